From an optimization exercise on the open Yosys and OpenROAD flow, aimed at small area, a short achievable clock period and few clock cycles per item; shortcuts taken in it are not production practice. In this exercise RTL edits were held to simulation tests only and were not proved equivalent to the original. The runs stand in the order in which they began. Some may have run side by side, so a run need not build on the results above it, and the first need not be the original design. The series may have gaps, and a smaller design here may also do less where the tests do not look. Power figures rest on the tool's default switching activity, not on a simulated workload.

`flow/run.sh`:
```
#!/bin/bash
# synth_recipe.tcl (not shown) runs the flow's synth.tcl, then flattens the netlist and writes it again
# the make line also repeats each setting of config.mk as NAME=value (left out here)
make -C /OpenROAD-flow-scripts/flow DESIGN_CONFIG=/design/flow/config.mk WORK_HOME=/design/flow/orfs CLKGATE_MAP_FILE= SYNTH_SCRIPT=/design/flow/synth_recipe.tcl finish
```
`flow/config.mk`:
```
export PLATFORM = sky130hd
export DESIGN_NAME = gaussian_bilinear_tap_weights
export DESIGN_NICKNAME = gaussian_bilinear_tap_weights
export VERILOG_FILES = /design/flow/design.v
export SDC_FILE = /design/flow/constraint.sdc
export NUM_CORES = 4
export LEC_CHECK = 0
export CAP_MARGIN = 20
export CORE_MARGIN = 2
export CORE_UTILIZATION = 40
export SLEW_MARGIN = 20
```
`flow/constraint.sdc`:
```
create_clock -name core_clock -period 12.0 [get_ports {clk}]
set_input_delay 2.4000 -clock core_clock [delete_from_list [all_inputs] [get_ports {clk}]]
set_output_delay 2.4000 -clock core_clock [all_outputs]
set_load 0.01 [all_outputs]
```
`flow/design.v`:
```
package gbtw_pkg;
	localparam logic [30:0] FX_ONE = 31'h4000_0000;
	localparam int SER_TERMS = 16;
	localparam int EXP_INT_LIMIT = 40;
	localparam int DIV_W = 56;
	localparam int DVS_W = 33;
	localparam int NB_W = 6;
	localparam logic [NB_W-1:0] NB_ARG = 6'd55;
	localparam logic [NB_W-1:0] NB_SER = 6'd31;
	localparam logic [NB_W-1:0] NB_OFF = 6'd44;
	localparam logic [NB_W-1:0] NB_NRM = 6'd45;
	localparam logic [1:0] DIV_ARG = 2'd0;
	localparam logic [1:0] DIV_SER = 2'd1;
	localparam logic [1:0] DIV_OFF = 2'd2;
	localparam logic [1:0] DIV_NRM = 2'd3;
	localparam int SUMW_W = 36;
	localparam int TAP_W = 3;
	localparam int OUT_W = 16;
	typedef struct packed {
		logic       ld_sigma;
		logic       sumw_clr;
		logic       idx_clr;
		logic       idx_inc;
		logic       half;
		logic       x_one;
		logic       ser_init;
		logic       mul_e1;
		logic       div_start;
		logic [1:0] div_mode;
		logic       r_ser;
		logic       e1_ld;
		logic       arg_ld;
		logic       r_zero;
		logic       pow_wr;
		logic       w_ld;
		logic       sum_ld;
		logic       store;
		logic       tot_ld;
		logic       rd;
		logic       emit;
		logic       emit_bad;
	} cmd_t;
	typedef struct packed {
		logic sigma_zero;
		logic div_done;
		logic arg_big;
		logic n_one;
		logic n_zero;
		logic k_one;
		logic sum_zero;
		logic total_zero;
		logic idx_last;
	} sts_t;
endpackage
module gbtw_div (
	input  logic                        clk,
	input  logic                        arst_n,
	input  logic                        start,
	input  logic [gbtw_pkg::DIV_W-1:0]  dividend,
	input  logic [gbtw_pkg::DVS_W-1:0]  divisor,
	input  logic [gbtw_pkg::NB_W-1:0]   nbits,
	output logic [gbtw_pkg::DIV_W-1:0]  quo,
	output logic                        done
);
	logic [gbtw_pkg::NB_W-1:0]  cnt_q;
	logic [gbtw_pkg::DVS_W-1:0] rem_q;
	logic [gbtw_pkg::DVS_W-1:0] dvs_q;
	logic [gbtw_pkg::DIV_W-1:0] quo_q;
	logic [gbtw_pkg::DVS_W:0]   trial;
	logic [gbtw_pkg::DVS_W:0]   diff;
	logic                       ge;
	assign trial = {rem_q, quo_q[gbtw_pkg::DIV_W-1]};
	assign diff  = trial - {1'b0, dvs_q};
	assign ge    = trial >= {1'b0, dvs_q};
	always_ff @(posedge clk or negedge arst_n) begin
		if (!arst_n) begin
			cnt_q <= '0;
		end else if (start) begin
			cnt_q <= nbits;
		end else if (cnt_q != '0) begin
			cnt_q <= cnt_q - 1'b1;
		end
	end
	always_ff @(posedge clk) begin
		if (start) begin
			rem_q <= '0;
			dvs_q <= divisor;
			quo_q <= dividend;
		end else if (cnt_q != '0) begin
			rem_q <= ge ? diff[gbtw_pkg::DVS_W-1:0] : trial[gbtw_pkg::DVS_W-1:0];
			quo_q <= {quo_q[gbtw_pkg::DIV_W-2:0], ge};
		end
	end
	assign quo  = quo_q;
	assign done = (cnt_q == '0);
endmodule
module gbtw_dp #(
	parameter int TAP_PAIRS = 8
) (
	input  logic                        clk,
	input  logic                        arst_n,
	input  logic [15:0]                 sigma,
	input  gbtw_pkg::cmd_t              cmd,
	output gbtw_pkg::sts_t              sts,
	output logic [gbtw_pkg::TAP_W-1:0]  tap,
	output logic [gbtw_pkg::OUT_W-1:0]  weight,
	output logic [gbtw_pkg::OUT_W-1:0]  offset,
	output logic                        bad_sigma,
	output logic                        last
);
	localparam int IW = (TAP_PAIRS > 1) ? $clog2(TAP_PAIRS) : 1;
	localparam int QW = IW + 1;
	logic [15:0]                s_q;
	logic [31:0]                s2_q;
	logic [30:0]                x_q;
	logic [30:0]                r_q;
	logic [30:0]                e1_q;
	logic [61:0]                prod_q;
	logic [5:0]                 n_q;
	logic [4:0]                 k_q;
	logic [30:0]                w0_q;
	logic [30:0]                w1_q;
	logic [31:0]                sum_q;
	logic [gbtw_pkg::SUMW_W-1:0] sumw_q;
	logic [31:0]                total_q;
	logic [IW-1:0]              idx_q;
	logic [31:0]                raw_mem [TAP_PAIRS];
	logic [15:0]                off_mem [TAP_PAIRS];
	logic [31:0]                rd_w_q;
	logic [15:0]                rd_off_q;
	logic [gbtw_pkg::TAP_W-1:0] tap_q;
	logic [15:0]                weight_q;
	logic [15:0]                offset_q;
	logic                       bad_q;
	logic                       last_q;
	logic [QW-1:0]              q;
	logic [2*QW-1:0]            q2;
	logic [gbtw_pkg::DIV_W-1:0] dividend;
	logic [gbtw_pkg::DVS_W-1:0] divisor;
	logic [gbtw_pkg::NB_W-1:0]  nbits;
	logic [gbtw_pkg::DIV_W-1:0] quo;
	logic                       div_done;
	logic [30:0]                mul_a;
	logic [30:0]                ser_r;
	logic [17:0]                off_full;
	logic [15:0]                off_sat;
	logic [15:0]                w_sat;
	logic                       idx_last;
	assign q        = {idx_q, cmd.half};
	assign q2       = q * q;
	assign idx_last = (idx_q == IW'(TAP_PAIRS - 1));
	assign mul_a    = cmd.mul_e1 ? e1_q : x_q;
	always_comb begin
		case (cmd.div_mode)
			gbtw_pkg::DIV_ARG: begin
				dividend = gbtw_pkg::DIV_W'(q2) << 46;
				divisor  = gbtw_pkg::DVS_W'(s2_q);
				nbits    = gbtw_pkg::NB_ARG;
			end
			gbtw_pkg::DIV_SER: begin
				dividend = gbtw_pkg::DIV_W'(prod_q[60:30]) << 25;
				divisor  = gbtw_pkg::DVS_W'(k_q);
				nbits    = gbtw_pkg::NB_SER;
			end
			gbtw_pkg::DIV_OFF: begin
				dividend = ((gbtw_pkg::DIV_W'(w1_q) << 13) + gbtw_pkg::DIV_W'(sum_q)) << 12;
				divisor  = {sum_q, 1'b0};
				nbits    = gbtw_pkg::NB_OFF;
			end
			default: begin
				dividend = ((gbtw_pkg::DIV_W'(rd_w_q) << 13) + gbtw_pkg::DIV_W'(total_q)) << 11;
				divisor  = {total_q, 1'b0};
				nbits    = gbtw_pkg::NB_NRM;
			end
		endcase
	end
	gbtw_div u_div (
		.clk      (clk),
		.arst_n   (arst_n),
		.start    (cmd.div_start),
		.dividend (dividend),
		.divisor  (divisor),
		.nbits    (nbits),
		.quo      (quo),
		.done     (div_done)
	);
	assign ser_r = (|quo[gbtw_pkg::DIV_W-1:30]) ? 31'd0 : gbtw_pkg::FX_ONE - quo[30:0];
	assign off_full = (18'({idx_q, 1'b0}) << 12) + (sts.sum_zero ? 18'd0 : 18'(quo[12:0]));
	assign off_sat  = (off_full > 18'h0FFFF) ? 16'hFFFF : off_full[15:0];
	assign w_sat    = (|quo[gbtw_pkg::DIV_W-1:16]) ? 16'hFFFF : quo[15:0];
	always_ff @(posedge clk or negedge arst_n) begin
		if (!arst_n) begin
			idx_q   <= '0;
			n_q     <= '0;
			k_q     <= '0;
			total_q <= '0;
		end else begin
			if (cmd.idx_clr) begin
				idx_q <= '0;
			end else if (cmd.idx_inc) begin
				idx_q <= idx_q + 1'b1;
			end
			if (cmd.arg_ld) begin
				n_q <= quo[35:30];
			end else if (cmd.pow_wr) begin
				n_q <= n_q - 1'b1;
			end
			if (cmd.ser_init) begin
				k_q <= 5'(gbtw_pkg::SER_TERMS);
			end else if (cmd.r_ser) begin
				k_q <= k_q - 1'b1;
			end
			if (cmd.tot_ld) begin
				total_q <= sumw_q[34:3];
			end
		end
	end
	always_ff @(posedge clk) begin
		s2_q   <= s_q * s_q;
		prod_q <= mul_a * r_q;
		if (cmd.ld_sigma) begin
			s_q <= sigma;
		end
		if (cmd.x_one) begin
			x_q <= gbtw_pkg::FX_ONE;
		end else if (cmd.arg_ld) begin
			x_q <= {1'b0, quo[29:0]};
		end
		if (cmd.ser_init) begin
			r_q <= gbtw_pkg::FX_ONE;
		end else if (cmd.r_ser) begin
			r_q <= ser_r;
		end else if (cmd.r_zero) begin
			r_q <= '0;
		end else if (cmd.pow_wr) begin
			r_q <= prod_q[60:30];
		end
		if (cmd.e1_ld) begin
			e1_q <= r_q;
		end
		if (cmd.w_ld) begin
			if (!cmd.half) begin
				w0_q <= (idx_q == '0) ? (r_q >> 1) : r_q;
			end else begin
				w1_q <= r_q;
			end
		end
		if (cmd.sum_ld) begin
			sum_q <= 32'(w0_q) + 32'(w1_q);
		end
		if (cmd.sumw_clr) begin
			sumw_q <= '0;
		end else if (cmd.store) begin
			sumw_q <= sumw_q + gbtw_pkg::SUMW_W'(sum_q);
		end
		if (cmd.store) begin
			raw_mem[idx_q] <= sum_q;
			off_mem[idx_q] <= off_sat;
		end
		if (cmd.rd) begin
			rd_w_q   <= raw_mem[idx_q];
			rd_off_q <= off_mem[idx_q];
		end
		if (cmd.emit || cmd.emit_bad) begin
			tap_q    <= gbtw_pkg::TAP_W'(idx_q);
			last_q   <= idx_last;
			bad_q    <= cmd.emit_bad;
			weight_q <= (cmd.emit_bad || sts.total_zero) ? 16'd0 : w_sat;
			offset_q <= cmd.emit_bad ? 16'd0 : rd_off_q;
		end
	end
	always_comb begin
		sts.sigma_zero = (s_q == '0);
		sts.div_done   = div_done;
		sts.arg_big    = (quo[gbtw_pkg::DIV_W-1:30] >= 26'(gbtw_pkg::EXP_INT_LIMIT));
		sts.n_one      = (n_q == 6'd1);
		sts.n_zero     = (n_q == '0);
		sts.k_one      = (k_q == 5'd1);
		sts.sum_zero   = (sum_q == '0);
		sts.total_zero = (total_q == '0);
		sts.idx_last   = idx_last;
	end
	assign tap       = tap_q;
	assign weight    = weight_q;
	assign offset    = offset_q;
	assign bad_sigma = bad_q;
	assign last      = last_q;
endmodule
module gbtw_ctrl (
	input  logic            clk,
	input  logic            arst_n,
	input  logic            start,
	input  gbtw_pkg::sts_t  sts,
	output gbtw_pkg::cmd_t  cmd,
	output logic            busy,
	output logic            strobe
);
	localparam logic [4:0] S_IDLE      = 5'd0;
	localparam logic [4:0] S_CHECK     = 5'd1;
	localparam logic [4:0] S_SER_MUL   = 5'd2;
	localparam logic [4:0] S_SER_DIVST = 5'd3;
	localparam logic [4:0] S_SER_DIVW  = 5'd4;
	localparam logic [4:0] S_SER_END   = 5'd5;
	localparam logic [4:0] S_G_DIVST   = 5'd6;
	localparam logic [4:0] S_G_DIVW    = 5'd7;
	localparam logic [4:0] S_POW_MUL   = 5'd8;
	localparam logic [4:0] S_POW_WR    = 5'd9;
	localparam logic [4:0] S_G_DONE    = 5'd10;
	localparam logic [4:0] S_SUM       = 5'd11;
	localparam logic [4:0] S_OFF_CHK   = 5'd12;
	localparam logic [4:0] S_OFF_DIVST = 5'd13;
	localparam logic [4:0] S_OFF_DIVW  = 5'd14;
	localparam logic [4:0] S_STORE     = 5'd15;
	localparam logic [4:0] S_TOT       = 5'd16;
	localparam logic [4:0] S_O_RD      = 5'd17;
	localparam logic [4:0] S_O_CHK     = 5'd18;
	localparam logic [4:0] S_O_DIVST   = 5'd19;
	localparam logic [4:0] S_O_DIVW    = 5'd20;
	localparam logic [4:0] S_O_EMIT    = 5'd21;
	localparam logic [4:0] S_BAD       = 5'd22;
	logic [4:0] state_q, state_d;
	logic       ret_e1_q, ret_e1_d;
	logic       half_q, half_d;
	logic       strobe_q, strobe_d;
	always_comb begin
		cmd      = '0;
		state_d  = state_q;
		ret_e1_d = ret_e1_q;
		half_d   = half_q;
		strobe_d = 1'b0;
		cmd.half = half_q;
		case (state_q)
			S_IDLE: begin
				if (start) begin
					cmd.ld_sigma = 1'b1;
					cmd.sumw_clr = 1'b1;
					cmd.idx_clr  = 1'b1;
					state_d      = S_CHECK;
				end
			end
			S_CHECK: begin
				if (sts.sigma_zero) begin
					state_d = S_BAD;
				end else begin
					cmd.x_one    = 1'b1;
					cmd.ser_init = 1'b1;
					ret_e1_d     = 1'b1;
					half_d       = 1'b0;
					state_d      = S_SER_MUL;
				end
			end
			S_SER_MUL: begin
				state_d = S_SER_DIVST;
			end
			S_SER_DIVST: begin
				cmd.div_start = 1'b1;
				cmd.div_mode  = gbtw_pkg::DIV_SER;
				state_d       = S_SER_DIVW;
			end
			S_SER_DIVW: begin
				cmd.div_mode = gbtw_pkg::DIV_SER;
				if (sts.div_done) begin
					cmd.r_ser = 1'b1;
					state_d   = sts.k_one ? S_SER_END : S_SER_MUL;
				end
			end
			S_SER_END: begin
				if (ret_e1_q) begin
					cmd.e1_ld = 1'b1;
					ret_e1_d  = 1'b0;
					state_d   = S_G_DIVST;
				end else begin
					state_d = sts.n_zero ? S_G_DONE : S_POW_MUL;
				end
			end
			S_G_DIVST: begin
				cmd.div_start = 1'b1;
				cmd.div_mode  = gbtw_pkg::DIV_ARG;
				state_d       = S_G_DIVW;
			end
			S_G_DIVW: begin
				cmd.div_mode = gbtw_pkg::DIV_ARG;
				if (sts.div_done) begin
					cmd.arg_ld = 1'b1;
					if (sts.arg_big) begin
						cmd.r_zero = 1'b1;
						state_d    = S_G_DONE;
					end else begin
						cmd.ser_init = 1'b1;
						state_d      = S_SER_MUL;
					end
				end
			end
			S_POW_MUL: begin
				cmd.mul_e1 = 1'b1;
				state_d    = S_POW_WR;
			end
			S_POW_WR: begin
				cmd.pow_wr = 1'b1;
				state_d    = sts.n_one ? S_G_DONE : S_POW_MUL;
			end
			S_G_DONE: begin
				cmd.w_ld = 1'b1;
				if (!half_q) begin
					half_d  = 1'b1;
					state_d = S_G_DIVST;
				end else begin
					state_d = S_SUM;
				end
			end
			S_SUM: begin
				cmd.sum_ld = 1'b1;
				state_d    = S_OFF_CHK;
			end
			S_OFF_CHK: begin
				state_d = sts.sum_zero ? S_STORE : S_OFF_DIVST;
			end
			S_OFF_DIVST: begin
				cmd.div_start = 1'b1;
				cmd.div_mode  = gbtw_pkg::DIV_OFF;
				state_d       = S_OFF_DIVW;
			end
			S_OFF_DIVW: begin
				cmd.div_mode = gbtw_pkg::DIV_OFF;
				if (sts.div_done) begin
					state_d = S_STORE;
				end
			end
			S_STORE: begin
				cmd.store = 1'b1;
				half_d    = 1'b0;
				if (sts.idx_last) begin
					state_d = S_TOT;
				end else begin
					cmd.idx_inc = 1'b1;
					state_d     = S_G_DIVST;
				end
			end
			S_TOT: begin
				cmd.tot_ld  = 1'b1;
				cmd.idx_clr = 1'b1;
				state_d     = S_O_RD;
			end
			S_O_RD: begin
				cmd.rd  = 1'b1;
				state_d = S_O_CHK;
			end
			S_O_CHK: begin
				state_d = sts.total_zero ? S_O_EMIT : S_O_DIVST;
			end
			S_O_DIVST: begin
				cmd.div_start = 1'b1;
				cmd.div_mode  = gbtw_pkg::DIV_NRM;
				state_d       = S_O_DIVW;
			end
			S_O_DIVW: begin
				cmd.div_mode = gbtw_pkg::DIV_NRM;
				if (sts.div_done) begin
					state_d = S_O_EMIT;
				end
			end
			S_O_EMIT: begin
				cmd.emit = 1'b1;
				strobe_d = 1'b1;
				if (sts.idx_last) begin
					state_d = S_IDLE;
				end else begin
					cmd.idx_inc = 1'b1;
					state_d     = S_O_RD;
				end
			end
			S_BAD: begin
				cmd.emit_bad = 1'b1;
				strobe_d     = 1'b1;
				if (sts.idx_last) begin
					state_d = S_IDLE;
				end else begin
					cmd.idx_inc = 1'b1;
				end
			end
			default: begin
				state_d = S_IDLE;
			end
		endcase
	end
	always_ff @(posedge clk or negedge arst_n) begin
		if (!arst_n) begin
			state_q  <= S_IDLE;
			ret_e1_q <= 1'b0;
			half_q   <= 1'b0;
			strobe_q <= 1'b0;
		end else begin
			state_q  <= state_d;
			ret_e1_q <= ret_e1_d;
			half_q   <= half_d;
			strobe_q <= strobe_d;
		end
	end
	assign busy     = (state_q != S_IDLE);
	assign strobe   = strobe_q;
endmodule
module gaussian_bilinear_tap_weights #(
	parameter int TAP_PAIRS = 8
) (
	input  logic                        clk,
	input  logic                        arst_n,
	input  logic                        start,
	output logic                        busy,
	input  logic [15:0]                 sigma,
	output logic                        strobe,
	output logic [gbtw_pkg::TAP_W-1:0]  tap,
	output logic [gbtw_pkg::OUT_W-1:0]  weight,
	output logic [gbtw_pkg::OUT_W-1:0]  offset,
	output logic                        bad_sigma,
	output logic                        last
);
	gbtw_pkg::cmd_t cmd;
	gbtw_pkg::sts_t sts;
	gbtw_dp #(
		.TAP_PAIRS (TAP_PAIRS)
	) u_dp (
		.clk       (clk),
		.arst_n    (arst_n),
		.sigma     (sigma),
		.cmd       (cmd),
		.sts       (sts),
		.tap       (tap),
		.weight    (weight),
		.offset    (offset),
		.bad_sigma (bad_sigma),
		.last      (last)
	);
	gbtw_ctrl u_ctrl (
		.clk    (clk),
		.arst_n (arst_n),
		.start  (start),
		.sts    (sts),
		.cmd    (cmd),
		.busy   (busy),
		.strobe (strobe)
	);
endmodule
```
==> impl_results.rst, run 1 <==
.. list-table::
   :header-rows: 1

   * - Metric
     - Value
   * - Outcome
     - no timing/DRC/antenna violations
   * - Final max-slew violation count
     - 0
   * - Number of buffers added to fix hold violations after cts
     - 0
   * - Sequential element share of the synthesized area
     - 32.7%
   * - Top cell by count, worst path
     - sky130_fd_sc_hd__fa_1
   * - DIE WIDTH
     - 453 um
   * - Placed wire-length estimate after detailed placement
     - 177,000 um
   * - Critical Path Start
     - u_ctrl.state_q[2]
   * - Clock tree buffer depth
     - 3
   * - Num Clock Sinks
     - 951
   * - Signal arrival time at the worst endpoint
     - 10,530 ps
   * - Area growth syn-to-layout
     - 8.36%
   * - CP max FO
     - 31
   * - Kind of start point of the critical path
     - flop
   * - Detailed-route via count
     - 57,600
   * - Syn nets
     - 9,263
   * - Floorplan die area
     - 205,000 sq um
   * - Crit Reg-Reg Startpoint
     - u_ctrl.state_q[2]
   * - Fin cells
     - 10,400
   * - Time the final worst path needs with I/O delays and setup
     - 9950 ps
   * - Global-route wire length before repair
     - 373,000 um
   * - Slew @ Worst Pin
     - 1220 ps
   * - Placed cell areas
     - 83,900 sq um
   * - Core area
     - 200,000 sq um
   * - Commonest non-fill, non-tap cells in the layout
     - sky130_fd_sc_hd__inv_1 (1,131), sky130_fd_sc_hd__fa_1 (1,005), sky130_fd_sc_hd__nand2_1 (855)
   * - Category of the most critical setup path
     - reg -> reg
   * - 1st-iter DRT viols
     - 5,674
   * - Initial antenna violation count
     - 9
   * - Syn avg cell area
     - 10.4 sq um
   * - Endpoint required time on the critical path
     - 12,580 ps
   * - Detail-routed via count per cell
     - 5.55
   * - Cts repair resizes
     - 0
   * - Drt pass-1 iters
     - 8
   * - Post-detailed-route count of antenna-violating nets
     - 0
   * - Total Routed Length
     - 246,000 um
   * - Largest clock skew in the final design
     - 75.0 ps
   * - Number of DRC violations after detailed routing
     - 0
   * - Post-CTS clock slew at the launch and capture registers of the worst setup and hold paths
     - 70 ps
   * - Count of synthesis-stage warnings from yosys
     - 3
   * - FF+latch count, synth
     - 951
   * - Initial cell density of the core
     - 40.3%
   * - Maximum number of pins on one net before global-route repair
     - 75
   * - Final hold violations
     - 0
   * - Die Span Y
     - 453 um
   * - Areal power density over the cells
     - 251 nW/um^2
   * - Number of buffers added by the clock tree synthesis step
     - 99
   * - Type of the most critical hold path
     - reg -> reg
   * - Global router's overall resource usage
     - 24.1%
   * - Number of cells produced by synthesis
     - 7,747
   * - Static Leakage
     - 0.0379 uW
   * - Count of final setup violators
     - 0
   * - Via count of the first global-routing pass
     - 59,300
   * - Final standard cell utilization of the core
     - 43.7%
   * - Max rail drop VDD
     - 0.783 mV
   * - Total negative slack for setup checks
     - 0 ps
   * - Net count, final
     - 9,135
   * - Worst max-slew margin expressed relative to the limit
     - 18.4%
   * - Fraction of registers with async set/reset
     - 6.31%
   * - Boundary pin count
     - 58
   * - Leading cell type in the layout, fill and taps excluded
     - sky130_fd_sc_hd__inv_1
   * - CP max stage delay
     - 710 ps
   * - Top achievable clock speed
     - 0.100 GHz
   * - Hold wc startpoint
     - u_dp.x_q[8]
   * - Post-Layout Inst Area
     - 87,300 sq um
   * - Unrepaired setup endpoints after global routing
     - false
   * - Distinct cell type count of the synthesized netlist
     - 92
   * - Top cells by area in the synthesized netlist
     - sky130_fd_sc_hd__edfxtp_1 (26%), sky130_fd_sc_hd__fa_1 (25%), sky130_fd_sc_hd__ha_1 (7.6%)
   * - Clock insertion delay at the later pin of the skew report
     - 760 ps
   * - Aggregate global routing overflow
     - 0
   * - Register-to-register setup slack
     - 2050 ps
   * - Cell type of the slowest stage on the worst timing path
     - sky130_fd_sc_hd__mux2_2
   * - Post-layout power
     - 21,900 uW
   * - Cell total after placement
     - 10,200
   * - Max cap viols
     - 0
   * - Count of port buffers added during placement
     - 57
   * - Routed len/inst
     - 23.7 um
   * - Post-CTS Setup Inserts
     - 0
   * - Share of the synthesized area in the top cell type
     - 26.1%
   * - Area of the mapped netlist
     - 80,600 sq um
   * - Count of flip-flops with a built-in enable after synthesis
     - 699
   * - Primary flip-flop cell chosen by synthesis mapping
     - sky130_fd_sc_hd__edfxtp_1
   * - Clock tree from TritonCTS
     - built
   * - Cell taking the most area after synthesis
     - sky130_fd_sc_hd__edfxtp_1
   * - Final worst-path cycle share
     - 82.9%
   * - H-tree levels
     - 3
   * - Standard-cell rows
     - 164
   * - Weighted congestion at the end of routability-driven global placement
     - 0.944
   * - Fraction of final layout cells sized beyond drive strength 1
     - 5.68%
   * - Sort of element at the end of the critical path
     - flop
   * - Root buffer selected by CTS
     - sky130_fd_sc_hd__clkbuf_16
-- power breakdown --
part	total (uW)	internal, uW	switching [uW]
combinational	13600	5220	8380
sequential	5140	4410	733
clock	3170	1750	1420
total	21900	11400	10500
-- path summary, 6_finish.rpt --
check                              endpoint  depth (start not counted)
max                         u_dp.prod_q[58]                         28
min reg2reg                     u_dp.x_q[8]                          2
max reg2reg                 u_dp.prod_q[58]                         28
min in group asynchronous  u_dp.total_q[16]                          1
min                             u_dp.x_q[8]                          2
max in group asynchronous     u_dp.idx_q[2]                          1
-- per-stage QoR --
| step | worst slack (ps) | hold WS, ps |
|---|---|---|
| finish | 2050 | 455 |
| global route | 1550 | 476 |
| CTS | 2140 | 454 |
| detailed placement | 2210 | 443 |
| global placement | 2230 | 431 |
| floorplan | 3670 | 369 |
-- cells by family after synthesis --
kind of cell | count (synthesis) | share of synthesized area, %
AO/OA/AOI/OAI | 1222 | 9.89
XOR/XNOR | 225 | 2.45
adder cells (fa/ha/maj) | 1497 | 32.6
buffers and inverters | 1525 | 7.13
flip-flops | 951 | 32.7
multiplexers | 133 | 1.95
AND/OR/NAND/NOR | 2194 | 13.3
-- flip-flops by register name (all words and copies together) (netlist names), 32 cells and up --
register and count:
u_dp.off_mem 128, u_dp.raw_mem 256, u_dp.rd_w_q 32, u_dp.sum_q 32
u_dp.sumw_q 35, u_dp.total_q 32, u_dp.u_div.dvs_q 33, u_dp.u_div.quo_q 56
u_dp.u_div.rem_q 33
-- cell usage after synthesis (all sizes together), types with 10 or more instances --
library cell  instances
a221oi               37
nand2b               21
mux2                101
o22ai                26
a31oi                37
or2                  10
nor2b                74
and2                579
o211ai               16
buf                  25
nor3                 81
o31ai                15
a22o                 24
a21oi               326
a21o                106
and3                 39
nor4                 45
o221ai               10
a21boi               10
inv                1133
o21bai               30
o21a                 45
clkbuf              364
or3                  21
nand4                52
nor2                298
o21ai               265
xnor2               151
a22oi               135
xor2                 74
nand2               856
nand3                88
a211oi               37
o211a                10
dfxtp               192
mux2i                23
edfxtp              699
ha                  492
dfrtp                60
fa                 1005
-- layout make-up --
type                    instances  area, sq um
fillers                     18900       113000
multi-input cells            5271        48700
flip-flops and latches        951        26300
inverters                    1136         4270
well taps                    2656         3320
clock buffers                 134         2760
repair buffers                160         1340
clock inverters                53          591
diodes                          4         10.0
-- per-layer routing --
metal	track usage (%)	share of wire, %	vias to the layer above
li1	-	-	25300
met1	32.4	41	29400
met2	38.6	46	2354
met3	4.00	8.2	470
met4	9.71	4.3	2
met5	0	0.0053	-
-- critical path: cells and delay by family, from the launching register on --
family,cells,cell delay (ps)
adders and majority gates,9,4250
AOI/OAI and AO/OA,9,2610
and+or+nand+nor,3,720
muxes,1,710
DFF,1,660
buffers and inverters,5,650
xor gates and xnor gates,1,140
Testbench counts, summed over its fixed seeds: cycles 5,215,981, items 512.
==> run 2, diff against run 1 <==
==> flow/design.v (replaced) <==
package gbtw_pkg;
	localparam logic [29:0] E1    = 30'h178B_5636;
	localparam logic [32:0] E1X16 = 33'h1_78B5_6360;
	localparam logic [36:0] ARG_ZERO = 37'd21 << 30;
	function automatic logic [32:0] recip(input logic [3:0] k);
		case (k)
			4'd3:    recip = 33'h1_5555_5556;
			4'd4:    recip = 33'h1_0000_0000;
			4'd5:    recip = 33'h0_CCCC_CCCD;
			4'd6:    recip = 33'h0_AAAA_AAAB;
			4'd7:    recip = 33'h0_9249_2493;
			4'd8:    recip = 33'h0_8000_0000;
			4'd9:    recip = 33'h0_71C7_1C72;
			4'd10:   recip = 33'h0_6666_6667;
			4'd11:   recip = 33'h0_5D17_45D2;
			4'd12:   recip = 33'h0_5555_5556;
			4'd13:   recip = 33'h0_4EC4_EC4F;
			4'd14:   recip = 33'h0_4924_924A;
			default: recip = 33'h0_4444_4445;
		endcase
	endfunction
endpackage
module gaussian_bilinear_tap_weights #(
	parameter int TAP_PAIRS = 8
) (
	input  logic        clk,
	input  logic        arst_n,
	input  logic        start,
	output logic        busy,
	input  logic [15:0] sigma,
	output logic        strobe,
	output logic [2:0]  tap,
	output logic [15:0] weight,
	output logic [15:0] offset,
	output logic        bad_sigma,
	output logic        last
);
	logic        pend_q;
	logic [15:0] sig_q;
	logic        au_take;
	always_ff @(posedge clk or negedge arst_n) begin
		if (!arst_n) begin
			pend_q <= 1'b0;
		end else if (start && !pend_q) begin
			pend_q <= 1'b1;
		end else if (au_take) begin
			pend_q <= 1'b0;
		end
	end
	always_ff @(posedge clk) begin
		if (start && !pend_q) begin
			sig_q <= sigma;
		end
	end
	assign busy = pend_q;
	localparam logic [1:0] AU_IDLE = 2'd0;
	localparam logic [1:0] AU_DIV  = 2'd1;
	localparam logic [1:0] AU_PREP = 2'd2;
	localparam logic [1:0] AU_RUN  = 2'd3;
	logic [1:0]  au_st;
	logic [5:0]  au_cnt;
	logic        au_bad;       
	logic        au_big;       
	logic [31:0] s_q;          
	logic [36:0] a_q;          
	logic [31:0] b_q;          
	logic [36:0] c_q;          
	logic [31:0] f_q;          
	logic [36:0] dq_q;         
	logic [31:0] dr_q;         
	logic [34:0] h_q;          
	logic        h_zero;
	logic        a_zero;       
	logic [3:0]  au_q;
	logic        au_fresh;
	logic        au_rdy;
	logic        e_load;
	logic [32:0] div_t2;
	logic        div_ge;
	logic [32:0] sb_sum, sf_sum;
	logic        sb_ge, sf_ge;
	logic [36:0] a_nxt, c_nxt;
	logic [31:0] b_nxt, f_nxt;
	logic [32:0] f2;
	logic        f2_ge;
	assign au_take = (au_st == AU_IDLE) && pend_q;
	assign au_rdy  = (au_st == AU_RUN) && au_q[0] && au_fresh;
	assign div_t2 = {f_q, 1'b0};
	assign div_ge = div_t2 >= {1'b0, s_q};
	assign sb_sum = {1'b0, b_q} + {1'b0, f_q};
	assign sb_ge  = sb_sum >= {1'b0, s_q};
	assign b_nxt  = sb_ge ? 32'(sb_sum - {1'b0, s_q}) : sb_sum[31:0];
	assign a_nxt  = a_q + c_q + 37'(sb_ge);
	assign sf_sum = {1'b0, f_q} + {1'b0, dr_q};
	assign sf_ge  = sf_sum >= {1'b0, s_q};
	assign f_nxt  = sf_ge ? 32'(sf_sum - {1'b0, s_q}) : sf_sum[31:0];
	assign c_nxt  = c_q + dq_q + 37'(sf_ge);
	assign f2    = {f_q, 1'b0};
	assign f2_ge = f2 >= {1'b0, s_q};
	always_ff @(posedge clk or negedge arst_n) begin
		if (!arst_n) begin
			au_st    <= AU_IDLE;
			au_cnt   <= '0;
			au_q     <= '0;
			au_fresh <= 1'b0;
		end else begin
			case (au_st)
				AU_IDLE: begin
					if (pend_q) begin
						au_st  <= AU_DIV;
						au_cnt <= 6'd36;
					end
				end
				AU_DIV: begin
					au_cnt <= au_cnt - 1'b1;
					if (au_cnt == 6'd1) begin
						au_st <= AU_PREP;
					end
				end
				AU_PREP: begin
					au_st    <= AU_RUN;
					au_q     <= '0;
					au_fresh <= 1'b0;
				end
				default: begin
					if (e_load) begin
						au_fresh <= 1'b0;
						if (au_q == 4'd15) begin
							au_st <= AU_IDLE;
						end
					end else if (!au_rdy) begin
						au_q     <= au_q + 1'b1;
						au_fresh <= !au_q[0];
					end
				end
			endcase
		end
	end
	always_ff @(posedge clk) begin
		case (au_st)
			AU_IDLE: begin
				s_q    <= 32'(sig_q) * 32'(sig_q);
				au_bad <= (sig_q == '0);
				f_q    <= 32'd1024;
				c_q    <= '0;
			end
			AU_DIV: begin
				if (au_cnt == 6'd36) begin
					au_big <= (s_q <= 32'd1024);
				end else begin
					f_q <= div_ge ? 32'(div_t2 - {1'b0, s_q}) : div_t2[31:0];
					c_q <= {c_q[35:0], div_ge};
				end
			end
			AU_PREP: begin
				a_q    <= '0;
				b_q    <= '0;
				a_zero <= au_bad;
				dq_q   <= {c_q[35:0], f2_ge};
				dr_q   <= f2_ge ? 32'(f2 - {1'b0, s_q}) : f2[31:0];
			end
			default: begin
				if (!e_load && !au_rdy) begin
					h_q    <= a_q[34:0];
					h_zero <= a_zero;
					a_q    <= a_nxt;
					b_q    <= b_nxt;
					c_q    <= c_nxt;
					f_q    <= f_nxt;
					a_zero <= a_zero || au_big || (a_nxt >= gbtw_pkg::ARG_ZERO);
				end
			end
		endcase
	end
	logic        ph;
	logic [29:0] r1_q, r2_q;
	logic [1:0]  act, ser, tf, fst, skp;
	logic [3:0]  k_q [2];
	logic [4:0]  n_q [2];
	logic [29:0] x_q [2];
	logic        e_run;
	logic [2:0]  e_pi;
	logic        e_bad;
	logic        s1, s2;
	logic [29:0] m1_b, m1_x;
	logic [60:0] m1_p;
	logic [29:0] p1;
	logic [32:0] m2_m;
	logic [62:0] m2_p;
	logic [29:0] t2;
	logic [3:0]  k2;
	logic [4:0]  n2;
	assign s1 = ph;
	assign s2 = !ph;
	always_comb begin
		if (fst[s1]) begin
			m1_b = ~(x_q[s1] >> 4);
		end else if (tf[s1]) begin
			m1_b = ~r2_q;
		end else begin
			m1_b = r2_q;
		end
		m1_x = ser[s1] ? x_q[s1] : gbtw_pkg::E1;
		m1_p = 61'(m1_x) * 61'(m1_b) + ((fst[s1] || tf[s1]) ? 61'(m1_x) : 61'd0);
		p1   = m1_p[59:30];
	end
	assign k2   = k_q[s2];
	assign n2   = n_q[s2];
	assign m2_m = ser[s2] ? gbtw_pkg::recip(k2) : gbtw_pkg::E1X16;
	assign m2_p = 63'(r1_q) * 63'(m2_m);
	always_comb begin
		if (!act[s2]) begin
			t2 = r1_q;
		end else if (ser[s2]) begin
			if (k2 == 4'd1) begin
				t2 = r1_q;
			end else if (k2 == 4'd2) begin
				t2 = r1_q >> 1;
			end else begin
				t2 = 30'(m2_p[62:34]);
			end
		end else if (n2 == 5'd1) begin
			t2 = r1_q;
		end else begin
			t2 = 30'(m2_p[62:34]);
		end
	end
	always_ff @(posedge clk) begin
		r1_q <= act[s1] ? p1 : r2_q;
		r2_q <= t2;
	end
	logic        both_done;
	logic [29:0] v0, v1;
	logic [30:0] g0, g1;
	logic [31:0] w0, w1, psum;
	logic        w_busy;
	logic [2:0]  w_idx;
	logic        wr_ok, pair_wr;
	assign both_done = e_run && !act[0] && !act[1];
	assign v0 = (ph == 1'b0) ? r2_q : r1_q;
	assign v1 = (ph == 1'b1) ? r2_q : r1_q;
	assign g0 = skp[0] ? 31'd0 : (tf[0] ? (31'h4000_0000 - 31'(v0)) : 31'(v0));
	assign g1 = skp[1] ? 31'd0 : (tf[1] ? (31'h4000_0000 - 31'(v1)) : 31'(v1));
	assign w0 = (e_pi == 3'd0) ? 32'(g0 >> 1) : 32'(g0);
	assign w1 = 32'(g1);
	assign psum = w0 + w1;
	assign wr_ok = !w_busy || (w_idx > e_pi);
	assign pair_wr = both_done && wr_ok;
	assign e_load = au_rdy && (!e_run || pair_wr);
	always_ff @(posedge clk or negedge arst_n) begin
		if (!arst_n) begin
			ph    <= 1'b0;
			e_run <= 1'b0;
			act   <= '0;
		end else begin
			ph <= !ph;
			if (e_load) begin
				e_run  <= 1'b1;
				act[0] <= !h_zero;
				act[1] <= !a_zero;
			end else begin
				if (pair_wr) begin
					e_run <= 1'b0;
				end
				if (act[s2] && ((ser[s2] && k2 == 4'd1 && n2 == 5'd0) ||
				                (!ser[s2] && n2 <= 5'd2))) begin
					act[s2] <= 1'b0;
				end
			end
		end
	end
	always_ff @(posedge clk) begin
		if (e_load) begin
			x_q[0] <= h_q[29:0];
			n_q[0] <= h_q[34:30];
			x_q[1] <= a_q[29:0];
			n_q[1] <= a_q[34:30];
			k_q[0] <= 4'd15;
			k_q[1] <= 4'd15;
			ser    <= 2'b11;
			tf     <= 2'b11;
			fst    <= 2'b11;
			skp    <= {a_zero, h_zero};
			e_pi   <= au_q[3:1];
			e_bad  <= au_bad;
		end else begin
			if (act[s1]) begin
				fst[s1] <= 1'b0;
			end
			if (act[s2]) begin
				if (ser[s2]) begin
					k_q[s2] <= k2 - 1'b1;
					if (k2 == 4'd1) begin
						ser[s2] <= 1'b0;
					end
				end else begin
					tf[s2]  <= 1'b0;
					n_q[s2] <= (n2 == 5'd1) ? 5'd0 : (n2 - 5'd2);
				end
			end
		end
	end
	logic [31:0] sum_mem [TAP_PAIRS];
	logic [12:0] off_mem [TAP_PAIRS];
	logic [34:0] acc_q;
	logic [34:0] acc_nxt;
	logic [31:0] tot_q;
	logic        w_bad;
	logic [3:0]  o_cnt;
	logic [32:0] o_rem;
	logic [12:0] o_low;
	logic [31:0] o_sum;
	logic [2:0]  o_idx;
	logic [33:0] o_t2;
	logic        o_ge;
	assign acc_nxt = ((e_pi == 3'd0) ? 35'd0 : acc_q) + 35'(psum);
	assign o_t2 = {o_rem, o_low[12]};
	assign o_ge = o_t2 >= {1'b0, o_sum, 1'b0};
	always_ff @(posedge clk or negedge arst_n) begin
		if (!arst_n) begin
			o_cnt <= '0;
		end else if (pair_wr && psum != '0) begin
			o_cnt <= 4'd13;
		end else if (o_cnt != '0) begin
			o_cnt <= o_cnt - 1'b1;
		end
	end
	always_ff @(posedge clk) begin
		if (pair_wr) begin
			sum_mem[e_pi] <= psum;
			acc_q         <= acc_nxt;
			if (psum == '0) begin
				off_mem[e_pi] <= '0;
			end
		end
		if (pair_wr && psum != '0) begin
			o_rem <= 33'(w1) + 33'(psum >> 13);
			o_low <= psum[12:0];
			o_sum <= psum;
			o_idx <= e_pi;
		end else if (o_cnt != '0) begin
			o_rem <= o_ge ? 33'(o_t2 - {1'b0, o_sum, 1'b0}) : o_t2[32:0];
			o_low <= {o_low[11:0], o_ge};
		end
		if (o_cnt == 4'd1) begin
			off_mem[o_idx] <= {o_low[11:0], o_ge};
		end
		if (pair_wr && e_pi == 3'd7) begin
			tot_q <= acc_nxt[34:3];
			w_bad <= e_bad;
		end
	end
	logic        w_load;
	logic [4:0]  w_cnt;
	logic [31:0] w_rem;
	logic [15:0] w_low;
	logic [44:0] w_dvd;
	logic [32:0] w_t2;
	logic        w_ge;
	logic        emit;
	logic        strobe_q, bad_q, last_q;
	logic [2:0]  tap_q;
	logic [15:0] weight_q, offset_q;
	assign w_dvd = {sum_mem[w_idx], 13'd0} + 45'(tot_q);
	assign w_t2  = {w_rem, w_low[15]};
	assign w_ge  = w_t2 >= {tot_q, 1'b0};
	assign emit  = w_busy && (w_bad || (!w_load && w_cnt == 5'd1));
	always_ff @(posedge clk or negedge arst_n) begin
		if (!arst_n) begin
			w_busy   <= 1'b0;
			w_load   <= 1'b0;
			w_idx    <= '0;
			w_cnt    <= '0;
			strobe_q <= 1'b0;
		end else begin
			strobe_q <= emit;
			if (pair_wr && e_pi == 3'd7) begin
				w_busy <= 1'b1;
				w_load <= 1'b1;
				w_idx  <= '0;
			end else if (w_busy) begin
				if (w_load) begin
					w_load <= 1'b0;
					w_cnt  <= 5'd16;
				end else if (!w_bad) begin
					w_cnt <= w_cnt - 1'b1;
				end
				if (emit) begin
					w_idx  <= w_idx + 1'b1;
					w_load <= 1'b1;
					if (w_idx == 3'd7) begin
						w_busy <= 1'b0;
					end
				end
			end
		end
	end
	always_ff @(posedge clk) begin
		if (w_busy && w_load) begin
			w_rem <= w_dvd[44:16];
			w_low <= w_dvd[15:0];
		end else begin
			w_rem <= w_ge ? 32'(w_t2 - {tot_q, 1'b0}) : w_t2[31:0];
			w_low <= {w_low[14:0], w_ge};
		end
		if (emit) begin
			tap_q    <= w_idx;
			last_q   <= (w_idx == 3'd7);
			bad_q    <= w_bad;
			weight_q <= w_bad ? 16'd0 : {w_low[14:0], w_ge};
			offset_q <= w_bad ? 16'd0 : {w_idx, off_mem[w_idx]};
		end
	end
	assign strobe    = strobe_q;
	assign tap       = tap_q;
	assign weight    = weight_q;
	assign offset    = offset_q;
	assign bad_sigma = bad_q;
	assign last      = last_q;
endmodule
==> run 2 against run 1 <==
- still clean
- cell count increased by 69%
- fmax is 14% lower
- setup slack got worse by 1600 ps
- flip-flop and latch count increased by 119
- worst hold slack got worse by 47 ps
- clock-buffer cell count decreased by 4
- global-route usage shrank 0.53 points
- critical path depth up 5
- non-clock buffer count increased by 144
- via count grew 63%
- routed wire length increased by 58%
- register-to-register slack got worse by 1600 ps
==> impl_results.rst, run 2 <==
.. list-table::
   :header-rows: 1

   * - Metric
     - Value
   * - Share of the synthesized area in the top cell type
     - 28.5% (+2.4 points)
   * - Final max-slew violation count
     - 0 (unchanged)
   * - Dominant cell by count in the synthesized netlist
     - sky130_fd_sc_hd__inv_1
   * - Register-to-register setup slack
     - 480 ps (-1570 ps)
   * - Clock tree buffer depth
     - 3 (unchanged)
   * - Area growth syn-to-layout
     - 7.80%
   * - Crit Reg-Reg Startpoint
     - ph
   * - Leading cell type in the layout, fill and taps excluded
     - sky130_fd_sc_hd__inv_1
   * - Max cap viols
     - 0 (unchanged)
   * - Category of the most critical setup path
     - reg -> reg
   * - Type of the most critical hold path
     - reg -> reg
   * - Cell type of the slowest stage on the worst timing path
     - sky130_fd_sc_hd__dfrtp_4
   * - Count of port buffers added during placement
     - 57 (unchanged)
   * - Post-CTS clock slew at the launch and capture registers of the worst setup and hold paths
     - 60 ps (about the same)
   * - Global-route wire length before repair
     - 595,000 um (+60%)
   * - Fraction of registers with async set/reset
     - 3.08% (-3.2 points)
   * - Floorplan die area
     - 329,000 sq um (+61%)
   * - Total negative slack for setup checks
     - 0 ps (unchanged)
   * - Global router's overall resource usage
     - 23.5% (-0.53 points)
   * - R2r worst-path depth
     - 33 (+18%)
   * - Final hold violations
     - 0 (unchanged)
   * - Signal arrival time at the worst endpoint
     - 12,170 ps (+1640 ps)
   * - Routed len/inst
     - 22.1 um (-6.9%)
   * - Clock tree from TritonCTS
     - built
   * - Post-CTS Setup Inserts
     - 0 (unchanged)
   * - Count of final setup violators
     - 0 (unchanged)
   * - Largest registers
     - sum_mem (256), off_mem (104), x_q (60)
   * - Count of filler cells inserted in the layout
     - 31,400 (+66%)
   * - Time the final worst path needs with I/O delays and setup
     - 11,520 ps (+1570 ps)
   * - Placed wire-length estimate after detailed placement
     - 299,000 um (+69%)
   * - Top cell by count, worst path
     - sky130_fd_sc_hd__fa_1
   * - Root buffer selected by CTS
     - sky130_fd_sc_hd__clkbuf_16
   * - Net count, final
     - 16,000 (+75%)
   * - Maximum number of pins on one net before global-route repair
     - 74 (-1.3%)
   * - Hold wc startpoint
     - h_zero
   * - Slew @ Worst Pin
     - 1220 ps (-4.42 ps)
   * - Count of synthesis-stage warnings from yosys
     - 2 (-1)
   * - Max FFs per register
     - 256 (unchanged)
   * - Initial antenna violation count
     - 16 (+7)
   * - DIE WIDTH
     - 574 um (+27%)
   * - Crit Reg-Reg Endpoint
     - r1_q[29]
   * - Cts repair resizes
     - 0 (unchanged)
   * - Via count of the first global-routing pass
     - 96,200 (+62%)
   * - Outcome
     - no timing/DRC/antenna violations
   * - Detail-routed via count per cell
     - 5.34 (-3.9%)
   * - Hold endpoint
     - skp[0]
   * - Hold_ws
     - 408 ps (-46.7 ps)
   * - Num Clock Sinks
     - 1,070 (+13%)
   * - Primary flip-flop cell chosen by synthesis mapping
     - sky130_fd_sc_hd__edfxtp_1
   * - Syn avg cell area
     - 9.78 sq um (-5.9%)
   * - Cell taking the most area after synthesis
     - sky130_fd_sc_hd__fa_1
   * - 1st-iter DRT viols
     - 8,246 (+45%)
   * - Post-detailed-route count of antenna-violating nets
     - 0 (unchanged)
   * - Core area
     - 324,000 sq um (+62%)
   * - H-tree levels
     - 3 (unchanged)
   * - Drt pass-1 iters
     - 6 (-2)
   * - Number of buffers added to fix hold violations after cts
     - 0 (unchanged)
   * - Syn nets
     - 16,200 (+75%)
   * - Unrepaired setup endpoints after global routing
     - false
   * - Total Routed Length
     - 388,000 um (+58%)
   * - Initial cell density of the core
     - 40.1% (-0.17 points)
   * - Count of flip-flops with a built-in enable after synthesis
     - 923 (+32%)
   * - Standard-cell rows
     - 209 (+27%)
   * - Commonest non-fill, non-tap cells in the layout
     - sky130_fd_sc_hd__inv_1 (2,299), sky130_fd_sc_hd__fa_1 (1,847), sky130_fd_sc_hd__nand2_1 (1,761)
   * - Clock insertion delay at the later pin of the skew report
     - 800 ps (+40 ps)
   * - CP max FO
     - 40 (+29%)
   * - Weighted congestion at the end of routability-driven global placement
     - 0.972 (+2.9%)
   * - Most flops, register
     - sum_mem
   * - Final standard cell utilization of the core
     - 43.3% (-0.41 points)
   * - CP max stage delay
     - 820 ps (+110 ps)
   * - Distinct cell type count of the synthesized netlist
     - 92 (unchanged)
   * - Worst max-slew margin expressed relative to the limit
     - 18.4% (about the same)
   * - Top cells by area in the synthesized netlist
     - sky130_fd_sc_hd__fa_1 (28%), sky130_fd_sc_hd__edfxtp_1 (21%), sky130_fd_sc_hd__ha_1 (9.9%)
   * - Kind of start point of the critical path
     - flop
   * - Hold Path Cell Cnt
     - 0 (-2)
   * - Area of the mapped netlist
     - 130,000 sq um (+61%)
   * - Sequential element share of the synthesized area
     - 23.7% (-9.0 points)
   * - Endpoint required time on the critical path
     - 12,650 ps (+70 ps)
   * - Final worst-path cycle share
     - 96.0% (+13 points)
   * - Aggregate global routing overflow
     - 0 (unchanged)
   * - Number of cells produced by synthesis
     - 13,300 (+71%)
   * - Detailed-route via count
     - 93,700 (+63%)
   * - Sort of element at the end of the critical path
     - flop
   * - Top cells by count, synth
     - sky130_fd_sc_hd__inv_1 (2,300), sky130_fd_sc_hd__fa_1 (1,847), sky130_fd_sc_hd__nand2_1 (1,763), sky130_fd_sc_hd__ha_1 (1,023), sky130_fd_sc_hd__edfxtp_1 (923)
   * - FF+latch count, synth
     - 1,070 (+13%)
   * - Largest clock skew in the final design
     - 89.9 ps (+15.0 ps)
   * - Top achievable clock speed
     - 0.0868 GHz (-14%)
   * - Die Span Y
     - 574 um (+27%)
   * - Fraction of final layout cells sized beyond drive strength 1
     - 5.90% (+0.21 points)
   * - Number of buffers added by the clock tree synthesis step
     - 111 (+12%)
   * - Number of DRC violations after detailed routing
     - 0 (unchanged)
   * - Boundary pin count
     - 58 (unchanged)
-- run 2: through the flow --
stage / cell area, sq um / setup WS, ps / instances
after CTS: 140000 / 567 / 17500
after global placement: 136000 / 640 / 17300
after global routing: 140000 / 32.9 / 17500
final: 140000 / 483 / 17600
after detailed placement: 136000 / 606 / 17300
after floorplan: 130000 / 1120 / 13300
-- run 2: how the worst max path moves through the flow --
stage               start        to  slack, ps  cells past startpoint
floorplan              ph  o_low[0]       1120                     32
detailed placement     ph  r1_q[29]        610                     33
global route           ph  r1_q[29]         30                     36
global placement       ph  r1_q[29]        640                     33
finish                 ph  r1_q[29]        480                     33
CTS                    ph  r1_q[29]        570                     33
-- run 2: area by class of cell --
| cell class | count | area [sq um] | area share [%] |
|---|---|---|---|
| antenna | 4 | 10.0 | 0.00715 |
| clock buffer | 130 | 2880 | 2.06 |
| clock inverter | 78 | 1000 | 0.716 |
| inverter | 2305 | 8650 | 6.18 |
| multi-input combinational | 9336 | 88800 | 63.4 |
| sequential | 1070 | 30800 | 22.0 |
| tap | 4325 | 5410 | 3.86 |
| timing repair buffer | 304 | 2490 | 1.78 |
-- run 2: cell families (layout without fill, tap and decap cells) --
logic type / Yosys count / count (layout) / share of synthesized area [%]
compound gates: 1758 / 1758 / 8.52
other cells: 0 / 4 / 0
flops: 1070 / 1070 / 23.7
simple gates: 3784 / 3784 / 13.6
xor+xnor: 545 / 545 / 3.67
mux: 379 / 379 / 3.88
buf+inv: 2875 / 2817 / 8.34
fa+ha+maj: 2870 / 2870 / 38.3
-- run 2: metal layers --
layer	GRT usage, %	share of wire (%)
met5	0	0.0072
met1	32.4	43
met4	6.87	3.4
met2	37.9	46
met3	4.24	8.0
-- run 2: critical path: cells and delay by family (launching register included) --
family | cells | cell delay, ps
AOI/OAI and AO/OA | 11 | 3910
xor gates and xnor gates | 1 | 80
adders and majority gates | 9 | 4190
buffers and inverters | 9 | 1440
DFF | 1 | 820
muxes | 2 | 760
and+or+nand+nor | 1 | 110
Testbench counts for the RTL of run 2, summed over its fixed seeds: cycles 128,943, items 512.
Power of run 2 is not shown: default switching activity piles up to over one toggle a cycle in this logic, so the estimate is an artifact.
## Run 3: large edit since run 2, in outline
flow/design.v: 420 -> 3662 lines; modules unchanged: 0
  gbtw_mul1: new, 1595 lines, not shown
  gbtw_mul2: new, 1603 lines, shown in part
  gaussian_bilinear_tap_weights: edited, 398 -> 442 lines
==> module gbtw_mul2 as of run 3, first 100 of 1603 lines <==
module gbtw_mul2 (
	input  logic [29:0] a,
	input  logic [32:0] b,
	output logic [28:0] p
);
	logic n1, n2;
	logic n3, n4;
	logic n5, n6;
	logic n7, n8;
	logic n9, n10;
	logic n11, n12;
	logic n13, n14;
	logic n15, n16;
	logic n17, n18;
	logic n19, n20;
	logic n21, n22;
	logic n23, n24;
	logic n25, n26;
	logic n27, n28;
	logic n29, n30;
	logic n31, n32;
	logic n33, n34;
	logic n35, n36;
	logic n37, n38;
	logic n39, n40;
	logic n41, n42;
	logic n43, n44;
	logic n45, n46;
	logic n47, n48;
	logic n49, n50;
	logic n51, n52;
	logic n53, n54;
	logic n55, n56;
	logic n57, n58;
	logic n59, n60;
	logic n61, n62;
	logic n63, n64;
	logic n65, n66;
	logic n67, n68;
	logic n69, n70;
	logic n71, n72;
	logic n73, n74;
	logic n75, n76;
	logic n77, n78;
	logic n79, n80;
	logic n81, n82;
	logic n83, n84;
	logic n85, n86;
	logic n87, n88;
	logic n89, n90;
	logic n91, n92;
	logic n93, n94;
	logic n95, n96;
	logic n97, n98;
	logic n99, n100;
	logic n101, n102;
	logic n103, n104;
	logic n105, n106;
	logic n107, n108;
	logic n109, n110;
	logic n111, n112;
	logic n113, n114;
	logic n115, n116;
	logic n117, n118;
	logic n119, n120;
	logic n121, n122;
	logic n123, n124;
	logic n125, n126;
	logic n127, n128;
	logic n129, n130;
	logic n131, n132;
	logic n133, n134;
	logic n135, n136;
	logic n137, n138;
	logic n139, n140;
	logic n141, n142;
	logic n143, n144;
	logic n145, n146;
	logic n147, n148;
	logic n149, n150;
	logic n151, n152;
	logic n153, n154;
	logic n155, n156;
	logic n157, n158;
	logic n159, n160;
	logic n161, n162;
	logic n163, n164;
	logic n165, n166;
	logic n167, n168;
	logic n169, n170;
	logic n171, n172;
	logic n173, n174;
	logic n175, n176;
	logic n177, n178;
	logic n179, n180;
	logic n181, n182;
	logic n183, n184;
	logic n185, n186;
	logic n187, n188;
	logic n189, n190;
==> module gaussian_bilinear_tap_weights as of run 3 <==
module gaussian_bilinear_tap_weights #(
	parameter int TAP_PAIRS = 8
) (
	input  logic        clk,
	input  logic        arst_n,
	input  logic        start,
	output logic        busy,
	input  logic [15:0] sigma,
	output logic        strobe,
	output logic [2:0]  tap,
	output logic [15:0] weight,
	output logic [15:0] offset,
	output logic        bad_sigma,
	output logic        last
);
	logic        pend_q;
	logic [15:0] sig_q;
	logic        au_take;
	always_ff @(posedge clk or negedge arst_n) begin
		if (!arst_n) begin
			pend_q <= 1'b0;
		end else if (start && !pend_q) begin
			pend_q <= 1'b1;
		end else if (au_take) begin
			pend_q <= 1'b0;
		end
	end
	always_ff @(posedge clk) begin
		if (start && !pend_q) begin
			sig_q <= sigma;
		end
	end
	assign busy = pend_q;
	localparam logic [1:0] AU_IDLE = 2'd0;
	localparam logic [1:0] AU_DIV  = 2'd1;
	localparam logic [1:0] AU_PREP = 2'd2;
	localparam logic [1:0] AU_RUN  = 2'd3;
	logic [1:0]  au_st;
	logic [5:0]  au_cnt;
	logic        au_bad;       
	logic        au_big;       
	logic [31:0] s_q;          
	logic [36:0] a_q;          
	logic [31:0] b_q;          
	logic [36:0] c_q;          
	logic [31:0] f_q;          
	logic [36:0] dq_q;         
	logic [31:0] dr_q;         
	logic [34:0] h_q;          
	logic        h_zero;
	logic        a_zero;       
	logic [3:0]  au_q;
	logic        au_fresh;
	logic        au_rdy;
	logic        e_load;
	logic [32:0] div_t2;
	logic        div_ge;
	logic [32:0] sb_sum, sf_sum;
	logic        sb_ge, sf_ge;
	logic [36:0] a_nxt, c_nxt;
	logic [31:0] b_nxt, f_nxt;
	logic [32:0] f2;
	logic        f2_ge;
	assign au_take = (au_st == AU_IDLE) && pend_q;
	assign au_rdy  = (au_st == AU_RUN) && au_q[0] && au_fresh;
	assign div_t2 = {f_q, 1'b0};
	assign div_ge = div_t2 >= {1'b0, s_q};
	assign sb_sum = {1'b0, b_q} + {1'b0, f_q};
	assign sb_ge  = sb_sum >= {1'b0, s_q};
	assign b_nxt  = sb_ge ? 32'(sb_sum - {1'b0, s_q}) : sb_sum[31:0];
	logic [36:0] a_p0, a_p1, c_p0, c_p1;
	assign a_p0   = a_q + c_q;
	assign a_p1   = a_q + c_q + 37'd1;
	assign a_nxt  = sb_ge ? a_p1 : a_p0;
	assign sf_sum = {1'b0, f_q} + {1'b0, dr_q};
	assign sf_ge  = sf_sum >= {1'b0, s_q};
	assign f_nxt  = sf_ge ? 32'(sf_sum - {1'b0, s_q}) : sf_sum[31:0];
	assign c_p0   = c_q + dq_q;
	assign c_p1   = c_q + dq_q + 37'd1;
	assign c_nxt  = sf_ge ? c_p1 : c_p0;
	assign f2    = {f_q, 1'b0};
	assign f2_ge = f2 >= {1'b0, s_q};
	always_ff @(posedge clk or negedge arst_n) begin
		if (!arst_n) begin
			au_st    <= AU_IDLE;
			au_cnt   <= '0;
			au_q     <= '0;
			au_fresh <= 1'b0;
		end else begin
			case (au_st)
				AU_IDLE: begin
					if (pend_q) begin
						au_st  <= AU_DIV;
						au_cnt <= 6'd36;
					end
				end
				AU_DIV: begin
					au_cnt <= au_cnt - 1'b1;
					if (au_cnt == 6'd1) begin
						au_st <= AU_PREP;
					end
				end
				AU_PREP: begin
					au_st    <= AU_RUN;
					au_q     <= '0;
					au_fresh <= 1'b0;
				end
				default: begin
					if (e_load) begin
						au_fresh <= 1'b0;
						if (au_q == 4'd15) begin
							au_st <= AU_IDLE;
						end
					end else if (!au_rdy) begin
						au_q     <= au_q + 1'b1;
						au_fresh <= !au_q[0];
					end
				end
			endcase
		end
	end
	always_ff @(posedge clk) begin
		case (au_st)
			AU_IDLE: begin
				s_q    <= 32'(sig_q) * 32'(sig_q);
				au_bad <= (sig_q == '0);
				f_q    <= 32'd1024;
				c_q    <= '0;
			end
			AU_DIV: begin
				if (au_cnt == 6'd36) begin
					au_big <= (s_q <= 32'd1024);
				end else begin
					f_q <= div_ge ? 32'(div_t2 - {1'b0, s_q}) : div_t2[31:0];
					c_q <= {c_q[35:0], div_ge};
				end
			end
			AU_PREP: begin
				a_q    <= '0;
				b_q    <= '0;
				a_zero <= au_bad;
				dq_q   <= {c_q[35:0], f2_ge};
				dr_q   <= f2_ge ? 32'(f2 - {1'b0, s_q}) : f2[31:0];
			end
			default: begin
				if (!e_load && !au_rdy) begin
					h_q    <= a_q[34:0];
					h_zero <= a_zero;
					a_q    <= a_nxt;
					b_q    <= b_nxt;
					c_q    <= c_nxt;
					f_q    <= f_nxt;
					a_zero <= a_zero || au_big || (a_nxt >= gbtw_pkg::ARG_ZERO);
				end
			end
		endcase
	end
	logic        ph;
	logic [1:0]  act, ser, tf, fst, skp;
	logic [3:0]  k_q [2];
	logic [4:0]  n_q [2];
	logic [29:0] x_q [2];
	logic        e_run;
	logic [2:0]  e_pi;
	logic        e_bad;
	logic [29:0] b1_q, x1_q, r1_q;
	logic        tf1_q, act1_q;
	logic [32:0] m2_q;
	logic [1:0]  md2_q;       
	logic        s1, s2;
	logic [29:0] p1;
	logic [28:0] p2;
	logic [29:0] t2;
	logic [3:0]  k1, k2;
	logic [4:0]  n1, n2;
	logic        fin2;        
	logic        ser2n;       
	assign s1 = ph;
	assign s2 = !ph;
	assign k1 = k_q[s1];
	assign n1 = n_q[s1];
	assign k2 = k_q[s2];
	assign n2 = n_q[s2];
	gbtw_mul1 u_mul1 (
		.a (x1_q),
		.b (tf1_q ? ~b1_q : b1_q),
		.c (tf1_q ? x1_q : 30'd0),
		.p (p1)
	);
	gbtw_mul2 u_mul2 (
		.a (r1_q),
		.b (m2_q),
		.p (p2)
	);
	always_comb begin
		case (md2_q)
			2'd1:    t2 = r1_q;
			2'd2:    t2 = r1_q >> 1;
			default: t2 = 30'(p2);
		endcase
	end
	assign fin2  = ser[s2] ? (k2 == 4'd1 && n2 == 5'd0) : (n2 <= 5'd2);
	assign ser2n = ser[s2] && (k2 != 4'd1);
	always_ff @(posedge clk) begin
		r1_q <= act1_q ? p1 : b1_q;
		if (!act[s1]) begin
			md2_q <= 2'd1;
		end else if (ser[s1]) begin
			md2_q <= (k1 == 4'd1) ? 2'd1 : (k1 == 4'd2) ? 2'd2 : 2'd0;
		end else begin
			md2_q <= (n1 == 5'd1) ? 2'd1 : 2'd0;
		end
		m2_q <= ser[s1] ? gbtw_pkg::recip(k1) : gbtw_pkg::E1X16;
	end
	always_ff @(posedge clk) begin
		if (e_load) begin
			b1_q   <= (s2 ? a_q[29:0] : h_q[29:0]) >> 4;
			x1_q   <= s2 ? a_q[29:0] : h_q[29:0];
			tf1_q  <= 1'b1;
			act1_q <= s2 ? !a_zero : !h_zero;
		end else if (fst[s2]) begin
			b1_q   <= x_q[s2] >> 4;
			x1_q   <= x_q[s2];
			tf1_q  <= 1'b1;
			act1_q <= act[s2];
		end else if (act[s2]) begin
			b1_q   <= t2;
			x1_q   <= ser2n ? x_q[s2] : gbtw_pkg::E1;
			tf1_q  <= ser[s2];
			act1_q <= !fin2;
		end else begin
			b1_q   <= r1_q;
			act1_q <= 1'b0;
		end
	end
	logic        both_done;
	logic [29:0] v0, v1;
	logic [30:0] g0, g1;
	logic [31:0] w0, w1, psum;
	logic        w_busy;
	logic [2:0]  w_idx;
	logic        wr_ok, pair_wr;
	assign both_done = e_run && !act[0] && !act[1];
	assign v0 = (ph == 1'b0) ? b1_q : r1_q;
	assign v1 = (ph == 1'b1) ? b1_q : r1_q;
	assign g0 = skp[0] ? 31'd0 : (tf[0] ? (31'h4000_0000 - 31'(v0)) : 31'(v0));
	assign g1 = skp[1] ? 31'd0 : (tf[1] ? (31'h4000_0000 - 31'(v1)) : 31'(v1));
	assign w0 = (e_pi == 3'd0) ? 32'(g0 >> 1) : 32'(g0);
	assign w1 = 32'(g1);
	assign psum = w0 + w1;
	assign wr_ok = w_busy ? (w_idx > e_pi) : !(pw_v && pw_i == 3'd7);
	assign pair_wr = both_done && wr_ok;
	assign e_load = au_rdy && (!e_run || pair_wr);
	always_ff @(posedge clk or negedge arst_n) begin
		if (!arst_n) begin
			ph    <= 1'b0;
			e_run <= 1'b0;
			act   <= '0;
		end else begin
			ph <= !ph;
			if (e_load) begin
				e_run  <= 1'b1;
				act[0] <= !h_zero;
				act[1] <= !a_zero;
			end else begin
				if (pair_wr) begin
					e_run <= 1'b0;
				end
				if (act[s2] && !fst[s2] && fin2) begin
					act[s2] <= 1'b0;
				end
			end
		end
	end
	always_ff @(posedge clk) begin
		if (e_load) begin
			x_q[0] <= h_q[29:0];
			n_q[0] <= h_q[34:30];
			x_q[1] <= a_q[29:0];
			n_q[1] <= a_q[34:30];
			k_q[0] <= 4'd15;
			k_q[1] <= 4'd15;
			ser    <= 2'b11;
			tf     <= 2'b11;
			fst[0] <= s2;
			fst[1] <= s1;
			skp    <= {a_zero, h_zero};
			e_pi   <= au_q[3:1];
			e_bad  <= au_bad;
		end else if (fst[s2]) begin
			fst[s2] <= 1'b0;
		end else if (act[s2]) begin
			if (ser[s2]) begin
				k_q[s2] <= k2 - 1'b1;
				if (k2 == 4'd1) begin
					ser[s2] <= 1'b0;
				end
			end else begin
				tf[s2]  <= 1'b0;
				n_q[s2] <= (n2 == 5'd1) ? 5'd0 : (n2 - 5'd2);
			end
		end
	end
	logic [31:0] sum_mem [TAP_PAIRS];
	logic [12:0] off_mem [TAP_PAIRS];
	logic [34:0] acc_q;
	logic [34:0] acc_nxt;
	logic [31:0] tot_q;
	logic        w_bad;
	logic [3:0]  o_cnt;
	logic [32:0] o_rem;
	logic [12:0] o_low;
	logic [31:0] o_sum;
	logic [2:0]  o_idx;
	logic [33:0] o_t2;
	logic        o_ge;
	logic        pw_v;
	logic [2:0]  pw_i;
	logic [31:0] pw_sum, pw_w1;
	logic        pw_zero;
	logic        pw_bad;
	always_ff @(posedge clk or negedge arst_n) begin
		if (!arst_n) begin
			pw_v <= 1'b0;
		end else begin
			pw_v <= pair_wr;
		end
	end
	always_ff @(posedge clk) begin
		if (pair_wr) begin
			pw_i    <= e_pi;
			pw_sum  <= psum;
			pw_w1   <= w1;
			pw_bad  <= e_bad;
		end
	end
	assign pw_zero = (pw_sum == '0);
	assign acc_nxt = ((pw_i == 3'd0) ? 35'd0 : acc_q) + 35'(pw_sum);
	assign o_t2 = {o_rem, o_low[12]};
	assign o_ge = o_t2 >= {1'b0, o_sum, 1'b0};
	always_ff @(posedge clk or negedge arst_n) begin
		if (!arst_n) begin
			o_cnt <= '0;
		end else if (pw_v && !pw_zero) begin
			o_cnt <= 4'd13;
		end else if (o_cnt != '0) begin
			o_cnt <= o_cnt - 1'b1;
		end
	end
	always_ff @(posedge clk) begin
		if (pw_v) begin
			sum_mem[pw_i] <= pw_sum;
			acc_q         <= acc_nxt;
			if (pw_zero) begin
				off_mem[pw_i] <= '0;
			end
		end
		if (pw_v && !pw_zero) begin
			o_rem <= 33'(pw_w1) + 33'(pw_sum >> 13);
			o_low <= pw_sum[12:0];
			o_sum <= pw_sum;
			o_idx <= pw_i;
		end else if (o_cnt != '0) begin
			o_rem <= o_ge ? 33'(o_t2 - {1'b0, o_sum, 1'b0}) : o_t2[32:0];
			o_low <= {o_low[11:0], o_ge};
		end
		if (o_cnt == 4'd1) begin
			off_mem[o_idx] <= {o_low[11:0], o_ge};
		end
		if (pw_v && pw_i == 3'd7) begin
			tot_q <= acc_nxt[34:3];
			w_bad <= pw_bad;
		end
	end
	logic        w_load;
	logic [4:0]  w_cnt;
	logic [31:0] w_rem;
	logic [15:0] w_low;
	logic [44:0] w_dvd;
	logic [32:0] w_t2;
	logic        w_ge;
	logic        emit;
	logic        strobe_q, bad_q, last_q;
	logic [2:0]  tap_q;
	logic [15:0] weight_q, offset_q;
	assign w_dvd = {sum_mem[w_idx], 13'd0} + 45'(tot_q);
	assign w_t2  = {w_rem, w_low[15]};
	assign w_ge  = w_t2 >= {tot_q, 1'b0};
	assign emit  = w_busy && (w_bad || (!w_load && w_cnt == 5'd1));
	always_ff @(posedge clk or negedge arst_n) begin
		if (!arst_n) begin
			w_busy   <= 1'b0;
			w_load   <= 1'b0;
			w_idx    <= '0;
			w_cnt    <= '0;
			strobe_q <= 1'b0;
		end else begin
			strobe_q <= emit;
			if (pw_v && pw_i == 3'd7) begin
				w_busy <= 1'b1;
				w_load <= 1'b1;
				w_idx  <= '0;
			end else if (w_busy) begin
				if (w_load) begin
					w_load <= 1'b0;
					w_cnt  <= 5'd16;
				end else if (!w_bad) begin
					w_cnt <= w_cnt - 1'b1;
				end
				if (emit) begin
					w_idx  <= w_idx + 1'b1;
					w_load <= 1'b1;
					if (w_idx == 3'd7) begin
						w_busy <= 1'b0;
					end
				end
			end
		end
	end
	always_ff @(posedge clk) begin
		if (w_busy && w_load) begin
			w_rem <= w_dvd[44:16];
			w_low <= w_dvd[15:0];
		end else begin
			w_rem <= w_ge ? 32'(w_t2 - {tot_q, 1'b0}) : w_t2[31:0];
			w_low <= {w_low[14:0], w_ge};
		end
		if (emit) begin
			tap_q    <= w_idx;
			last_q   <= (w_idx == 3'd7);
			bad_q    <= w_bad;
			weight_q <= w_bad ? 16'd0 : {w_low[14:0], w_ge};
			offset_q <= w_bad ? 16'd0 : {w_idx, off_mem[w_idx]};
		end
	end
	assign strobe    = strobe_q;
	assign tap       = tap_q;
	assign weight    = weight_q;
	assign offset    = offset_q;
	assign bad_sigma = bad_q;
	assign last      = last_q;
endmodule
==> run 3 against run 2 <==
- still clean on timing, DRC and antenna
- worst hold slack got worse by 28 ps
- register-to-register slack improved by 2300 ps
- cell area fell by 5.7%
- sequential share of layout area rose by 4.0 points
- fmax rose by 25%
- clock skew fell by 3.9 ps
- non-clock buffer count did not move
- flip-flop and latch count rose by 128
- clock-buffer cell count rose by 42
- global-route usage rose by 0.52 points
- cell count fell by 8.3%
- critical endpoint is now r1_q[28]
- largest cell class unchanged
- highest routed layer unchanged
==> impl_results.rst, run 3 <==
.. list-table::
   :header-rows: 1

   * - Metric
     - Value
   * - Outcome
     - no timing/DRC/antenna violations
   * - Fraction of final layout cells sized beyond drive strength 1
     - 7.47% (+1.6 points)
   * - Share of the synthesized area in the top cell type
     - 25.1% (-3.4 points)
   * - Signal arrival time at the worst endpoint
     - 9930 ps (-2240 ps)
   * - Net count, final
     - 13,700 (-14%)
   * - Final worst-path cycle share
     - 77.0% (-19 points)
   * - Boundary pin count
     - 58 (unchanged)
   * - Count of flip-flops with a built-in enable after synthesis
     - 1,022 (+11%)
   * - Final max-slew violation count
     - 0 (unchanged)
   * - Clock tree buffer depth
     - 4 (+1)
   * - Slew @ Worst Pin
     - 1200 ps (-22.0 ps)
   * - Number of buffers added to fix hold violations after cts
     - 0 (unchanged)
   * - Primary flip-flop cell chosen by synthesis mapping
     - sky130_fd_sc_hd__edfxtp_1
   * - Cell type of the slowest stage on the worst timing path
     - sky130_fd_sc_hd__dfxtp_4
   * - Number of buffers added by the clock tree synthesis step
     - 145 (+31%)
   * - Standard-cell rows
     - 202 (-3.3%)
   * - Root buffer selected by CTS
     - sky130_fd_sc_hd__clkbuf_16
   * - Endpoint required time on the critical path
     - 12,690 ps (+40 ps)
   * - Detail-routed via count per cell
     - 5.72 (+7.2%)
   * - 1st-iter DRT viols
     - 8,940 (+8.4%)
   * - Core area
     - 304,000 sq um (-6.2%)
   * - Time the final worst path needs with I/O delays and setup
     - 9240 ps (-2280 ps)
   * - Sort of element at the end of the critical path
     - flop
   * - Kind of start point of the critical path
     - flop
   * - Routed len/inst
     - 23.4 um (+5.9%)
   * - Area of the mapped netlist
     - 122,000 sq um (-5.9%)
   * - H-tree levels
     - 4 (+1)
   * - Drt pass-1 iters
     - 8 (+2)
   * - Largest clock skew in the final design
     - 86.1 ps (-3.88 ps)
   * - Worst path bufs/invs
     - 3 (-6)
   * - Max cap viols
     - 0 (unchanged)
   * - Count of synthesis-stage warnings from yosys
     - 2 (unchanged)
   * - Clock insertion delay at the later pin of the skew report
     - 840 ps (+40 ps)
   * - Cell taking the most area after synthesis
     - sky130_fd_sc_hd__edfxtp_1
   * - Num Clock Sinks
     - 1,198 (+12%)
   * - FF+latch count, synth
     - 1,198 (+12%)
   * - Worst max-slew margin expressed relative to the limit
     - 20.3% (+1.9 points)
   * - Max FFs per register
     - 256 (unchanged)
   * - Sequential element share of the synthesized area
     - 28.1% (+4.4 points)
   * - Total Routed Length
     - 376,000 um (-2.9%)
   * - Fraction of registers with async set/reset
     - 2.84% (-0.25 points)
   * - Initial cell density of the core
     - 40.3% (+0.14 points)
   * - Syn nets
     - 14,100 (-13%)
   * - Detailed-route via count
     - 92,100 (-1.7%)
   * - CP max stage delay
     - 700 ps (-120 ps)
   * - Floorplan die area
     - 310,000 sq um (-5.9%)
   * - Post-CTS Setup Inserts
     - 0 (unchanged)
   * - Kind of cell with the highest combined delay on the critical path
     - adder cells
   * - Syn avg cell area
     - 9.97 sq um (+1.9%)
   * - Die Span Y
     - 557 um (-3.0%)
   * - Leading cell type in the layout, fill and taps excluded
     - sky130_fd_sc_hd__inv_1
   * - Weighted congestion at the end of routability-driven global placement
     - 0.937 (-3.7%)
   * - Post-detailed-route count of antenna-violating nets
     - 0 (unchanged)
   * - Top cell by count, worst path
     - sky130_fd_sc_hd__fa_1
   * - Top cells by area in the synthesized netlist
     - sky130_fd_sc_hd__edfxtp_1 (25%), sky130_fd_sc_hd__fa_1 (17%), sky130_fd_sc_hd__ha_1 (8.0%)
   * - Most flops, register
     - sum_mem
   * - Category of the most critical setup path
     - reg -> reg
   * - Placed wire-length estimate after detailed placement
     - 262,000 um (-12%)
   * - Via count of the first global-routing pass
     - 93,400 (-2.9%)
   * - DIE WIDTH
     - 557 um (-3.0%)
   * - Unrepaired setup endpoints after global routing
     - false
   * - Top cells by count, synth
     - sky130_fd_sc_hd__inv_1 (1,303), sky130_fd_sc_hd__fa_1 (1,028), sky130_fd_sc_hd__edfxtp_1 (1,022), sky130_fd_sc_hd__xnor2_1 (912), sky130_fd_sc_hd__a22oi_1 (890)
   * - Aggregate global routing overflow
     - 0 (unchanged)
   * - Post-CTS clock slew at the launch and capture registers of the worst setup and hold paths
     - 60 ps (about the same)
   * - Global router's overall resource usage
     - 24.1% (+0.52 points)
   * - Number of DRC violations after detailed routing
     - 0 (unchanged)
   * - Initial antenna violation count
     - 3 (-13)
   * - Total negative slack for setup checks
     - 0 ps (unchanged)
   * - Top achievable clock speed
     - 0.108 GHz (+25%)
   * - Maximum number of pins on one net before global-route repair
     - 100 (+35%)
   * - Distinct cell type count of the synthesized netlist
     - 108 (+17%)
   * - CP max FO
     - 34 (-15%)
   * - Dominant cell by count in the synthesized netlist
     - sky130_fd_sc_hd__inv_1
   * - Area growth syn-to-layout
     - 8.08%
   * - Final hold violations
     - 0 (unchanged)
   * - Commonest non-fill, non-tap cells in the layout
     - sky130_fd_sc_hd__inv_1 (1,299), sky130_fd_sc_hd__fa_1 (1,028), sky130_fd_sc_hd__edfxtp_1 (1,022)
   * - Largest registers
     - sum_mem (256), off_mem (104), x_q (60)
   * - Clock tree from TritonCTS
     - built
   * - Cts repair resizes
     - 0 (unchanged)
   * - Number of cells produced by synthesis
     - 12,300 (-7.7%)
   * - Type of the most critical hold path
     - reg -> reg
   * - Count of final setup violators
     - 0 (unchanged)
   * - Global-route wire length before repair
     - 577,000 um (-3.1%)
   * - Count of port buffers added during placement
     - 57 (unchanged)
==> run 3: cell count changes in the layout (fill, tap and decap cells not counted), moves of 392 or more <==
cell / before / now
sky130_fd_sc_hd__a22oi_1: 32 / 890
sky130_fd_sc_hd__and2_1: 655 / 263
sky130_fd_sc_hd__fa_1: 1847 / 1028
sky130_fd_sc_hd__inv_1: 2299 / 1299
sky130_fd_sc_hd__nand2_1: 1761 / 701
sky130_fd_sc_hd__xnor2_1: 376 / 911
sky130_fd_sc_hd__xor2_1: 165 / 576
==> run 3: final cells by class <==
cell class	count	area [sq um]
Timing Repair Buffer	304	2440
Multi-Input combinational cell	8952	80500
Inverter	1312	4930
Antenna cell	1	2.50
Sequential cell	1198	34400
Clock inverter	77	752
Clock buffer	172	3940
Fill cell	28900	171000
Tap cell	4080	5100
==> run 3: kinds of logic (layout without fill, tap and decap cells) <==
family	count (synthesis)	after routing	synth area share, %
multiplexers	419	419	4.48
flip-flops	1198	1198	28.1
AND/OR/NAND/NOR	2403	2403	9.54
other	0	1	0
buffers and inverters	2114	1865	6.55
XOR/XNOR	1505	1505	10.8
adder cells (fa/ha/maj)	1806	1806	24.8
AO/OA/AOI/OAI	2819	2819	15.7
==> run 3: worst reg2reg max path: stages (launching register included) <==
cell	delay [ps]
sky130_fd_sc_hd__dfxtp_4	700
sky130_fd_sc_hd__buf_4	630
sky130_fd_sc_hd__nor2_1	180
sky130_fd_sc_hd__a21oi_4	130
sky130_fd_sc_hd__buf_4	570
sky130_fd_sc_hd__xnor2_1	220
sky130_fd_sc_hd__fa_1	580
sky130_fd_sc_hd__inv_1	50
sky130_fd_sc_hd__fa_1	490
sky130_fd_sc_hd__fa_1	580
sky130_fd_sc_hd__fa_1	460
sky130_fd_sc_hd__fa_1	600
sky130_fd_sc_hd__fa_1	430
sky130_fd_sc_hd__ha_1	330
sky130_fd_sc_hd__a21o_1	190
sky130_fd_sc_hd__a21o_1	190
sky130_fd_sc_hd__a211o_1	340
sky130_fd_sc_hd__a21oi_1	180
sky130_fd_sc_hd__o21bai_1	160
sky130_fd_sc_hd__and4_1	240
sky130_fd_sc_hd__a21boi_1	530
sky130_fd_sc_hd__a211oi_1	180
sky130_fd_sc_hd__or3_1	410
sky130_fd_sc_hd__a21o_1	220
sky130_fd_sc_hd__a41oi_1	230
sky130_fd_sc_hd__xnor2_1	80
sky130_fd_sc_hd__mux2_2	250
==> run 3: path summary, 6_finish.rpt <==
path,from,slack (ps),cells past startpoint,end
min in group asynchronous,arst_n,1650,2,strobe_q
max reg2reg,tf1_q,2760,26,r1_q[28]
max in group asynchronous,arst_n,9730,2,au_fresh
max,tf1_q,2760,26,r1_q[28]
min,h_q[23],380,0,x_q[0][23]
min reg2reg,h_q[23],380,0,x_q[0][23]
==> run 3: through the flow <==
| stage | util [%] | cell area [sq um] | hold slack [ps] | setup WS, ps | std cells |
|---|---|---|---|---|---|
| floorplan | - | 122000 | 400 | 1200 | 12300 |
| global placement | 42.0 | 127000 | 427 | 2940 | 15800 |
| detailed placement | 42.0 | 127000 | 434 | 2840 | 15800 |
| CTS | 43.5 | 132000 | 384 | 2810 | 16100 |
| global route | 43.5 | 132000 | 397 | 2420 | 16100 |
| finish | 43.5 | 132000 | 380 | 2760 | 16100 |
==> run 3: per-layer routing <==
metal / track usage [%] / up-vias / routed length, um
li1: - / 42100 / -
met1: 31.7 / 45400 / 157000
met2: 39.2 / 3793 / 173000
met3: 4.22 / 879 / 29400
met4: 9.54 / 6 / 17100
met5: 0.108 / - / 64
Testbench counts for the RTL of run 3, summed over its fixed seeds: cycles 132,503, items 512.
Power of run 3 is left out for the same reason.
--- run 4: outline of the changes from run 3 ---
flow/design.v: 3662 -> 3828 lines; modules unchanged: 0
  gbtw_mul1: edited, 1595 -> 1600 lines
  gbtw_mul2: edited, 1603 -> 1758 lines, shown in part
  gaussian_bilinear_tap_weights: edited, 442 -> 448 lines
==> module gbtw_mul1, changes in run 4 <==
@@ -2,7 +2,9 @@
 	input  logic [29:0] a,
 	input  logic [29:0] b,
 	input  logic [29:0] c,
-	output logic [29:0] p
+	output logic [29:0] h0,
+	output logic [29:0] h1,
+	output logic ci
 );
 	logic n1, n2;
 	logic n3, n4;
@@ -1587,9 +1589,12 @@
 	assign n988 = (~neg14 & pp15[29]) | (~neg14 & n868) | (pp15[29] & n868);
 	assign n989 = pp15[30] ^ 1'b1;
 	assign n990 = pp15[30] & 1'b1;
-	logic [61:0] s0, s1, sm;
+	logic [61:0] s0, s1;
+	logic [30:0] lo;
 	assign s0 = {~neg15, n989, n987, n985, n983, n981, n979, n977, n975, n973, n971, n969, n967, n965, n963, n961, n959, n957, n955, n953, n951, n949, n947, n945, n943, n941, n939, n937, n935, n933, n931, n929, n927, n925, n923, n921, n919, n917, n915, n913, n911, n909, n907, n905, n903, n901, n899, n897, n895, n893, n891, n889, n887, n885, n883, n881, n879, n877, n875, n873, n871, c[0]};
 	assign s1 = {n990, n988, n986, n984, n982, n980, n978, n976, n974, n972, n970, n968, n966, n964, n962, n960, n958, n956, n954, n952, n950, n948, n946, n944, n942, n940, n938, n936, n934, n932, n930, n928, n926, n924, n922, n920, n918, n916, n914, n912, n910, n908, n906, n904, n902, n900, n898, n896, n894, n892, n890, n888, n886, n884, n882, n880, n878, n876, n874, n872, n870, n869};
-	assign sm = s0 + s1;
-	assign p = sm[59:30];
+	assign lo = {1'b0, s0[29:0]} + {1'b0, s1[29:0]};
+	assign h0 = s0[59:30];
+	assign h1 = s1[59:30];
+	assign ci = lo[30];
 endmodule
==> module gbtw_mul2, changes in run 4, first 75 of 2237 lines <==
@@ -1,7 +1,9 @@
 module gbtw_mul2 (
-	input  logic [29:0] a,
-	input  logic [32:0] b,
-	output logic [28:0] p
+	input  logic [30:0] a,
+	input  logic [34:0] b,
+	output logic [29:0] h0,
+	output logic [29:0] h1,
+	output logic ci
 );
 	logic n1, n2;
 	logic n3, n4;
@@ -499,110 +501,164 @@
 	logic n987, n988;
 	logic n989, n990;
 	logic n991, n992;
-	logic [34:0] bx;
+	logic n993, n994;
+	logic n995, n996;
+	logic n997, n998;
+	logic n999, n1000;
+	logic n1001, n1002;
+	logic n1003, n1004;
+	logic n1005, n1006;
+	logic n1007, n1008;
+	logic n1009, n1010;
+	logic n1011, n1012;
+	logic n1013, n1014;
+	logic n1015, n1016;
+	logic n1017, n1018;
+	logic n1019, n1020;
+	logic n1021, n1022;
+	logic n1023, n1024;
+	logic n1025, n1026;
+	logic n1027, n1028;
+	logic n1029, n1030;
+	logic n1031, n1032;
+	logic n1033, n1034;
+	logic n1035, n1036;
+	logic n1037, n1038;
+	logic n1039, n1040;
+	logic n1041, n1042;
+	logic n1043, n1044;
+	logic n1045, n1046;
+	logic n1047, n1048;
+	logic n1049, n1050;
+	logic n1051, n1052;
+	logic n1053, n1054;
+	logic n1055, n1056;
+	logic n1057, n1058;
+	logic n1059, n1060;
+	logic n1061, n1062;
+	logic n1063, n1064;
+	logic n1065, n1066;
+	logic n1067, n1068;
+	logic n1069, n1070;
+	logic n1071, n1072;
+	logic n1073, n1074;
+	logic n1075, n1076;
+	logic n1077, n1078;
+	logic n1079, n1080;
+	logic n1081, n1082;
+	logic n1083, n1084;
+	logic n1085, n1086;
+	logic n1087, n1088;
+	logic [36:0] bx;
 	assign bx = {1'd0, b, 1'b0};
 	logic neg0, one0, two0;
-	logic [30:0] pp0;
+	logic [31:0] pp0;
 	assign one0 = bx[0] ^ bx[1];
 	assign two0 = (bx[2] & ~bx[1] & ~bx[0]) | (~bx[2] & bx[1] & bx[0]);
 	assign neg0 = bx[2] & ~(bx[1] & bx[0]);
-	assign pp0 = (({1'b0, a} & {31{one0}}) | ({a, 1'b0} & {31{two0}})) ^ {31{neg0}};
==> module gaussian_bilinear_tap_weights as of run 4 <==
module gaussian_bilinear_tap_weights #(
	parameter int TAP_PAIRS = 8
) (
	input  logic        clk,
	input  logic        arst_n,
	input  logic        start,
	output logic        busy,
	input  logic [15:0] sigma,
	output logic        strobe,
	output logic [2:0]  tap,
	output logic [15:0] weight,
	output logic [15:0] offset,
	output logic        bad_sigma,
	output logic        last
);
	logic        pend_q;
	logic [15:0] sig_q;
	logic        au_take;
	always_ff @(posedge clk or negedge arst_n) begin
		if (!arst_n) begin
			pend_q <= 1'b0;
		end else if (start && !pend_q) begin
			pend_q <= 1'b1;
		end else if (au_take) begin
			pend_q <= 1'b0;
		end
	end
	always_ff @(posedge clk) begin
		if (start && !pend_q) begin
			sig_q <= sigma;
		end
	end
	assign busy = pend_q;
	localparam logic [1:0] AU_IDLE = 2'd0;
	localparam logic [1:0] AU_DIV  = 2'd1;
	localparam logic [1:0] AU_PREP = 2'd2;
	localparam logic [1:0] AU_RUN  = 2'd3;
	logic [1:0]  au_st;
	logic [5:0]  au_cnt;
	logic        au_bad;       
	logic        au_big;       
	logic [31:0] s_q;          
	logic [36:0] a_q;          
	logic [31:0] b_q;          
	logic [36:0] c_q;          
	logic [31:0] f_q;          
	logic [36:0] dq_q;         
	logic [31:0] dr_q;         
	logic [34:0] h_q;          
	logic        h_zero;
	logic        a_zero;       
	logic [3:0]  au_q;
	logic        au_fresh;
	logic        au_rdy;
	logic        e_load;
	logic [32:0] div_t2;
	logic        div_ge;
	logic [32:0] sb_sum, sf_sum;
	logic        sb_ge, sf_ge;
	logic [36:0] a_nxt, c_nxt;
	logic [31:0] b_nxt, f_nxt;
	logic [32:0] f2;
	logic        f2_ge;
	assign au_take = (au_st == AU_IDLE) && pend_q;
	assign au_rdy  = (au_st == AU_RUN) && au_q[0] && au_fresh;
	assign div_t2 = {f_q, 1'b0};
	assign div_ge = div_t2 >= {1'b0, s_q};
	assign sb_sum = {1'b0, b_q} + {1'b0, f_q};
	assign sb_ge  = sb_sum >= {1'b0, s_q};
	assign b_nxt  = sb_ge ? 32'(sb_sum - {1'b0, s_q}) : sb_sum[31:0];
	logic [36:0] a_p0, a_p1, c_p0, c_p1;
	assign a_p0   = a_q + c_q;
	assign a_p1   = a_q + c_q + 37'd1;
	assign a_nxt  = sb_ge ? a_p1 : a_p0;
	assign sf_sum = {1'b0, f_q} + {1'b0, dr_q};
	assign sf_ge  = sf_sum >= {1'b0, s_q};
	assign f_nxt  = sf_ge ? 32'(sf_sum - {1'b0, s_q}) : sf_sum[31:0];
	assign c_p0   = c_q + dq_q;
	assign c_p1   = c_q + dq_q + 37'd1;
	assign c_nxt  = sf_ge ? c_p1 : c_p0;
	assign f2    = {f_q, 1'b0};
	assign f2_ge = f2 >= {1'b0, s_q};
	always_ff @(posedge clk or negedge arst_n) begin
		if (!arst_n) begin
			au_st    <= AU_IDLE;
			au_cnt   <= '0;
			au_q     <= '0;
			au_fresh <= 1'b0;
		end else begin
			case (au_st)
				AU_IDLE: begin
					if (pend_q) begin
						au_st  <= AU_DIV;
						au_cnt <= 6'd36;
					end
				end
				AU_DIV: begin
					au_cnt <= au_cnt - 1'b1;
					if (au_cnt == 6'd1) begin
						au_st <= AU_PREP;
					end
				end
				AU_PREP: begin
					au_st    <= AU_RUN;
					au_q     <= '0;
					au_fresh <= 1'b0;
				end
				default: begin
					if (e_load) begin
						au_fresh <= 1'b0;
						if (au_q == 4'd15) begin
							au_st <= AU_IDLE;
						end
					end else if (!au_rdy) begin
						au_q     <= au_q + 1'b1;
						au_fresh <= !au_q[0];
					end
				end
			endcase
		end
	end
	always_ff @(posedge clk) begin
		case (au_st)
			AU_IDLE: begin
				s_q    <= 32'(sig_q) * 32'(sig_q);
				au_bad <= (sig_q == '0);
				f_q    <= 32'd1024;
				c_q    <= '0;
			end
			AU_DIV: begin
				if (au_cnt == 6'd36) begin
					au_big <= (s_q <= 32'd1024);
				end else begin
					f_q <= div_ge ? 32'(div_t2 - {1'b0, s_q}) : div_t2[31:0];
					c_q <= {c_q[35:0], div_ge};
				end
			end
			AU_PREP: begin
				a_q    <= '0;
				b_q    <= '0;
				a_zero <= au_bad;
				dq_q   <= {c_q[35:0], f2_ge};
				dr_q   <= f2_ge ? 32'(f2 - {1'b0, s_q}) : f2[31:0];
			end
			default: begin
				if (!e_load && !au_rdy) begin
					h_q    <= a_q[34:0];
					h_zero <= a_zero;
					a_q    <= a_nxt;
					b_q    <= b_nxt;
					c_q    <= c_nxt;
					f_q    <= f_nxt;
					a_zero <= a_zero || au_big || (a_nxt >= gbtw_pkg::ARG_ZERO);
				end
			end
		endcase
	end
	logic        pw_v;
	logic [2:0]  pw_i;
	logic [31:0] pw_sum, pw_w1;
	logic        pw_bad;
	logic [1:0]  cc;
	logic [3:0]  act, ser, fst;
	logic [3:0]  k_q [4];
	logic [4:0]  n_q [4];
	logic [29:0] x_q [4];
	logic [30:0] gres [4];
	logic [1:0]  grun, gbad;
	logic [2:0]  gpi [2];
	logic        wtok;
	logic [29:0] b1_q, x1_q;
	logic        tf1_q;
	logic [29:0] ha0_q, ha1_q;
	logic        hac_q;
	logic [30:0] r1_q;
	logic [34:0] m2_q;
	logic [29:0] hb0_q, hb1_q;
	logic        hbc_q;
	logic [1:0]  sb, sd;
	logic [29:0] ha0, ha1, hb0, hb1, p1, t2;
	logic        hac, hbc;
	logic [3:0]  kb, kd;
	logic [4:0]  nb, nd;
	logic        fin;
	logic        mrg;
	logic [30:0] r1n;
	assign sb = cc - 2'd1;
	assign sd = cc + 2'd1;
	assign kb = k_q[sb];
	assign nb = n_q[sb];
	assign kd = k_q[sd];
	assign nd = n_q[sd];
	gbtw_mul1 u_mul1 (
		.a  (x1_q),
		.b  (tf1_q ? ~b1_q : b1_q),
		.c  (tf1_q ? x1_q : 30'd0),
		.h0 (ha0),
		.h1 (ha1),
		.ci (hac)
	);
	assign p1 = ha0_q + ha1_q + 30'(hac_q);
	assign mrg = ser[sb] && (kb == 4'd2);
	assign r1n = mrg ? (31'h4000_0000 - 31'(p1 >> 1)) : 31'(p1);
	gbtw_mul2 u_mul2 (
		.a  (r1_q),
		.b  (m2_q),
		.h0 (hb0),
		.h1 (hb1),
		.ci (hbc)
	);
	assign t2  = hb0_q + hb1_q + 30'(hbc_q);
	assign fin = ser[sd] ? (kd == 4'd2 && nd == 5'd0) : (nd <= 5'd2);
	always_ff @(posedge clk) begin
		ha0_q <= ha0;
		ha1_q <= ha1;
		hac_q <= hac;
		r1_q  <= r1n;
		hb0_q <= hb0;
		hb1_q <= hb1;
		hbc_q <= hbc;
		if (ser[sb]) begin
			m2_q <= (kb == 4'd2) ? {1'b0, x_q[sb], 4'd0} : 35'(gbtw_pkg::recip(kb));
		end else begin
			m2_q <= (nb == 5'd1) ? 35'h4_0000_0000 : 35'(gbtw_pkg::E1X16);
		end
		if (fst[sd]) begin
			b1_q  <= x_q[sd] >> 4;
			x1_q  <= x_q[sd];
			tf1_q <= 1'b1;
		end else begin
			b1_q  <= t2;
			x1_q  <= (ser[sd] && kd != 4'd2) ? x_q[sd] : gbtw_pkg::E1;
			tf1_q <= ser[sd];
		end
	end
	logic        gl;           
	logic        pair_wr;
	logic        wr_ok;
	logic        w_busy;
	logic [2:0]  w_idx;
	logic [2:0]  wpi;
	logic [30:0] g0, g1;
	logic [31:0] w0, w1, psum;
	assign gl      = au_q[1];
	assign wpi     = gpi[wtok];
	assign g0      = gres[{wtok, 1'b0}];
	assign g1      = gres[{wtok, 1'b1}];
	assign w0      = (wpi == 3'd0) ? 32'(g0 >> 1) : 32'(g0);
	assign w1      = 32'(g1);
	assign psum    = w0 + w1;
	assign wr_ok   = w_busy ? (w_idx > wpi) : !(pw_v && pw_i == 3'd7);
	assign pair_wr = grun[wtok] && !act[{wtok, 1'b0}] && !act[{wtok, 1'b1}] && wr_ok;
	assign e_load  = au_rdy && (!grun[gl] || (pair_wr && wtok == gl));
	always_ff @(posedge clk or negedge arst_n) begin
		if (!arst_n) begin
			cc   <= '0;
			grun <= '0;
			act  <= '0;
			fst  <= '0;
			wtok <= 1'b0;
		end else begin
			cc <= cc + 1'b1;
			if (pair_wr) begin
				wtok       <= !wtok;
				grun[wtok] <= 1'b0;
			end
			if (e_load) begin
				grun[gl]          <= 1'b1;
				act[{gl, 1'b0}]   <= !h_zero;
				act[{gl, 1'b1}]   <= !a_zero;
				fst[{gl, 1'b0}]   <= !h_zero;
				fst[{gl, 1'b1}]   <= !a_zero;
			end
			if (fst[sd]) begin
				fst[sd] <= 1'b0;
			end else if (act[sd] && fin) begin
				act[sd] <= 1'b0;
			end
		end
	end
	always_ff @(posedge clk) begin
		if (e_load) begin
			x_q[{gl, 1'b0}] <= h_q[29:0];
			n_q[{gl, 1'b0}] <= h_q[34:30];
			x_q[{gl, 1'b1}] <= a_q[29:0];
			n_q[{gl, 1'b1}] <= a_q[34:30];
			k_q[{gl, 1'b0}] <= 4'd15;
			k_q[{gl, 1'b1}] <= 4'd15;
			ser[{gl, 1'b0}] <= 1'b1;
			ser[{gl, 1'b1}] <= 1'b1;
			gres[{gl, 1'b0}] <= '0;
			gres[{gl, 1'b1}] <= '0;
			gpi[gl]  <= au_q[3:1];
			gbad[gl] <= au_bad;
		end
		if (!fst[sd] && act[sd]) begin
			if (ser[sd]) begin
				k_q[sd] <= kd - 1'b1;
				if (kd == 4'd2) begin
					ser[sd] <= 1'b0;
				end
			end else begin
				n_q[sd] <= (nd == 5'd1) ? 5'd0 : (nd - 5'd2);
			end
			if (fin) begin
				gres[sd] <= ser[sd] ? (31'h4000_0000 - 31'(t2)) : 31'(t2);
			end
		end
	end
	logic [31:0] sum_mem [TAP_PAIRS];
	logic [12:0] off_mem [TAP_PAIRS];
	logic [34:0] acc_q;
	logic [34:0] acc_nxt;
	logic [31:0] tot_q;
	logic        w_bad;
	logic        pw_zero;
	always_ff @(posedge clk or negedge arst_n) begin
		if (!arst_n) begin
			pw_v <= 1'b0;
		end else begin
			pw_v <= pair_wr;
		end
	end
	always_ff @(posedge clk) begin
		if (pair_wr) begin
			pw_i    <= wpi;
			pw_sum  <= psum;
			pw_w1   <= w1;
			pw_bad  <= gbad[wtok];
		end
	end
	assign pw_zero = (pw_sum == '0);
	assign acc_nxt = ((pw_i == 3'd0) ? 35'd0 : acc_q) + 35'(pw_sum);
	always_ff @(posedge clk) begin
		if (pw_v) begin
			sum_mem[pw_i] <= pw_sum;
			acc_q         <= acc_nxt;
			if (pw_zero) begin
				off_mem[pw_i] <= '0;
			end
		end
		if (pw_v && pw_i == 3'd7) begin
			tot_q <= acc_nxt[34:3];
			w_bad <= pw_bad;
		end
	end
	logic [3:0]  o_cnt [2];
	logic [32:0] o_rem [2];
	logic [12:0] o_low [2];
	logic [31:0] o_sum [2];
	logic [1:0]  o_idx [2];
	logic [33:0] o_t2 [2];
	logic [1:0]  o_ge;
	for (genvar g = 0; g < 2; g++) begin : g_odiv
		assign o_t2[g] = {o_rem[g], o_low[g][12]};
		assign o_ge[g] = o_t2[g] >= {1'b0, o_sum[g], 1'b0};
		always_ff @(posedge clk or negedge arst_n) begin
			if (!arst_n) begin
				o_cnt[g] <= '0;
			end else if (pw_v && !pw_zero && pw_i[0] == g) begin
				o_cnt[g] <= 4'd13;
			end else if (o_cnt[g] != '0) begin
				o_cnt[g] <= o_cnt[g] - 1'b1;
			end
		end
		always_ff @(posedge clk) begin
			if (pw_v && !pw_zero && pw_i[0] == g) begin
				o_rem[g] <= 33'(pw_w1) + 33'(pw_sum >> 13);
				o_low[g] <= pw_sum[12:0];
				o_sum[g] <= pw_sum;
				o_idx[g] <= pw_i[2:1];
			end else if (o_cnt[g] != '0) begin
				o_rem[g] <= o_ge[g] ? 33'(o_t2[g] - {1'b0, o_sum[g], 1'b0}) : o_t2[g][32:0];
				o_low[g] <= {o_low[g][11:0], o_ge[g]};
			end
			if (o_cnt[g] == 4'd1) begin
				off_mem[{o_idx[g], 1'(g)}] <= {o_low[g][11:0], o_ge[g]};
			end
		end
	end
	logic        w_load;
	logic [4:0]  w_cnt;
	logic [31:0] w_rem;
	logic [15:0] w_low;
	logic [44:0] w_dvd;
	logic [32:0] w_t2;
	logic        w_ge;
	logic        emit;
	logic        strobe_q, bad_q, last_q;
	logic [2:0]  tap_q;
	logic [15:0] weight_q, offset_q;
	assign w_dvd = {sum_mem[w_idx], 13'd0} + 45'(tot_q);
	assign w_t2  = {w_rem, w_low[15]};
	assign w_ge  = w_t2 >= {tot_q, 1'b0};
	assign emit  = w_busy && (w_bad || (!w_load && w_cnt == 5'd1));
	always_ff @(posedge clk or negedge arst_n) begin
		if (!arst_n) begin
			w_busy   <= 1'b0;
			w_load   <= 1'b0;
			w_idx    <= '0;
			w_cnt    <= '0;
			strobe_q <= 1'b0;
		end else begin
			strobe_q <= emit;
			if (pw_v && pw_i == 3'd7) begin
				w_busy <= 1'b1;
				w_load <= 1'b1;
				w_idx  <= '0;
			end else if (w_busy) begin
				if (w_load) begin
					w_load <= 1'b0;
					w_cnt  <= 5'd16;
				end else if (!w_bad) begin
					w_cnt <= w_cnt - 1'b1;
				end
				if (emit) begin
					w_idx  <= w_idx + 1'b1;
					w_load <= 1'b1;
					if (w_idx == 3'd7) begin
						w_busy <= 1'b0;
					end
				end
			end
		end
	end
	always_ff @(posedge clk) begin
		if (w_busy && w_load) begin
			w_rem <= w_dvd[44:16];
			w_low <= w_dvd[15:0];
		end else begin
			w_rem <= w_ge ? 32'(w_t2 - {tot_q, 1'b0}) : w_t2[31:0];
			w_low <= {w_low[14:0], w_ge};
		end
		if (emit) begin
			tap_q    <= w_idx;
			last_q   <= (w_idx == 3'd7);
			bad_q    <= w_bad;
			weight_q <= w_bad ? 16'd0 : {w_low[14:0], w_ge};
			offset_q <= w_bad ? 16'd0 : {w_idx, off_mem[w_idx]};
		end
	end
	assign strobe    = strobe_q;
	assign tap       = tap_q;
	assign weight    = weight_q;
	assign offset    = offset_q;
	assign bad_sigma = bad_q;
	assign last      = last_q;
endmodule
==> run 4 against run 3 <==
- clock skew up 23 ps
- fmax is 10% higher
- flip-flop and latch count is 423 higher
- die area grew 13%
- critical endpoint is now hac_q
- clock-buffer cell count up 74
- via count increased by 11%
- synthesized cell count increased by 10%
- global-route usage fell by 0.57 points
- cell area up 14%
==> impl_results.rst, run 4 <==
.. list-table::
   :header-rows: 1

   * - Metric
     - Value
   * - Type of the most critical hold path
     - reg -> reg
   * - Number of buffers added by the clock tree synthesis step
     - 185 (+28%)
   * - Core area
     - 346,000 sq um (+14%)
   * - Top achievable clock speed
     - 0.119 GHz (+10%)
   * - Standard-cell rows
     - 216 (+6.9%)
   * - FF+latch count, synth
     - 1,621 (+35%)
   * - Distinct cell type count of the synthesized netlist
     - 104 (-3.7%)
   * - Number of buffers added to fix hold violations after cts
     - 0 (unchanged)
   * - Hold endpoint
     - x_q[2][2]
   * - Boundary pin count
     - 58 (unchanged)
   * - Syn avg cell area
     - 10.3 sq um (+3.1%)
   * - Endpoint required time on the critical path
     - 12,770 ps (+80 ps)
   * - Global-route wire length before repair
     - 637,000 um (+10%)
   * - Top cells by count, synth
     - sky130_fd_sc_hd__inv_1 (1,258), sky130_fd_sc_hd__edfxtp_1 (1,169), sky130_fd_sc_hd__fa_1 (1,076), sky130_fd_sc_hd__a22oi_1 (917), sky130_fd_sc_hd__xnor2_1 (879)
   * - Weighted congestion at the end of routability-driven global placement
     - 0.913 (-2.5%)
   * - Placed wire-length estimate after detailed placement
     - 288,000 um (+9.7%)
   * - Top cells by area in the synthesized netlist
     - sky130_fd_sc_hd__edfxtp_1 (25%), sky130_fd_sc_hd__fa_1 (16%), sky130_fd_sc_hd__ha_1 (7.5%)
   * - H-tree levels
     - 4 (unchanged)
   * - Register-to-register setup slack
     - 3620 ps (+860 ps)
   * - CP max FO
     - 48 (+41%)
   * - Via count of the first global-routing pass
     - 103,000 (+11%)
   * - Max FFs per register
     - 256 (unchanged)
   * - Detail-routed via count per cell
     - 5.72 (-0.13%)
   * - Hold Path Cell Cnt
     - 0 (unchanged)
   * - Post-CTS Setup Inserts
     - 0 (unchanged)
   * - Final max-slew violation count
     - 0 (unchanged)
   * - Share of the synthesized area in the top cell type
     - 25.3% (+0.20 points)
   * - Syn nets
     - 15,400 (+9.5%)
   * - Outcome
     - no timing/DRC/antenna violations
   * - Count of port buffers added during placement
     - 57 (unchanged)
   * - Sequential element share of the synthesized area
     - 32.0% (+3.9 points)
   * - Initial antenna violation count
     - 10 (+7)
   * - Category of the most critical setup path
     - reg -> reg
   * - Largest clock skew in the final design
     - 109 ps (+22.8 ps)
   * - Most flops, register
     - sum_mem
   * - Num Clock Sinks
     - 1,621 (+35%)
   * - Area growth syn-to-layout
     - 8.65%
   * - Kind of start point of the critical path
     - flop
   * - Worst max-slew margin expressed relative to the limit
     - 22.7% (+2.5 points)
   * - Slew @ Worst Pin
     - 1160 ps (-36.9 ps)
   * - Die Span Y
     - 593 um (+6.5%)
   * - Largest registers
     - sum_mem (256), gres (124), x_q (120)
   * - Dominant cell by count in the synthesized netlist
     - sky130_fd_sc_hd__inv_1
   * - Fraction of registers with async set/reset
     - 2.90% (+0.061 points)
   * - Area of the mapped netlist
     - 139,000 sq um (+13%)
   * - Cell taking the most area after synthesis
     - sky130_fd_sc_hd__edfxtp_1
   * - Post-CTS clock slew at the launch and capture registers of the worst setup and hold paths
     - 60 ps (about the same)
   * - Number of DRC violations after detailed routing
     - 0 (unchanged)
   * - Primary flip-flop cell chosen by synthesis mapping
     - sky130_fd_sc_hd__edfxtp_1
   * - Total negative slack for setup checks
     - 0 ps (unchanged)
   * - Fraction of final layout cells sized beyond drive strength 1
     - 8.19% (+0.72 points)
   * - Count of filler cells inserted in the layout
     - 32,600 (+13%)
   * - Total Routed Length
     - 418,000 um (+11%)
   * - Cts repair resizes
     - 0 (unchanged)
   * - Detailed-route via count
     - 102,000 (+11%)
   * - Crit Reg-Reg Startpoint
     - tf1_q
   * - 1st-iter DRT viols
     - 9,758 (+9.1%)
   * - DIE WIDTH
     - 593 um (+6.5%)
   * - Unrepaired setup endpoints after global routing
     - false
   * - Commonest non-fill, non-tap cells in the layout
     - sky130_fd_sc_hd__inv_1 (1,257), sky130_fd_sc_hd__edfxtp_1 (1,169), sky130_fd_sc_hd__fa_1 (1,076)
   * - Routed len/inst
     - 23.4 um (about the same)
   * - Clock tree buffer depth
     - 4 (unchanged)
   * - Max cap viols
     - 0 (unchanged)
   * - Initial cell density of the core
     - 40.1% (-0.14 points)
   * - Time the final worst path needs with I/O delays and setup
     - 8380 ps (-860 ps)
   * - Signal arrival time at the worst endpoint
     - 9150 ps (-780 ps)
   * - Crit Reg-Reg Endpoint
     - hac_q
   * - Leading cell type in the layout, fill and taps excluded
     - sky130_fd_sc_hd__inv_1
   * - Final setup slack of the worst path
     - 3620 ps (+860 ps)
   * - Post-detailed-route count of antenna-violating nets
     - 0 (unchanged)
   * - Count of final setup violators
     - 0 (unchanged)
   * - Final hold violations
     - 0 (unchanged)
   * - Count of flip-flops with a built-in enable after synthesis
     - 1,169 (+14%)
   * - Root buffer selected by CTS
     - sky130_fd_sc_hd__clkbuf_16
   * - Aggregate global routing overflow
     - 0 (unchanged)
   * - Hold wc startpoint
     - h_q[2]
   * - Final worst-path cycle share
     - 69.8% (-7.2 points)
   * - Maximum number of pins on one net before global-route repair
     - 92 (-8.0%)
   * - Drt pass-1 iters
     - 8 (unchanged)
   * - Net count, final
     - 15,100 (+10%)
   * - R2r worst-path depth
     - 21 (-19%)
   * - Count of synthesis-stage warnings from yosys
     - 7 (+5)
   * - Floorplan die area
     - 352,000 sq um (+13%)
   * - Global router's overall resource usage
     - 23.5% (-0.57 points)
   * - Sort of element at the end of the critical path
     - flop
   * - Clock insertion delay at the later pin of the skew report
     - 900 ps (+60 ps)
   * - Clock tree from TritonCTS
     - built
   * - Pre-CTS setup slack
     - 3690 ps (+849 ps)
   * - Number of cells produced by synthesis
     - 13,500 (+10%)
==> run 4: per-stage QoR <==
step	cell area, sq um	hold slack (ps)	instances	util [%]
after floorplan	139000	400	13500	-
final	151000	428	17900	43.6
after global routing	151000	443	17900	43.6
after global placement	145000	422	17600	41.8
after detailed placement	145000	429	17600	41.8
after CTS	151000	417	17900	43.6
==> run 4: routing by layer <==
layer	share of wire, %	vias to the layer above	GRT usage (%)
met4	4.5	14	9.48
met2	48	4071	40.1
met3	7.1	944	3.84
met1	40	50800	29.6
li1	-	46600	-
met5	0.024	-	0
==> run 4: cells by family (layout without fill, tap and decap cells) <==
family,Yosys count,after routing,synth area share [%]
xor+xnor,1545,1545,9.76
fa+ha+maj,1907,1907,23.0
mux,502,502,5.47
other cells,0,4,0
buf+inv,2115,1944,5.73
flops,1621,1621,32.0
compound gates,2950,2950,14.3
simple gates,2856,2856,9.77
==> run 4: area by class of cell <==
| class | count | area, sq um | area share (%) |
|---|---|---|---|
| clock inverter | 84 | 721 | 0.478 |
| clock buffer | 246 | 5350 | 3.55 |
| sequential | 1621 | 44400 | 29.5 |
| antenna | 4 | 10.0 | 0.00664 |
| multi-input combinational | 9760 | 87000 | 57.7 |
| inverter | 1268 | 4760 | 3.16 |
| tap | 4578 | 5730 | 3.80 |
| timing repair buffer | 346 | 2750 | 1.82 |
==> run 4: worst max path at each step <==
stage	start	to	slack (ps)
floorplan	w_idx[0]	gpi[1][0]	1190
global placement	tf1_q	hac_q	3940
detailed placement	tf1_q	hac_q	3690
CTS	tf1_q	hac_q	3670
global route	tf1_q	hac_q	3300
finish	tf1_q	hac_q	3620
==> run 4: worst max-delay path, stage by stage, from the launching register on <==
cell	delay (ps)
sky130_fd_sc_hd__dfxtp_2	590
sky130_fd_sc_hd__buf_4	690
sky130_fd_sc_hd__xor2_4	120
sky130_fd_sc_hd__buf_4	320
sky130_fd_sc_hd__ha_1	270
sky130_fd_sc_hd__nor2b_2	770
sky130_fd_sc_hd__inv_1	500
sky130_fd_sc_hd__xnor2_1	280
sky130_fd_sc_hd__fa_1	520
sky130_fd_sc_hd__inv_1	50
sky130_fd_sc_hd__fa_1	530
sky130_fd_sc_hd__inv_1	60
sky130_fd_sc_hd__fa_1	560
sky130_fd_sc_hd__fa_1	450
sky130_fd_sc_hd__fa_1	490
sky130_fd_sc_hd__fa_1	520
sky130_fd_sc_hd__inv_1	60
sky130_fd_sc_hd__ha_1	300
sky130_fd_sc_hd__nand4_1	140
sky130_fd_sc_hd__or3_1	450
sky130_fd_sc_hd__a2111oi_0	430
sky130_fd_sc_hd__or3_1	160
Testbench counts for the RTL of run 4, summed over its fixed seeds: cycles 125,820, items 512.
Power of run 4 is left out for the same reason.
--- run 5: outline of the changes from run 4 ---
flow/design.v: 3828 -> 3932 lines; modules unchanged: 0
  gbtw_booth1: new, 14 lines
  gbtw_booth2: new, 14 lines
  gbtw_mul1: edited, 1600 -> 1554 lines, not shown
  gbtw_mul2: edited, 1758 -> 1708 lines, shown in part
  gaussian_bilinear_tap_weights: edited, 448 -> 612 lines
  code outside the modules changed too, not shown
==> module gbtw_booth1 as of run 5 <==
module gbtw_booth1 (
	input  logic [29:0] b,
	output logic [15:0] one,
	output logic [15:0] two,
	output logic [15:0] neg
);
	logic [32:0] bx;
	assign bx = {2'd0, b, 1'b0};
	for (genvar i = 0; i < 16; i++) begin : g_d
		assign one[i] = bx[2*i] ^ bx[2*i+1];
		assign two[i] = (bx[2*i+2] & ~bx[2*i+1] & ~bx[2*i]) | (~bx[2*i+2] & bx[2*i+1] & bx[2*i]);
		assign neg[i] = bx[2*i+2] & ~(bx[2*i+1] & bx[2*i]);
	end
endmodule
==> module gbtw_booth2 as of run 5 <==
module gbtw_booth2 (
	input  logic [34:0] b,
	output logic [17:0] one,
	output logic [17:0] two,
	output logic [17:0] neg
);
	logic [36:0] bx;
	assign bx = {1'd0, b, 1'b0};
	for (genvar i = 0; i < 18; i++) begin : g_d
		assign one[i] = bx[2*i] ^ bx[2*i+1];
		assign two[i] = (bx[2*i+2] & ~bx[2*i+1] & ~bx[2*i]) | (~bx[2*i+2] & bx[2*i+1] & bx[2*i]);
		assign neg[i] = bx[2*i+2] & ~(bx[2*i+1] & bx[2*i]);
	end
endmodule
==> module gbtw_mul2, changes in run 5, first 47 of 532 lines <==
@@ -1,9 +1,12 @@
 module gbtw_mul2 (
 	input  logic [30:0] a,
-	input  logic [34:0] b,
+	input  logic [17:0] one,
+	input  logic [17:0] two,
+	input  logic [17:0] neg,
 	output logic [29:0] h0,
 	output logic [29:0] h1,
-	output logic ci
+	output logic [5:0] gg,
+	output logic [5:0] gp
 );
 	logic n1, n2;
 	logic n3, n4;
@@ -549,116 +552,42 @@
 	logic n1083, n1084;
 	logic n1085, n1086;
 	logic n1087, n1088;
-	logic [36:0] bx;
-	assign bx = {1'd0, b, 1'b0};
-	logic neg0, one0, two0;
 	logic [31:0] pp0;
-	assign one0 = bx[0] ^ bx[1];
-	assign two0 = (bx[2] & ~bx[1] & ~bx[0]) | (~bx[2] & bx[1] & bx[0]);
-	assign neg0 = bx[2] & ~(bx[1] & bx[0]);
-	assign pp0 = (({1'b0, a} & {32{one0}}) | ({a, 1'b0} & {32{two0}})) ^ {32{neg0}};
-	logic neg1, one1, two1;
+	assign pp0 = (({1'b0, a} & {32{one[0]}}) | ({a, 1'b0} & {32{two[0]}})) ^ {32{neg[0]}};
 	logic [31:0] pp1;
-	assign one1 = bx[2] ^ bx[3];
-	assign two1 = (bx[4] & ~bx[3] & ~bx[2]) | (~bx[4] & bx[3] & bx[2]);
-	assign neg1 = bx[4] & ~(bx[3] & bx[2]);
-	assign pp1 = (({1'b0, a} & {32{one1}}) | ({a, 1'b0} & {32{two1}})) ^ {32{neg1}};
-	logic neg2, one2, two2;
+	assign pp1 = (({1'b0, a} & {32{one[1]}}) | ({a, 1'b0} & {32{two[1]}})) ^ {32{neg[1]}};
 	logic [31:0] pp2;
-	assign one2 = bx[4] ^ bx[5];
-	assign two2 = (bx[6] & ~bx[5] & ~bx[4]) | (~bx[6] & bx[5] & bx[4]);
-	assign neg2 = bx[6] & ~(bx[5] & bx[4]);
-	assign pp2 = (({1'b0, a} & {32{one2}}) | ({a, 1'b0} & {32{two2}})) ^ {32{neg2}};
-	logic neg3, one3, two3;
+	assign pp2 = (({1'b0, a} & {32{one[2]}}) | ({a, 1'b0} & {32{two[2]}})) ^ {32{neg[2]}};
 	logic [31:0] pp3;
-	assign one3 = bx[6] ^ bx[7];
-	assign two3 = (bx[8] & ~bx[7] & ~bx[6]) | (~bx[8] & bx[7] & bx[6]);
-	assign neg3 = bx[8] & ~(bx[7] & bx[6]);
==> module gaussian_bilinear_tap_weights as of run 5 <==
module gaussian_bilinear_tap_weights #(
	parameter int TAP_PAIRS = 8
) (
	input  logic        clk,
	input  logic        arst_n,
	input  logic        start,
	output logic        busy,
	input  logic [15:0] sigma,
	output logic        strobe,
	output logic [2:0]  tap,
	output logic [15:0] weight,
	output logic [15:0] offset,
	output logic        bad_sigma,
	output logic        last
);
	logic        pend_q;
	logic [15:0] sig_q;
	logic        au_take;
	always_ff @(posedge clk or negedge arst_n) begin
		if (!arst_n) begin
			pend_q <= 1'b0;
		end else if (start && !pend_q) begin
			pend_q <= 1'b1;
		end else if (au_take) begin
			pend_q <= 1'b0;
		end
	end
	always_ff @(posedge clk) begin
		if (start && !pend_q) begin
			sig_q <= sigma;
		end
	end
	assign busy = pend_q;
	logic [1:0]  nif;          
	logic        ntag;         
	logic        wq;           
	logic [1:0]  ibad;         
	logic        w_start;
	localparam logic [1:0] AU_IDLE = 2'd0;
	localparam logic [1:0] AU_DIV  = 2'd1;
	localparam logic [1:0] AU_PREP = 2'd2;
	localparam logic [1:0] AU_RUN  = 2'd3;
	logic [1:0]  au_st;
	logic [5:0]  au_cnt;
	logic        au_tag;
	logic        au_bad;       
	logic        au_big;       
	logic [31:0] s_q;          
	logic [36:0] a_q;          
	logic [31:0] b_q;          
	logic [36:0] c_q;          
	logic [31:0] f_q;          
	logic [36:0] dq_q;         
	logic [31:0] dr_q;         
	logic        a_zero;       
	logic [3:0]  au_q;
	logic        au_rdy;
	logic        e_load;
	logic [32:0] div_t2;
	logic        div_ge;
	logic [32:0] sb_sum, sf_sum;
	logic        sb_ge, sf_ge;
	logic [36:0] a_nxt, c_nxt;
	logic [31:0] b_nxt, f_nxt;
	logic [32:0] f2;
	logic        f2_ge;
	logic [36:0] a_p0, a_p1, c_p0, c_p1;
	assign au_take = (au_st == AU_IDLE) && pend_q && (nif != 2'd2);
	assign au_rdy  = (au_st == AU_RUN);
	logic [32:0] div_tb;
	logic        div_gb;
	logic [31:0] div_ra;
	assign div_t2 = {f_q, 1'b0};
	assign div_ge = div_t2 >= {1'b0, s_q};
	assign div_ra = div_ge ? 32'(div_t2 - {1'b0, s_q}) : div_t2[31:0];
	assign div_tb = {div_ra, 1'b0};
	assign div_gb = div_tb >= {1'b0, s_q};
	assign sb_sum = {1'b0, b_q} + {1'b0, f_q};
	assign sb_ge  = sb_sum >= {1'b0, s_q};
	assign b_nxt  = sb_ge ? 32'(sb_sum - {1'b0, s_q}) : sb_sum[31:0];
	assign a_p0   = a_q + c_q;
	assign a_p1   = a_q + c_q + 37'd1;
	assign a_nxt  = sb_ge ? a_p1 : a_p0;
	assign sf_sum = {1'b0, f_q} + {1'b0, dr_q};
	assign sf_ge  = sf_sum >= {1'b0, s_q};
	assign f_nxt  = sf_ge ? 32'(sf_sum - {1'b0, s_q}) : sf_sum[31:0];
	assign c_p0   = c_q + dq_q;
	assign c_p1   = c_q + dq_q + 37'd1;
	assign c_nxt  = sf_ge ? c_p1 : c_p0;
	assign f2    = {f_q, 1'b0};
	assign f2_ge = f2 >= {1'b0, s_q};
	always_ff @(posedge clk or negedge arst_n) begin
		if (!arst_n) begin
			au_st  <= AU_IDLE;
			au_cnt <= '0;
			au_q   <= '0;
			au_tag <= 1'b0;
		end else begin
			case (au_st)
				AU_IDLE: begin
					if (au_take) begin
						au_st  <= AU_DIV;
						au_cnt <= 6'd19;
						au_tag <= ntag;
					end
				end
				AU_DIV: begin
					au_cnt <= au_cnt - 1'b1;
					if (au_cnt == 6'd1) begin
						au_st <= AU_PREP;
					end
				end
				AU_PREP: begin
					au_st <= AU_RUN;
					au_q  <= '0;
				end
				default: begin
					if (e_load) begin
						au_q <= au_q + 1'b1;
						if (au_q == 4'd15) begin
							au_st <= AU_IDLE;
						end
					end
				end
			endcase
		end
	end
	always_ff @(posedge clk) begin
		case (au_st)
			AU_IDLE: begin
				s_q    <= 32'(sig_q) * 32'(sig_q);
				au_bad <= (sig_q == '0);
				f_q    <= 32'd512;
				c_q    <= '0;
			end
			AU_DIV: begin
				if (au_cnt == 6'd19) begin
					au_big <= (s_q <= 32'd1024);
				end else begin
					f_q <= div_gb ? 32'(div_tb - {1'b0, s_q}) : div_tb[31:0];
					c_q <= {c_q[34:0], div_ge, div_gb};
				end
			end
			AU_PREP: begin
				a_q    <= '0;
				b_q    <= '0;
				a_zero <= au_bad;
				dq_q   <= {c_q[35:0], f2_ge};
				dr_q   <= f2_ge ? 32'(f2 - {1'b0, s_q}) : f2[31:0];
			end
			default: begin
				if (e_load) begin
					a_q    <= a_nxt;
					b_q    <= b_nxt;
					c_q    <= c_nxt;
					f_q    <= f_nxt;
					a_zero <= a_zero || au_big || (a_nxt >= gbtw_pkg::ARG_ZERO);
				end
			end
		endcase
	end
	localparam int NE = 2;
	logic [1:0]  cc;
	logic [1:0]  sb, sd;
	assign sb = cc - 2'd1;
	assign sd = cc + 2'd1;
	logic [NE-1:0] cand, okf, fdone, second, sdfree, anyfree;
	logic [3:0]    di [NE];
	logic [3:0]    qd [NE];
	logic [30:0]   fv [NE];
	logic [1:0]    lowfree [NE];
	logic          le;         
	logic [1:0]    ls;         
	logic          lfree;
	logic          inj;
	logic        f1_v;
	logic [3:0]  f1_q;
	logic [3:0]  f1_k;
	logic [30:0] f1_w;
	logic        f1_u;
	logic [15:0] half;
	logic        w_bank;
	logic [1:0]  o_busy;
	logic [3:0]  o_cnt [2];
	logic [32:0] o_rem [2];
	logic [12:0] o_low [2];
	logic [31:0] o_sum [2];
	logic [3:0]  o_idx [2];
	logic [33:0] o_t2 [2];
	logic [1:0]  o_ge;
	logic        w_busy;
	logic [2:0]  w_idx;
	logic        fsel;         
	logic        f_any;
	always_ff @(posedge clk or negedge arst_n) begin
		if (!arst_n) begin
			cc <= '0;
		end else begin
			cc <= cc + 1'b1;
		end
	end
	for (genvar e = 0; e < NE; e++) begin : g_eng
		logic [3:0]  act, ser, fst, hold, skp, tag;
		logic [3:0]  k_q [4];
		logic [4:0]  n_q [4];
		logic [29:0] x_q [4];
		logic [3:0]  qi [4];
		logic [29:0] x1_q, c1_q;
		logic [15:0] bo1_q, bt1_q, bn1_q;
		logic [29:0] ha0_q, ha1_q;
		logic [4:0]  hag_q, hap_q;
		logic [30:0] r1_q;
		logic [17:0] mo2_q, mt2_q, mn2_q;
		logic [29:0] hb0_q, hb1_q;
		logic [5:0]  hbg_q, hbp_q;
		logic [29:0] ha0, ha1, hb0, hb1, p1, t2;
		logic [4:0]  hag, hap;
		logic [5:0]  hbg, hbp;
		logic        hac, hbc;
		logic [29:0] bv, xv, cv;
		logic        tv;
		logic [15:0] bo1, bt1, bn1;
		logic [34:0] m2v;
		logic [17:0] mo2, mt2, mn2;
		logic [3:0]  kb, kd;
		logic [4:0]  nb, nd;
		logic        fin, mrg;
		logic [30:0] r1n;
		logic [29:0] raw;
		logic        ok_w;
		logic        ld, ij;
		assign kb = k_q[sb];
		assign nb = n_q[sb];
		assign kd = k_q[sd];
		assign nd = n_q[sd];
		assign ld = e_load && (le == e);
		assign ij = inj && (le == e);
		gbtw_mul1 u_mul1 (
			.a   (x1_q),
			.one (bo1_q),
			.two (bt1_q),
			.neg (bn1_q),
			.c   (c1_q),
			.h0  (ha0),
			.h1  (ha1),
			.gg  (hag),
			.gp  (hap)
		);
		assign hac = gbtw_pkg::gcarry({1'b0, hag_q}, {1'b1, hap_q});
		assign p1  = ha0_q + ha1_q + 30'(hac);
		assign mrg = ser[sb] && !hold[sb] && (kb == 4'd2);
		assign r1n = mrg ? (31'h4000_0000 - 31'(p1 >> 1)) : 31'(p1);
		always_comb begin
			if (hold[sb]) begin
				m2v = 35'h4_0000_0000;
			end else if (ser[sb]) begin
				m2v = (kb == 4'd2) ? {1'b0, x_q[sb], 4'd0} : 35'(gbtw_pkg::recip(kb));
			end else begin
				m2v = (nb == 5'd1) ? 35'h4_0000_0000 : 35'(gbtw_pkg::E1X16);
			end
		end
		gbtw_booth2 u_booth2 (
			.b   (m2v),
			.one (mo2),
			.two (mt2),
			.neg (mn2)
		);
		gbtw_mul2 u_mul2 (
			.a   (r1_q),
			.one (mo2_q),
			.two (mt2_q),
			.neg (mn2_q),
			.h0  (hb0),
			.h1  (hb1),
			.gg  (hbg),
			.gp  (hbp)
		);
		assign hbc = gbtw_pkg::gcarry(hbg_q, hbp_q);
		assign t2  = hb0_q + hb1_q + 30'(hbc);
		assign fin = ser[sd] ? (kd == 4'd2 && nd == 5'd0) : (nd <= 5'd2);
		assign di[e]     = {tag[sd], qi[sd][3:1]};
		assign qd[e]     = qi[sd];
		assign cand[e]   = act[sd] && (fst[sd] ? skp[sd] : (hold[sd] || fin));
		assign second[e] = half[di[e]] || (f1_v && f1_k == di[e]);
		assign ok_w      = !(w_busy && w_bank == tag[sd] && w_idx <= qi[sd][3:1]);
		assign okf[e]    = ok_w && (!second[e] || !o_busy[0] || !o_busy[1]);
		assign raw       = skp[sd] ? 30'd0 : t2;
		assign fv[e]     = ser[sd] ? (31'h4000_0000 - 31'(raw)) : 31'(raw);
		assign sdfree[e]  = !act[sd];
		assign anyfree[e] = !(&act);
		assign lowfree[e] = !act[0] ? 2'd0 : !act[1] ? 2'd1 : !act[2] ? 2'd2 : 2'd3;
		always_comb begin
			if (cand[e]) begin
				bv = raw;
				xv = 30'h3FFF_FFFF;
				tv = 1'b0;
				cv = raw;
			end else if (ij) begin
				bv = a_q[29:0] >> 4;
				xv = a_q[29:0];
				tv = 1'b1;
				cv = a_q[29:0];
			end else if (fst[sd]) begin
				bv = x_q[sd] >> 4;
				xv = x_q[sd];
				tv = 1'b1;
				cv = x_q[sd];
			end else begin
				bv = t2;
				xv = (ser[sd] && kd != 4'd2) ? x_q[sd] : gbtw_pkg::E1;
				tv = ser[sd];
				cv = ser[sd] ? xv : 30'd0;
			end
		end
		gbtw_booth1 u_booth1 (
			.b   (tv ? ~bv : bv),
			.one (bo1),
			.two (bt1),
			.neg (bn1)
		);
		always_ff @(posedge clk) begin
			ha0_q <= ha0;
			ha1_q <= ha1;
			hag_q <= hag;
			hap_q <= hap;
			r1_q  <= r1n;
			mo2_q <= mo2;
			mt2_q <= mt2;
			mn2_q <= mn2;
			hb0_q <= hb0;
			hb1_q <= hb1;
			hbg_q <= hbg;
			hbp_q <= hbp;
			x1_q  <= xv;
			c1_q  <= cv;
			bo1_q <= bo1;
			bt1_q <= bt1;
			bn1_q <= bn1;
		end
		always_ff @(posedge clk or negedge arst_n) begin
			if (!arst_n) begin
				act  <= '0;
				fst  <= '0;
				hold <= '0;
			end else begin
				if (act[sd]) begin
					if (fdone[e]) begin
						act[sd]  <= 1'b0;
						hold[sd] <= 1'b0;
					end else if (cand[e]) begin
						hold[sd] <= 1'b1;
					end
					fst[sd] <= 1'b0;
				end
				if (ld) begin
					act[ls]  <= 1'b1;
					fst[ls]  <= !ij;
					hold[ls] <= 1'b0;
				end
			end
		end
		always_ff @(posedge clk) begin
			if (act[sd] && !fst[sd] && !cand[e]) begin
				if (ser[sd]) begin
					k_q[sd] <= kd - 1'b1;
					if (kd == 4'd2) begin
						ser[sd] <= 1'b0;
					end
				end else begin
					n_q[sd] <= (nd == 5'd1) ? 5'd0 : (nd - 5'd2);
				end
			end
			if (ld) begin
				x_q[ls] <= a_q[29:0];
				n_q[ls] <= a_q[34:30];
				k_q[ls] <= 4'd15;
				qi[ls]  <= au_q;
				tag[ls] <= au_tag;
				skp[ls] <= a_zero || (au_q == 4'd0);
				ser[ls] <= !a_zero;
			end
		end
	end
	assign fdone[0] = cand[0] && okf[0];
	assign fdone[1] = cand[1] && okf[1] && !fdone[0];
	assign f_any    = |fdone;
	assign fsel     = !fdone[0];
	always_comb begin
		lfree = 1'b1;
		le    = 1'b0;
		ls    = sd;
		if (sdfree[0]) begin
			le = 1'b0;
			ls = sd;
		end else if (sdfree[1]) begin
			le = 1'b1;
			ls = sd;
		end else if (anyfree[0]) begin
			le = 1'b0;
			ls = lowfree[0];
		end else begin
			le    = 1'b1;
			ls    = lowfree[1];
			lfree = anyfree[1];
		end
	end
	assign e_load = au_rdy && lfree;
	assign inj    = e_load && (ls == sd) && !a_zero && (au_q != 4'd0);
	logic [31:0] sum_mem [2*TAP_PAIRS];
	logic [12:0] off_mem [2*TAP_PAIRS];
	logic [34:0] acc_q [2];
	logic [2:0]  pcnt [2];
	logic [1:0]  done;
	logic [31:0] tot_q;
	logic        w_bad;
	logic [31:0] f1_wd;        
	logic        f2_v;
	logic [3:0]  f2_k;
	logic [31:0] f2_sum, f2_w1;
	logic        f2_u;
	logic        f2_zero;
	logic        fb;
	assign f1_wd = (f1_q == 4'd0) ? 32'(f1_w >> 1) : 32'(f1_w);
	always_ff @(posedge clk or negedge arst_n) begin
		if (!arst_n) begin
			f1_v   <= 1'b0;
			f2_v   <= 1'b0;
			half   <= '0;
			o_busy <= '0;
		end else begin
			f1_v <= f_any;
			f2_v <= f1_v && half[f1_k];
			if (f1_v) begin
				half[f1_k] <= !half[f1_k];
			end
			if (f_any && second[fsel]) begin
				o_busy[o_busy[0]] <= 1'b1;
			end
			for (int u = 0; u < 2; u++) begin
				if ((f2_v && f2_zero && f2_u == u) || (o_cnt[u] == 4'd1)) begin
					o_busy[u] <= 1'b0;
				end
			end
		end
	end
	always_ff @(posedge clk) begin
		if (f_any) begin
			f1_q <= qd[fsel];
			f1_k <= di[fsel];
			f1_w <= fv[fsel];
			f1_u <= o_busy[0];
		end
		if (f1_v) begin
			if (!half[f1_k]) begin
				sum_mem[f1_k] <= f1_wd;
			end
			f2_k   <= f1_k;
			f2_sum <= sum_mem[f1_k] + f1_wd;
			f2_w1  <= f1_q[0] ? f1_wd : sum_mem[f1_k];
			f2_u   <= f1_u;
		end
	end
	assign f2_zero = (f2_sum == '0);
	assign fb      = f2_k[3];
	assign w_start = !w_busy && done[wq] &&
	                 !(o_cnt[0] != '0 && o_idx[0][3] == wq) &&
	                 !(o_cnt[1] != '0 && o_idx[1][3] == wq);
	always_ff @(posedge clk or negedge arst_n) begin
		if (!arst_n) begin
			pcnt[0]  <= '0;
			pcnt[1]  <= '0;
			acc_q[0] <= '0;
			acc_q[1] <= '0;
			done     <= '0;
			nif      <= '0;
			ntag     <= 1'b0;
			wq       <= 1'b0;
		end else begin
			if (w_start) begin
				done[wq]  <= 1'b0;
				acc_q[wq] <= '0;
				wq        <= !wq;
			end
			if (f2_v) begin
				pcnt[fb]  <= pcnt[fb] + 1'b1;
				acc_q[fb] <= acc_q[fb] + 35'(f2_sum);
				if (pcnt[fb] == 3'd7) begin
					done[fb] <= 1'b1;
				end
			end
			if (au_take) begin
				ntag <= !ntag;
			end
			nif <= nif + 2'(au_take) - 2'(w_start);
		end
	end
	always_ff @(posedge clk) begin
		if (au_take) begin
			ibad[ntag] <= (sig_q == '0);
		end
		if (f2_v) begin
			sum_mem[f2_k] <= f2_sum;
			if (f2_zero) begin
				off_mem[f2_k] <= '0;
			end
		end
		if (w_start) begin
			tot_q  <= acc_q[wq][34:3];
			w_bad  <= ibad[wq];
			w_bank <= wq;
		end
	end
	for (genvar g = 0; g < 2; g++) begin : g_odiv
		assign o_t2[g] = {o_rem[g], o_low[g][12]};
		assign o_ge[g] = o_t2[g] >= {1'b0, o_sum[g], 1'b0};
		always_ff @(posedge clk or negedge arst_n) begin
			if (!arst_n) begin
				o_cnt[g] <= '0;
			end else if (f2_v && !f2_zero && f2_u == g) begin
				o_cnt[g] <= 4'd13;
			end else if (o_cnt[g] != '0) begin
				o_cnt[g] <= o_cnt[g] - 1'b1;
			end
		end
		always_ff @(posedge clk) begin
			if (f2_v && !f2_zero && f2_u == g) begin
				o_rem[g] <= 33'(f2_w1) + 33'(f2_sum >> 13);
				o_low[g] <= f2_sum[12:0];
				o_sum[g] <= f2_sum;
				o_idx[g] <= f2_k;
			end else if (o_cnt[g] != '0) begin
				o_rem[g] <= o_ge[g] ? 33'(o_t2[g] - {1'b0, o_sum[g], 1'b0}) : o_t2[g][32:0];
				o_low[g] <= {o_low[g][11:0], o_ge[g]};
			end
			if (o_cnt[g] == 4'd1) begin
				off_mem[o_idx[g]] <= {o_low[g][11:0], o_ge[g]};
			end
		end
	end
	logic        w_load;
	logic [3:0]  w_cnt;
	logic [31:0] w_rem;
	logic [15:0] w_low;
	logic [2:0]  w_li;
	logic [44:0] w_dvd;
	logic [32:0] w_ta, w_tb;
	logic        w_ga, w_gb;
	logic [31:0] w_ra;
	logic        emit;
	logic        strobe_q, bad_q, last_q;
	logic [2:0]  tap_q;
	logic [15:0] weight_q, offset_q;
	assign w_li  = w_load ? w_idx : (w_idx + 1'b1);
	assign w_dvd = {sum_mem[{w_bank, w_li}], 13'd0} + 45'(tot_q);
	assign w_ta  = {w_rem, w_low[15]};
	assign w_ga  = w_ta >= {tot_q, 1'b0};
	assign w_ra  = w_ga ? 32'(w_ta - {tot_q, 1'b0}) : w_ta[31:0];
	assign w_tb  = {w_ra, w_low[14]};
	assign w_gb  = w_tb >= {tot_q, 1'b0};
	assign emit  = w_busy && (w_bad || (!w_load && w_cnt == 4'd1));
	always_ff @(posedge clk or negedge arst_n) begin
		if (!arst_n) begin
			w_busy   <= 1'b0;
			w_load   <= 1'b0;
			w_idx    <= '0;
			w_cnt    <= '0;
			strobe_q <= 1'b0;
		end else begin
			strobe_q <= emit;
			if (w_start) begin
				w_busy <= 1'b1;
				w_load <= 1'b1;
				w_idx  <= '0;
			end else if (w_busy) begin
				if (w_load || emit) begin
					w_load <= 1'b0;
					w_cnt  <= 4'd8;
				end else begin
					w_cnt <= w_cnt - 1'b1;
				end
				if (emit) begin
					w_idx <= w_idx + 1'b1;
					if (w_idx == 3'd7) begin
						w_busy <= 1'b0;
					end
				end
			end
		end
	end
	always_ff @(posedge clk) begin
		if (w_load || emit) begin
			w_rem <= w_dvd[44:16];
			w_low <= w_dvd[15:0];
		end else begin
			w_rem <= w_gb ? 32'(w_tb - {tot_q, 1'b0}) : w_tb[31:0];
			w_low <= {w_low[13:0], w_ga, w_gb};
		end
		if (emit) begin
			tap_q    <= w_idx;
			last_q   <= (w_idx == 3'd7);
			bad_q    <= w_bad;
			weight_q <= w_bad ? 16'd0 : {w_low[13:0], w_ga, w_gb};
			offset_q <= w_bad ? 16'd0 : {w_idx, off_mem[{w_bank, w_idx}]};
		end
	end
	assign strobe    = strobe_q;
	assign tap       = tap_q;
	assign weight    = weight_q;
	assign offset    = offset_q;
	assign bad_sigma = bad_q;
	assign last      = last_q;
endmodule
==> run 5 against run 4 <==
- still clean on timing, DRC and antenna
- setup slack lost 76 ps
- utilization fell by 0.20 points
- via count rose by 87%
- die area rose by 71%
- cell area increased by 71%
- critical path depth grew 2
- worst hold slack gained 11 ps
- clock skew is 0.57 ps lower
- clock-buffer cell count is 147 higher
- non-clock buffer count rose by 324
- routed wire length grew 100%
- area after synthesis up 72%
==> impl_results.rst, run 5 <==
.. list-table::
   :header-rows: 1

   * - Metric
     - Value
   * - Cell taking the most area after synthesis
     - sky130_fd_sc_hd__edfxtp_1
   * - Initial cell density of the core
     - 40.2% (about the same)
   * - Area growth syn-to-layout
     - 8.09%
   * - Detailed-route via count
     - 192,000 (+87%)
   * - Number of cells produced by synthesis
     - 24,000 (+78%)
   * - Top cells by area in the synthesized netlist
     - sky130_fd_sc_hd__edfxtp_1 (18%), sky130_fd_sc_hd__fa_1 (17%), sky130_fd_sc_hd__dfxtp_1 (8.2%)
   * - CP max stage delay
     - 840 ps (+70 ps)
   * - Via count of the first global-routing pass
     - 192,000 (+86%)
   * - Number of buffers added by the clock tree synthesis step
     - 313 (+69%)
   * - Post-CTS Setup Inserts
     - 0 (unchanged)
   * - Placed cell areas
     - 247,000 sq um (+71%)
   * - Worst max-slew margin expressed relative to the limit
     - 14.5% (-8.2 points)
   * - Syn nets
     - 27,200 (+76%)
   * - Sequential element share of the synthesized area
     - 27.8% (-4.2 points)
   * - Category of the most critical setup path
     - reg -> reg
   * - Commonest non-fill, non-tap cells in the layout
     - sky130_fd_sc_hd__inv_1 (2,223), sky130_fd_sc_hd__fa_1 (1,978), sky130_fd_sc_hd__a22oi_1 (1,948)
   * - Largest registers
     - sum_mem (512), g_eng.x_q (240), off_mem (208)
   * - Final worst-path cycle share
     - 70.5% (+0.64 points)
   * - Clock tree buffer depth
     - 4 (unchanged)
   * - Endpoint required time on the critical path
     - 12,750 ps (-20 ps)
   * - Count of port buffers added during placement
     - 57 (unchanged)
   * - Drt pass-1 iters
     - 7 (-1)
   * - Final hold violations
     - 0 (unchanged)
   * - Final standard cell utilization of the core
     - 43.4% (-0.20 points)
   * - Syn avg cell area
     - 9.93 sq um (-3.4%)
   * - Num Clock Sinks
     - 2,560 (+58%)
   * - Number of DRC violations after detailed routing
     - 0 (unchanged)
   * - Unrepaired setup endpoints after global routing
     - false
   * - Time the final worst path needs with I/O delays and setup
     - 8460 ps (+76.5 ps)
   * - Fraction of met3 tracks used by global routing
     - 6.28% (+2.4 points)
   * - Kind of start point of the critical path
     - flop
   * - Clock insertion delay at the later pin of the skew report
     - 1050 ps (+150 ps)
   * - Detail-routed via count per cell
     - 6.16 (+7.7%)
   * - Distinct cell type count of the synthesized netlist
     - 102 (-1.9%)
   * - Largest clock skew in the final design
     - 108 ps (-0.569 ps)
   * - Die Span Y
     - 776 um (+31%)
   * - Met1 Resource Use GR
     - 35.7% (+6.1 points)
   * - Slew @ Worst Pin
     - 1270 ps (+113 ps)
   * - Max FFs per register
     - 512 (+100%)
   * - Area used by multi-input combinational logic
     - 157,000 sq um (+81%)
   * - Dominant cell by count in the synthesized netlist
     - sky130_fd_sc_hd__inv_1
   * - Clock tree from TritonCTS
     - built
   * - Count of filler cells inserted in the layout
     - 56,500 (+73%)
   * - Weighted congestion at the end of routability-driven global placement
     - 0.923 (+1.1%)
   * - Count of synthesis-stage warnings from yosys
     - 13 (+6)
   * - Root buffer selected by CTS
     - sky130_fd_sc_hd__clkbuf_16
   * - Core area
     - 594,000 sq um (+72%)
   * - Top cells by count, synth
     - sky130_fd_sc_hd__inv_1 (2,228), sky130_fd_sc_hd__fa_1 (1,978), sky130_fd_sc_hd__a22oi_1 (1,948), sky130_fd_sc_hd__xnor2_1 (1,584), sky130_fd_sc_hd__clkbuf_1 (1,442)
   * - 1st-iter DRT viols
     - 23,300 (+140%)
   * - Sort of element at the end of the critical path
     - flop
   * - Net count, final
     - 26,200 (+74%)
   * - Count of final setup violators
     - 0 (unchanged)
   * - FF+latch count, synth
     - 2,560 (+58%)
   * - Maximum number of pins on one net before global-route repair
     - 143 (+55%)
   * - Top cell by count, worst path
     - sky130_fd_sc_hd__nor2_1
   * - Standard-cell rows
     - 283 (+31%)
   * - CP max FO
     - 29 (-40%)
   * - Fraction of met2 tracks used by global routing
     - 43.3% (+3.2 points)
   * - Max cap viols
     - 0 (unchanged)
   * - Share of the synthesized area in the top cell type
     - 17.9% (-7.4 points)
   * - Area taken by flip-flops and latches
     - 66,400 sq um (+50%)
   * - Critical-path cell list
     - ha_1 -> and3_1 -> and3_1 -> a32o_1 -> a21oi_1 -> o31ai_1 -> a2111oi_0 -> nor2_1 -> a2bb2oi_4 -> buf_4 -> mux2_2 -> ha_1 -> a21o_1 -> a211oi_1 -> nand3_1 -> o21bai_1 -> nand3_1 -> a211oi_1 -> o311a_1 -> nor2_1 -> buf_4 -> nor2_1 -> o32ai_1
   * - Routed len/inst
     - 27.4 um (+17%)
   * - Post-CTS clock slew at the launch and capture registers of the worst setup and hold paths
     - 60 ps (about the same)
   * - Signal arrival time at the worst endpoint
     - 9210 ps (+60 ps)
   * - Number of buffers added to fix hold violations after cts
     - 0 (unchanged)
   * - H-tree levels
     - 5 (+1)
   * - Count of flip-flops with a built-in enable after synthesis
     - 1,424 (+22%)
   * - Final max-slew violation count
     - 0 (unchanged)
   * - Post-Layout Inst Area
     - 258,000 sq um (+71%)
   * - Area of the mapped netlist
     - 239,000 sq um (+72%)
   * - Most flops, register
     - sum_mem
   * - Post-detailed-route count of antenna-violating nets
     - 0 (unchanged)
   * - DIE WIDTH
     - 776 um (+31%)
   * - Top achievable clock speed
     - 0.118 GHz (-0.90%)
   * - Primary flip-flop cell chosen by synthesis mapping
     - sky130_fd_sc_hd__edfxtp_1
   * - Total Routed Length
     - 853,000 um (+100%)
   * - Total negative slack for setup checks
     - 0 ps (unchanged)
   * - Boundary pin count
     - 58 (unchanged)
   * - Initial antenna violation count
     - 26 (+16)
   * - Floorplan die area
     - 603,000 sq um (+71%)
   * - Fraction of registers with async set/reset
     - 6.25% (+3.4 points)
   * - Type of the most critical hold path
     - reg -> reg
   * - Outcome
     - no timing/DRC/antenna violations
   * - Cell type of the slowest stage on the worst timing path
     - sky130_fd_sc_hd__nor2_1
   * - Busiest grt layer
     - met2
   * - Placed wire-length estimate after detailed placement
     - 551,000 um (+92%)
   * - Fraction of final layout cells sized beyond drive strength 1
     - 9.43% (+1.2 points)
   * - Aggregate global routing overflow
     - 0 (unchanged)
   * - Global router's overall resource usage
     - 27.5% (+4.0 points)
   * - Leading cell type in the layout, fill and taps excluded
     - sky130_fd_sc_hd__inv_1
   * - Cts repair resizes
     - 0 (unchanged)
   * - Global-route wire length before repair
     - 1,270,000 um (+99%)
==> run 5: metal layers <==
layer / up-vias / part of all wire (%) / wire length (um)
met3: 2744 / 11 / 94400
met1: 95000 / 38 / 327000
met4: 14 / 6.0 / 51300
met2: 11900 / 45 / 380000
li1: 82300 / - / -
met5: - / 0.013 / 109
==> run 5: kinds of logic after synthesis <==
group,Yosys count,synth area share [%]
and+or+nand+nor,4513,8.92
adders and majority gates,3166,22.8
AOI/OAI and AO/OA,5711,16.0
DFF,2560,27.8
buffers and inverters,4191,6.62
muxes,1113,7.71
xor gates and xnor gates,2762,10.1
==> run 5: worst paths after layout <==
check,from,to,slack [ps],cells past startpoint
min in group asynchronous,arst_n,acc_q[0][8],1410,1
max,f_q[5],f_q[11],3540,23
min reg2reg,w_low[7],w_low[9],440,2
max in group asynchronous,arst_n,cc[0],8490,3
min,w_low[7],w_low[9],440,2
max reg2reg,f_q[5],f_q[11],3540,23
==> run 5: final cells by class <==
type                       instances  share of cell area (%)
timing repair buffer             670                    2.03
inverter                        2254                    3.28
clock inverter                   186                   0.851
sequential                      2560                    25.8
clock buffer                     393                    3.31
multi-input combinational      17300                    61.0
antenna                            6                 0.00582
tap                             7837                    3.80
==> run 5: through the flow <==
stage	cells	hold slack, ps	setup WS [ps]
2_1_floorplan	24000	400	4320
3_3_place_gp	30600	428	3510
3_5_place_dp	30600	430	3620
4_1_cts	31200	444	3600
5_1_grt	31200	471	3120
6_report	31200	440	3540
==> run 5: worst max-delay path: cells and delay by family, from the launching register on <==
family                     cells  cell delay, ps
muxes                          1             430
buffers and inverters          2             870
DFF                            1             490
adders and majority gates      2             770
and+or+nand+nor                7            2030
AOI/OAI and AO/OA             11            3640
Testbench counts for the RTL of run 5, summed over its fixed seeds: cycles 58,334, items 512.
Power of run 5 is left out for the same reason.
==> run 6, diff against run 5 <==
--- a/flow/design.v
+++ b/flow/design.v
@@ -3352,17 +3352,29 @@
 	end
 	assign busy = pend_q;
 	logic [1:0]  nif;          
-	logic        ntag;         
-	logic        wq;           
-	logic [1:0]  ibad;         
+	logic [1:0]  ntag;         
+	logic [1:0]  wq;           
+	logic [1:0]  wt;           
+	logic [3:0]  ibad;         
 	logic        w_start;
+	logic        dv_busy, dv_done;
+	logic [5:0]  dv_cnt;
+	logic [23:0] sq_lo, sq_hi;
+	logic [31:0] dv_s;
+	logic [31:0] dv_f;
+	logic [36:0] dv_c;
+	logic        dv_bad, dv_big;
+	logic [32:0] div_t2, div_d;
+	logic        div_ge;
+	assign au_take = pend_q && !dv_busy;
+	assign div_t2  = {dv_f, 1'b0};
+	assign div_d   = div_t2 - {1'b0, dv_s};
+	assign div_ge  = !(div_t2 < {1'b0, dv_s});
 	localparam logic [1:0] AU_IDLE = 2'd0;
-	localparam logic [1:0] AU_DIV  = 2'd1;
 	localparam logic [1:0] AU_PREP = 2'd2;
 	localparam logic [1:0] AU_RUN  = 2'd3;
 	logic [1:0]  au_st;
-	logic [5:0]  au_cnt;
-	logic        au_tag;
+	logic [1:0]  au_tag;
 	logic        au_bad;       
 	logic        au_big;       
 	logic [31:0] s_q;          
@@ -3375,9 +3387,8 @@
 	logic        a_zero;       
 	logic [3:0]  au_q;
 	logic        au_rdy;
+	logic        au_go;
 	logic        e_load;
-	logic [32:0] div_t2;
-	logic        div_ge;
 	logic [32:0] sb_sum, sf_sum;
 	logic        sb_ge, sf_ge;
 	logic [36:0] a_nxt, c_nxt;
@@ -3385,25 +3396,23 @@
 	logic [32:0] f2;
 	logic        f2_ge;
 	logic [36:0] a_p0, a_p1, c_p0, c_p1;
-	assign au_take = (au_st == AU_IDLE) && pend_q && (nif != 2'd2);
-	assign au_rdy  = (au_st == AU_RUN);
-	logic [32:0] div_tb;
-	logic        div_gb;
-	logic [31:0] div_ra;
-	assign div_t2 = {f_q, 1'b0};
-	assign div_ge = div_t2 >= {1'b0, s_q};
-	assign div_ra = div_ge ? 32'(div_t2 - {1'b0, s_q}) : div_t2[31:0];
-	assign div_tb = {div_ra, 1'b0};
-	assign div_gb = div_tb >= {1'b0, s_q};
+	assign au_go  = (au_st == AU_IDLE) && dv_done && (nif != 2'd3);
+	assign au_rdy = (au_st == AU_RUN);
+	logic [33:0] sb_d, sf_d;
+	logic        z0, z1;
 	assign sb_sum = {1'b0, b_q} + {1'b0, f_q};
-	assign sb_ge  = sb_sum >= {1'b0, s_q};
-	assign b_nxt  = sb_ge ? 32'(sb_sum - {1'b0, s_q}) : sb_sum[31:0];
+	assign sb_d   = {2'b0, b_q} + {2'b0, f_q} - {2'b0, s_q};
+	assign sb_ge  = !sb_d[33];
+	assign b_nxt  = sb_ge ? sb_d[31:0] : sb_sum[31:0];
 	assign a_p0   = a_q + c_q;
 	assign a_p1   = a_q + c_q + 37'd1;
 	assign a_nxt  = sb_ge ? a_p1 : a_p0;
+	assign z0     = (a_p0[36:30] >= 7'd21);
+	assign z1     = (a_p1[36:30] >= 7'd21);
 	assign sf_sum = {1'b0, f_q} + {1'b0, dr_q};
-	assign sf_ge  = sf_sum >= {1'b0, s_q};
-	assign f_nxt  = sf_ge ? 32'(sf_sum - {1'b0, s_q}) : sf_sum[31:0];
+	assign sf_d   = {2'b0, f_q} + {2'b0, dr_q} - {2'b0, s_q};
+	assign sf_ge  = !sf_d[33];
+	assign f_nxt  = sf_ge ? sf_d[31:0] : sf_sum[31:0];
 	assign c_p0   = c_q + dq_q;
 	assign c_p1   = c_q + dq_q + 37'd1;
 	assign c_nxt  = sf_ge ? c_p1 : c_p0;
@@ -3411,25 +3420,55 @@
 	assign f2_ge = f2 >= {1'b0, s_q};
 	always_ff @(posedge clk or negedge arst_n) begin
 		if (!arst_n) begin
+			dv_busy <= 1'b0;
+			dv_done <= 1'b0;
+			dv_cnt  <= '0;
+		end else begin
+			if (au_take) begin
+				dv_busy <= 1'b1;
+				dv_cnt  <= 6'd37;
+			end else if (dv_busy && !dv_done) begin
+				dv_cnt <= dv_cnt - 1'b1;
+				if (dv_cnt == 6'd1) begin
+					dv_done <= 1'b1;
+				end
+			end else if (au_go) begin
+				dv_busy <= 1'b0;
+				dv_done <= 1'b0;
+			end
+		end
+	end
+	always_ff @(posedge clk) begin
+		if (au_take) begin
+			sq_lo  <= 24'(sig_q[7:0]) * 24'(sig_q);
+			sq_hi  <= 24'(sig_q[15:8]) * 24'(sig_q);
+			dv_bad <= (sig_q == '0);
+			dv_f   <= 32'd1024;
+			dv_c   <= '0;
+		end else if (dv_busy && !dv_done) begin
+			if (dv_cnt == 6'd37) begin
+				dv_s <= 32'(sq_lo) + {sq_hi, 8'd0};
+			end else if (dv_cnt == 6'd36) begin
+				dv_big <= (dv_s <= 32'd1024);
+			end else begin
+				dv_f <= div_ge ? div_d[31:0] : div_t2[31:0];
+				dv_c <= {dv_c[35:0], div_ge};
+			end
+		end
+	end
+	always_ff @(posedge clk or negedge arst_n) begin
+		if (!arst_n) begin
 			au_st  <= AU_IDLE;
-			au_cnt <= '0;
 			au_q   <= '0;
-			au_tag <= 1'b0;
+			au_tag <= '0;
 		end else begin
 			case (au_st)
 				AU_IDLE: begin
-					if (au_take) begin
-						au_st  <= AU_DIV;
-						au_cnt <= 6'd19;
+					if (au_go) begin
+						au_st  <= AU_PREP;
 						au_tag <= ntag;
 					end
 				end
-				AU_DIV: begin
-					au_cnt <= au_cnt - 1'b1;
-					if (au_cnt == 6'd1) begin
-						au_st <= AU_PREP;
-					end
-				end
 				AU_PREP: begin
 					au_st <= AU_RUN;
 					au_q  <= '0;
@@ -3448,17 +3487,12 @@
 	always_ff @(posedge clk) begin
 		case (au_st)
 			AU_IDLE: begin
-				s_q    <= 32'(sig_q) * 32'(sig_q);
-				au_bad <= (sig_q == '0);
-				f_q    <= 32'd512;
-				c_q    <= '0;
-			end
-			AU_DIV: begin
-				if (au_cnt == 6'd19) begin
-					au_big <= (s_q <= 32'd1024);
-				end else begin
-					f_q <= div_gb ? 32'(div_tb - {1'b0, s_q}) : div_tb[31:0];
-					c_q <= {c_q[34:0], div_ge, div_gb};
+				if (au_go) begin
+					s_q    <= dv_s;
+					f_q    <= dv_f;
+					c_q    <= dv_c;
+					au_bad <= dv_bad;
+					au_big <= dv_big;
 				end
 			end
 			AU_PREP: begin
@@ -3474,22 +3508,19 @@
 					b_q    <= b_nxt;
 					c_q    <= c_nxt;
 					f_q    <= f_nxt;
-					a_zero <= a_zero || au_big || (a_nxt >= gbtw_pkg::ARG_ZERO);
+					a_zero <= a_zero || au_big || (sb_ge ? z1 : z0);
 				end
 			end
 		endcase
 	end
-	localparam int NE = 2;
-	logic [1:0]  cc;
-	logic [1:0]  sb, sd;
-	assign sb = cc - 2'd1;
-	assign sd = cc + 2'd1;
+	localparam int NE = 3;
+	logic [1:0]  sd;           
 	logic [NE-1:0] cand, okf, fdone, second, sdfree, anyfree;
 	logic [3:0]    di [NE];
 	logic [3:0]    qd [NE];
 	logic [30:0]   fv [NE];
 	logic [1:0]    lowfree [NE];
-	logic          le;         
+	logic [1:0]    le;         
 	logic [1:0]    ls;         
 	logic          lfree;
 	logic          inj;
@@ -3497,30 +3528,42 @@
 	logic [3:0]  f1_q;
 	logic [3:0]  f1_k;
 	logic [30:0] f1_w;
-	logic        f1_u;
+	localparam int NO = 3;     
+	logic [1:0]  f1_u;
 	logic [15:0] half;
 	logic        w_bank;
-	logic [1:0]  o_busy;
-	logic [3:0]  o_cnt [2];
-	logic [32:0] o_rem [2];
-	logic [12:0] o_low [2];
-	logic [31:0] o_sum [2];
-	logic [3:0]  o_idx [2];
-	logic [33:0] o_t2 [2];
-	logic [1:0]  o_ge;
+	logic [NO-1:0] o_busy;
+	logic [1:0]  ofree;        
+	logic [3:0]  o_cnt [NO];
+	logic [32:0] o_rem [NO];
+	logic [12:0] o_low [NO];
+	logic [31:0] o_sum [NO];
+	logic [3:0]  o_idx [NO];
+	logic [33:0] o_t2 [NO];
+	logic [NO-1:0] o_ge;
+	always_comb begin
+		ofree = '0;
+		for (int u = NO - 1; u >= 0; u--) begin
+			if (!o_busy[u]) begin
+				ofree = 2'(u);
+			end
+		end
+	end
 	logic        w_busy;
 	logic [2:0]  w_idx;
-	logic        fsel;         
+	logic [1:0]  fsel;         
 	logic        f_any;
 	always_ff @(posedge clk or negedge arst_n) begin
 		if (!arst_n) begin
-			cc <= '0;
+			sd <= 2'd1;
 		end else begin
-			cc <= cc + 1'b1;
+			sd <= sd + 1'b1;
 		end
 	end
 	for (genvar e = 0; e < NE; e++) begin : g_eng
-		logic [3:0]  act, ser, fst, hold, skp, tag;
+		logic [3:0]  act, ser, fst, hold, skp;
+		logic [1:0]  tg [4];
+		logic [1:0]  tgo;
 		logic [3:0]  k_q [4];
 		logic [4:0]  n_q [4];
 		logic [29:0] x_q [4];
@@ -3549,10 +3592,21 @@
 		logic [29:0] raw;
 		logic        ok_w;
 		logic        ld, ij;
-		assign kb = k_q[sb];
-		assign nb = n_q[sb];
-		assign kd = k_q[sd];
-		assign nd = n_q[sd];
+		logic [30:0] fw;
+		logic [1:0]  esb, esd;     
+		always_ff @(posedge clk or negedge arst_n) begin
+			if (!arst_n) begin
+				esb <= 2'd3;
+				esd <= 2'd1;
+			end else begin
+				esb <= esb + 1'b1;
+				esd <= esd + 1'b1;
+			end
+		end
+		assign kb = k_q[esb];
+		assign nb = n_q[esb];
+		assign kd = k_q[esd];
+		assign nd = n_q[esd];
 		assign ld = e_load && (le == e);
 		assign ij = inj && (le == e);
 		gbtw_mul1 u_mul1 (
@@ -3568,13 +3622,13 @@
 		);
 		assign hac = gbtw_pkg::gcarry({1'b0, hag_q}, {1'b1, hap_q});
 		assign p1  = ha0_q + ha1_q + 30'(hac);
-		assign mrg = ser[sb] && !hold[sb] && (kb == 4'd2);
+		assign mrg = ser[esb] && !hold[esb] && (kb == 4'd2);
 		assign r1n = mrg ? (31'h4000_0000 - 31'(p1 >> 1)) : 31'(p1);
 		always_comb begin
-			if (hold[sb]) begin
+			if (hold[esb]) begin
 				m2v = 35'h4_0000_0000;
-			end else if (ser[sb]) begin
-				m2v = (kb == 4'd2) ? {1'b0, x_q[sb], 4'd0} : 35'(gbtw_pkg::recip(kb));
+			end else if (ser[esb]) begin
+				m2v = (kb == 4'd2) ? {1'b0, x_q[esb], 4'd0} : 35'(gbtw_pkg::recip(kb));
 			end else begin
 				m2v = (nb == 5'd1) ? 35'h4_0000_0000 : 35'(gbtw_pkg::E1X16);
 			end
@@ -3597,16 +3651,18 @@
 		);
 		assign hbc = gbtw_pkg::gcarry(hbg_q, hbp_q);
 		assign t2  = hb0_q + hb1_q + 30'(hbc);
-		assign fin = ser[sd] ? (kd == 4'd2 && nd == 5'd0) : (nd <= 5'd2);
-		assign di[e]     = {tag[sd], qi[sd][3:1]};
-		assign qd[e]     = qi[sd];
-		assign cand[e]   = act[sd] && (fst[sd] ? skp[sd] : (hold[sd] || fin));
+		assign fin = ser[esd] ? (kd == 4'd2 && nd == 5'd0) : (nd <= 5'd2);
+		assign di[e]     = {tg[esd][0], qi[esd][3:1]};
+		assign qd[e]     = qi[esd];
+		assign cand[e]   = act[esd] && (fst[esd] ? skp[esd] : (hold[esd] || fin));
 		assign second[e] = half[di[e]] || (f1_v && f1_k == di[e]);
-		assign ok_w      = !(w_busy && w_bank == tag[sd] && w_idx <= qi[sd][3:1]);
-		assign okf[e]    = ok_w && (!second[e] || !o_busy[0] || !o_busy[1]);
-		assign raw       = skp[sd] ? 30'd0 : t2;
-		assign fv[e]     = ser[sd] ? (31'h4000_0000 - 31'(raw)) : 31'(raw);
-		assign sdfree[e]  = !act[sd];
+		assign tgo       = tg[esd] - 2'd2;
+		assign ok_w      = (w_busy && wt == tgo) ? (w_idx > qi[esd][3:1]) : (wq != tgo);
+		assign okf[e]    = ok_w && (!second[e] || !(&o_busy));
+		assign raw       = skp[esd] ? 30'd0 : t2;
+		assign fw        = ser[esd] ? (31'h4000_0000 - 31'(raw)) : 31'(raw);
+		assign fv[e]     = (qi[esd] == 4'd0) ? (fw >> 1) : fw;
+		assign sdfree[e]  = !act[esd];
 		assign anyfree[e] = !(&act);
 		assign lowfree[e] = !act[0] ? 2'd0 : !act[1] ? 2'd1 : !act[2] ? 2'd2 : 2'd3;
 		always_comb begin
@@ -3620,16 +3676,16 @@
 				xv = a_q[29:0];
 				tv = 1'b1;
 				cv = a_q[29:0];
-			end else if (fst[sd]) begin
-				bv = x_q[sd] >> 4;
-				xv = x_q[sd];
+			end else if (fst[esd]) begin
+				bv = x_q[esd] >> 4;
+				xv = x_q[esd];
 				tv = 1'b1;
-				cv = x_q[sd];
+				cv = x_q[esd];
 			end else begin
 				bv = t2;
-				xv = (ser[sd] && kd != 4'd2) ? x_q[sd] : gbtw_pkg::E1;
-				tv = ser[sd];
-				cv = ser[sd] ? xv : 30'd0;
+				xv = (ser[esd] && kd != 4'd2) ? x_q[esd] : gbtw_pkg::E1;
+				tv = ser[esd];
+				cv = ser[esd] ? xv : 30'd0;
 			end
 		end
 		gbtw_booth1 u_booth1 (
@@ -3663,14 +3719,14 @@
 				fst  <= '0;
 				hold <= '0;
 			end else begin
-				if (act[sd]) begin
+				if (act[esd]) begin
 					if (fdone[e]) begin
-						act[sd]  <= 1'b0;
-						hold[sd] <= 1'b0;
+						act[esd]  <= 1'b0;
+						hold[esd] <= 1'b0;
 					end else if (cand[e]) begin
-						hold[sd] <= 1'b1;
+						hold[esd] <= 1'b1;
 					end
-					fst[sd] <= 1'b0;
+					fst[esd] <= 1'b0;
 				end
 				if (ld) begin
 					act[ls]  <= 1'b1;
@@ -3680,14 +3736,14 @@
 			end
 		end
 		always_ff @(posedge clk) begin
-			if (act[sd] && !fst[sd] && !cand[e]) begin
-				if (ser[sd]) begin
-					k_q[sd] <= kd - 1'b1;
+			if (act[esd] && !fst[esd] && !cand[e]) begin
+				if (ser[esd]) begin
+					k_q[esd] <= kd - 1'b1;
 					if (kd == 4'd2) begin
-						ser[sd] <= 1'b0;
+						ser[esd] <= 1'b0;
 					end
 				end else begin
-					n_q[sd] <= (nd == 5'd1) ? 5'd0 : (nd - 5'd2);
+					n_q[esd] <= (nd == 5'd1) ? 5'd0 : (nd - 5'd2);
 				end
 			end
 			if (ld) begin
@@ -3695,33 +3751,39 @@
 				n_q[ls] <= a_q[34:30];
 				k_q[ls] <= 4'd15;
 				qi[ls]  <= au_q;
-				tag[ls] <= au_tag;
+				tg[ls]  <= au_tag;
 				skp[ls] <= a_zero || (au_q == 4'd0);
 				ser[ls] <= !a_zero;
 			end
 		end
 	end
-	assign fdone[0] = cand[0] && okf[0];
-	assign fdone[1] = cand[1] && okf[1] && !fdone[0];
-	assign f_any    = |fdone;
-	assign fsel     = !fdone[0];
 	always_comb begin
-		lfree = 1'b1;
-		le    = 1'b0;
+		fdone = '0;
+		fsel  = '0;
+		for (int e = NE - 1; e >= 0; e--) begin
+			if (cand[e] && okf[e]) begin
+				fdone = '0;
+				fdone[e] = 1'b1;
+				fsel  = 2'(e);
+			end
+		end
+	end
+	assign f_any = |fdone;
+	always_comb begin
+		lfree = |anyfree;
+		le    = '0;
 		ls    = sd;
-		if (sdfree[0]) begin
-			le = 1'b0;
-			ls = sd;
-		end else if (sdfree[1]) begin
-			le = 1'b1;
-			ls = sd;
-		end else if (anyfree[0]) begin
-			le = 1'b0;
-			ls = lowfree[0];
-		end else begin
-			le    = 1'b1;
-			ls    = lowfree[1];
-			lfree = anyfree[1];
+		for (int e = NE - 1; e >= 0; e--) begin
+			if (anyfree[e]) begin
+				le = 2'(e);
+				ls = lowfree[e];
+			end
+		end
+		for (int e = NE - 1; e >= 0; e--) begin
+			if (sdfree[e]) begin
+				le = 2'(e);
+				ls = sd;
+			end
 		end
 	end
 	assign e_load = au_rdy && lfree;
@@ -3733,14 +3795,16 @@
 	logic [1:0]  done;
 	logic [31:0] tot_q;
 	logic        w_bad;
-	logic [31:0] f1_wd;        
+	logic [31:0] f1_wd;
 	logic        f2_v;
 	logic [3:0]  f2_k;
 	logic [31:0] f2_sum, f2_w1;
-	logic        f2_u;
+	logic [31:0] f2_p, f2_w;     
+	logic        f2_odd;
+	logic [1:0]  f2_u;
 	logic        f2_zero;
 	logic        fb;
-	assign f1_wd = (f1_q == 4'd0) ? 32'(f1_w >> 1) : 32'(f1_w);
+	assign f1_wd = 32'(f1_w);
 	always_ff @(posedge clk or negedge arst_n) begin
 		if (!arst_n) begin
 			f1_v   <= 1'b0;
@@ -3754,9 +3818,9 @@
 				half[f1_k] <= !half[f1_k];
 			end
 			if (f_any && second[fsel]) begin
-				o_busy[o_busy[0]] <= 1'b1;
+				o_busy[ofree] <= 1'b1;
 			end
-			for (int u = 0; u < 2; u++) begin
+			for (int u = 0; u < NO; u++) begin
 				if ((f2_v && f2_zero && f2_u == u) || (o_cnt[u] == 4'd1)) begin
 					o_busy[u] <= 1'b0;
 				end
@@ -3768,23 +3832,24 @@
 			f1_q <= qd[fsel];
 			f1_k <= di[fsel];
 			f1_w <= fv[fsel];
-			f1_u <= o_busy[0];
+			f1_u <= ofree;
 		end
 		if (f1_v) begin
 			if (!half[f1_k]) begin
 				sum_mem[f1_k] <= f1_wd;
 			end
 			f2_k   <= f1_k;
-			f2_sum <= sum_mem[f1_k] + f1_wd;
-			f2_w1  <= f1_q[0] ? f1_wd : sum_mem[f1_k];
+			f2_p   <= sum_mem[f1_k];
+			f2_w   <= f1_wd;
+			f2_odd <= f1_q[0];
 			f2_u   <= f1_u;
 		end
 	end
+	assign f2_sum  = f2_p + f2_w;
+	assign f2_w1   = f2_odd ? f2_w : f2_p;
 	assign f2_zero = (f2_sum == '0);
 	assign fb      = f2_k[3];
-	assign w_start = !w_busy && done[wq] &&
-	                 !(o_cnt[0] != '0 && o_idx[0][3] == wq) &&
-	                 !(o_cnt[1] != '0 && o_idx[1][3] == wq);
+	assign w_start = !w_busy && done[wq[0]];
 	always_ff @(posedge clk or negedge arst_n) begin
 		if (!arst_n) begin
 			pcnt[0]  <= '0;
@@ -3793,13 +3858,13 @@
 			acc_q[1] <= '0;
 			done     <= '0;
 			nif      <= '0;
-			ntag     <= 1'b0;
-			wq       <= 1'b0;
+			ntag     <= '0;
+			wq       <= '0;
 		end else begin
 			if (w_start) begin
-				done[wq]  <= 1'b0;
-				acc_q[wq] <= '0;
-				wq        <= !wq;
+				done[wq[0]]  <= 1'b0;
+				acc_q[wq[0]] <= '0;
+				wq           <= wq + 1'b1;
 			end
 			if (f2_v) begin
 				pcnt[fb]  <= pcnt[fb] + 1'b1;
@@ -3808,15 +3873,15 @@
 					done[fb] <= 1'b1;
 				end
 			end
-			if (au_take) begin
-				ntag <= !ntag;
+			if (au_go) begin
+				ntag <= ntag + 1'b1;
 			end
-			nif <= nif + 2'(au_take) - 2'(w_start);
+			nif <= nif + 2'(au_go) - 2'(w_start);
 		end
 	end
 	always_ff @(posedge clk) begin
-		if (au_take) begin
-			ibad[ntag] <= (sig_q == '0);
+		if (au_go) begin
+			ibad[ntag] <= dv_bad;
 		end
 		if (f2_v) begin
 			sum_mem[f2_k] <= f2_sum;
@@ -3825,12 +3890,13 @@
 			end
 		end
 		if (w_start) begin
-			tot_q  <= acc_q[wq][34:3];
+			tot_q  <= acc_q[wq[0]][34:3];
 			w_bad  <= ibad[wq];
-			w_bank <= wq;
+			w_bank <= wq[0];
+			wt     <= wq;
 		end
 	end
-	for (genvar g = 0; g < 2; g++) begin : g_odiv
+	for (genvar g = 0; g < NO; g++) begin : g_odiv
 		assign o_t2[g] = {o_rem[g], o_low[g][12]};
 		assign o_ge[g] = o_t2[g] >= {1'b0, o_sum[g], 1'b0};
 		always_ff @(posedge clk or negedge arst_n) begin
@@ -3857,69 +3923,121 @@
 			end
 		end
 	end
-	logic        w_load;
-	logic [3:0]  w_cnt;
-	logic [31:0] w_rem;
-	logic [15:0] w_low;
-	logic [2:0]  w_li;
+	localparam int NW = 4;
+	logic [NW-1:0] wu_v;       
+	logic [4:0]  wu_cnt [NW];
+	logic [31:0] wu_rem [NW];
+	logic [15:0] wu_low [NW];
+	logic [32:0] wu_t [NW];
+	logic [32:0] wu_d [NW];
+	logic [NW-1:0] wu_g;
+	logic [NW-1:0] wld;
+	logic [1:0]  eu;           
 	logic [44:0] w_dvd;
-	logic [32:0] w_ta, w_tb;
-	logic        w_ga, w_gb;
-	logic [31:0] w_ra;
 	logic        emit;
+	logic        off_wait;
 	logic        strobe_q, bad_q, last_q;
 	logic [2:0]  tap_q;
 	logic [15:0] weight_q, offset_q;
-	assign w_li  = w_load ? w_idx : (w_idx + 1'b1);
-	assign w_dvd = {sum_mem[{w_bank, w_li}], 13'd0} + 45'(tot_q);
-	assign w_ta  = {w_rem, w_low[15]};
-	assign w_ga  = w_ta >= {tot_q, 1'b0};
-	assign w_ra  = w_ga ? 32'(w_ta - {tot_q, 1'b0}) : w_ta[31:0];
-	assign w_tb  = {w_ra, w_low[14]};
-	assign w_gb  = w_tb >= {tot_q, 1'b0};
-	assign emit  = w_busy && (w_bad || (!w_load && w_cnt == 4'd1));
+	logic [3:0]  li;
+	logic [31:0] w_pre;
+	logic        w_pok;
+	always_comb begin
+		wld = '0;
+		if (w_busy && !w_bad && w_pok && !li[3] && !wu_v[li[1:0]]) begin
+			wld[li[1:0]] = 1'b1;
+		end
+	end
+	always_ff @(posedge clk or negedge arst_n) begin
+		if (!arst_n) begin
+			li    <= '0;
+			w_pok <= 1'b0;
+		end else begin
+			if (w_start) begin
+				li    <= '0;
+				w_pok <= 1'b0;
+			end else if (|wld) begin
+				li    <= li + 1'b1;
+				w_pok <= 1'b0;
+			end else begin
+				w_pok <= 1'b1;
+			end
+		end
+	end
+	always_ff @(posedge clk) begin
+		w_pre <= sum_mem[{w_bank, li[2:0]}];
+	end
+	assign w_dvd = {w_pre, 13'd0} + 45'(tot_q);
+	always_comb begin
+		off_wait = 1'b0;
+		for (int u = 0; u < NO; u++) begin
+			if (o_cnt[u] != '0 && o_idx[u] == {w_bank, w_idx}) begin
+				off_wait = 1'b1;
+			end
+		end
+	end
+	assign emit = w_busy && (w_bad || (wu_v[eu] && wu_cnt[eu] == '0 && !off_wait));
+	for (genvar u = 0; u < NW; u++) begin : g_wdiv
+		assign wu_t[u] = {wu_rem[u], wu_low[u][15]};
+		assign wu_d[u] = wu_t[u] - {tot_q, 1'b0};
+		assign wu_g[u] = !(wu_t[u] < {tot_q, 1'b0});
+		always_ff @(posedge clk or negedge arst_n) begin
+			if (!arst_n) begin
+				wu_v[u]   <= 1'b0;
+				wu_cnt[u] <= '0;
+			end else begin
+				if (w_start) begin
+					wu_v[u] <= 1'b0;
+				end else if (wld[u]) begin
+					wu_v[u]   <= 1'b1;
+					wu_cnt[u] <= 5'd16;
+				end else begin
+					if (wu_cnt[u] != '0) begin
+						wu_cnt[u] <= wu_cnt[u] - 1'b1;
+					end
+					if (emit && !w_bad && eu == u) begin
+						wu_v[u] <= 1'b0;
+					end
+				end
+			end
+		end
+		always_ff @(posedge clk) begin
+			if (wld[u]) begin
+				wu_rem[u] <= w_dvd[44:16];
+				wu_low[u] <= w_dvd[15:0];
+			end else if (wu_cnt[u] != '0) begin
+				wu_rem[u] <= wu_g[u] ? wu_d[u][31:0] : wu_t[u][31:0];
+				wu_low[u] <= {wu_low[u][14:0], wu_g[u]};
+			end
+		end
+	end
 	always_ff @(posedge clk or negedge arst_n) begin
 		if (!arst_n) begin
 			w_busy   <= 1'b0;
-			w_load   <= 1'b0;
 			w_idx    <= '0;
-			w_cnt    <= '0;
+			eu       <= '0;
 			strobe_q <= 1'b0;
 		end else begin
 			strobe_q <= emit;
 			if (w_start) begin
 				w_busy <= 1'b1;
-				w_load <= 1'b1;
 				w_idx  <= '0;
-			end else if (w_busy) begin
-				if (w_load || emit) begin
-					w_load <= 1'b0;
-					w_cnt  <= 4'd8;
-				end else begin
-					w_cnt <= w_cnt - 1'b1;
-				end
-				if (emit) begin
-					w_idx <= w_idx + 1'b1;
-					if (w_idx == 3'd7) begin
-						w_busy <= 1'b0;
-					end
+				eu     <= '0;
+			end else if (emit) begin
+				w_idx <= w_idx + 1'b1;
+				eu    <= eu + 1'b1;
+				if (w_idx == 3'd7) begin
+					w_busy <= 1'b0;
 				end
 			end
 		end
 	end
 	always_ff @(posedge clk) begin
-		if (w_load || emit) begin
-			w_rem <= w_dvd[44:16];
-			w_low <= w_dvd[15:0];
-		end else begin
-			w_rem <= w_gb ? 32'(w_tb - {tot_q, 1'b0}) : w_tb[31:0];
-			w_low <= {w_low[13:0], w_ga, w_gb};
-		end
 		if (emit) begin
 			tap_q    <= w_idx;
 			last_q   <= (w_idx == 3'd7);
 			bad_q    <= w_bad;
-			weight_q <= w_bad ? 16'd0 : {w_low[13:0], w_ga, w_gb};
+			weight_q <= w_bad ? 16'd0 : wu_low[eu];
 			offset_q <= w_bad ? 16'd0 : {w_idx, off_mem[{w_bank, w_idx}]};
 		end
 	end
==> run 6 against run 5 <==
- clock-buffer cell count grew 167
- first-iteration DRC count grew 41%
- fmax grew 9.6%
- worst hold slack lost 22 ps
- sequential share of layout area shrank 0.29 points
- register-to-register slack gained 740 ps
- cell count grew 42%
==> impl_results.rst, run 6 <==
.. list-table::
   :header-rows: 1

   * - Metric
     - Value
   * - Max FFs per register
     - 512 (unchanged)
   * - Drt pass-1 iters
     - 10 (+3)
   * - Max cap viols
     - 0 (unchanged)
   * - Post-CTS Setup Inserts
     - 0 (unchanged)
   * - FF+latch count, synth
     - 3,554 (+39%)
   * - Endpoint required time on the critical path
     - 12,860 ps (+110 ps)
   * - Number of buffers added by the clock tree synthesis step
     - 419 (+34%)
   * - Basic-gate share of the synthesized area counting and, or, nand and nor cells
     - 8.60% (-0.31 points)
   * - Global-route wire length before repair
     - 1,810,000 um (+43%)
   * - Count of filler cells inserted in the layout
     - 79,600 (+41%)
   * - Total number of cells along the worst setup path
     - 21 (-8.7%)
   * - Clock tree from TritonCTS
     - built
   * - Primary flip-flop cell chosen by synthesis mapping
     - sky130_fd_sc_hd__edfxtp_1
   * - Num Clock Sinks
     - 3,554 (+39%)
   * - Leading cell type in the layout, fill and taps excluded
     - sky130_fd_sc_hd__inv_1
   * - Final worst-path cycle share
     - 64.3% (-6.2 points)
   * - XOR/XNOR share of the synthesized area
     - 10.4% (+0.28 points)
   * - Critical-path cell list
     - ha_1 -> inv_1 -> fa_1 -> nor2b_1 -> o21bai_1 -> a21oi_1 -> o211ai_1 -> a21oi_1 -> nor3_2 -> nor4_1 -> a211o_1 -> inv_1 -> nor4_1 -> nand4_1 -> and4b_1 -> buf_4 -> nand2b_2 -> buf_4 -> inv_2 -> buf_4 -> mux2_4
   * - Cell type of the slowest stage on the worst timing path
     - sky130_fd_sc_hd__nor4_1
   * - Share of the synthesized area in the top cell type
     - 17.5% (-0.47 points)
   * - Area of the mapped netlist
     - 335,000 sq um (+41%)
   * - CP max FO
     - 38 (+31%)
   * - Weighted congestion at the end of routability-driven global placement
     - 0.934 (+1.1%)
   * - Standard-cell rows
     - 336 (+19%)
   * - Top cell by count, worst path
     - sky130_fd_sc_hd__buf_4
   * - Count of flip-flops with a built-in enable after synthesis
     - 1,947 (+37%)
   * - Number of buffers added to fix hold violations after cts
     - 0 (unchanged)
   * - Clock tree buffer depth
     - 4 (unchanged)
   * - Distinct cell type count of the synthesized netlist
     - 121 (+19%)
   * - Compound-gate portion of the synthesized area
     - 16.7% (+0.72 points)
   * - Signal arrival time at the worst endpoint
     - 8580 ps (-630 ps)
   * - Final max-slew violation count
     - 0 (unchanged)
   * - Unrepaired setup endpoints after global routing
     - false
   * - Sort of element at the end of the critical path
     - flop
   * - Category of the most critical setup path
     - reg -> reg
   * - Initial antenna violation count
     - 37 (+42%)
   * - Area used by multi-input combinational logic
     - 221,000 sq um (+41%)
   * - Count of port buffers added during placement
     - 57 (unchanged)
   * - Worst path bufs/invs
     - 6 (+4)
   * - Final hold violations
     - 0 (unchanged)
   * - Sequential element share of the synthesized area
     - 27.4% (-0.43 points)
   * - CP max stage delay
     - 710 ps (-130 ps)
   * - Total Routed Length
     - 1,220,000 um (+43%)
   * - Largest registers
     - sum_mem (512), g_eng.x_q (360), off_mem (208)
   * - Root buffer selected by CTS
     - sky130_fd_sc_hd__clkbuf_16
   * - Detail-routed via count per cell
     - 6.15 (-0.17%)
   * - Floorplan die area
     - 846,000 sq um (+40%)
   * - Total negative slack for setup checks
     - 0 ps (unchanged)
   * - DIE WIDTH
     - 920 um (+18%)
   * - H-tree levels
     - 5 (unchanged)
   * - Maximum number of pins on one net before global-route repair
     - 129 (-9.8%)
   * - Time the final worst path needs with I/O delays and setup
     - 7720 ps (-743 ps)
   * - Routed len/inst
     - 27.4 um (+0.23%)
   * - Largest clock skew in the final design
     - 139 ps (+30.9 ps)
   * - Critical Path Start
     - f2_p[0]
   * - Cts repair resizes
     - 0 (unchanged)
   * - Aggregate global routing overflow
     - 0 (unchanged)
   * - Number of DRC violations after detailed routing
     - 0 (unchanged)
   * - Sum of routed wire segments on met1
     - 478,000 um (+46%)
   * - Most flops, register
     - sum_mem
   * - Top cells by area in the synthesized netlist
     - sky130_fd_sc_hd__fa_1 (17%), sky130_fd_sc_hd__edfxtp_1 (17%), sky130_fd_sc_hd__dfxtp_1 (8.3%)
   * - Top achievable clock speed
     - 0.130 GHz (+9.6%)
   * - Cell taking the most area after synthesis
     - sky130_fd_sc_hd__fa_1
   * - Count of synthesis-stage warnings from yosys
     - 18 (+5)
   * - Crit Reg-Reg Endpoint
     - o_rem[0][0]
   * - Global router's overall resource usage
     - 27.8% (+0.30 points)
   * - Number of cells produced by synthesis
     - 34,200 (+43%)
   * - Initial cell density of the core
     - 40.1% (-0.046 points)
   * - Met3 wire len
     - 131,000 um (+39%)
   * - Capture point of the worst path
     - o_rem[0][0]
   * - Kind of cell with the highest combined delay on the critical path
     - buffers and inverters
   * - Crit Reg-Reg Startpoint
     - f2_p[0]
   * - Fraction of final layout cells sized beyond drive strength 1
     - 8.67% (-0.76 points)
   * - Uppermost routed layer
     - met5
   * - Proportion of synthesized area in mux cells
     - 6.62% (-1.1 points)
   * - Area growth syn-to-layout
     - 7.69%
   * - Via count of the first global-routing pass
     - 275,000 (+43%)
   * - Net count, final
     - 37,300 (+42%)
   * - Dominant cell by count in the synthesized netlist
     - sky130_fd_sc_hd__inv_1
   * - R2r worst-path depth
     - 21 (-8.7%)
   * - Clock insertion delay at the later pin of the skew report
     - 1150 ps (+100 ps)
   * - Fraction of registers with async set/reset
     - 6.19% (-0.060 points)
   * - Placed wire-length estimate after detailed placement
     - 799,000 um (+45%)
   * - Kind of start point of the critical path
     - flop
   * - Worst max-slew margin expressed relative to the limit
     - 13.6% (-0.89 points)
   * - Post-detailed-route count of antenna-violating nets
     - 0 (unchanged)
   * - Core area
     - 836,000 sq um (+41%)
   * - Largest family of logic cells by synthesized area
     - adder cells
   * - Commonest non-fill, non-tap cells in the layout
     - sky130_fd_sc_hd__inv_1 (3,315), sky130_fd_sc_hd__a22oi_1 (2,933), sky130_fd_sc_hd__fa_1 (2,924)
   * - Syn avg cell area
     - 9.79 sq um (-1.4%)
   * - Top cells by count, synth
     - sky130_fd_sc_hd__inv_1 (3,323), sky130_fd_sc_hd__a22oi_1 (2,933), sky130_fd_sc_hd__fa_1 (2,924), sky130_fd_sc_hd__nand2_1 (2,358), sky130_fd_sc_hd__xnor2_1 (2,244)
   * - Post-CTS clock slew at the launch and capture registers of the worst setup and hold paths
     - 60 ps (about the same)
   * - Detailed-route via count
     - 272,000 (+42%)
   * - Slew @ Worst Pin
     - 1280 ps (+7.77 ps)
   * - Length of routed met2 wiring
     - 535,000 um (+41%)
   * - Adder-cell area share of the yosys netlist
     - 23.4% (+0.57 points)
   * - Boundary pin count
     - 58 (unchanged)
   * - Outcome
     - no timing/DRC/antenna violations
   * - Die Span Y
     - 920 um (+18%)
   * - Syn nets
     - 38,800 (+43%)
   * - Count of final setup violators
     - 0 (unchanged)
   * - Type of the most critical hold path
     - reg -> reg
   * - Area taken by flip-flops and latches
     - 91,900 sq um (+38%)
   * - 1st-iter DRT viols
     - 32,700 (+41%)
   * - Register-to-register setup slack
     - 4280 ps (+740 ps)
==> run 6: how the worst min path moves through the flow <==
stage                     startpoint       to  slack, ps  cells after the start
after floorplan               dv_big   au_big        400                      0
after global placement      sq_lo[3]  dv_s[3]        400                      0
after detailed placement    sq_lo[4]  dv_s[4]        400                      0
after CTS                   sq_lo[4]  dv_s[4]        420                      0
after global routing        sq_lo[4]  dv_s[4]        420                      0
final                       sq_lo[6]  dv_s[6]        420                      0
==> run 6: final cells by class <==
cell class / instances / area share (%)
multi-input combinational: 24600 / 61.3
tap: 11200 / 3.86
inverter: 3364 / 3.50
timing repair buffer: 870 / 1.87
antenna: 16 / 0.0111
sequential: 3554 / 25.5
clock inverter: 222 / 0.753
clock buffer: 560 / 3.27
==> run 6: worst reg2reg max path: stages, from the launching register on <==
cell	delay (ps)
sky130_fd_sc_hd__edfxtp_1	360
sky130_fd_sc_hd__ha_1	170
sky130_fd_sc_hd__inv_1	60
sky130_fd_sc_hd__fa_1	400
sky130_fd_sc_hd__nor2b_1	180
sky130_fd_sc_hd__o21bai_1	130
sky130_fd_sc_hd__a21oi_1	260
sky130_fd_sc_hd__o211ai_1	260
sky130_fd_sc_hd__a21oi_1	480
sky130_fd_sc_hd__nor3_2	160
sky130_fd_sc_hd__nor4_1	310
sky130_fd_sc_hd__a211o_1	510
sky130_fd_sc_hd__inv_1	370
sky130_fd_sc_hd__nor4_1	720
sky130_fd_sc_hd__nand4_1	200
sky130_fd_sc_hd__and4b_1	380
sky130_fd_sc_hd__buf_4	340
sky130_fd_sc_hd__nand2b_2	210
sky130_fd_sc_hd__buf_4	580
sky130_fd_sc_hd__inv_2	640
sky130_fd_sc_hd__buf_4	430
sky130_fd_sc_hd__mux2_4	310
==> run 6: kinds of logic after synthesis <==
| kind of cell | after synthesis |
|---|---|
| adders and majority gates | 4517 |
| AOI/OAI and AO/OA | 8333 |
| xor gates and xnor gates | 3992 |
| muxes | 1369 |
| buffers and inverters | 6111 |
| DFF | 3554 |
| and+or+nand+nor | 6372 |
==> run 6: through the flow <==
stage	cell area, sq um	instances	worst slack, ps	utilization, %	hold slack (ps)
after floorplan	335000	34200	6030	-	400
after global placement	346000	43500	4480	41.4	401
after detailed placement	347000	43500	4550	41.4	405
after CTS	361000	44300	4480	43.2	420
after global routing	361000	44300	3880	43.2	422
final	361000	44300	4280	43.2	418
==> run 6: routing by layer <==
layer / up-vias / track usage, %
li1: 116000 / -
met2: 16700 / 43.2
met3: 3791 / 6.04
met4: 26 / 13.5
met5: - / 0.0337
met1: 136000 / 37.0
Testbench counts for the RTL of run 6, summed over its fixed seeds: cycles 38,211, items 512.
Power of run 6 is left out for the same reason.
==> run 7, diff against run 6 <==
--- a/flow/design.v
+++ b/flow/design.v
@@ -3359,7 +3359,7 @@
 	logic        w_start;
 	logic        dv_busy, dv_done;
 	logic [5:0]  dv_cnt;
-	logic [23:0] sq_lo, sq_hi;
+	logic [19:0] sq [4];       
 	logic [31:0] dv_s;
 	logic [31:0] dv_f;
 	logic [36:0] dv_c;
@@ -3440,14 +3440,15 @@
 	end
 	always_ff @(posedge clk) begin
 		if (au_take) begin
-			sq_lo  <= 24'(sig_q[7:0]) * 24'(sig_q);
-			sq_hi  <= 24'(sig_q[15:8]) * 24'(sig_q);
+			for (int i = 0; i < 4; i++) begin
+				sq[i] <= 20'(sig_q[4*i +: 4]) * 20'(sig_q);
+			end
 			dv_bad <= (sig_q == '0);
 			dv_f   <= 32'd1024;
 			dv_c   <= '0;
 		end else if (dv_busy && !dv_done) begin
 			if (dv_cnt == 6'd37) begin
-				dv_s <= 32'(sq_lo) + {sq_hi, 8'd0};
+				dv_s <= 32'(sq[0]) + (32'(sq[1]) << 4) + (32'(sq[2]) << 8) + (32'(sq[3]) << 12);
 			end else if (dv_cnt == 6'd36) begin
 				dv_big <= (dv_s <= 32'd1024);
 			end else begin
@@ -3518,7 +3519,8 @@
 	logic [NE-1:0] cand, okf, fdone, second, sdfree, anyfree;
 	logic [3:0]    di [NE];
 	logic [3:0]    qd [NE];
-	logic [30:0]   fv [NE];
+	logic [29:0]   fr [NE];    
+	logic [NE-1:0] fs;         
 	logic [1:0]    lowfree [NE];
 	logic [1:0]    le;         
 	logic [1:0]    ls;         
@@ -3527,9 +3529,9 @@
 	logic        f1_v;
 	logic [3:0]  f1_q;
 	logic [3:0]  f1_k;
-	logic [30:0] f1_w;
+	logic [29:0] f1_r;
+	logic        f1_s;
 	localparam int NO = 3;     
-	logic [1:0]  f1_u;
 	logic [15:0] half;
 	logic        w_bank;
 	logic [NO-1:0] o_busy;
@@ -3541,6 +3543,8 @@
 	logic [3:0]  o_idx [NO];
 	logic [33:0] o_t2 [NO];
 	logic [NO-1:0] o_ge;
+	logic        f1_sec;
+	logic        o_avail;
 	always_comb begin
 		ofree = '0;
 		for (int u = NO - 1; u >= 0; u--) begin
@@ -3549,6 +3553,15 @@
 			end
 		end
 	end
+	assign f1_sec  = f1_v && half[f1_k];
+	always_comb begin
+		logic [1:0] nfree;
+		nfree = '0;
+		for (int u = 0; u < NO; u++) begin
+			nfree = nfree + 2'(!o_busy[u]);
+		end
+		o_avail = f1_sec ? (nfree >= 2'd2) : (nfree != 2'd0);
+	end
 	logic        w_busy;
 	logic [2:0]  w_idx;
 	logic [1:0]  fsel;         
@@ -3590,9 +3603,8 @@
 		logic        fin, mrg;
 		logic [30:0] r1n;
 		logic [29:0] raw;
-		logic        ok_w;
+		logic        ok_w, okw_n;
 		logic        ld, ij;
-		logic [30:0] fw;
 		logic [1:0]  esb, esd;     
 		always_ff @(posedge clk or negedge arst_n) begin
 			if (!arst_n) begin
@@ -3656,12 +3668,19 @@
 		assign qd[e]     = qi[esd];
 		assign cand[e]   = act[esd] && (fst[esd] ? skp[esd] : (hold[esd] || fin));
 		assign second[e] = half[di[e]] || (f1_v && f1_k == di[e]);
-		assign tgo       = tg[esd] - 2'd2;
-		assign ok_w      = (w_busy && wt == tgo) ? (w_idx > qi[esd][3:1]) : (wq != tgo);
-		assign okf[e]    = ok_w && (!second[e] || !(&o_busy));
+		assign tgo       = tg[esd + 2'd1] - 2'd2;
+		assign okw_n     = (w_busy && wt == tgo) ? (w_idx > qi[esd + 2'd1][3:1]) : (wq != tgo);
+		always_ff @(posedge clk or negedge arst_n) begin
+			if (!arst_n) begin
+				ok_w <= 1'b0;
+			end else begin
+				ok_w <= okw_n && !(ld && ls == esd + 2'd1);
+			end
+		end
+		assign okf[e]    = ok_w && (!second[e] || o_avail);
 		assign raw       = skp[esd] ? 30'd0 : t2;
-		assign fw        = ser[esd] ? (31'h4000_0000 - 31'(raw)) : 31'(raw);
-		assign fv[e]     = (qi[esd] == 4'd0) ? (fw >> 1) : fw;
+		assign fr[e]     = raw;
+		assign fs[e]     = ser[esd];
 		assign sdfree[e]  = !act[esd];
 		assign anyfree[e] = !(&act);
 		assign lowfree[e] = !act[0] ? 2'd0 : !act[1] ? 2'd1 : !act[2] ? 2'd2 : 2'd3;
@@ -3804,7 +3823,10 @@
 	logic [1:0]  f2_u;
 	logic        f2_zero;
 	logic        fb;
-	assign f1_wd = 32'(f1_w);
+	logic [30:0] f1_fw;
+	logic [13:0] f2_lo;
+	assign f1_fw = f1_s ? (31'h4000_0000 - 31'(f1_r)) : 31'(f1_r);
+	assign f1_wd = (f1_q == 4'd0) ? 32'(f1_fw >> 1) : 32'(f1_fw);
 	always_ff @(posedge clk or negedge arst_n) begin
 		if (!arst_n) begin
 			f1_v   <= 1'b0;
@@ -3817,7 +3839,7 @@
 			if (f1_v) begin
 				half[f1_k] <= !half[f1_k];
 			end
-			if (f_any && second[fsel]) begin
+			if (f1_sec) begin
 				o_busy[ofree] <= 1'b1;
 			end
 			for (int u = 0; u < NO; u++) begin
@@ -3831,8 +3853,8 @@
 		if (f_any) begin
 			f1_q <= qd[fsel];
 			f1_k <= di[fsel];
-			f1_w <= fv[fsel];
-			f1_u <= ofree;
+			f1_r <= fr[fsel];
+			f1_s <= fs[fsel];
 		end
 		if (f1_v) begin
 			if (!half[f1_k]) begin
@@ -3842,12 +3864,13 @@
 			f2_p   <= sum_mem[f1_k];
 			f2_w   <= f1_wd;
 			f2_odd <= f1_q[0];
-			f2_u   <= f1_u;
+			f2_u   <= ofree;
+			f2_zero <= (sum_mem[f1_k] == '0) && (f1_wd == '0);
 		end
 	end
 	assign f2_sum  = f2_p + f2_w;
 	assign f2_w1   = f2_odd ? f2_w : f2_p;
-	assign f2_zero = (f2_sum == '0);
+	assign f2_lo   = {1'b0, f2_p[12:0]} + {1'b0, f2_w[12:0]};
 	assign fb      = f2_k[3];
 	assign w_start = !w_busy && done[wq[0]];
 	always_ff @(posedge clk or negedge arst_n) begin
@@ -3868,7 +3891,7 @@
 			end
 			if (f2_v) begin
 				pcnt[fb]  <= pcnt[fb] + 1'b1;
-				acc_q[fb] <= acc_q[fb] + 35'(f2_sum);
+				acc_q[fb] <= acc_q[fb] + 35'(f2_p) + 35'(f2_w);
 				if (pcnt[fb] == 3'd7) begin
 					done[fb] <= 1'b1;
 				end
@@ -3910,8 +3933,8 @@
 		end
 		always_ff @(posedge clk) begin
 			if (f2_v && !f2_zero && f2_u == g) begin
-				o_rem[g] <= 33'(f2_w1) + 33'(f2_sum >> 13);
-				o_low[g] <= f2_sum[12:0];
+				o_rem[g] <= 33'(f2_w1) + 33'(f2_p >> 13) + 33'(f2_w >> 13) + 33'(f2_lo[13]);
+				o_low[g] <= f2_lo[12:0];
 				o_sum[g] <= f2_sum;
 				o_idx[g] <= f2_k;
 			end else if (o_cnt[g] != '0) begin
==> run 7 against run 6 <==
- still clean on timing, DRC and antenna
- sequential share of layout area is 0.44 points higher
- clock-buffer cell count stayed put
- cell count is 1.3% lower
- area after synthesis is 0.77% lower
==> impl_results.rst, run 7 <==
.. list-table::
   :header-rows: 1

   * - Metric
     - Value
   * - Outcome
     - no timing/DRC/antenna violations
   * - Sum of routed wire segments on met1
     - 456,000 um (-4.6%)
   * - CP max stage delay
     - 500 ps (-210 ps)
   * - Detail-routed via count per cell
     - 6.15 (about the same)
   * - Top cells by area in the synthesized netlist
     - sky130_fd_sc_hd__edfxtp_1 (18%), sky130_fd_sc_hd__fa_1 (18%), sky130_fd_sc_hd__dfxtp_1 (8.4%)
   * - Area growth syn-to-layout
     - 7.96%
   * - CP max FO
     - 7 (-82%)
   * - Category of the most critical setup path
     - reg -> reg
   * - Largest clock skew in the final design
     - 105 ps (-34.5 ps)
   * - Syn avg cell area
     - 9.91 sq um (+1.2%)
   * - Met3 wire len
     - 136,000 um (+3.7%)
   * - Register-to-register setup slack
     - 5320 ps (+1030 ps)
   * - Initial antenna violation count
     - 65 (+76%)
   * - Type of the most critical hold path
     - reg -> reg
   * - Commonest non-fill, non-tap cells in the layout
     - sky130_fd_sc_hd__inv_1 (3,252), sky130_fd_sc_hd__fa_1 (2,939), sky130_fd_sc_hd__a22oi_1 (2,928)
   * - 1st-iter DRT viols
     - 33,700 (+3.0%)
   * - Crit Reg-Reg Startpoint
     - f2_w[1]
   * - Fraction of registers with async set/reset
     - 6.21% (+0.018 points)
   * - Top achievable clock speed
     - 0.150 GHz (+15%)
   * - Endpoint required time on the critical path
     - 12,790 ps (-70 ps)
   * - Most flops, register
     - sum_mem
   * - Primary flip-flop cell chosen by synthesis mapping
     - sky130_fd_sc_hd__edfxtp_1
   * - R2r worst-path depth
     - 27 (+29%)
   * - Total Routed Length
     - 1,170,000 um (-3.4%)
   * - Final worst-path cycle share
     - 55.7% (-8.6 points)
   * - Hold wc startpoint
     - dv_big
   * - Hold Path Cell Cnt
     - 0 (unchanged)
   * - Num Clock Sinks
     - 3,592 (+1.1%)
   * - Largest registers
     - sum_mem (512), g_eng.x_q (360), off_mem (208)
   * - Clock tree buffer depth
     - 4 (unchanged)
   * - Clock insertion delay at the later pin of the skew report
     - 1130 ps (-20 ps)
   * - Max cap viols
     - 0 (unchanged)
   * - Count of flip-flops with a built-in enable after synthesis
     - 1,978 (+1.6%)
   * - Count of synthesis-stage warnings from yosys
     - 19 (+1)
   * - Final hold violations
     - 0 (unchanged)
   * - Share of the synthesized area in the top cell type
     - 17.8% (+0.39 points)
   * - Global-route wire length before repair
     - 1,750,000 um (-3.2%)
   * - Post-detailed-route count of antenna-violating nets
     - 0 (unchanged)
   * - Drt pass-1 iters
     - 9 (-1)
   * - Area of the mapped netlist
     - 333,000 sq um (-0.77%)
   * - Aggregate global routing overflow
     - 0 (unchanged)
   * - Detailed-route via count
     - 269,000 (-1.3%)
   * - Cell type of the slowest stage on the worst timing path
     - sky130_fd_sc_hd__o21ai_0
   * - Post-CTS Setup Inserts
     - 0 (unchanged)
   * - Dominant cell by count in the synthesized netlist
     - sky130_fd_sc_hd__inv_1
   * - Number of DRC violations after detailed routing
     - 0 (unchanged)
   * - Die Span Y
     - 916 um (-0.39%)
   * - Slew @ Worst Pin
     - 1240 ps (-36.3 ps)
   * - H-tree levels
     - 5 (unchanged)
   * - Hold endpoint
     - au_big
   * - Initial cell density of the core
     - 40.1% (-0.051 points)
   * - Post-CTS clock slew at the launch and capture registers of the worst setup and hold paths
     - 60 ps (about the same)
   * - Top cells by count, synth
     - sky130_fd_sc_hd__inv_1 (3,257), sky130_fd_sc_hd__fa_1 (2,940), sky130_fd_sc_hd__a22oi_1 (2,928), sky130_fd_sc_hd__xnor2_1 (2,305), sky130_fd_sc_hd__nand2_1 (2,246)
   * - Number of buffers added by the clock tree synthesis step
     - 423 (+0.95%)
   * - Max FFs per register
     - 512 (unchanged)
   * - Distinct cell type count of the synthesized netlist
     - 102 (-16%)
   * - Final max-slew violation count
     - 0 (unchanged)
   * - Via count of the first global-routing pass
     - 271,000 (-1.5%)
   * - FF+latch count, synth
     - 3,592 (+1.1%)
   * - Time the final worst path needs with I/O delays and setup
     - 6680 ps (-1030 ps)
   * - Top cell by count, worst path
     - sky130_fd_sc_hd__a21oi_1
   * - Boundary pin count
     - 58 (unchanged)
   * - Leading cell type in the layout, fill and taps excluded
     - sky130_fd_sc_hd__inv_1
   * - Number of cells produced by synthesis
     - 33,600 (-2.0%)
   * - Unrepaired setup endpoints after global routing
     - false
   * - Cts repair resizes
     - 0 (unchanged)
   * - Length of routed met2 wiring
     - 514,000 um (-4.0%)
   * - Sequential element share of the synthesized area
     - 27.9% (+0.54 points)
   * - Count of final setup violators
     - 0 (unchanged)
   * - Net count, final
     - 36,800 (-1.4%)
   * - Worst max-slew margin expressed relative to the limit
     - 16.9% (+3.2 points)
   * - Maximum number of pins on one net before global-route repair
     - 112 (-13%)
   * - Global router's overall resource usage
     - 27.1% (-0.76 points)
   * - Sort of element at the end of the critical path
     - flop
   * - DIE WIDTH
     - 916 um (-0.39%)
   * - Cell taking the most area after synthesis
     - sky130_fd_sc_hd__edfxtp_1
   * - Uppermost routed layer
     - met5
   * - Fraction of final layout cells sized beyond drive strength 1
     - 8.56% (-0.11 points)
   * - Crit Reg-Reg Endpoint
     - o_rem[0][26]
   * - Routed len/inst
     - 26.8 um (-2.1%)
   * - Root buffer selected by CTS
     - sky130_fd_sc_hd__clkbuf_16
   * - Kind of start point of the critical path
     - flop
   * - Placed wire-length estimate after detailed placement
     - 770,000 um (-3.7%)
   * - Syn nets
     - 38,200 (-1.6%)
   * - Clock tree from TritonCTS
     - built
   * - Total negative slack for setup checks
     - 0 ps (unchanged)
   * - Weighted congestion at the end of routability-driven global placement
     - 0.918 (-1.7%)
   * - Core area
     - 831,000 sq um (-0.65%)
   * - Floorplan die area
     - 839,000 sq um (-0.77%)
   * - Number of buffers added to fix hold violations after cts
     - 0 (unchanged)
   * - Signal arrival time at the worst endpoint
     - 7470 ps (-1110 ps)
   * - Standard-cell rows
     - 335 (-0.30%)
   * - Count of port buffers added during placement
     - 57 (unchanged)
   * - Count of filler cells inserted in the layout
     - 78,600 (-1.3%)
## run 7: changes by cell type after synthesis, moves of 76 or more
cell and delta:
sky130_fd_sc_hd__a211oi_1 -110, sky130_fd_sc_hd__nor2_1 -301, sky130_fd_sc_hd__nand2_1 -112, sky130_fd_sc_hd__nand3_1 +85, sky130_fd_sc_hd__o21ai_0 -213, sky130_fd_sc_hd__o31ai_1 -123
sky130_fd_sc_hd__mux2i_1 -121, sky130_fd_sc_hd__mux2_2 -76, sky130_fd_sc_hd__o22ai_1 +307
## run 7: kinds of logic (layout without fill, tap and decap cells)
kind of cell	after synthesis	in the layout	share of synthesized area, %
multiplexers	1176	1176	6.10
AO/OA/AOI/OAI	8168	8168	16.5
flip-flops	3592	3592	27.9
buffers and inverters	5959	4964	6.73
AND/OR/NAND/NOR	6075	6075	8.37
XOR/XNOR	4031	4031	10.6
other	0	27	0
adder cells (fa/ha/maj)	4572	4572	23.8
## run 7: worst max-delay path by stage
stage	endpoint	start	depth (start not counted)	slack (ps)
finish	o_rem[0][26]	f2_w[1]	27	5320
global route	o_rem[2][26]	f2_w[1]	27	4850
CTS	o_rem[0][26]	f2_p[1]	27	5390
detailed placement	o_rem[1][26]	f2_p[1]	27	5430
global placement	o_rem[0][26]	f2_p[1]	27	5190
floorplan	flop	g_eng[0].esd[0]	18	5670
## run 7: cell type report
class | instances | area (sq um) | share of cell area [%]
Sequential cell | 3592 | 93000 | 25.9
Multi-Input combinational cell | 24000 | 218000 | 60.8
Clock buffer | 560 | 11800 | 3.27
Clock inverter | 232 | 2970 | 0.827
Tap cell | 11100 | 13900 | 3.87
Inverter | 3303 | 12400 | 3.46
Antenna cell | 27 | 67.6 | 0.0188
Timing Repair Buffer | 869 | 6750 | 1.88
## run 7: worst max-delay path, delay by kind of cell, from the launching register on
family,cells,cell delay (ps)
and+or+nand+nor,5,640
AOI/OAI and AO/OA,13,3000
DFF,1,460
xor gates and xnor gates,1,170
buffers and inverters,3,400
adders and majority gates,4,1370
muxes,1,320
## run 7: stage by stage
stage	hold WS [ps]	utilization [%]	cell area (sq um)	std cells	setup slack (ps)
detailed placement	417	41.4	344000	42900	5430
finish	431	43.2	359000	43700	5320
CTS	432	43.2	359000	43700	5390
global placement	406	41.4	344000	42900	5190
global route	444	43.2	359000	43700	4850
floorplan	400	-	333000	33600	5670
## run 7: routing by layer
layer,up-vias,track usage [%]
met1,134000,35.8
li1,114000,-
met3,3715,6.77
met2,16600,41.6
met5,-,0.192
met4,40,13.0
Testbench counts for the RTL of run 7, summed over its fixed seeds: cycles 38,242, items 512.
Power of run 7 is left out for the same reason.
==> run 8, diff against run 7 <==
--- a/flow/design.v
+++ b/flow/design.v
@@ -3600,7 +3600,7 @@
 		logic [17:0] mo2, mt2, mn2;
 		logic [3:0]  kb, kd;
 		logic [4:0]  nb, nd;
-		logic        fin, mrg;
+		logic        mrg;
 		logic [30:0] r1n;
 		logic [29:0] raw;
 		logic        ok_w, okw_n;
@@ -3663,10 +3663,28 @@
 		);
 		assign hbc = gbtw_pkg::gcarry(hbg_q, hbp_q);
 		assign t2  = hb0_q + hb1_q + 30'(hbc);
-		assign fin = ser[esd] ? (kd == 4'd2 && nd == 5'd0) : (nd <= 5'd2);
-		assign di[e]     = {tg[esd][0], qi[esd][3:1]};
-		assign qd[e]     = qi[esd];
-		assign cand[e]   = act[esd] && (fst[esd] ? skp[esd] : (hold[esd] || fin));
+		logic [1:0]  nsd;
+		logic        fin_n, cand_n, cand_r;
+		logic [3:0]  di_r, qd_r;
+		logic        lnsd;
+		assign nsd    = esd + 2'd1;
+		assign fin_n  = ser[nsd] ? (k_q[nsd] == 4'd2 && n_q[nsd] == 5'd0) : (n_q[nsd] <= 5'd2);
+		assign cand_n = act[nsd] && (fst[nsd] ? skp[nsd] : (hold[nsd] || fin_n));
+		assign lnsd   = ld && (ls == nsd);
+		always_ff @(posedge clk or negedge arst_n) begin
+			if (!arst_n) begin
+				cand_r <= 1'b0;
+			end else begin
+				cand_r <= lnsd ? (a_zero || au_q == 4'd0) : cand_n;
+			end
+		end
+		always_ff @(posedge clk) begin
+			di_r <= lnsd ? {au_tag[0], au_q[3:1]} : {tg[nsd][0], qi[nsd][3:1]};
+			qd_r <= lnsd ? au_q : qi[nsd];
+		end
+		assign di[e]     = di_r;
+		assign qd[e]     = qd_r;
+		assign cand[e]   = cand_r;
 		assign second[e] = half[di[e]] || (f1_v && f1_k == di[e]);
 		assign tgo       = tg[esd + 2'd1] - 2'd2;
 		assign okw_n     = (w_busy && wt == tgo) ? (w_idx > qi[esd + 2'd1][3:1]) : (wq != tgo);
@@ -3926,17 +3944,19 @@
 			if (!arst_n) begin
 				o_cnt[g] <= '0;
 			end else if (f2_v && !f2_zero && f2_u == g) begin
-				o_cnt[g] <= 4'd13;
+				o_cnt[g] <= 4'd14;
 			end else if (o_cnt[g] != '0) begin
 				o_cnt[g] <= o_cnt[g] - 1'b1;
 			end
 		end
 		always_ff @(posedge clk) begin
 			if (f2_v && !f2_zero && f2_u == g) begin
-				o_rem[g] <= 33'(f2_w1) + 33'(f2_p >> 13) + 33'(f2_w >> 13) + 33'(f2_lo[13]);
+				o_rem[g] <= 33'(f2_w1);
 				o_low[g] <= f2_lo[12:0];
 				o_sum[g] <= f2_sum;
 				o_idx[g] <= f2_k;
+			end else if (o_cnt[g] == 4'd14) begin
+				o_rem[g] <= o_rem[g] + 33'(o_sum[g] >> 13);
 			end else if (o_cnt[g] != '0) begin
 				o_rem[g] <= o_ge[g] ? 33'(o_t2[g] - {1'b0, o_sum[g], 1'b0}) : o_t2[g][32:0];
 				o_low[g] <= {o_low[g][11:0], o_ge[g]};
==> run 8 against run 7 <==
- cell area grew 0.74%
- non-clock buffer count grew 32
- utilization is essentially flat
- cell count grew 0.99%
- flip-flop and latch count grew 18
- first-iteration DRC count shrank 0.79%
- register-to-register slack gained 150 ps
- routed wire length grew 2.7%
- setup slack gained 150 ps
- critical path depth shrank 7
==> impl_results.rst, run 8 <==
.. list-table::
   :header-rows: 1

   * - Metric
     - Value
   * - Outcome
     - no timing/DRC/antenna violations
   * - Share of the synthesized area in the top cell type
     - 17.7% (-0.16 points)
   * - Detailed-route via count
     - 272,000 (+1.2%)
   * - Number of buffers added to fix hold violations after cts
     - 0 (unchanged)
   * - Slew @ Worst Pin
     - 1220 ps (-24.2 ps)
   * - FF+latch count, synth
     - 3,610 (+0.50%)
   * - Category of the most critical setup path
     - reg -> reg
   * - Clock tree buffer depth
     - 4 (unchanged)
   * - Syn nets
     - 38,600 (+1.0%)
   * - Largest registers
     - sum_mem (512), g_eng.x_q (360), off_mem (208)
   * - H-tree levels
     - 5 (unchanged)
   * - Unrepaired setup endpoints after global routing
     - false
   * - Cts repair resizes
     - 0 (unchanged)
   * - Count of synthesis-stage warnings from yosys
     - 19 (unchanged)
   * - Final worst-path cycle share
     - 54.5% (-1.2 points)
   * - Most flops, register
     - sum_mem
   * - Aggregate global routing overflow
     - 0 (unchanged)
   * - Fraction of final layout cells sized beyond drive strength 1
     - 8.58% (+0.022 points)
   * - Boundary pin count
     - 58 (unchanged)
   * - Crit Reg-Reg Startpoint
     - f2_k[3]
   * - Time the final worst path needs with I/O delays and setup
     - 6540 ps (-148 ps)
   * - DIE WIDTH
     - 920 um (+0.37%)
   * - Maximum number of pins on one net before global-route repair
     - 129 (+15%)
   * - Sort of element at the end of the critical path
     - flop
   * - Final standard cell utilization of the core
     - 43.3% (about the same)
   * - Cell taking the most area after synthesis
     - sky130_fd_sc_hd__edfxtp_1
   * - Clock insertion delay at the later pin of the skew report
     - 1110 ps (-20 ps)
   * - Top cell by count, worst path
     - sky130_fd_sc_hd__o21ai_0
   * - Routed len/inst
     - 27.3 um (+1.7%)
   * - Fin cells
     - 44,200 (+0.99%)
   * - Root buffer selected by CTS
     - sky130_fd_sc_hd__clkbuf_16
   * - Max FFs per register
     - 512 (unchanged)
   * - Area of the mapped netlist
     - 335,000 sq um (+0.75%)
   * - Critical Path Start
     - f2_k[3]
   * - Final hold violations
     - 0 (unchanged)
   * - Count of flip-flops with a built-in enable after synthesis
     - 1,975 (-0.15%)
   * - Total negative slack for setup checks
     - 0 ps (unchanged)
   * - Number of DRC violations after detailed routing
     - 0 (unchanged)
   * - 1st-iter DRT viols
     - 33,400 (-0.79%)
   * - Total Routed Length
     - 1,210,000 um (+2.7%)
   * - Detail-routed via count per cell
     - 6.16 (+0.17%)
   * - Distinct cell type count of the synthesized netlist
     - 104 (+2.0%)
   * - Leading cell type in the layout, fill and taps excluded
     - sky130_fd_sc_hd__inv_1
   * - Top cells by count, synth
     - sky130_fd_sc_hd__inv_1 (3,281), sky130_fd_sc_hd__a22oi_1 (2,936), sky130_fd_sc_hd__fa_1 (2,924), sky130_fd_sc_hd__nand2_1 (2,336), sky130_fd_sc_hd__xnor2_1 (2,298)
   * - Num Clock Sinks
     - 3,610 (+0.50%)
   * - Global router's overall resource usage
     - 27.5% (+0.40 points)
   * - CP max FO
     - 39 (+32)
   * - Largest clock skew in the final design
     - 126 ps (+21.5 ps)
   * - Kind of cell with the highest combined delay on the critical path
     - compound AO/OA/AOI/OAI gates
   * - Via count of the first global-routing pass
     - 273,000 (+0.73%)
   * - Top achievable clock speed
     - 0.153 GHz (+2.3%)
   * - CP max stage delay
     - 920 ps (+420 ps)
   * - Signal arrival time at the worst endpoint
     - 7410 ps (-60 ps)
   * - Kind of start point of the critical path
     - flop
   * - Area taken by flip-flops and latches
     - 93,400 sq um (+0.35%)
   * - Cell total after placement
     - 43,300 (+0.98%)
   * - Floorplan die area
     - 846,000 sq um (+0.75%)
   * - Count of port buffers added during placement
     - 57 (unchanged)
   * - Net count, final
     - 37,200 (+1.1%)
   * - Fraction of registers with async set/reset
     - 6.26% (+0.052 points)
   * - Die Span Y
     - 920 um (+0.37%)
   * - Standard-cell rows
     - 336 (+0.30%)
   * - Area used by multi-input combinational logic
     - 220,000 sq um (+0.96%)
   * - Worst path bufs/invs
     - 3 (unchanged)
   * - Clock tree from TritonCTS
     - built
   * - Core area
     - 836,000 sq um (+0.65%)
   * - Number of buffers added by the clock tree synthesis step
     - 425 (+0.47%)
   * - Hold wc startpoint
     - sq[0][2]
   * - Syn avg cell area
     - 9.88 sq um (-0.36%)
   * - Top cells by area in the synthesized netlist
     - sky130_fd_sc_hd__edfxtp_1 (18%), sky130_fd_sc_hd__fa_1 (17%), sky130_fd_sc_hd__dfxtp_1 (8.4%)
   * - Global-route wire length before repair
     - 1,780,000 um (+1.9%)
   * - Critical-path cell list
     - buf_4 -> buf_4 -> mux2_2 -> fa_1 -> ha_1 -> inv_1 -> fa_1 -> nor2b_1 -> o21ai_0 -> a21boi_0 -> o21ai_0 -> a21oi_1 -> a31oi_1 -> o41ai_1 -> o211ai_1 -> a41oi_1 -> a41oi_1 -> o21bai_1 -> xnor2_1 -> o21ai_0
   * - Initial antenna violation count
     - 82 (+26%)
   * - Post-CTS Setup Inserts
     - 0 (unchanged)
   * - Max cap viols
     - 0 (unchanged)
   * - Cell type of the slowest stage on the worst timing path
     - sky130_fd_sc_hd__o41ai_1
   * - Post-detailed-route count of antenna-violating nets
     - 0 (unchanged)
   * - Count of filler cells inserted in the layout
     - 79,100 (+0.66%)
   * - Sequential element share of the synthesized area
     - 27.8% (-0.11 points)
   * - Commonest non-fill, non-tap cells in the layout
     - sky130_fd_sc_hd__inv_1 (3,271), sky130_fd_sc_hd__a22oi_1 (2,936), sky130_fd_sc_hd__fa_1 (2,923)
   * - Placed wire-length estimate after detailed placement
     - 795,000 um (+3.2%)
   * - Initial cell density of the core
     - 40.1% (about the same)
   * - Endpoint required time on the critical path
     - 12,880 ps (+90 ps)
   * - Dominant cell by count in the synthesized netlist
     - sky130_fd_sc_hd__inv_1
   * - Count of final setup violators
     - 0 (unchanged)
   * - Worst max-slew margin expressed relative to the limit
     - 18.8% (+1.9 points)
   * - Number of cells produced by synthesis
     - 33,900 (+1.1%)
   * - Final max-slew violation count
     - 0 (unchanged)
   * - Weighted congestion at the end of routability-driven global placement
     - 0.930 (+1.3%)
   * - Primary flip-flop cell chosen by synthesis mapping
     - sky130_fd_sc_hd__edfxtp_1
   * - Post-CTS clock slew at the launch and capture registers of the worst setup and hold paths
     - 60 ps (about the same)
   * - Area growth syn-to-layout
     - 7.95% (about the same)
   * - Type of the most critical hold path
     - reg -> reg
   * - Drt pass-1 iters
     - 7 (-2)
[run 8: worst register-to-register path: cells and delay by family (launching register included)]
kind	cells	cell delay, ps
compound gates	11	3100
fa+ha+maj	3	1130
buf+inv	3	930
mux	1	440
flops	1	430
xor+xnor	1	160
simple gates	1	140
[run 8: routing by layer]
| layer | vias up | part of all wire (%) | track usage (%) |
|---|---|---|---|
| li1 | 116000 | - | - |
| met1 | 136000 | 39 | 36.8 |
| met2 | 16500 | 44 | 42.4 |
| met3 | 3805 | 11 | 6.43 |
| met4 | 40 | 5.5 | 12.6 |
| met5 | - | 0.029 | 0.0730 |
[run 8: worst paths after layout]
| check | slack (ps) | to | depth (start not counted) |
|---|---|---|---|
| max | 5460 | acc_q[1][33] | 20 |
| min reg2reg | 420 | dv_s[2] | 0 |
| max reg2reg | 5460 | acc_q[1][33] | 20 |
| max in group asynchronous | 8470 | li[1] | 3 |
| min in group asynchronous | 1210 | o_busy[0] | 1 |
| min | 420 | dv_s[2] | 0 |
[run 8: area by class of cell]
type	count	area share, %
multi-input cells	24300	60.9
flip-flops and latches	3610	25.8
well taps	11200	3.86
inverters	3323	3.45
clock buffers	581	3.34
repair buffers	901	1.93
clock inverters	217	0.705
diodes	30	0.0207
[run 8: cells by family after synthesis]
family / Yosys count / share of synthesized area [%]
fa+ha+maj: 4595 / 23.7
flops: 3610 / 27.8
buf+inv: 5997 / 6.72
mux: 1172 / 6.00
simple gates: 6094 / 8.38
compound gates: 8432 / 16.8
xor+xnor: 4048 / 10.6
[run 8: stage by stage]
step	setup WS (ps)	hold slack (ps)	instance area, sq um
floorplan	6770	400	335000
global placement	5630	410	347000
detailed placement	5560	411	347000
CTS	5530	425	362000
global route	5220	440	362000
finish	5460	422	362000
Testbench counts for the RTL of run 8, summed over its fixed seeds: cycles 38,283, items 512.
Power of run 8 is left out for the same reason.
==> run 9, diff against run 8 <==
--- a/flow/design.v
+++ b/flow/design.v
@@ -3829,6 +3829,8 @@
 	logic [12:0] off_mem [2*TAP_PAIRS];
 	logic [34:0] acc_q [2];
 	logic [2:0]  pcnt [2];
+	logic        f3_v, f3_b;   
+	logic [31:0] f3_sum;
 	logic [1:0]  done;
 	logic [31:0] tot_q;
 	logic        w_bad;
@@ -3893,6 +3895,7 @@
 	assign w_start = !w_busy && done[wq[0]];
 	always_ff @(posedge clk or negedge arst_n) begin
 		if (!arst_n) begin
+			f3_v     <= 1'b0;
 			pcnt[0]  <= '0;
 			pcnt[1]  <= '0;
 			acc_q[0] <= '0;
@@ -3907,11 +3910,12 @@
 				acc_q[wq[0]] <= '0;
 				wq           <= wq + 1'b1;
 			end
-			if (f2_v) begin
-				pcnt[fb]  <= pcnt[fb] + 1'b1;
-				acc_q[fb] <= acc_q[fb] + 35'(f2_p) + 35'(f2_w);
-				if (pcnt[fb] == 3'd7) begin
-					done[fb] <= 1'b1;
+			f3_v <= f2_v;
+			if (f3_v) begin
+				pcnt[f3_b]  <= pcnt[f3_b] + 1'b1;
+				acc_q[f3_b] <= acc_q[f3_b] + 35'(f3_sum);
+				if (pcnt[f3_b] == 3'd7) begin
+					done[f3_b] <= 1'b1;
 				end
 			end
 			if (au_go) begin
@@ -3924,6 +3928,8 @@
 		if (au_go) begin
 			ibad[ntag] <= dv_bad;
 		end
+		f3_b   <= fb;
+		f3_sum <= f2_sum;
 		if (f2_v) begin
 			sum_mem[f2_k] <= f2_sum;
 			if (f2_zero) begin
==> run 9 against run 8 <==
- clock-buffer cell count grew 1
- cell area is 0.18% higher
- critical endpoint is now g_eng[0].bo1_q[13]
- clock skew rose by 25 ps
- first-iteration DRC count grew 1.8%
- synthesized cell count up 0.34%
- die area is essentially flat
- flip-flop and latch count grew 34
- highest routed layer unchanged
==> impl_results.rst, run 9 <==
.. list-table::
   :header-rows: 1

   * - Metric
     - Value
   * - Via count of the first global-routing pass
     - 274,000 (+0.32%)
   * - Initial antenna violation count
     - 75 (-8.5%)
   * - Largest registers
     - sum_mem (512), g_eng.x_q (360), off_mem (208)
   * - Category of the most critical setup path
     - reg -> reg
   * - Distinct cell type count of the synthesized netlist
     - 115 (+11%)
   * - Leading cell type in the layout, fill and taps excluded
     - sky130_fd_sc_hd__inv_1
   * - Number of buffers added to fix hold violations after cts
     - 0 (unchanged)
   * - Post-detailed-route count of antenna-violating nets
     - 0 (unchanged)
   * - Standard-cell rows
     - 336 (unchanged)
   * - Largest family of logic cells by synthesized area
     - adder cells
   * - Count of synthesis-stage warnings from yosys
     - 19 (unchanged)
   * - Hold endpoint
     - dv_s[0]
   * - Cts repair resizes
     - 0 (unchanged)
   * - Total negative slack for setup checks
     - 0 ps (unchanged)
   * - Num Clock Sinks
     - 3,644 (+0.94%)
   * - Count of final setup violators
     - 0 (unchanged)
   * - Fraction of registers with async set/reset
     - 6.23% (-0.031 points)
   * - Endpoint required time on the critical path
     - 12,920 ps (+40 ps)
   * - Slew @ Worst Pin
     - 1310 ps (+96.2 ps)
   * - Syn avg cell area
     - 9.85 sq um (-0.25%)
   * - Global router's overall resource usage
     - 28.2% (+0.73 points)
   * - Die Span Y
     - 920 um (about the same)
   * - Placed wire-length estimate after detailed placement
     - 835,000 um (+5.1%)
   * - Number of buffers added by the clock tree synthesis step
     - 431 (+1.4%)
   * - Final max-slew violation count
     - 0 (unchanged)
   * - Hold Path Cell Cnt
     - 0 (unchanged)
   * - Floorplan die area
     - 846,000 sq um (about the same)
   * - Root buffer selected by CTS
     - sky130_fd_sc_hd__clkbuf_16
   * - Max FFs per register
     - 512 (unchanged)
   * - Share of the synthesized area in the top cell type
     - 17.7% (about the same)
   * - Number of DRC violations after detailed routing
     - 0 (unchanged)
   * - Area of the mapped netlist
     - 336,000 sq um (about the same)
   * - Largest clock skew in the final design
     - 151 ps (+25.0 ps)
   * - Final hold violations
     - 0 (unchanged)
   * - Most flops, register
     - sum_mem
   * - Proportion of synthesized area in mux cells
     - 5.89% (-0.11 points)
   * - Maximum number of pins on one net before global-route repair
     - 98 (-24%)
   * - Dominant cell by count in the synthesized netlist
     - sky130_fd_sc_hd__inv_1
   * - CP max FO
     - 6 (-85%)
   * - Crit Reg-Reg Startpoint
     - g_eng[0].hbp_q[1]
   * - Area growth syn-to-layout
     - 8.05% (about the same)
   * - FF+latch count, synth
     - 3,644 (+0.94%)
   * - DIE WIDTH
     - 920 um (about the same)
   * - Weighted congestion at the end of routability-driven global placement
     - 0.953 (+2.4%)
   * - Detailed-route via count
     - 272,000 (+0.014%)
   * - Hold wc startpoint
     - sq[0][0]
   * - R2r worst-path depth
     - 19 (-5.0%)
   * - Net count, final
     - 37,400 (+0.36%)
   * - Global-route wire length before repair
     - 1,820,000 um (+2.0%)
   * - XOR/XNOR share of the synthesized area
     - 10.6% (+0.027 points)
   * - Aggregate global routing overflow
     - 0 (unchanged)
   * - Primary flip-flop cell chosen by synthesis mapping
     - sky130_fd_sc_hd__edfxtp_1
   * - Count of flip-flops with a built-in enable after synthesis
     - 1,975 (unchanged)
   * - Number of cells produced by synthesis
     - 34,100 (+0.34%)
   * - Time the final worst path needs with I/O delays and setup
     - 6230 ps (-306 ps)
   * - Type of the most critical hold path
     - reg -> reg
   * - Clock tree buffer depth
     - 4 (unchanged)
   * - Commonest non-fill, non-tap cells in the layout
     - sky130_fd_sc_hd__inv_1 (3,250), sky130_fd_sc_hd__a22oi_1 (2,932), sky130_fd_sc_hd__fa_1 (2,893)
   * - Fraction of final layout cells sized beyond drive strength 1
     - 8.62% (+0.043 points)
   * - Post-CTS Setup Inserts
     - 0 (unchanged)
   * - Routed len/inst
     - 27.8 um (+1.9%)
   * - Total Routed Length
     - 1,230,000 um (+2.3%)
   * - Top cells by count, synth
     - sky130_fd_sc_hd__inv_1 (3,258), sky130_fd_sc_hd__a22oi_1 (2,932), sky130_fd_sc_hd__fa_1 (2,893), sky130_fd_sc_hd__nand2_1 (2,385), sky130_fd_sc_hd__xnor2_1 (2,314)
   * - Post-CTS clock slew at the launch and capture registers of the worst setup and hold paths
     - 60 ps (about the same)
   * - Adder-cell area share of the yosys netlist
     - 23.5% (-0.21 points)
   * - Crit Reg-Reg Endpoint
     - g_eng[0].bo1_q[13]
   * - Cell taking the most area after synthesis
     - sky130_fd_sc_hd__edfxtp_1
   * - Sequential element share of the synthesized area
     - 28.0% (+0.18 points)
   * - Top achievable clock speed
     - 0.160 GHz (+4.9%)
   * - Syn nets
     - 38,600 (+0.21%)
   * - Core area
     - 837,000 sq um (about the same)
   * - Register-to-register setup slack
     - 5770 ps (+310 ps)
   * - Sort of element at the end of the critical path
     - flop
   * - Clock insertion delay at the later pin of the skew report
     - 1160 ps (+50 ps)
   * - Basic-gate share of the synthesized area counting and, or, nand and nor cells
     - 8.65% (+0.27 points)
   * - Drt pass-1 iters
     - 9 (+2)
   * - Worst max-slew margin expressed relative to the limit
     - 11.4% (-7.3 points)
   * - Kind of start point of the critical path
     - flop
   * - Unrepaired setup endpoints after global routing
     - false
   * - Final worst-path cycle share
     - 51.9% (-2.5 points)
   * - Initial cell density of the core
     - 40.1% (about the same)
   * - Outcome
     - no timing/DRC/antenna violations
   * - Top cells by area in the synthesized netlist
     - sky130_fd_sc_hd__edfxtp_1 (18%), sky130_fd_sc_hd__fa_1 (17%), sky130_fd_sc_hd__dfxtp_1 (8.6%)
   * - Compound-gate portion of the synthesized area
     - 16.7% (-0.14 points)
   * - Max cap viols
     - 0 (unchanged)
   * - Count of port buffers added during placement
     - 57 (unchanged)
   * - 1st-iter DRT viols
     - 34,000 (+1.8%)
   * - Detail-routed via count per cell
     - 6.14 (-0.38%)
   * - H-tree levels
     - 5 (unchanged)
   * - Clock tree from TritonCTS
     - built
   * - Boundary pin count
     - 58 (unchanged)
   * - Signal arrival time at the worst endpoint
     - 7160 ps (-250 ps)
==> run 9: cell types whose count changed in the layout (fill, tap and decap cells not counted), moves of 24 or more <==
cell / delta
sky130_fd_sc_hd__a211oi_1: +37
sky130_fd_sc_hd__a31oi_1: +33
sky130_fd_sc_hd__buf_4: +46
sky130_fd_sc_hd__dfxtp_1: +39
sky130_fd_sc_hd__fa_1: -30
sky130_fd_sc_hd__mux2i_1: -27
sky130_fd_sc_hd__nand2_1: +59
sky130_fd_sc_hd__nor2_1: +174
sky130_fd_sc_hd__o211ai_1: -87
sky130_fd_sc_hd__o21a_1: +24
sky130_fd_sc_hd__o21ai_0: -30
sky130_fd_sc_hd__o22ai_1: -73
sky130_fd_sc_hd__o31ai_1: +49
sky130_fd_sc_hd__xnor2_1: +31
==> run 9: worst max-delay path by stage <==
stage | startpoint | to | slack (ps) | cells past startpoint
3_3_place_gp | f1_q[1] | f1_r[20] | 5500 | 13
3_5_place_dp | g_eng[1].esd[0] | g_eng[1].bn1_q[6] | 6130 | 11
4_1_cts | g_eng[1].esd[0] | g_eng[1].bn1_q[6] | 6070 | 11
2_1_floorplan | g_eng[0].bn1_q[4] | g_eng[0].hag_q[4] | 6770 | 17
5_1_grt | g_eng[0].hbp_q[1] | g_eng[0].bo1_q[13] | 5490 | 19
6_report | g_eng[0].hbp_q[1] | g_eng[0].bo1_q[13] | 5770 | 19
==> run 9: final cells by class <==
cell class / instances / area [sq um]
Fill cell: 79400 / 474000
Multi-Input combinational cell: 24400 / 220000
Sequential cell: 3644 / 94000
Tap cell: 11200 / 14000
Inverter: 3308 / 12400
Clock buffer: 582 / 12200
Timing Repair Buffer: 941 / 7240
Clock inverter: 227 / 2770
Antenna cell: 32 / 80.1
==> run 9: cell families after synthesis <==
kind of cell	after synthesis
mux	1135
compound gates	8347
flops	3644
xor+xnor	4062
buf+inv	5976
fa+ha+maj	4563
simple gates	6335
==> run 9: critical path: stages, from the launching register on <==
cell                        delay, ps
sky130_fd_sc_hd__dfxtp_1          300
sky130_fd_sc_hd__a21o_1           180
sky130_fd_sc_hd__a21oi_1          170
sky130_fd_sc_hd__nor2b_1           60
sky130_fd_sc_hd__o21ai_0          280
sky130_fd_sc_hd__nand2b_1         230
sky130_fd_sc_hd__a21oi_1          460
sky130_fd_sc_hd__fa_1             400
sky130_fd_sc_hd__nor2b_1           80
sky130_fd_sc_hd__o21a_1           190
sky130_fd_sc_hd__a311oi_1         460
sky130_fd_sc_hd__a211oi_1         210
sky130_fd_sc_hd__o21ai_0          500
sky130_fd_sc_hd__a211oi_1         220
sky130_fd_sc_hd__nor3_1           320
sky130_fd_sc_hd__o21bai_1         120
sky130_fd_sc_hd__xnor2_1          570
sky130_fd_sc_hd__a2bb2oi_1        120
sky130_fd_sc_hd__o311ai_1         800
sky130_fd_sc_hd__ha_1             380
==> run 9: routing by layer <==
layer	track usage, %	wire length [um]
met4	13.8	71400
met3	7.81	150000
met1	37.8	486000
met2	42.1	525000
met5	0	462
==> run 9: metrics by stage <==
stage	setup slack [ps]	utilization [%]	hold WS, ps	cells	area [sq um]
2_1_floorplan	6770	-	365	34100	336000
6_report	5770	43.3	416	44300	363000
4_1_cts	6070	43.3	417	44300	362000
3_3_place_gp	5500	41.5	401	43500	347000
3_5_place_dp	6130	41.5	405	43500	347000
5_1_grt	5490	43.3	424	44300	363000
Testbench counts for the RTL of run 9, summed over its fixed seeds: cycles 38,318, items 512.
Power of run 9 is left out for the same reason.

## static timing again, ports no longer ideal
Ports are ideal in the flow. The routed layouts listed here were re-timed in OpenROAD. Step 1 assumes that a clkbuf_16 drives the clock port and a buf_2 every other input. Step 2 moves the port delays by t, midway between the first and last clock arrival at a register: inputs arrive t later, outputs are due t later. That takes back most of the time a late clock gives input paths. Three values: no drivers, after step 1, after step 2; two values: the first two.
| run | t (ns) | setup slack, ns | worst hold slack (ns) | worst setup path after step 2 |
|---|---|---|---|---|
| run 1 | 0.820 | 2.050 / 2.050 / 2.050 | 0.455 / 0.455 / 0.455 | register to register |
| run 2 | 0.834 | 0.483 / 0.483 / 0.483 | 0.408 / 0.408 / 0.408 | register to register |
| run 3 | 0.912 | 2.759 / 2.759 / 2.759 | 0.380 / 0.380 / 0.380 | register to register |
| run 4 | 0.944 | 3.619 / 3.619 / 3.619 | 0.428 / 0.428 / 0.428 | register to register |
| run 5 | 1.115 | 3.542 / 3.542 / 3.542 | 0.440 / 0.440 / 0.440 | register to register |
| run 6 | 1.240 | 4.285 / 4.285 / 4.285 | 0.418 / 0.418 / 0.418 | register to register |
| run 7 | 1.210 | 5.315 / 5.315 / 5.315 | 0.431 / 0.431 / 0.431 | register to register |
| run 8 | 1.197 | 5.463 / 5.463 / 5.463 | 0.422 / 0.422 / 0.422 | register to register |
| run 9 | 1.225 | 5.769 / 5.769 / 5.769 | 0.416 / 0.416 / 0.416 | register to register |
After both steps setup and hold are still met in every run listed.
